Background: an optimization exercise with open tools, aiming at small area. Do not read the settings as production practice.
RTL that was checked went through simulation tests only; none was proved equivalent to the original.
Order is by start time. A run may have started before the one above it ended, and the first run may already hold edits.
Some runs may be left out. An edit can pass the tests and still lose a function that they never use.
Function not checked in runs 2 to 4, 7 and 9 to 13: the RTL went through the layout flow alone.
Power and IR drop assume default switching activity. No driver is modelled on the clock port, so clocking that relies on it looks cheaper here than on a real chip.

==> flow/config.mk <==
export PLATFORM = sky130hd
export DESIGN_NAME = addr_fetch_unit
export DESIGN_NICKNAME = addr_fetch_unit
export VERILOG_FILES = /design/flow/design.v
export SDC_FILE = /design/flow/constraint.sdc
export NUM_CORES = 4
export LEC_CHECK = 0
export CAP_MARGIN = 20
export CORE_MARGIN = 2
export CORE_UTILIZATION = 40
export SETUP_SLACK_MARGIN = 0.5
export SLEW_MARGIN = 20
==> flow/constraint.sdc <==
create_clock -name core_clock -period 10.0 [get_ports {Clock}]
set_input_delay 2.0000 -clock core_clock [delete_from_list [all_inputs] [get_ports {Clock}]]
set_output_delay 2.0000 -clock core_clock [all_outputs]
set_load 0.01 [all_outputs]
==> flow/design.v <==
package afu_pkg;
  localparam logic [1:0] FS_DEC  = 2'b00;
  localparam logic [1:0] FS_INC  = 2'b01;
  localparam logic [1:0] FS_LOAD = 2'b10;
  localparam logic [1:0] FS_CLR  = 2'b11;
  localparam logic [1:0] SEL_AR     = 2'b00;
  localparam logic [1:0] SEL_SP     = 2'b01;
  localparam logic [1:0] SEL_PCPAST = 2'b10;
  localparam logic [1:0] SEL_PC     = 2'b11;
  localparam int RS_PCPAST = 0;
  localparam int RS_SP     = 1;
  localparam int RS_AR     = 2;
  localparam int RS_PC     = 3;
endpackage
module nbit_reg
#(
  parameter int W = 8
) (
  input  logic         clock,
  input  logic         reset_n,
  input  logic         enable,
  input  logic [1:0]   funsel,
  input  logic [W-1:0] din,
  output logic [W-1:0] q
);
  always_ff @(posedge clock) begin
    if (!reset_n) begin
      q <= '0;
    end else if (enable) begin
      case (funsel)
        afu_pkg::FS_DEC:  q <= q - W'(1);
        afu_pkg::FS_INC:  q <= q + W'(1);
        afu_pkg::FS_LOAD: q <= din;
        afu_pkg::FS_CLR:  q <= '0;
        default: q <= q;
      endcase
    end
  end
endmodule
module addr_fetch_unit
#(
  parameter int ADDR_W = 8,
  parameter int DATA_W = 8
) (
  input  logic                Clock,
  input  logic                Reset_n,
  input  logic [DATA_W-1:0]   ARF_In,
  input  logic [1:0]          ARF_OutASel,
  input  logic [1:0]          ARF_OutBSel,
  input  logic [1:0]          ARF_FunSel,
  input  logic [3:0]          ARF_RSel,
  input  logic [DATA_W-1:0]   Mem_Data,
  input  logic                Mem_WR,
  input  logic                Mem_CS,
  input  logic [1:0]          IR_Funsel,
  input  logic                IR_Enable,
  input  logic                IR_LH,
  output logic [DATA_W-1:0]   ARF_OutA,
  output logic [DATA_W-1:0]   ARF_OutB,
  output logic [DATA_W-1:0]   Mem_Out,
  output logic [2*DATA_W-1:0] IR_Out
);
  localparam int IR_W  = 2 * DATA_W;
  localparam int DEPTH = 2 ** ADDR_W;
  logic [DATA_W-1:0] pc, ar, sp, pc_past;
  logic [ADDR_W-1:0] mem_addr;
  logic [DATA_W-1:0] mem [DEPTH];
  logic [DATA_W-1:0] ir_src;
  logic [IR_W-1:0]   ir;
  nbit_reg #(.W(DATA_W)) u_pc (
    .clock(Clock), .reset_n(Reset_n), .enable(ARF_RSel[afu_pkg::RS_PC]),
    .funsel(ARF_FunSel), .din(ARF_In), .q(pc)
  );
  nbit_reg #(.W(DATA_W)) u_ar (
    .clock(Clock), .reset_n(Reset_n), .enable(ARF_RSel[afu_pkg::RS_AR]),
    .funsel(ARF_FunSel), .din(ARF_In), .q(ar)
  );
  nbit_reg #(.W(DATA_W)) u_sp (
    .clock(Clock), .reset_n(Reset_n), .enable(ARF_RSel[afu_pkg::RS_SP]),
    .funsel(ARF_FunSel), .din(ARF_In), .q(sp)
  );
  nbit_reg #(.W(DATA_W)) u_pc_past (
    .clock(Clock), .reset_n(Reset_n), .enable(ARF_RSel[afu_pkg::RS_PCPAST]),
    .funsel(ARF_FunSel), .din(ARF_In), .q(pc_past)
  );
  always_comb begin
    ARF_OutA = ar;
    case (ARF_OutASel)
      afu_pkg::SEL_AR:     ARF_OutA = ar;
      afu_pkg::SEL_SP:     ARF_OutA = sp;
      afu_pkg::SEL_PCPAST: ARF_OutA = pc_past;
      afu_pkg::SEL_PC:     ARF_OutA = pc;
      default:    ARF_OutA = ar;
    endcase
  end
  always_comb begin
    ARF_OutB = ar;
    case (ARF_OutBSel)
      afu_pkg::SEL_AR:     ARF_OutB = ar;
      afu_pkg::SEL_SP:     ARF_OutB = sp;
      afu_pkg::SEL_PCPAST: ARF_OutB = pc_past;
      afu_pkg::SEL_PC:     ARF_OutB = pc;
      default:    ARF_OutB = ar;
    endcase
  end
  assign mem_addr = ARF_OutB[ADDR_W-1:0];
  always_ff @(posedge Clock) begin
    if (Reset_n && !Mem_CS && Mem_WR) begin
      mem[mem_addr] <= Mem_Data;
    end
  end
  assign Mem_Out = (!Mem_CS && !Mem_WR) ? mem[mem_addr] : '0;
  assign ir_src = Mem_CS ? '0 : mem[mem_addr];
  always_ff @(posedge Clock) begin
    if (!Reset_n) begin
      ir <= '0;
    end else if (IR_Enable) begin
      case (IR_Funsel)
        afu_pkg::FS_DEC:  ir <= ir - IR_W'(1);
        afu_pkg::FS_INC:  ir <= ir + IR_W'(1);
        afu_pkg::FS_LOAD: begin
          if (IR_LH) ir[IR_W-1:DATA_W] <= ir_src;
          else       ir[DATA_W-1:0]    <= ir_src;
        end
        afu_pkg::FS_CLR:  ir <= '0;
        default: ir <= ir;
      endcase
    end
  end
  assign IR_Out = ir;
endmodule
==> flow/run.sh <==
#!/bin/bash
# synth_recipe.tcl (not shown) runs the flow's synth.tcl, then flattens the netlist and writes it again
# the make line also repeats each setting of config.mk as NAME=value (left out here)
make -C /OpenROAD-flow-scripts/flow DESIGN_CONFIG=/design/flow/config.mk WORK_HOME=/design/flow/orfs CLKGATE_MAP_FILE= SYNTH_SCRIPT=/design/flow/synth_recipe.tcl finish
==> results of run 1 <==
[worst paths after layout]
kind / start / endpoint / slack, ns
hold reg to reg: u_ar.q[2] / u_ar.q[2] / 0.53
setup / recovery: ARF_OutBSel[0] / Mem_Out[1] / 0.51
hold / removal: u_ar.q[2] / u_ar.q[2] / 0.53
setup reg to reg: u_pc.q[1] / mem[114][7] / 5.11
[cells in the final DEF, fill, tap and decap left out, types with 10 or more instances in the layout]
cell type	Yosys	final
clkbuf_1	119	49
nand2_1	537	536
edfxtp_1	2048	2048
nor2b_1	82	79
a221oi_1	10	10
a32oi_1	18	17
nor3_1	22	22
a311oi_1	35	35
inv_1	18	18
clkbuf_16	0	214
mux4_2	207	207
nand4_1	21	21
nand2b_1	13	12
buf_12	16	28
clkdlybuf4s50_1	0	64
dfxtp_1	48	48
nor2_1	353	347
mux2i_1	506	505
mux2_2	13	12
a21oi_1	151	150
nor4_1	20	17
xnor2_1	19	19
o211ai_1	11	11
bufinv_16	0	18
clkinv_2	0	39
nand3_1	97	97
o32ai_1	15	15
buf_4	34	193
a211oi_1	86	85
and3_1	26	26
a31oi_1	72	72
and2_1	12	11
a22oi_1	58	57
o21bai_1	14	14
clkinv_1	2	49
ha_1	26	26
o22ai_1	65	65
o21ai_0	94	93
[state kept, by name, indices dropped and copies added (netlist names)]
signal       flops
ir              16
u_pc.q           8
u_pc_past.q      8
u_sp.q           8
mem           2048
u_ar.q           8
[power breakdown]
part | internal [mW] | total [mW] | leakage (nW) | switching [mW]
logic | 0.726 | 2.33 | 8.80 | 1.61
registers | 9.66 | 9.69 | 18.8 | 0.0292
clock network | 4.41 | 7.85 | 3.32 | 3.45
[area by class of cell]
type | instances | area, sq um
Antenna cell | 4 | 10.0
Multi-Input combinational cell | 2736 | 21000
Inverter | 25 | 135
Timing Repair Buffer | 297 | 2820
Clock inverter | 126 | 1290
Sequential cell | 2096 | 62500
Clock buffer | 263 | 5540
Tap cell | 2821 | 3530
Fill cell | 18200 | 116000
[worst max-delay path, stage by stage]
cell and delay, ns:
clkdlybuf4s50_1 0.72, buf_4 0.23, mux2_8 0.47, clkinv_16 0.31, buf_12 0.35, mux2i_1 0.41, o22ai_1 0.16, o21ai_0 0.35
nand4_1 0.21, a311oi_1 0.76, o31ai_1 0.27, buf_4 0.21, nand2_1 0.23, nor2_1 0.07, clkdlybuf4s50_1 0.49
[per-layer routing]
layer	track usage [%]	up-vias	wire, microns
met4	11.7	8	14000
li1	-	20700	-
met2	36.6	3275	121000
met5	0	-	55
met1	34.7	26100	109000
met3	7.46	605	34000
[repair_timing]
| action | CTS | global route |
|---|---|---|
| hold buffers | 0 | 0 |
| setup endpoints to repair | 4 | 7 |
| gates resized for setup | 3 | 10 |
| setup buffers | 0 | 0 |
[cells by family after synthesis]
family | Yosys count | synth area share, %
flip-flops | 2096 | 72.9
AND/OR/NAND/NOR | 1228 | 6.31
adder cells (fa/ha/maj) | 30 | 0.473
buffers and inverters | 351 | 2.76
AO/OA/AOI/OAI | 720 | 5.66
XOR/XNOR | 28 | 0.286
multiplexers | 730 | 11.6
[metrics by stage]
stage | area [sq um] | hold slack (ns) | std cells | util [%] | setup WS (ns)
after floorplan | 85700 | 0.472 | 5183 | - | 3.53
after global placement | 89800 | 0.519 | 7972 | 42.3 | 0.0633
after detailed placement | 89900 | 0.523 | 7974 | 42.3 | 0.143
after CTS | 96700 | 0.531 | 8363 | 45.5 | 0.423
after global routing | 96800 | 0.557 | 8364 | 45.6 | 0.502
final | 96800 | 0.535 | 8368 | 45.6 | 0.511
==> impl_metrics.csv, run 1 <==
group,metric,value,unit
floorplanning,die_h,467,microns
place,routabilityCongestion,0.962,
global_routing,track_usage,25.2,%
logic_synthesis,synth_cell_type_count,91,
clocking,tritoncts,"built",
detailed_routing,wl,279,mm
logic_synthesis,synth_nets,5247,
setup_path,crit_type,"primary input to primary output",
logic_synthesis,syn_area,85700,sq um
power,p_leak,30.9,nW
floorplanning,initial_core_util,40.3,%
setup_path,critPathMaxFanout,76,
global_routing,grt_pass1_vias,48200,
power,finalPower,19.9,mW
detailed_routing,vias,50800,
clocking,clock_path_buffers,3,
sta,fin_tns_setup,0,ns
sta,worst_clock_skew,0.0533,ns
floorplanning,coreArea,213000,sq um
sta,min_period,9.49,ns
finish,layout-drive-gt1-share,14.4,%
logic_synthesis,ys_top_cells_by_area,"edfxtp_1, mux2i_1, mux4_2",
detailed_routing,wl_per_cell,33.3,microns
logic_synthesis,synth_most_common_cell,"edfxtp_1",
global_routing,overflow,0,
sta,fmax,105,MHz
run,maxCapViolations,0,
logic_synthesis,synth_top_cell_by_area,"edfxtp_1",
finish,area_delta_synth_final,13.0,%
clocking,cts.clk_slew.worst_paths,0.06,ns
finish,final_nets,5433,
logic_synthesis,synthArstFlopShare,0,%
detailed_routing,first_pass_iters,8,
setup_path,cp-end-kind,"primary output",
detailed_routing,ant_nets,0,
logic_synthesis,ys_ff_latch,2096,
logic_synthesis,synth_ff_type,"edfxtp_1",
clocking,root_buffer,"clkbuf_16",
floorplanning,rows,169,
logic_synthesis,syn_area_per_cell,16.5,sq um
logic_synthesis,synth_seq_area_share,72.9,%
sta,finalCritPeriodShare,94.9,%
min_path,whs_path_depth,2,
detailed_routing,drc_errors,0,
detailed_routing,vias_per_cell,6.06,
logic_synthesis,synthTopCellsByCount,"edfxtp_1, nand2_1, mux2i_1",
logic_synthesis,synth_top_area_share,71.8,%
logic_synthesis,synth-edff-count,2048,
place,portBuffers,73,
place,dp_hpwl,179,mm
global_routing,grt_pass1_wl,387,mm
global_routing,grt_max_degree,185,
sta,tightest_slew,1.38,ns
sta,finalSetupViolCount,0,
floorplanning,die_area,218000,sq um
clocking,cts_sinks,2096,
setup_path,worst-endpoint-required,8.00,ns
sta,drv_slew,0,
clocking,h-tree-depth,4,
floorplanning,ios,74,
floorplanning,chipWidth,467,microns
setup_path,crit_path_start_kind,"primary input",
min_path,hold_path_class,"register to register",
clocking,clk_latency,0.89,ns
power,irDropWorstVdd,196,uV
power,power_density,205,nW/um^2
setup_path,cp.arrival,7.49,ns
sta,hold_viol,0,
sta,maxSlewHeadroom,7.04,%
detailed_routing,drt_iter0_drc,7761,
global_routing,antenna_found_initial,17,
logic_synthesis,synthCells,5183,
status,outcome,"no timing/DRC/antenna violations",
sta,rsz0062_at_grt,"false",
logic_synthesis,ys_warn_count,2,
clocking,cts_buffers,213,
setup_path,r2r_cells,9,
==> run 2, diff against run 1 <==
--- a/flow/design.v
+++ b/flow/design.v
@@ -105,11 +105,25 @@
   end
   assign mem_addr = ARF_OutB[ADDR_W-1:0];
+  logic [DEPTH-1:0]  row_sel;
+  logic [DATA_W-1:0] rd_data;
+  logic [DATA_W-1:0] wr_data;
+  logic              wr_en;
+  afu_row_dec #(.ADDR_W(ADDR_W)) u_dec (.addr(mem_addr), .sel(row_sel));
+  for (genvar c = 0; c < DATA_W; c++) begin : g_rd
+    logic [DEPTH-1:0] col;
+    for (genvar r = 0; r < DEPTH; r++) begin : g_col
+      assign col[r] = mem[r][c];
+    end
+    afu_rd_bit #(.N(DEPTH)) u_rd (.sel(row_sel), .d(col), .y(rd_data[c]));
+  end
+  assign wr_en   = Reset_n && !Mem_CS && Mem_WR;
+  assign wr_data = wr_en ? Mem_Data : rd_data;
   always_ff @(posedge Clock) begin
-    if (Reset_n && !Mem_CS && Mem_WR) begin
-      mem[mem_addr] <= Mem_Data;
-    end
-  end
-  assign Mem_Out = (!Mem_CS && !Mem_WR) ? mem[mem_addr] : '0;
-  assign ir_src = Mem_CS ? '0 : mem[mem_addr];
+    for (int r = 0; r < DEPTH; r++) begin
+      if (row_sel[r]) mem[r] <= wr_data;
+    end
+  end
+  assign Mem_Out = (!Mem_CS && !Mem_WR) ? rd_data : '0;
+  assign ir_src = Mem_CS ? '0 : rd_data;
   always_ff @(posedge Clock) begin
     if (!Reset_n) begin
@@ -130,2 +144,79 @@
   assign IR_Out = ir;
 endmodule
+module afu_row_dec
+#(
+  parameter int ADDR_W = 8
+) (
+  input  logic [ADDR_W-1:0]    addr,
+  output logic [2**ADDR_W-1:0] sel
+);
+  localparam int LO_W = ADDR_W / 2;
+  localparam int HI_W = ADDR_W - LO_W;
+  logic [2**LO_W-1:0] lo_n;
+  logic [2**HI_W-1:0] hi_n;
+  afu_predec #(.W(LO_W)) u_lo (.a(addr[LO_W-1:0]),      .y_n(lo_n));
+  afu_predec #(.W(HI_W)) u_hi (.a(addr[ADDR_W-1:LO_W]), .y_n(hi_n));
+  for (genvar h = 0; h < 2**HI_W; h++) begin : g_h
+    for (genvar l = 0; l < 2**LO_W; l++) begin : g_l
+      afu_nor2 u_nor (.a(hi_n[h]), .b(lo_n[l]), .y(sel[h*2**LO_W+l]));
+    end
+  end
+endmodule
+module afu_predec
+#(
+  parameter int W = 4
+) (
+  input  logic [W-1:0]    a,
+  output logic [2**W-1:0] y_n
+);
+  always_comb begin
+    for (int i = 0; i < 2**W; i++) y_n[i] = (a != W'(i));
+  end
+endmodule
+module afu_nor2 (
+  input  logic a,
+  input  logic b,
+  output logic y
+);
+  assign y = !(a || b);
+endmodule
+module afu_rd_bit
+#(
+  parameter int N = 256
+) (
+  input  logic [N-1:0] sel,
+  input  logic [N-1:0] d,
+  output logic         y
+);
+  localparam int G  = N / 3;           
+  localparam int R  = N - 3 * G;       
+  localparam int NG = G + (R > 0);
+  logic [NG-1:0] g_n;
+  for (genvar g = 0; g < G; g++) begin : g_aoi
+    afu_aoi222 u_aoi (
+      .a0(sel[3*g]), .b0(d[3*g]), .a1(sel[3*g+1]), .b1(d[3*g+1]),
+      .a2(sel[3*g+2]), .b2(d[3*g+2]), .y(g_n[g])
+    );
+  end
+  if (R == 1) begin : g_r1
+    assign g_n[G] = !(sel[3*G] && d[3*G]);
+  end else if (R == 2) begin : g_r2
+    assign g_n[G] = !((sel[3*G] && d[3*G]) || (sel[3*G+1] && d[3*G+1]));
+  end
+  afu_or_n_tree #(.N(NG)) u_tree (.a_n(g_n), .y(y));
+endmodule
+module afu_aoi222 (
+  input  logic a0, b0, a1, b1, a2, b2,
+  output logic y
+);
+  assign y = !((a0 && b0) || (a1 && b1) || (a2 && b2));
+endmodule
+module afu_or_n_tree
+#(
+  parameter int N = 86
+) (
+  input  logic [N-1:0] a_n,
+  output logic         y
+);
+  assign y = !(&a_n);
+endmodule
--- a/flow/config.mk
+++ b/flow/config.mk
@@ -9,4 +9,6 @@
 export CORE_MARGIN = 2
 export CORE_UTILIZATION = 40
+export CTS_BUF_LIST = sky130_fd_sc_hd__clkbuf_4 sky130_fd_sc_hd__clkbuf_8
 export SETUP_SLACK_MARGIN = 0.5
 export SLEW_MARGIN = 20
+export SYNTH_HIERARCHICAL = 1
==> run 2 against run 1 <==
Against the previous run: core utilization rose by 2.0 points; critical path depth grew 1; count of clock-buffer cells in the layout is 201 higher; setup slack lost 0.015 ns; clock power is 8.7% lower.
==> impl_metrics.csv, run 2 <==
group,metric,value,unit
logic_synthesis,ys_top_cells_by_area,"edfxtp_1, a222oi_1, nand4_1",
sta,layout_setup_ws,0.496,ns
global_routing,use_met1,28.1,%
logic_synthesis,synth-edff-count,2048,
sta,worst_clock_skew,0.0921,ns
sta,drv_slew,0,
sta,maxSlewHeadroom,23.9,%
sta,hold_ws,0.553,ns
detailed_routing,ant_nets,0,
global_routing,antenna_found_initial,11,
power,clockPowerShare,34.0,%
clocking,cts_sinks,2096,
logic_synthesis,synth_ff_type,"edfxtp_1",
status,outcome,"no timing/DRC/antenna violations",
setup_path,crit_type,"primary input to primary output",
logic_synthesis,synth_cell_type_count,79,
finish,largest_register_ffs,2048,
detailed_routing,drt_iter0_drc,7147,
setup_path,crit_family,"simple AND/OR/NAND/NOR gates",
floorplanning,coreArea,188000,sq um
logic_synthesis,syn_area_per_cell,19.7,sq um
power,swShare,25.7,%
logic_synthesis,synthArstFlopShare,0,%
min_path,hold_start,"ir[14]",
setup_path,cp_cell_sequence,"clkdlybuf4s15_2, buf_4, mux4_2, nand4bb_4, buf_4, nor2_1, buf_4, a222oi_1, nand4_1, nor4_1, buf_4, nand4_1, buf_4, or4_1, and2_1, clkdlybuf4s50_1",
clocking,cts_buffers,348,
setup_path,worst-endpoint-required,8.00,ns
finish,fin_util,47.6,%
min_path,whs_path_depth,2,
setup_path,critPathLaunch,"ARF_OutBSel[0]",
floorplanning,die_area,193000,sq um
logic_synthesis,ys_warn_count,10,
finish,area_delta_synth_final,18.0,%
setup_path,cp-end-kind,"primary output",
floorplanning,chipWidth,440,microns
setup_path,crit_path_start_kind,"primary input",
floorplanning,initial_core_util,40.3,%
setup_path,critical_path.reg2reg.startpoint,"u_pc_past.q[0]",
setup_path,cp_slowest_stage_delay,0.65,ns
logic_synthesis,yosys.area_share.simple,5.09,%
sta,min_period,9.50,ns
setup_path,r2r_cells,13,
power,p_sw,5.41,mW
finish,top_regs,"mem: 2048 flops, ir: 16 flops",
power,pwr-share-comb,12.4,%
clocking,cts.clk_slew.worst_paths,0.06,ns
logic_synthesis,ys_ff_latch,2096,
power,seqPwrFrac,53.6,%
logic_synthesis,syn_area,75900,sq um
sta,rsz0062_at_grt,"true",
logic_synthesis,synthTopCellsByCount,"edfxtp_1, a222oi_1, nor2_1",
place,portBuffers,73,
global_routing,use_met3,3.69,%
detailed_routing,vias,44100,
setup_path,worst_path_most_repeated_cell,"buf_4",
clocking,clock_path_buffers,4,
logic_synthesis,synth_most_common_cell,"edfxtp_1",
power,p_leak,28.5,nW
logic_synthesis,synth_compound_area_share,10.7,%
logic_synthesis,synthXorXnorAreaFrac,0.219,%
power,power.internal,15.7,mW
logic_synthesis,synth_fa_ha_area_share,0.534,%
global_routing,grt_pass1_wl,280,mm
detailed_routing,drc_errors,0,
floorplanning,ios,74,
sta,finalSetupViolCount,0,
place,dpl_worst_slack,-0.281,ns
logic_synthesis,synth_top_area_share,81.0,%
logic_synthesis,muxShareOfSynthArea,0.738,%
power,finalPower,21.1,mW
global_routing,track_usage,19.2,%
finish,layout-drive-gt1-share,20.5,%
clocking,h-tree-depth,5,
setup_path,cp_slowest_cell,"mux4_2",
setup_path,cp.depth,16,
sta,finalCritPeriodShare,95.0,%
global_routing,overflow,0,
finish,final_nets,4674,
global_routing,met2_usage,29.4,%
place,dp_hpwl,113,mm
detailed_routing,wl,191,mm
finish,final_common_cell,"edfxtp_1",
logic_synthesis,synth_nets,3910,
global_routing,grt_max_degree,138,
global_routing,busiest_layer,"met2",
global_routing,grt_pass1_vias,42300,
sta,fmax,105,MHz
setup_path,cp.arrival,7.50,ns
clocking,root_buffer,"clkbuf_8",
detailed_routing,first_pass_iters,10,
min_path,hold_path_class,"register to register",
sta,hold_viol,0,
setup_path,path_buf_inv,7,
logic_synthesis,synthCells,3846,
detailed_routing,vias_per_cell,6.00,
floorplanning,rows,159,
finish,final_cell_mix,"edfxtp_1, a222oi_1, buf_4",
clocking,tritoncts,"built",
detailed_routing,wl_per_cell,26.0,microns
logic_synthesis,synth_seq_area_share,82.3,%
run,maxCapViolations,0,
place,routabilityCongestion,0.856,
finish,largest-register,"mem",
floorplanning,die_h,440,microns
clocking,postCtsHoldBufs,0,
logic_synthesis,synth_top_cell_by_area,"edfxtp_1",
setup_path,critPathMaxFanout,16,
logic_synthesis,synth_comb_area_leader,"compound AO/OA/AOI/OAI gates",
power,power_density,235,nW/um^2
sta,tightest_slew,1.14,ns
clocking,clk_latency,1.05,ns
power,irDropWorstVdd,392,uV
-- run 2: changes by cell type in the layout (fill, tap and decap cells not counted), moves of 101 or more --
cell	before	now
nand4_1	21	190
a222oi_1	0	680
clkbuf_16	214	0
a21oi_1	150	43
clkbuf_8	8	363
buf_4	193	364
clkbuf_4	0	101
mux4_2	207	16
mux2i_1	505	11
nand2_1	536	54
-- run 2: final timing paths --
| check | end | slack, ns |
|---|---|---|
| worst min-delay path | ir[14] | 0.55 |
| worst max register to register | mem[15][1] | 3.48 |
| worst min register to register | ir[14] | 0.55 |
| worst max-delay path | Mem_Out[5] | 0.50 |
-- run 2: stage by stage --
step	instance area [sq um]	setup TNS [ns]	cells
final	89600	0	7340
after CTS	89400	0	7331
after global routing	89600	0	7340
after global placement	82700	-1.14	6738
after detailed placement	82700	-0.582	6738
after floorplan	75900	0	3846
-- run 2: cell type report --
cell class | instances | area, sq um
Fill cell | 15700 | 98600
Sequential cell | 2096 | 62500
Multi-Input combinational cell | 1682 | 13500
Clock buffer | 464 | 5750
Timing Repair Buffer | 457 | 3850
Tap cell | 2495 | 3120
Clock inverter | 119 | 753
Inverter | 25 | 93.8
Antenna cell | 2 | 5.00
-- run 2: cells by family after synthesis --
kind of cell               after synthesis
DFF                                   2096
buffers and inverters                   70
muxes                                   35
adders and majority gates               30
xor gates and xnor gates                19
and+or+nand+nor                        722
AOI/OAI and AO/OA                      874
-- run 2: layer usage --
metal,part of all wire [%],vias to the layer above
met5,0.014,-
met4,2.0,4
met3,8.4,249
met2,46,2023
met1,43,22700
li1,-,19100
-- run 2: worst min-delay path, cell delays in order, from the launching register on --
cell	delay, ns
dfxtp_1	0.37
nand2_1	0.08
a32oi_1	0.06
-- run 2: what timing repair did --
item / in CTS / in global routing
gates resized for setup: 19 / 6
setup buffers: 8 / 6
pin swaps: 2 / 8
cloned: 2 / 0
endpoints found under the setup margin: 8 / 6
-- run 2: Yosys stat by module (local to each module, per instance), excerpt --
module | cells | flops+latches
addr_fetch_unit | 2286 | 2064
afu_aoi222 | 1 | 0
afu_nor2 | 1 | 0
-- run 2: power groups by stage --
stage | logic (mW) | registers [mW] | clock network (mW)
6_report | 2.62 | 11.3 | 7.17
5_1_grt | 2.83 | 11.3 | 7.70
2_1_floorplan | 1.11 | 11.6 | 0
3_3_place_gp | 2.56 | 11.5 | 0
4_1_cts | 2.66 | 11.3 | 7.32
3_5_place_dp | 2.65 | 11.5 | 0
==> run 3, diff against run 2 <==
--- a/flow/design.v
+++ b/flow/design.v
@@ -24,17 +24,89 @@
   output logic [W-1:0] q
 );
+  logic         k_keep, k_cnt, k_load;
+  logic [W-1:0] d;
+  assign k_cnt  = reset_n && enable && !funsel[1];
+  assign k_keep = reset_n && (!enable || !funsel[1]);
+  assign k_load = reset_n && enable && (funsel == afu_pkg::FS_LOAD);
+  afu_count_next #(.W(W)) u_next (
+    .q(q), .up(funsel[0]), .k_cnt(k_cnt), .k_keep({W{k_keep}}),
+    .k_load({W{k_load}}), .din(din), .d(d)
+  );
   always_ff @(posedge clock) begin
-    if (!reset_n) begin
-      q <= '0;
-    end else if (enable) begin
-      case (funsel)
-        afu_pkg::FS_DEC:  q <= q - W'(1);
-        afu_pkg::FS_INC:  q <= q + W'(1);
-        afu_pkg::FS_LOAD: q <= din;
-        afu_pkg::FS_CLR:  q <= '0;
-        default: q <= q;
-      endcase
-    end
-  end
+    q <= d;
+  end
+endmodule
+module afu_count_next
+#(
+  parameter int W = 8
+) (
+  input  logic [W-1:0] q,
+  input  logic         up,
+  input  logic         k_cnt,
+  input  logic [W-1:0] k_keep,
+  input  logic [W-1:0] k_load,
+  input  logic [W-1:0] din,
+  output logic [W-1:0] d
+);
+  logic [W-1:0] c;    
+  logic [W-1:0] p;    
+  logic [W-1:0] y;    
+  assign c[0] = k_cnt;
+  for (genvar i = 0; i < W; i++) begin : g_bit
+    if (i % 2 == 0) begin : g_even
+      if (i < W - 1) begin : g_p
+        afu_xnor2 u_p (.a(q[i]), .b(up), .y(p[i]));
+        afu_nand2 u_c (.a(c[i]), .b(p[i]), .y(c[i+1]));
+      end else begin : g_nop
+        assign p[i] = 1'b0;
+      end
+      afu_xor2 u_y (.a(q[i]), .b(c[i]), .y(y[i]));
+    end else begin : g_odd
+      if (i < W - 1) begin : g_p
+        afu_xor2 u_p (.a(q[i]), .b(up), .y(p[i]));
+        afu_nor2 u_c (.a(c[i]), .b(p[i]), .y(c[i+1]));
+      end else begin : g_nop
+        assign p[i] = 1'b0;
+      end
+      afu_xnor2 u_y (.a(q[i]), .b(c[i]), .y(y[i]));
+    end
+    afu_ao22 u_d (.a0(k_keep[i]), .b0(y[i]), .a1(k_load[i]), .b1(din[i]), .y(d[i]));
+  end
+endmodule
+module afu_nand2 (
+  input  logic a, b,
+  output logic y
+);
+  assign y = !(a && b);
+endmodule
+module afu_nor2 (
+  input  logic a, b,
+  output logic y
+);
+  assign y = !(a || b);
+endmodule
+module afu_xor2 (
+  input  logic a, b,
+  output logic y
+);
+  assign y = a ^ b;
+endmodule
+module afu_xnor2 (
+  input  logic a, b,
+  output logic y
+);
+  assign y = !(a ^ b);
+endmodule
+module afu_ao22 (
+  input  logic a0, b0, a1, b1,
+  output logic y
+);
+  assign y = (a0 && b0) || (a1 && b1);
+endmodule
+module afu_aoi222 (
+  input  logic a0, b0, a1, b1, a2, b2,
+  output logic y
+);
+  assign y = !((a0 && b0) || (a1 && b1) || (a2 && b2));
 endmodule
 module addr_fetch_unit
@@ -66,5 +138,4 @@
   logic [ADDR_W-1:0] mem_addr;
   logic [DATA_W-1:0] mem [DEPTH];
-  logic [DATA_W-1:0] ir_src;
   logic [IR_W-1:0]   ir;
   nbit_reg #(.W(DATA_W)) u_pc (
@@ -125,20 +196,20 @@
   end
   assign Mem_Out = (!Mem_CS && !Mem_WR) ? rd_data : '0;
-  assign ir_src = Mem_CS ? '0 : rd_data;
+  logic [IR_W-1:0] ir_d;
+  logic            ir_cnt, ir_ld, keep_lo, keep_hi, load_lo, load_hi;
+  assign ir_cnt  = Reset_n && IR_Enable && !IR_Funsel[1];
+  assign ir_ld   = IR_Enable && (IR_Funsel == afu_pkg::FS_LOAD);
+  assign keep_lo = Reset_n && (!IR_Enable || !IR_Funsel[1] || (ir_ld && IR_LH));
+  assign keep_hi = Reset_n && (!IR_Enable || !IR_Funsel[1] || (ir_ld && !IR_LH));
+  assign load_lo = Reset_n && ir_ld && !IR_LH && !Mem_CS;
+  assign load_hi = Reset_n && ir_ld && IR_LH && !Mem_CS;
+  afu_count_next #(.W(IR_W)) u_ir_next (
+    .q(ir), .up(IR_Funsel[0]), .k_cnt(ir_cnt),
+    .k_keep({{DATA_W{keep_hi}}, {DATA_W{keep_lo}}}),
+    .k_load({{DATA_W{load_hi}}, {DATA_W{load_lo}}}),
+    .din({rd_data, rd_data}), .d(ir_d)
+  );
   always_ff @(posedge Clock) begin
-    if (!Reset_n) begin
-      ir <= '0;
-    end else if (IR_Enable) begin
-      case (IR_Funsel)
-        afu_pkg::FS_DEC:  ir <= ir - IR_W'(1);
-        afu_pkg::FS_INC:  ir <= ir + IR_W'(1);
-        afu_pkg::FS_LOAD: begin
-          if (IR_LH) ir[IR_W-1:DATA_W] <= ir_src;
-          else       ir[DATA_W-1:0]    <= ir_src;
-        end
-        afu_pkg::FS_CLR:  ir <= '0;
-        default: ir <= ir;
-      endcase
-    end
+    ir <= ir_d;
   end
   assign IR_Out = ir;
@@ -174,11 +245,4 @@
   end
 endmodule
-module afu_nor2 (
-  input  logic a,
-  input  logic b,
-  output logic y
-);
-  assign y = !(a || b);
-endmodule
 module afu_rd_bit
 #(
@@ -206,10 +270,4 @@
   afu_or_n_tree #(.N(NG)) u_tree (.a_n(g_n), .y(y));
 endmodule
-module afu_aoi222 (
-  input  logic a0, b0, a1, b1, a2, b2,
-  output logic y
-);
-  assign y = !((a0 && b0) || (a1 && b1) || (a2 && b2));
-endmodule
 module afu_or_n_tree
 #(
--- a/flow/config.mk
+++ b/flow/config.mk
@@ -9,5 +9,7 @@
 export CORE_MARGIN = 2
 export CORE_UTILIZATION = 40
-export CTS_BUF_LIST = sky130_fd_sc_hd__clkbuf_4 sky130_fd_sc_hd__clkbuf_8
+export CTS_BUF_LIST = sky130_fd_sc_hd__clkbuf_16
+export CTS_CLUSTER_DIAMETER = 100
+export CTS_CLUSTER_SIZE = 30
 export SETUP_SLACK_MARGIN = 0.5
 export SLEW_MARGIN = 20
==> run 3 against run 2 <==
Against the previous run: global-route usage decreased by 0.78 points; largest power group unchanged; register-to-register slack gained 0.35 ns; critical path type unchanged; clock skew down 0.032 ns; count of clock-buffer cells in the layout is 382 lower; still clean.
==> impl_metrics.csv, run 3 <==
group,metric,value,unit
detailed_routing,wl,180,mm
finish,finalNonFillerCells,6669,
logic_synthesis,synthTopCellsByCount,"edfxtp_1, a222oi_1, nor2_1",
detailed_routing,drc_errors,0,
logic_synthesis,synth_top_cell_by_area,"edfxtp_1",
clocking,cts_sinks,2096,
logic_synthesis,ys_ff_latch,2096,
place,routabilityCongestion,0.794,
floorplanning,ios,74,
global_routing,antenna_found_initial,1,
clocking,root_buffer,"clkbuf_16",
global_routing,grt_pass1_vias,38400,
sta,finalCritPeriodShare,93.3,%
clocking,clock_path_buffers,3,
sta,worst_clock_skew,0.0596,ns
sta,drv_slew,0,
sta,finalSetupViolCount,0,
clocking,h-tree-depth,3,
finish,layout-drive-gt1-share,15.0,%
global_routing,track_usage,18.5,%
power,finalPower,16.8,mW
detailed_routing,vias_per_cell,6.10,
sta,min_period,9.33,ns
floorplanning,die_area,189000,sq um
setup_path,crit_path_start_kind,"primary input",
detailed_routing,top_layer,"met4",
finish,largest-register,"mem",
global_routing,overflow,0,
detailed_routing,wl_per_cell,27.0,microns
global_routing,grt_max_degree,122,
finish,final_cell_mix,"edfxtp_1, a222oi_1, buf_4",
run,maxCapViolations,0,
min_path,hold_path_class,"register to register",
logic_synthesis,synth_ff_type,"edfxtp_1",
place,portBuffers,73,
setup_path,crit_type,"primary input to primary output",
logic_synthesis,synth_cell_type_count,30,
detailed_routing,met3_length,13.5,mm
sta,maxSlewHeadroom,28.0,%
finish,top_regs,"mem: 2048 flops, ir: 16 flops",
floorplanning,chipWidth,435,microns
logic_synthesis,synth_nets,3589,
logic_synthesis,syn_area,74200,sq um
sta,tightest_slew,1.07,ns
clocking,postCtsHoldBufs,0,
detailed_routing,wl_met2,84.6,mm
floorplanning,die_h,435,microns
sta,hold_ws,0.627,ns
finish,final_common_cell,"edfxtp_1",
clocking,cts_buffers,81,
detailed_routing,first_pass_iters,10,
floorplanning,rows,158,
global_routing,grt_pass1_wl,265,mm
finish,final_nets,4179,
finish,fin_util,45.8,%
logic_synthesis,synthArstFlopShare,0,%
sta,rsz0062_at_grt,"false",
logic_synthesis,synth-edff-count,2048,
clocking,clk_latency,0.76,ns
floorplanning,initial_core_util,40.2,%
place,dp_hpwl,111,mm
status,outcome,"no timing/DRC/antenna violations",
detailed_routing,wl_met1,79.2,mm
floorplanning,coreArea,185000,sq um
logic_synthesis,synthCells,3555,
detailed_routing,drt_iter0_drc,6527,
setup_path,cp.arrival,7.33,ns
place,dpl_worst_slack,-0.224,ns
setup_path,worst-endpoint-required,8.00,ns
logic_synthesis,ys_warn_count,10,
sta,fmax,107,MHz
detailed_routing,vias,40700,
setup_path,reg2reg_slack,3.83,ns
sta,hold_viol,0,
detailed_routing,ant_nets,0,
logic_synthesis,syn_area_per_cell,20.9,sq um
finish,largest_register_ffs,2048,
logic_synthesis,synth_top_area_share,82.9,%
sta,layout_setup_ws,0.668,ns
place,placed_cells,6478,
setup_path,cp-end-kind,"primary output",
finish,area_delta_synth_final,14.1,%
power,p_leak,26.2,nW
clocking,tritoncts,"built",
power,irDropWorstVdd,214,uV
logic_synthesis,ys_top_cells_by_area,"edfxtp_1, a222oi_1, nand4_1",
clocking,cts.clk_slew.worst_paths,0.11,ns
logic_synthesis,synth_most_common_cell,"edfxtp_1",
logic_synthesis,synth_seq_area_share,84.2,%
power,power_density,198,nW/um^2
setup_path,critPathMaxFanout,10,
## run 3: cell count changes after synthesis, moves of 24 or more
cell	previous run	this run
a21oi_1	43	0
inv_1	25	1
ha_1	26	0
a22o_1	2	48
xor2_1	7	43
o21ai_0	42	0
xnor2_1	12	48
## run 3: power by group
group / internal (mW) / switching, mW / leakage [nW]
logic: 0.375 / 1.51 / 6.07
registers: 10.8 / 0.0200 / 18.9
clock network: 1.54 / 2.53 / 1.26
total: 12.7 / 4.06 / 26.2
## run 3: final timing paths
check | depth (start not counted) | endpoint | startpoint
setup / recovery | 17 | Mem_Out[1] | ARF_OutBSel[0]
hold / removal | 2 | ir[15] | ir[15]
setup reg to reg | 17 | mem[180][4] | u_pc.q[0]
hold reg to reg | 2 | ir[15] | ir[15]
## run 3: metrics by stage
step	instance area, sq um	setup TNS [ns]
finish	84700	0
floorplan	74200	0
global route	84700	0
CTS	84400	0
detailed placement	81300	-0.712
global placement	81200	-1.22
## run 3: worst max-delay path, cell delays in order
cell,delay (ns)
dlymetal6s2s_1,0.27
clkbuf_16,0.23
mux4_2,0.58
buf_4,0.18
buf_4,0.14
nand4bb_4,0.11
buf_12,0.14
buf_4,0.13
nor2_2,0.10
a222oi_1,0.74
nand4_1,0.46
nor4_4,0.57
nand4_1,0.25
buf_4,0.21
or4_4,0.56
and2_1,0.16
clkdlybuf4s50_1,0.47
## run 3: cell families after synthesis
group | after synthesis | synth area share, %
AND/OR/NAND/NOR | 597 | 4.21
buffers and inverters | 13 | 0.110
XOR/XNOR | 91 | 1.07
AO/OA/AOI/OAI | 734 | 9.80
multiplexers | 24 | 0.647
flip-flops | 2096 | 84.2
## run 3: modules after synthesis (local to each module, per instance), a selection
module	area [sq um]	times used	cells inside	flops+latches
addr_fetch_unit	62500	1	2113	2064
afu_ao22	8.76	48	1	0
afu_aoi222	10.0	680	1	0
afu_nand2	3.75	24	1	0
afu_nor2	3.75	275	1	0
afu_xnor2	8.76	48	1	0
afu_xor2	8.76	43	1	0
## run 3: area by class of cell
type,count,area (sq um)
multi-input combinational,1448,12300
sequential,2096,62500
clock buffer,82,2050
tap,2480,3100
inverter,1,3.75
antenna,1,2.50
clock inverter,44,284
timing repair buffer,517,4470
fill,15500,100000
## run 3: repair_timing
item,CTS,global route
setup buffers,49,11
pin swaps,29,37
endpoints found under the setup margin,8,8
resized for setup,56,21
cloned,2,1
## run 3: metal layers
metal | global-route usage [%] | up-vias
li1 | - | 17400
met5 | 0 | -
met3 | 2.37 | 145
met2 | 28.9 | 1618
met1 | 27.8 | 21500
met4 | 3.73 | 0
==> run 4, diff against run 3 <==
--- a/flow/config.mk
+++ b/flow/config.mk
@@ -6,11 +6,11 @@
 export NUM_CORES = 4
 export LEC_CHECK = 0
-export CAP_MARGIN = 20
+export CAP_MARGIN = 10
 export CORE_MARGIN = 2
-export CORE_UTILIZATION = 40
+export CORE_UTILIZATION = 60
 export CTS_BUF_LIST = sky130_fd_sc_hd__clkbuf_16
 export CTS_CLUSTER_DIAMETER = 100
 export CTS_CLUSTER_SIZE = 30
 export SETUP_SLACK_MARGIN = 0.5
-export SLEW_MARGIN = 20
+export SLEW_MARGIN = 10
 export SYNTH_HIERARCHICAL = 1
==> run 4 against run 3 <==
Against the previous run: register-to-register slack worse by 0.20 ns; largest power group unchanged; wire length up 0.96%; combinational power is essentially flat; design area decreased by 2.5%; highest routed layer unchanged; die area down 33%; still clean on timing, DRC and antenna; critical endpoint unchanged; synthesized cell count is the same; clock skew shrank 0.026 ns; first-iteration DRC count increased by 25%; power shrank 0.55%; critical path type unchanged; global-route usage up 10 points.
==> impl_metrics.csv, run 4 <==
group,metric,value,unit
global_routing,grt_max_degree,140,
logic_synthesis,muxShareOfSynthArea,0.647,%
clocking,clock_path_buffers,3,
setup_path,reg2reg_slack,3.63,ns
finish,final_nets,4109,
floorplanning,coreArea,123000,sq um
floorplanning,die_h,356,microns
finish,area_delta_synth_final,11.3,%
detailed_routing,drc_errors,0,
place,placed_cells,5609,
setup_path,cp.arrival,7.44,ns
logic_synthesis,synth_top_area_share,82.9,%
sta,tightest_slew,1.21,ns
floorplanning,ios,74,
min_path,hold_path_class,"register to register",
clocking,cts_sinks,2096,
logic_synthesis,syn_area_per_cell,20.9,sq um
global_routing,overflow,0,
detailed_routing,wl_per_cell,31.6,microns
global_routing,grt_pass1_vias,38700,
logic_synthesis,synth_compound_area_share,9.80,%
sta,finalCritPeriodShare,94.4,%
clocking,cts.clk_slew.worst_paths,0.10,ns
sta,fmax,106,MHz
detailed_routing,first_pass_iters,10,
sta,maxSlewHeadroom,18.8,%
finish,largest-register,"mem",
setup_path,reg2reg_to,"mem[156][3]",
status,outcome,"no timing/DRC/antenna violations",
finish,largest_register_ffs,2048,
clocking,root_buffer,"clkbuf_16",
logic_synthesis,synthTopCellsByCount,"edfxtp_1, a222oi_1, nor2_1",
global_routing,antenna_found_initial,2,
finish,finalNonFillerCells,5744,
detailed_routing,drt_iter0_drc,8147,
min_path,whs_path_depth,2,
sta,rsz0062_at_grt,"true",
detailed_routing,vias,40500,
detailed_routing,ant_nets,0,
run,maxCapViolations,0,
logic_synthesis,synth_fa_ha_area_share,0,%
logic_synthesis,yosys.area_share.simple,4.21,%
detailed_routing,vias_per_cell,7.06,
logic_synthesis,synthCells,3555,
logic_synthesis,synth_cell_type_count,30,
setup_path,critical_path.reg2reg.startpoint,"u_pc.q[2]",
global_routing,grt_pass1_wl,264,mm
sta,finalSetupViolCount,0,
clocking,clk_latency,0.71,ns
finish,final_cell_mix,"edfxtp_1, a222oi_1, buf_4",
finish,layout-drive-gt1-share,12.6,%
logic_synthesis,synthXorXnorAreaFrac,1.07,%
power,irDropWorstVdd,496,uV
sta,drv_slew,0,
finish,fin_util,67.1,%
setup_path,worst-endpoint-required,8.00,ns
place,routabilityCongestion,0.853,
logic_synthesis,syn_area,74200,sq um
logic_synthesis,synthArstFlopShare,0,%
logic_synthesis,ys_warn_count,10,
floorplanning,chipWidth,356,microns
setup_path,r2r_cells,14,
clocking,cts_buffers,80,
logic_synthesis,synth_comb_area_leader,"compound AO/OA/AOI/OAI gates",
sta,min_period,9.44,ns
setup_path,crit_type,"primary input to primary output",
place,dp_hpwl,111,mm
logic_synthesis,synth_most_common_cell,"edfxtp_1",
power,p_leak,25.7,nW
sta,worst_clock_skew,0.0334,ns
floorplanning,initial_core_util,60.3,%
setup_path,critPathMaxFanout,17,
global_routing,track_usage,28.5,%
min_path,whs_endpoint,"ir[5]",
finish,top_regs,"mem: 2048 flops, ir: 16 flops",
detailed_routing,wl,182,mm
logic_synthesis,synth_nets,3589,
sta,hold_viol,0,
sta,fin_tns_setup,0,ns
floorplanning,rows,129,
floorplanning,die_area,127000,sq um
logic_synthesis,ys_top_cells_by_area,"edfxtp_1, a222oi_1, nand4_1",
setup_path,cp-end-kind,"primary output",
logic_synthesis,synth_top_cell_by_area,"edfxtp_1",
logic_synthesis,synth-edff-count,2048,
power,power_density,202,nW/um^2
place,portBuffers,73,
min_path,hold_start,"ir[5]",
finish,final_common_cell,"edfxtp_1",
setup_path,crit_path_start_kind,"primary input",
logic_synthesis,synth_ff_type,"edfxtp_1",
logic_synthesis,synth_seq_area_share,84.2,%
logic_synthesis,ys_ff_latch,2096,
clocking,tritoncts,"built",
clocking,h-tree-depth,3,
-- run 4: cell types whose count changed in the layout (fill, tap and decap cells not counted), moves of 12 or more --
cell and delta:
inv_1 -14, buf_6 -12, nor4_1 +12, buf_4 -53
nor2_2 -23, nor4_4 -14, nor2_1 +23
-- run 4: cells by family (layout without fill, tap and decap cells) --
group                  Yosys count  count (layout)
flip-flops                    2096            2096
AO/OA/AOI/OAI                  734             734
AND/OR/NAND/NOR                597             597
XOR/XNOR                        91              91
multiplexers                    24              24
buffers and inverters           13             562
other                            0               3
-- run 4: layer usage --
layer,wire length (microns),global-route usage (%),up-vias
met1,74800,43.1,21000
met2,86500,44.3,2071
met5,0,0,-
li1,-,-,17200
met4,4190,7.15,0
met3,16300,4.44,190
-- run 4: Yosys stat by module, one instance, submodules excluded, excerpt --
module	area, sq um	cells inside	flops+latches
afu_nor2	3.75	1	0
afu_ao22	8.76	1	0
addr_fetch_unit	62500	2113	2064
afu_nand2	3.75	1	0
afu_xor2	8.76	1	0
afu_xnor2	8.76	1	0
afu_aoi222	10.0	1	0
-- run 4: worst max-delay path by stage --
stage                    from    endpoint  slack (ns)  cells past startpoint
3_5_place_dp   ARF_OutBSel[0]  Mem_Out[3]       -0.39                     12
4_1_cts        ARF_OutBSel[0]  Mem_Out[3]        0.50                     13
6_report       ARF_OutBSel[0]  Mem_Out[1]        0.56                     14
3_3_place_gp   ARF_OutBSel[0]  Mem_Out[3]       -0.38                     12
5_1_grt        ARF_OutBSel[0]  Mem_Out[3]        0.46                     14
2_1_floorplan  ARF_OutBSel[0]  Mem_Out[0]        2.64                     10
-- run 4: what timing repair did --
action	4_1_cts	5_1_grt
endpoints found under the setup margin	8	8
pin swaps	4	9
resized for setup	14	8
hold buffers	0	0
setup buffers	7	9
-- run 4: stage by stage --
stage                     cell area [sq um]  setup slack, ns  power, mW  hold slack, ns
after detailed placement              80000           -0.394       12.9           0.600
after global routing                  82600            0.463       17.2           0.670
after floorplan                       74200             2.64       11.8           0.565
final                                 82600            0.559       16.7           0.640
after global placement                80000           -0.381       12.8           0.600
after CTS                             82400            0.503       16.8           0.635
-- run 4: worst max-delay path: stages --
cell and delay, ns:
clkdlybuf4s15_2 0.39, mux4_2 0.72, nand4b_1 0.21, buf_12 0.26, nor2_1 0.23, buf_4 0.26, a222oi_1 0.65, nand4_1 0.25
nor4_1 0.37, buf_4 0.23, nand4_1 0.31, or4_1 0.80, and2_1 0.21, clkdlybuf4s50_1 0.49
-- run 4: cell type report --
class / count / area, sq um
diodes: 3 / 7.51
clock buffers: 85 / 2130
clock inverters: 26 / 135
fillers: 8024 / 40600
inverters: 1 / 3.75
multi-input cells: 1446 / 11900
flip-flops and latches: 2096 / 62500
well taps: 1637 / 2050
repair buffers: 450 / 3920
-- run 4: report_power, final --
| group | internal (mW) | switching (mW) | total (mW) |
|---|---|---|---|
| combinational | 0.305 | 1.56 | 1.86 |
| clock | 1.55 | 2.44 | 3.99 |
| sequential | 10.8 | 0.0190 | 10.8 |
==> run 5, diff against run 4 <==
--- a/flow/design.v
+++ b/flow/design.v
@@ -176,9 +176,10 @@
   end
   assign mem_addr = ARF_OutB[ADDR_W-1:0];
-  logic [DEPTH-1:0]  row_sel;
+  logic [DEPTH-1:0]  row_en, row_sel;
   logic [DATA_W-1:0] rd_data;
   logic [DATA_W-1:0] wr_data;
   logic              wr_en;
-  afu_row_dec #(.ADDR_W(ADDR_W)) u_dec (.addr(mem_addr), .sel(row_sel));
+  afu_row_dec #(.ADDR_W(ADDR_W)) u_dec_wr (.addr(mem_addr), .sel(row_en));
+  afu_row_dec #(.ADDR_W(ADDR_W)) u_dec_rd (.addr(mem_addr), .sel(row_sel));
   for (genvar c = 0; c < DATA_W; c++) begin : g_rd
     logic [DEPTH-1:0] col;
@@ -192,5 +193,5 @@
   always_ff @(posedge Clock) begin
     for (int r = 0; r < DEPTH; r++) begin
-      if (row_sel[r]) mem[r] <= wr_data;
+      if (row_en[r]) mem[r] <= wr_data;
     end
   end
==> flow/config.mk (replaced) <==
export PLATFORM = sky130hd
export DESIGN_NAME = addr_fetch_unit
export DESIGN_NICKNAME = addr_fetch_unit
export VERILOG_FILES = /design/flow/design.v
export SDC_FILE = /design/flow/constraint.sdc
export NUM_CORES = 4
export LEC_CHECK = 0
export CAP_MARGIN = 20
export CORE_MARGIN = 2
export CORE_UTILIZATION = 40
export CTS_BUF_LIST = sky130_fd_sc_hd__clkbuf_16
export CTS_CLUSTER_DIAMETER = 80
export CTS_CLUSTER_SIZE = 25
export SETUP_SLACK_MARGIN = 0.5
export SLEW_MARGIN = 20
export SYNTH_HIERARCHICAL = 1
==> run 5 against run 4 <==
Against the previous run: synthesized cell count is 8.3% higher; maximum frequency grew 0.72%; area after synthesis rose by 1.8%; still clean; critical path depth increased by 1; setup slack improved by 0.067 ns; via count is 8.1% higher; cell count up 17%.
==> impl_metrics.csv, run 5 <==
group,metric,value,unit
sta,fmax,107,MHz
logic_synthesis,syn_area,75500,sq um
clocking,clock_path_buffers,3,
sta,finalCritPeriodShare,93.7,%
power,p_leak,25.1,nW
finish,largest_register_ffs,2048,
setup_path,cp_slowest_stage_delay,0.70,ns
sta,layout_setup_ws,0.626,ns
clocking,root_buffer,"clkbuf_16",
logic_synthesis,synth-edff-count,2048,
floorplanning,chipWidth,439,microns
sta,worst_clock_skew,0.0509,ns
finish,top_regs,"mem: 2048 flops, ir: 16 flops",
logic_synthesis,synth_ff_type,"edfxtp_1",
min_path,hold_path_class,"register to register",
finish,final_nets,4201,
floorplanning,initial_core_util,40.2,%
floorplanning,rows,159,
logic_synthesis,synth_top_cell_by_area,"edfxtp_1",
status,outcome,"no timing/DRC/antenna violations",
finish,fin_util,44.9,%
run,maxCapViolations,0,
logic_synthesis,ys_ff_latch,2096,
sta,rsz0062_at_grt,"false",
detailed_routing,drt_iter0_drc,8896,
sta,min_period,9.37,ns
global_routing,grt_pass1_wl,308,mm
logic_synthesis,synth_nets,3885,
place,placed_area,80800,sq um
clocking,cts_sinks,2096,
clocking,cts_buffers,100,
clocking,cts.clk_slew.worst_paths,0.09,ns
logic_synthesis,syn_area_per_cell,19.6,sq um
setup_path,crit_path_start_kind,"primary input",
floorplanning,die_h,439,microns
floorplanning,coreArea,188000,sq um
setup_path,crit_type,"primary input to primary output",
global_routing,track_usage,22.0,%
finish,final_cell_mix,"edfxtp_1, a222oi_1, nor2_1",
logic_synthesis,synth_top_area_share,81.4,%
setup_path,crit_family,"simple AND/OR/NAND/NOR gates",
logic_synthesis,synthCells,3851,
setup_path,cp.arrival,7.37,ns
sta,maxSlewHeadroom,24.4,%
power,irDropWorstVdd,214,uV
detailed_routing,drc_errors,0,
setup_path,cp_slowest_cell,"mux4_2",
floorplanning,die_area,192000,sq um
place,dp_hpwl,135,mm
place,routabilityCongestion,0.867,
detailed_routing,wl_per_cell,32.4,microns
finish,layout-drive-gt1-share,8.47,%
detailed_routing,ant_nets,0,
floorplanning,ios,74,
logic_synthesis,synthTopCellsByCount,"edfxtp_1, a222oi_1, nor2_1",
global_routing,antenna_found_initial,9,
finish,final_area,84300,sq um
place,portBuffers,73,
clocking,postCtsHoldBufs,0,
detailed_routing,wl,218,mm
finish,largest-register,"mem",
power,power_density,207,nW/um^2
global_routing,grt_max_degree,140,
global_routing,overflow,0,
logic_synthesis,synth_cell_type_count,30,
setup_path,path_buf_inv,6,
setup_path,worst_path_most_repeated_cell,"buf_4",
logic_synthesis,ys_top_cells_by_area,"edfxtp_1, a222oi_1, nor2_1",
setup_path,critPathMaxFanout,16,
finish,final_common_cell,"edfxtp_1",
sta,hold_viol,0,
finish,area_delta_synth_final,11.6,%
detailed_routing,vias_per_cell,6.52,
place,dpl_worst_slack,-0.377,ns
detailed_routing,first_pass_iters,9,
clocking,h-tree-depth,3,
logic_synthesis,ys_warn_count,10,
setup_path,worst-endpoint-required,8.00,ns
clocking,clk_latency,0.79,ns
sta,finalSetupViolCount,0,
logic_synthesis,synth_most_common_cell,"edfxtp_1",
logic_synthesis,synth_seq_area_share,82.7,%
clocking,tritoncts,"built",
setup_path,cp_cell_sequence,"buf_2, buf_4, mux4_2, buf_4, nand4_1, buf_4, nor2_1, a222oi_1, nand4_1, nor4_1, buf_4, nand4_1, or4_1, and2_1, clkdlybuf4s50_1",
power,finalPower,17.5,mW
sta,tightest_slew,1.13,ns
setup_path,cp-end-kind,"primary output",
sta,drv_slew,0,
logic_synthesis,synthArstFlopShare,0,%
detailed_routing,vias,43800,
global_routing,grt_pass1_vias,41800,
run 5: layer usage:
layer / track usage (%) / up-vias / routed length (microns) / part of all wire [%]
li1: - / 17900 / - / -
met1: 31.4 / 22800 / 84300 / 39
met2: 34.3 / 2828 / 101000 / 46
met3: 4.18 / 315 / 25300 / 12
met4: 7.12 / 4 / 7350 / 3.4
met5: 0 / - / 27 / 0.012
run 5: cells by family (layout without fill, tap and decap cells):
logic type / count (synthesis) / in the layout / synth area share (%)
mux: 24 / 30 / 0.636
flops: 2096 / 2096 / 82.7
compound gates: 734 / 734 / 9.63
buf+inv: 21 / 391 / 0.167
xor+xnor: 91 / 91 / 1.05
simple gates: 885 / 885 / 5.84
other cells: 0 / 1 / 0
run 5: final cells by class:
class | instances | area, sq um
Fill cell | 16000 | 103000
Sequential cell | 2096 | 62500
Multi-Input combinational cell | 1740 | 13400
Tap cell | 2495 | 3120
Clock buffer | 103 | 2580
Timing Repair Buffer | 228 | 2180
Clock inverter | 59 | 522
Inverter | 1 | 3.75
Antenna cell | 1 | 2.50
run 5: worst paths after layout:
check / startpoint / to / slack, ns / cells past startpoint
setup / recovery: ARF_OutBSel[0] / Mem_Out[1] / 0.63 / 15
hold / removal: ir[15] / ir[15] / 0.62 / 2
setup reg to reg: u_pc.q[0] / mem[226][5] / 3.60 / 13
hold reg to reg: ir[15] / ir[15] / 0.62 / 2
run 5: power by group:
group / switching [mW] / total, mW / internal, mW
clock network: 2.72 / 4.70 / 1.97
logic: 1.64 / 1.97 / 0.328
registers: 0.0238 / 10.8 / 10.8
run 5: what timing repair did:
item                       in CTS  in global routing
gates cloned                    6                  0
pin swaps                       1                  9
resized for setup              21                 10
setup endpoints to repair       8                  7
setup buffers                   4                  3
run 5: through the flow:
stage | cells | TNS [ns] | hold slack (ns)
global placement | 6546 | -0.881 | 0.585
detailed placement | 6546 | -0.898 | 0.598
finish | 6723 | 0 | 0.621
global route | 6722 | 0 | 0.671
CTS | 6718 | 0 | 0.623
floorplan | 3851 | 0 | 0.565
run 5: worst min-delay path: cells and delay by family, from the launching register on:
kind	cells	cell delay, ns
flops	1	0.33
compound gates	1	0.12
xor+xnor	1	0.14
run 5: per-module statistics from Yosys (local to each module, per instance), a selection:
module           times used  flops+latches
addr_fetch_unit           1           2064
afu_nor2                531              0
afu_nand2                24              0
afu_xnor2                48              0
afu_aoi222              680              0
afu_ao22                 48              0
afu_xor2                 43              0
==> run 6, diff against run 5 <==
--- a/flow/config.mk
+++ b/flow/config.mk
@@ -6,11 +6,11 @@
 export NUM_CORES = 4
 export LEC_CHECK = 0
-export CAP_MARGIN = 20
+export CAP_MARGIN = 10
 export CORE_MARGIN = 2
-export CORE_UTILIZATION = 40
+export CORE_UTILIZATION = 60
 export CTS_BUF_LIST = sky130_fd_sc_hd__clkbuf_16
 export CTS_CLUSTER_DIAMETER = 80
 export CTS_CLUSTER_SIZE = 25
 export SETUP_SLACK_MARGIN = 0.5
-export SLEW_MARGIN = 20
+export SLEW_MARGIN = 10
 export SYNTH_HIERARCHICAL = 1
==> run 6 against run 5 <==
Against the previous run: synthesized cell count did not move; combinational power is essentially flat; setup slack got worse by 0.061 ns; count of clock-buffer cells in the layout stayed put; area after synthesis unchanged; clock skew is 0.013 ns lower; core utilization rose by 21 points; largest power group unchanged.
==> impl_metrics.csv, run 6 <==
group,metric,value,unit
status,outcome,"no timing/DRC/antenna violations",
setup_path,reg2reg_slack,3.25,ns
logic_synthesis,synthArstFlopShare,0,%
sta,finalSetupViolCount,0,
sta,layout_setup_ws,0.566,ns
logic_synthesis,syn_area_per_cell,19.6,sq um
sta,maxSlewHeadroom,9.55,%
detailed_routing,first_pass_iters,11,
power,p_leak,24.9,nW
place,placed_cells,5689,
logic_synthesis,synth_cell_type_count,30,
min_path,hold_path_class,"register to register",
run,maxCapViolations,0,
detailed_routing,wl_met2,101,mm
detailed_routing,drt_iter0_drc,10000,
clocking,clock_path_buffers,3,
finish,finalNonFillerCells,5853,
setup_path,cp.arrival,7.43,ns
detailed_routing,ant_nets,0,
floorplanning,die_area,129000,sq um
detailed_routing,wl,218,mm
setup_path,crit_path_start_kind,"primary input",
finish,final_common_cell,"edfxtp_1",
logic_synthesis,synth_nets,3885,
logic_synthesis,synthTopCellsByCount,"edfxtp_1, a222oi_1, nor2_1",
global_routing,track_usage,33.5,%
floorplanning,rows,130,
finish,layout-drive-gt1-share,8.12,%
setup_path,cp_cell_sequence,"clkdlybuf4s15_2, mux4_2, buf_4, nand4b_1, buf_4, buf_4, nor2_1, a222oi_1, nand4_1, nor4_4, buf_4, nand4_1, or4_1, and2_1, clkdlybuf4s50_1",
detailed_routing,wl_per_cell,37.3,microns
clocking,h-tree-depth,3,
sta,hold_viol,0,
power,power.internal,13.0,mW
finish,largest-register,"mem",
logic_synthesis,synth_top_cell_by_area,"edfxtp_1",
sta,fmax,106,MHz
finish,largest_register_ffs,2048,
logic_synthesis,synth-edff-count,2048,
sta,worst_clock_skew,0.0379,ns
setup_path,critPathMaxFanout,13,
sta,rsz0062_at_grt,"false",
power,clockPowerShare,26.0,%
clocking,cts_buffers,98,
global_routing,grt_pass1_wl,308,mm
clocking,clk_latency,0.76,ns
clocking,cts_sinks,2096,
setup_path,worst-endpoint-required,8.00,ns
detailed_routing,wl_met1,81.8,mm
place,dp_hpwl,136,mm
power,seqPwrFrac,62.6,%
sta,drv_slew,0,
setup_path,crit_type,"primary input to primary output",
global_routing,grt_pass1_vias,42200,
power,irDropWorstVdd,584,uV
power,power_density,209,nW/um^2
logic_synthesis,synth_top_area_share,81.4,%
finish,top_regs,"mem: 2048 flops, ir: 16 flops",
detailed_routing,vias_per_cell,7.59,
clocking,cts.clk_slew.worst_paths,0.09,ns
finish,area_delta_synth_final,9.73,%
logic_synthesis,syn_area,75500,sq um
logic_synthesis,ys_warn_count,10,
floorplanning,ios,74,
finish,final_cell_mix,"edfxtp_1, a222oi_1, nor2_1",
floorplanning,die_h,359,microns
setup_path,worst_path_most_repeated_cell,"buf_4",
detailed_routing,met3_length,27.3,mm
finish,final_nets,4196,
detailed_routing,drc_errors,0,
detailed_routing,vias,44400,
logic_synthesis,ys_top_cells_by_area,"edfxtp_1, a222oi_1, nor2_1",
global_routing,overflow,0,
power,swShare,24.9,%
sta,tightest_slew,1.36,ns
global_routing,grt_max_degree,150,
place,routabilityCongestion,0.931,
place,portBuffers,73,
power,pwr-share-comb,11.4,%
logic_synthesis,synthCells,3851,
global_routing,antenna_found_initial,17,
logic_synthesis,synth_seq_area_share,82.7,%
power,p_sw,4.31,mW
clocking,postCtsHoldBufs,0,
floorplanning,coreArea,125000,sq um
setup_path,cp_slowest_cell,"or4_1",
floorplanning,initial_core_util,60.3,%
detailed_routing,top_layer,"met5",
logic_synthesis,ys_ff_latch,2096,
clocking,tritoncts,"built",
logic_synthesis,synth_ff_type,"edfxtp_1",
logic_synthesis,synth_most_common_cell,"edfxtp_1",
sta,min_period,9.43,ns
place,dpl_worst_slack,-0.270,ns
setup_path,cp-end-kind,"primary output",
setup_path,cp_slowest_stage_delay,0.73,ns
floorplanning,chipWidth,359,microns
sta,finalCritPeriodShare,94.3,%
clocking,root_buffer,"clkbuf_16",
==> run 6: cell counts after synthesis <==
Identical to the previous run, type by type.
==> run 6: power groups by stage <==
stage	registers (mW)	logic, mW	clock network (mW)
after floorplan	11.1	0.742	0
after global placement	11.0	1.86	0
after detailed placement	11.0	1.95	0
after CTS	10.8	1.96	4.54
after global routing	10.8	2.07	4.83
final	10.8	1.97	4.50
==> run 6: cell families (layout without fill, tap and decap cells) <==
group / Yosys count / count (layout) / share of synthesized area (%)
compound gates: 734 / 734 / 9.63
mux: 24 / 29 / 0.636
flops: 2096 / 2096 / 82.7
simple gates: 885 / 885 / 5.84
buf+inv: 21 / 364 / 0.167
xor+xnor: 91 / 91 / 1.05
other cells: 0 / 4 / 0
==> run 6: path summary, 6_finish.rpt <==
| check | from | end | depth (start not counted) |
|---|---|---|---|
| worst min register to register | ir[15] | ir[15] | 2 |
| worst max register to register | u_pc_past.q[5] | mem[38][4] | 14 |
| worst min-delay path | ir[15] | ir[15] | 2 |
| worst max-delay path | ARF_OutBSel[1] | Mem_Out[4] | 15 |
==> run 6: per-module statistics from Yosys, one instance, submodules excluded, excerpt <==
module	cells inside	times used	cell area, sq um	flip-flops and latches
addr_fetch_unit	2113	1	62500	2064
afu_aoi222	1	680	10.0	0
afu_ao22	1	48	8.76	0
afu_xnor2	1	48	8.76	0
afu_xor2	1	43	8.76	0
afu_nand2	1	24	3.75	0
afu_nor2	1	531	3.75	0
==> run 6: critical path: cells and delay by family <==
family	cells	cell delay (ns)
compound gates	1	0.55
mux	1	0.60
simple gates	7	2.25
buf+inv	6	1.99
==> run 6: layout make-up <==
class                   count  area (sq um)
repair buffers            226          2090
diodes                      4          10.0
well taps                1650          2060
flip-flops and latches   2096         62500
clock buffers             103          2580
inverters                   1          3.75
multi-input cells        1739         13400
clock inverters            34           249
fillers                  8271         42300
==> run 6: metal layers <==
metal	global-route usage, %	vias to the layer above
li1	-	17900
met1	49.0	22800
met2	51.6	3314
met3	5.96	392
met4	11.7	14
met5	0	-
==> run 6: timing repair <==
action,4_1_cts,5_1_grt
gates cloned,5,0
setup buffers,13,5
endpoints found under the setup margin,8,8
gates resized for setup,26,3
pin swaps,1,2
==> run 6: through the flow <==
stage | hold WS (ns) | util (%) | setup TNS (ns) | area (sq um) | power, mW
detailed placement | 0.597 | 63.6 | -0.807 | 79600 | 13.0
global route | 0.672 | 66.2 | 0 | 82900 | 17.7
global placement | 0.590 | 63.6 | -1.21 | 79600 | 12.9
floorplan | 0.565 | - | 0 | 75600 | 11.8
finish | 0.631 | 66.2 | 0 | 82900 | 17.3
CTS | 0.634 | 66.1 | 0 | 82800 | 17.3
==> run 7, diff against run 6 <==
--- a/flow/design.v
+++ b/flow/design.v
@@ -74,4 +74,10 @@
   end
 endmodule
+module afu_inv (
+  input  logic a,
+  output logic y
+);
+  assign y = !a;
+endmodule
 module afu_nand2 (
   input  logic a, b,
@@ -242,7 +248,24 @@
   output logic [2**W-1:0] y_n
 );
-  always_comb begin
-    for (int i = 0; i < 2**W; i++) y_n[i] = (a != W'(i));
-  end
+  logic [3:0] lo, hi;
+  afu_dec2 u_lo (.a(a[1:0]), .y(lo));
+  afu_dec2 u_hi (.a(a[3:2]), .y(hi));
+  for (genvar h = 0; h < 4; h++) begin : g_h
+    for (genvar l = 0; l < 4; l++) begin : g_l
+      afu_nand2 u_nand (.a(hi[h]), .b(lo[l]), .y(y_n[4*h+l]));
+    end
+  end
+endmodule
+module afu_dec2 (
+  input  logic [1:0] a,
+  output logic [3:0] y
+);
+  logic [1:0] a_n;
+  afu_inv u_inv0 (.a(a[0]), .y(a_n[0]));
+  afu_inv u_inv1 (.a(a[1]), .y(a_n[1]));
+  afu_nor2 u_y0 (.a(a[0]),   .b(a[1]),   .y(y[0]));
+  afu_nor2 u_y1 (.a(a_n[0]), .b(a[1]),   .y(y[1]));
+  afu_nor2 u_y2 (.a(a[0]),   .b(a_n[1]), .y(y[2]));
+  afu_nor2 u_y3 (.a(a_n[0]), .b(a_n[1]), .y(y[3]));
 endmodule
 module afu_rd_bit
==> flow/flow/run.sh (new file) <==
#!/bin/bash
# Layout flow: the standard ORFS flow (standard.sh, unchanged synthesis,
# floorplan, power grid and tap cells) with two settings changed:
#  - the port buffers are the smallest buffer (buf_1) instead of ORFS's
#    default choice; the resizer may still upsize them for timing;
#  - clock tree synthesis runs without dummy loads (same clustering and
#    buffer list as config.mk gives).
# ORFS writes each step's full log under orfs/logs/; make's own output goes
# to standard.log in this folder.
set -euo pipefail
bash standard.sh \
  "BUFFER_PORTS_ARGS=-buffer_cell sky130_fd_sc_hd__buf_1" \
  "CTS_ARGS=-sink_clustering_enable -repair_clock_nets -dont_use_dummy_load -buf_list sky130_fd_sc_hd__clkbuf_16 -sink_clustering_size 25 -sink_clustering_max_diameter 80" \
  finish > standard.log 2>&1
==> flow/standard.sh (new file) <==
#!/bin/bash
# synth_recipe.tcl (not shown) runs the flow's synth.tcl, then flattens the netlist and writes it again
# the make line also repeats each setting of config.mk as NAME=value (left out here)
make -C /OpenROAD-flow-scripts/flow DESIGN_CONFIG=/design/flow/config.mk WORK_HOME=/design/flow/orfs CLKGATE_MAP_FILE= SYNTH_SCRIPT=/design/flow/synth_recipe.tcl "${@:-finish}"
removed: flow/run.sh
==> run 7 against run 6 <==
Against the previous run: clock power decreased by 7.6%; global-route usage increased by 0.062 points; power decreased by 2.0%; maximum frequency increased by 0.28%; setup slack improved by 0.026 ns; largest cell class unchanged.
==> impl_metrics.csv, run 7 <==
group,metric,value,unit
sta,hold_viol,0,
finish,finalNonFillerCells,5818,
finish,final_nets,4214,
setup_path,critical_path.reg2reg.startpoint,"u_pc_past.q[2]",
sta,min_period,9.41,ns
sta,fmax,106,MHz
global_routing,track_usage,33.5,%
setup_path,crit_path_start_kind,"primary input",
status,outcome,"no timing/DRC/antenna violations",
clocking,cts.clk_slew.worst_paths,0.09,ns
logic_synthesis,synth_nets,3917,
setup_path,r2r_cells,14,
logic_synthesis,syn_area,75200,sq um
finish,largest-register,"mem",
setup_path,crit_family,"simple AND/OR/NAND/NOR gates",
floorplanning,die_h,358,microns
sta,fin_tns_setup,0,ns
setup_path,cp_cell_sequence,"clkbuf_2, mux4_2, inv_1, nor2_1, nand2_1, buf_4, nor2_1, a222oi_1, nand4_1, nor4_1, buf_4, nand4_1, buf_4, or4_1, and2_1, buf_1",
logic_synthesis,ys_top_cells_by_area,"edfxtp_1, a222oi_1, nor2_1",
clocking,tritoncts,"built",
setup_path,path_buf_inv,6,
power,p_leak,24.3,nW
detailed_routing,first_pass_iters,10,
detailed_routing,vias_per_cell,7.55,
floorplanning,initial_core_util,60.6,%
logic_synthesis,syn_area_per_cell,19.4,sq um
clocking,cts_sinks,2096,
floorplanning,ios,74,
place,dp_hpwl,138,mm
min_path,hold_start,"u_pc_past.q[7]",
setup_path,reg2reg_to,"mem[143][0]",
global_routing,grt_max_degree,135,
setup_path,worst-endpoint-required,8.00,ns
floorplanning,coreArea,124000,sq um
finish,fillers,8266,
min_path,whs_path_depth,2,
place,placed_cells,5719,
global_routing,grt_pass1_vias,41900,
logic_synthesis,synth_seq_area_share,83.0,%
sta,finalCritPeriodShare,94.1,%
detailed_routing,drc_errors,0,
global_routing,grt_pass1_wl,303,mm
finish,top_regs,"mem: 2048 flops, ir: 16 flops",
logic_synthesis,synth_most_common_cell,"edfxtp_1",
global_routing,antenna_found_initial,11,
min_path,whs_endpoint,"u_pc_past.q[7]",
logic_synthesis,ys_ff_latch,2096,
finish,largest_register_ffs,2048,
place,portBuffers,73,
finish,area_delta_synth_final,8.06,%
clocking,postCtsHoldBufs,0,
floorplanning,rows,129,
finish,final_common_cell,"edfxtp_1",
logic_synthesis,synth_cell_type_count,24,
power,power_density,209,nW/um^2
logic_synthesis,synthArstFlopShare,0,%
floorplanning,die_area,128000,sq um
global_routing,overflow,0,
logic_synthesis,synth_top_cell_by_area,"edfxtp_1",
finish,multi_input_area,12800,sq um
setup_path,cp-end-kind,"primary output",
floorplanning,chipWidth,358,microns
setup_path,worst_path_most_repeated_cell,"buf_4",
setup_path,cp_slowest_cell,"mux4_2",
setup_path,cp.arrival,7.41,ns
detailed_routing,drt_iter0_drc,9903,
logic_synthesis,ys_warn_count,9,
clocking,h-tree-depth,3,
setup_path,critPathMaxFanout,8,
detailed_routing,wl,215,mm
sta,finalSetupViolCount,0,
place,routabilityCongestion,0.912,
clocking,clk_latency,0.71,ns
logic_synthesis,synthCells,3883,
setup_path,crit_type,"primary input to primary output",
sta,tightest_slew,1.28,ns
detailed_routing,vias,43900,
setup_path,reg2reg_slack,3.37,ns
sta,maxSlewHeadroom,14.4,%
sta,drv_slew,0,
logic_synthesis,synth-edff-count,2048,
place,dpl_worst_slack,0.428,ns
clocking,root_buffer,"clkbuf_16",
finish,seq_area,62500,sq um
setup_path,cp_slowest_stage_delay,0.68,ns
finish,layout-drive-gt1-share,6.34,%
logic_synthesis,synthTopCellsByCount,"edfxtp_1, a222oi_1, nor2_1",
sta,layout_setup_ws,0.591,ns
sta,rsz0062_at_grt,"false",
sta,hold_ws,0.626,ns
power,irDropWorstVdd,410,uV
detailed_routing,wl_per_cell,37.0,microns
clocking,clock_path_buffers,3,
detailed_routing,ant_nets,0,
min_path,hold_path_class,"register to register",
logic_synthesis,synth_top_area_share,81.8,%
sta,worst_clock_skew,0.0404,ns
run,maxCapViolations,0,
logic_synthesis,synth_ff_type,"edfxtp_1",
finish,final_cell_mix,"edfxtp_1, a222oi_1, nor2_1",
clocking,cts_buffers,95,
==> run 7: kinds of logic after synthesis <==
kind of cell / Yosys count / share of synthesized area [%]
mux: 24 / 0.639
simple gates: 917 / 5.48
xor+xnor: 91 / 1.06
buf+inv: 21 / 0.128
flops: 2096 / 83.0
compound gates: 734 / 9.67
==> run 7: cell type report <==
cell class	count	share of cell area, %
multi-input cells	1766	15.7
well taps	1637	2.52
clock buffers	95	2.92
inverters	17	0.0785
repair buffers	204	1.89
flip-flops and latches	2096	76.8
diodes	3	0.00924
==> run 7: what timing repair did <==
action                                  4_1_cts  5_1_grt
setup buffers                                 0        0
endpoints found under the setup margin        4        6
gates resized for setup                       4        2
==> run 7: how the worst max path moves through the flow <==
stage / depth (start not counted) / to / slack (ns) / startpoint
detailed placement: 14 / Mem_Out[7] / 0.43 / ARF_OutBSel[0]
floorplan: 11 / Mem_Out[0] / 2.93 / ARF_OutBSel[0]
finish: 16 / Mem_Out[2] / 0.59 / ARF_OutBSel[0]
global placement: 15 / Mem_Out[2] / 0.39 / ARF_OutBSel[0]
global route: 14 / Mem_Out[0] / 0.57 / ARF_OutBSel[0]
CTS: 16 / Mem_Out[2] / 0.47 / ARF_OutBSel[0]
==> run 7: where the power goes <==
group | switching, mW | leakage [nW] | total [mW] | internal (mW)
registers | 0.0193 | 18.9 | 10.8 | 10.8
logic | 1.69 | 4.25 | 2.00 | 0.309
clock network | 2.46 | 1.17 | 4.16 | 1.70
==> run 7: per-layer routing <==
metal  routed length, microns  GRT usage [%]  vias to the layer above
li1                         -              -                    17700
met4                     8390           10.8                        6
met3                    24800           5.46                      382
met2                   103000           53.7                     3132
met1                    79600           48.0                    22700
met5                       39              0                        -
==> run 7: Yosys stat by module, one instance, submodules excluded, a selection <==
module,area (sq um),copies in the design
afu_nor2,3.75,563
afu_nand2,3.75,88
addr_fetch_unit,62500,1
afu_aoi222,10.0,680
afu_inv,3.75,16
afu_ao22,8.76,48
afu_xnor2,8.76,48
afu_xor2,8.76,43
==> run 7: through the flow <==
stage | instance area, sq um | power (mW) | utilization (%)
4_1_cts | 81300 | 17.0 | 65.5
6_report | 81300 | 17.0 | 65.5
3_3_place_gp | 78900 | 12.9 | 63.5
2_1_floorplan | 75200 | 11.8 | -
5_1_grt | 81300 | 17.4 | 65.5
3_5_place_dp | 78900 | 13.0 | 63.5
==> run 7: worst min-delay path: stages (launching register included) <==
cell     delay, ns
dfxtp_1       0.34
xnor2_1       0.14
a22o_1        0.12
==> run 8, diff against run 7 <==
--- a/flow/design.v
+++ b/flow/design.v
@@ -74,10 +74,4 @@
   end
 endmodule
-module afu_inv (
-  input  logic a,
-  output logic y
-);
-  assign y = !a;
-endmodule
 module afu_nand2 (
   input  logic a, b,
@@ -248,24 +242,7 @@
   output logic [2**W-1:0] y_n
 );
-  logic [3:0] lo, hi;
-  afu_dec2 u_lo (.a(a[1:0]), .y(lo));
-  afu_dec2 u_hi (.a(a[3:2]), .y(hi));
-  for (genvar h = 0; h < 4; h++) begin : g_h
-    for (genvar l = 0; l < 4; l++) begin : g_l
-      afu_nand2 u_nand (.a(hi[h]), .b(lo[l]), .y(y_n[4*h+l]));
-    end
-  end
-endmodule
-module afu_dec2 (
-  input  logic [1:0] a,
-  output logic [3:0] y
-);
-  logic [1:0] a_n;
-  afu_inv u_inv0 (.a(a[0]), .y(a_n[0]));
-  afu_inv u_inv1 (.a(a[1]), .y(a_n[1]));
-  afu_nor2 u_y0 (.a(a[0]),   .b(a[1]),   .y(y[0]));
-  afu_nor2 u_y1 (.a(a_n[0]), .b(a[1]),   .y(y[1]));
-  afu_nor2 u_y2 (.a(a[0]),   .b(a_n[1]), .y(y[2]));
-  afu_nor2 u_y3 (.a(a_n[0]), .b(a_n[1]), .y(y[3]));
+  always_comb begin
+    for (int i = 0; i < 2**W; i++) y_n[i] = (a != W'(i));
+  end
 endmodule
 module afu_rd_bit
==> run 8 against run 7 <==
Against the previous run: power increased by 0.20%; wire length increased by 0.68%; sequential cell count unchanged; combinational power about the same; sequential power about the same; largest power group unchanged; first-iteration DRC count decreased by 2.0%; hold slack improved by 0.0025 ns; count of clock-buffer cells in the layout increased by 3; still clean on timing, DRC and antenna; critical path depth decreased by 2; area after synthesis increased by 0.43%; via count decreased by 0.28%.
==> impl_metrics.csv, run 8 <==
group,metric,value,unit
finish,fillers,8422,
global_routing,track_usage,33.2,%
setup_path,cp_cell_sequence,"buf_2, buf_4, mux4_2, nand4_1, buf_4, nor2_1, a222oi_1, nand4_1, nor4_1, buf_4, nand4_1, or4_1, and2_1, buf_1",
sta,fin_tns_setup,0,ns
power,p_leak,24.4,nW
place,dpl_worst_slack,-0.131,ns
clocking,clock_path_buffers,3,
power,irDropWorstVdd,486,uV
floorplanning,die_area,129000,sq um
power,power.internal,12.8,mW
global_routing,grt_pass1_vias,42000,
power,p_sw,4.16,mW
power,clockPowerShare,24.8,%
clocking,root_buffer,"clkbuf_16",
power,pwr-share-comb,11.6,%
finish,area_delta_synth_final,8.28,%
global_routing,overflow,0,
sta,layout_setup_ws,0.499,ns
setup_path,critPathMaxFanout,33,
setup_path,cp_slowest_stage_delay,0.80,ns
finish,finalNonFillerCells,5797,
detailed_routing,first_pass_iters,11,
run,maxCapViolations,0,
sta,maxSlewHeadroom,12.1,%
floorplanning,initial_core_util,60.3,%
clocking,cts_buffers,98,
clocking,h-tree-depth,3,
sta,worst_clock_skew,0.0477,ns
setup_path,worst-endpoint-required,8.00,ns
clocking,cts_sinks,2096,
sta,finalCritPeriodShare,95.0,%
finish,layout-drive-gt1-share,7.31,%
logic_synthesis,synth_cell_type_count,30,
finish,antenna_cells,0,
sta,min_period,9.50,ns
logic_synthesis,synthTopCellsByCount,"edfxtp_1, a222oi_1, nor2_1",
setup_path,cp-end-kind,"primary output",
clocking,tritoncts,"built",
logic_synthesis,ys_warn_count,10,
logic_synthesis,syn_area,75500,sq um
power,swShare,24.5,%
setup_path,reg2reg_to,"mem[193][6]",
clocking,postCtsHoldBufs,0,
floorplanning,coreArea,125000,sq um
place,portBuffers,73,
detailed_routing,ant_nets,0,
logic_synthesis,synth_seq_area_share,82.7,%
finish,largest-register,"mem",
detailed_routing,drt_iter0_drc,9706,
finish,final_area,81800,sq um
global_routing,grt_max_degree,122,
setup_path,cp-endpoint,"Mem_Out[6]",
setup_path,cp_slowest_cell,"mux4_2",
sta,drv_slew,0,
floorplanning,die_h,359,microns
logic_synthesis,synth_most_common_cell,"edfxtp_1",
sta,finalSetupViolCount,0,
detailed_routing,drc_errors,0,
sta,hold_viol,0,
setup_path,reg2reg_slack,3.19,ns
detailed_routing,vias_per_cell,7.56,
logic_synthesis,ys_top_cells_by_area,"edfxtp_1, a222oi_1, nor2_1",
logic_synthesis,synth_top_area_share,81.4,%
min_path,hold_path_class,"register to register",
global_routing,antenna_found_initial,7,
logic_synthesis,synth-edff-count,2048,
detailed_routing,vias,43800,
power,power_density,208,nW/um^2
setup_path,critPathLaunch,"ARF_OutBSel[0]",
clocking,clk_latency,0.72,ns
logic_synthesis,ys_ff_latch,2096,
logic_synthesis,synthCells,3851,
finish,final_cell_mix,"edfxtp_1, a222oi_1, nor2_1",
setup_path,r2r_cells,12,
finish,largest_register_ffs,2048,
floorplanning,ios,74,
sta,fmax,105,MHz
place,routabilityCongestion,0.952,
setup_path,crit_type,"primary input to primary output",
sta,hold_ws,0.629,ns
clocking,cts.clk_slew.worst_paths,0.09,ns
finish,final_nets,4183,
logic_synthesis,syn_area_per_cell,19.6,sq um
power,seqPwrFrac,63.6,%
place,dp_hpwl,137,mm
status,outcome,"no timing/DRC/antenna violations",
finish,fin_util,65.3,%
setup_path,crit_path_start_kind,"primary input",
detailed_routing,wl_per_cell,37.4,microns
setup_path,critical_path.reg2reg.startpoint,"u_pc_past.q[2]",
setup_path,cp.arrival,7.50,ns
power,finalPower,17.0,mW
place,placed_area,79200,sq um
floorplanning,chipWidth,359,microns
sta,rsz0062_at_grt,"false",
finish,final_common_cell,"edfxtp_1",
global_routing,grt_pass1_wl,304,mm
logic_synthesis,synth_nets,3885,
logic_synthesis,synthArstFlopShare,0,%
sta,tightest_slew,1.31,ns
detailed_routing,wl,217,mm
logic_synthesis,synth_top_cell_by_area,"edfxtp_1",
logic_synthesis,synth_ff_type,"edfxtp_1",
place,placed_cells,5691,
floorplanning,rows,130,
finish,top_regs,"mem: 2048 flops, ir: 16 flops",
## run 8: cell type report
class,instances,area [sq um],area share (%)
multi-input combinational,1735,13300,16.2
clock buffer,98,2450,3.00
tap,1650,2060,2.52
inverter,1,3.75,0.00459
sequential,2096,62500,76.3
timing repair buffer,217,1570,1.92
## run 8: cells by family after synthesis
| group | count (synthesis) | synth area share [%] |
|---|---|---|
| AOI/OAI and AO/OA | 734 | 9.63 |
| buffers and inverters | 21 | 0.167 |
| and+or+nand+nor | 885 | 5.84 |
| xor gates and xnor gates | 91 | 1.05 |
| muxes | 24 | 0.636 |
| DFF | 2096 | 82.7 |
## run 8: power by group through the flow
stage	logic, mW	registers [mW]	clock network [mW]
after CTS	1.97	10.8	4.27
after detailed placement	1.97	11.0	0
after global placement	1.87	11.0	0
after global routing	2.07	10.8	4.55
after floorplan	0.742	11.1	0
final	1.97	10.8	4.22
## run 8: worst min path at each step
| stage | slack, ns | cells past startpoint | endpoint | from |
|---|---|---|---|---|
| final | 0.63 | 2 | u_pc_past.q[7] | u_pc_past.q[7] |
| after global routing | 0.65 | 2 | u_pc.q[7] | u_pc.q[7] |
| after CTS | 0.62 | 2 | u_pc_past.q[7] | u_pc_past.q[7] |
| after detailed placement | 0.59 | 2 | u_pc_past.q[7] | u_pc_past.q[7] |
| after global placement | 0.60 | 2 | u_pc_past.q[7] | u_pc_past.q[7] |
| after floorplan | 0.57 | 2 | u_pc_past.q[7] | u_pc_past.q[7] |
## run 8: routing by layer
metal / track usage (%) / vias to the layer above / part of all wire (%)
li1: - / 17800 / -
met1: 46.9 / 22500 / 37
met2: 53.3 / 3090 / 48
met3: 6.02 / 391 / 12
met4: 10.9 / 6 / 4.0
met5: 0 / - / 0.020
## run 8: Yosys stat by module (local to each module, per instance), excerpt
module	times used	cell area [sq um]	cells
afu_aoi222	680	10.0	1
afu_ao22	48	8.76	1
addr_fetch_unit	1	62500	2113
afu_nor2	531	3.75	1
afu_xnor2	48	8.76	1
afu_nand2	24	3.75	1
afu_xor2	43	8.76	1
## run 8: worst max-delay path, delay by kind of cell
| kind | cells | cell delay (ns) |
|---|---|---|
| AOI/OAI and AO/OA | 1 | 0.56 |
| buffers and inverters | 5 | 1.25 |
| muxes | 1 | 0.80 |
| and+or+nand+nor | 7 | 2.82 |
## run 8: timing repair
item,4_1_cts,5_1_grt
cloned,1,0
resized for setup,8,1
setup buffers,4,3
endpoints found under the setup margin,7,5
pin swaps,1,0
==> run 9, diff against run 8 <==
--- a/flow/design.v
+++ b/flow/design.v
@@ -74,4 +74,10 @@
   end
 endmodule
+module afu_inv (
+  input  logic a,
+  output logic y
+);
+  assign y = !a;
+endmodule
 module afu_nand2 (
   input  logic a, b,
@@ -176,22 +182,32 @@
   end
   assign mem_addr = ARF_OutB[ADDR_W-1:0];
-  logic [DEPTH-1:0]  row_en, row_sel;
-  logic [DATA_W-1:0] rd_data;
-  logic [DATA_W-1:0] wr_data;
-  logic              wr_en;
-  afu_row_dec #(.ADDR_W(ADDR_W)) u_dec_wr (.addr(mem_addr), .sel(row_en));
-  afu_row_dec #(.ADDR_W(ADDR_W)) u_dec_rd (.addr(mem_addr), .sel(row_sel));
-  for (genvar c = 0; c < DATA_W; c++) begin : g_rd
-    logic [DEPTH-1:0] col;
-    for (genvar r = 0; r < DEPTH; r++) begin : g_col
-      assign col[r] = mem[r][c];
+  localparam int COL_W = 2;
+  localparam int WPR   = 2 ** COL_W;       
+  localparam int ROW_W = ADDR_W - COL_W;
+  localparam int ROWS  = 2 ** ROW_W;
+  logic [ROWS-1:0]              row_sel;
+  logic [WPR-1:0][DATA_W-1:0]   row_data, row_d;
+  logic [WPR-1:0]               wr_word;
+  logic [DATA_W-1:0]            rd_data;
+  logic                         wr_en;
+  afu_row_dec #(.ADDR_W(ROW_W)) u_dec (.addr(mem_addr[ADDR_W-1:COL_W]), .sel(row_sel));
+  for (genvar w = 0; w < WPR; w++) begin : g_word
+    for (genvar c = 0; c < DATA_W; c++) begin : g_rd
+      logic [ROWS-1:0] col;
+      for (genvar k = 0; k < ROWS; k++) begin : g_col
+        assign col[k] = mem[WPR*k+w][c];
+      end
+      afu_rd_bit #(.N(ROWS)) u_rd (.sel(row_sel), .d(col), .y(row_data[w][c]));
     end
-    afu_rd_bit #(.N(DEPTH)) u_rd (.sel(row_sel), .d(col), .y(rd_data[c]));
+    assign wr_word[w] = wr_en && (mem_addr[COL_W-1:0] == COL_W'(w));
+    assign row_d[w]   = wr_word[w] ? Mem_Data : row_data[w];
   end
   assign wr_en   = Reset_n && !Mem_CS && Mem_WR;
-  assign wr_data = wr_en ? Mem_Data : rd_data;
+  assign rd_data = row_data[mem_addr[COL_W-1:0]];
   always_ff @(posedge Clock) begin
-    for (int r = 0; r < DEPTH; r++) begin
-      if (row_en[r]) mem[r] <= wr_data;
+    for (int k = 0; k < ROWS; k++) begin
+      if (row_sel[k]) begin
+        for (int w = 0; w < WPR; w++) mem[WPR*k+w] <= row_d[w];
+      end
     end
   end
@@ -242,8 +258,32 @@
   output logic [2**W-1:0] y_n
 );
-  always_comb begin
-    for (int i = 0; i < 2**W; i++) y_n[i] = (a != W'(i));
+  localparam int NH = 2 ** (W - 2);
+  logic [3:0]    lo;
+  logic [NH-1:0] hi;
+  afu_dec2 u_lo (.a(a[1:0]), .y(lo));
+  if (W == 4) begin : g_hi2
+    afu_dec2 u_hi (.a(a[3:2]), .y(hi));
+  end else begin : g_hi1
+    afu_inv u_hi (.a(a[2]), .y(hi[0]));
+    assign hi[1] = a[2];
+  end
+  for (genvar h = 0; h < NH; h++) begin : g_h
+    for (genvar l = 0; l < 4; l++) begin : g_l
+      afu_nand2 u_nand (.a(hi[h]), .b(lo[l]), .y(y_n[4*h+l]));
+    end
   end
 endmodule
+module afu_dec2 (
+  input  logic [1:0] a,
+  output logic [3:0] y
+);
+  logic [1:0] a_n;
+  afu_inv u_inv0 (.a(a[0]), .y(a_n[0]));
+  afu_inv u_inv1 (.a(a[1]), .y(a_n[1]));
+  afu_nor2 u_y0 (.a(a[0]),   .b(a[1]),   .y(y[0]));
+  afu_nor2 u_y1 (.a(a_n[0]), .b(a[1]),   .y(y[1]));
+  afu_nor2 u_y2 (.a(a[0]),   .b(a_n[1]), .y(y[2]));
+  afu_nor2 u_y3 (.a(a_n[0]), .b(a_n[1]), .y(y[3]));
+endmodule
 module afu_rd_bit
 #(
==> run 9 against run 8 <==
Against the previous run: sequential power barely moved; core utilization rose by 1.8 points; synthesized cell count fell by 11%; wire length fell by 18%; cell count fell by 5.0%; register-to-register slack improved by 1.3 ns; die area fell by 1.9%; design area rose by 0.33%; maximum frequency rose by 2.2%; global-route usage fell by 5.2 points; hold slack got worse by 0.014 ns.
==> impl_metrics.csv, run 9 <==
group,metric,value,unit
min_path,hold_path_class,"register to register",
floorplanning,die_area,126000,sq um
logic_synthesis,ys_ff_latch,2096,
finish,fillers,7913,
clocking,cts_sinks,2096,
logic_synthesis,ys_warn_count,9,
finish,finalNonFillerCells,5508,
setup_path,critical_path.reg2reg.startpoint,"u_pc.q[3]",
finish,layout-drive-gt1-share,13.8,%
logic_synthesis,synth-edff-count,2048,
setup_path,cp.arrival,7.30,ns
clocking,h-tree-depth,3,
place,portBuffers,73,
logic_synthesis,synth_ff_type,"edfxtp_1",
setup_path,cp_cell_sequence,"clkdlybuf4s15_1, mux4_2, inv_1, nor2_1, nand2_1, nor2_4, a222oi_1, nand4_1, nor4_1, buf_4, nand4_1, mux2i_1, buf_4, o22ai_2, buf_1",
global_routing,track_usage,28.0,%
place,dp_hpwl,112,mm
setup_path,reg2reg_slack,4.53,ns
detailed_routing,first_pass_iters,10,
logic_synthesis,synth_cell_type_count,37,
detailed_routing,drc_errors,0,
global_routing,grt_max_degree,65,
clocking,postCtsHoldBufs,0,
power,irDropWorstVdd,152,uV
sta,min_period,9.30,ns
logic_synthesis,synthArstFlopShare,0,%
setup_path,crit_path_start_kind,"primary input",
place,placed_cells,5411,
setup_path,cp_slowest_stage_delay,0.80,ns
setup_path,crit_type,"primary input to primary output",
finish,top_regs,"mem: 2048 flops, ir: 16 flops",
sta,maxSlewHeadroom,11.4,%
logic_synthesis,synth_top_cell_by_area,"edfxtp_1",
clocking,root_buffer,"clkbuf_16",
finish,final_nets,3917,
logic_synthesis,synth_most_common_cell,"edfxtp_1",
setup_path,r2r_cells,12,
detailed_routing,ant_nets,0,
setup_path,path_buf_inv,5,
setup_path,cp_slowest_cell,"nor4_1",
sta,finalSetupViolCount,0,
finish,largest-register,"mem",
global_routing,antenna_found_initial,2,
min_path,hold_start,"ir[15]",
clocking,clock_path_buffers,3,
finish,largest_register_ffs,2048,
power,p_leak,25.1,nW
floorplanning,chipWidth,355,microns
run,maxCapViolations,0,
logic_synthesis,synth_top_area_share,83.0,%
min_path,whs_path_depth,2,
sta,fin_tns_setup,0,ns
logic_synthesis,syn_area,74100,sq um
setup_path,worst-endpoint-required,8.00,ns
clocking,cts_buffers,95,
sta,hold_ws,0.615,ns
setup_path,crit_family,"simple AND/OR/NAND/NOR gates",
floorplanning,initial_core_util,60.7,%
detailed_routing,vias_per_cell,7.15,
global_routing,overflow,0,
sta,hold_viol,0,
setup_path,critPathMaxFanout,15,
sta,finalCritPeriodShare,93.0,%
logic_synthesis,synthCells,3437,
detailed_routing,drt_iter0_drc,7321,
sta,worst_clock_skew,0.0447,ns
logic_synthesis,synthTopCellsByCount,"edfxtp_1, a222oi_1, nand4_1",
clocking,tritoncts,"built",
logic_synthesis,synth_nets,3471,
finish,area_delta_synth_final,10.7,%
detailed_routing,wl_per_cell,32.4,microns
floorplanning,rows,128,
clocking,clk_latency,0.71,ns
detailed_routing,wl,178,mm
global_routing,grt_pass1_wl,260,mm
min_path,whs_endpoint,"ir[15]",
finish,final_common_cell,"edfxtp_1",
setup_path,reg2reg_to,"mem[226][1]",
logic_synthesis,syn_area_per_cell,21.6,sq um
place,routabilityCongestion,0.867,
logic_synthesis,synth_seq_area_share,84.3,%
logic_synthesis,ys_top_cells_by_area,"edfxtp_1, a222oi_1, nand4_1",
finish,final_cell_mix,"edfxtp_1, a222oi_1, buf_4",
global_routing,grt_pass1_vias,38500,
sta,tightest_slew,1.32,ns
floorplanning,die_h,355,microns
detailed_routing,vias,39400,
floorplanning,coreArea,122000,sq um
power,power_density,209,nW/um^2
sta,rsz0062_at_grt,"false",
status,outcome,"no timing/DRC/antenna violations",
setup_path,cp-end-kind,"primary output",
clocking,cts.clk_slew.worst_paths,0.10,ns
sta,fmax,108,MHz
floorplanning,ios,74,
sta,drv_slew,0,
run 9: stage by stage:
| step | setup slack (ns) | cell area (sq um) | util [%] | power (mW) |
|---|---|---|---|---|
| finish | 0.702 | 82100 | 67.2 | 17.2 |
| global route | 0.583 | 82100 | 67.2 | 17.7 |
| CTS | 0.561 | 82000 | 67.1 | 17.3 |
| detailed placement | 0.384 | 79600 | 65.2 | 13.3 |
| global placement | -0.116 | 79600 | 65.1 | 13.1 |
| floorplan | 1.37 | 74100 | - | 12.1 |
run 9: worst max path at each step:
stage / start / end / slack, ns / cells after the start
global route: ARF_OutBSel[0] / Mem_Out[6] / 0.58 / 15
detailed placement: ARF_OutBSel[0] / Mem_Out[4] / 0.38 / 16
floorplan: ARF_OutBSel[0] / Mem_Out[0] / 1.37 / 10
global placement: ARF_OutBSel[0] / Mem_Out[6] / -0.12 / 16
CTS: ARF_OutBSel[0] / Mem_Out[6] / 0.56 / 15
finish: ARF_OutBSel[0] / Mem_Out[1] / 0.70 / 15
run 9: report_power, final:
group / internal (mW) / switching, mW / leakage [nW]
clock network: 1.70 / 2.45 / 1.17
logic: 0.373 / 1.69 / 4.96
registers: 10.9 / 0.0398 / 19.0
run 9: kinds of logic (layout without fill, tap and decap cells):
kind of cell,after synthesis,after routing,synth area share (%)
AOI/OAI and AO/OA,738,738,9.94
xor gates and xnor gates,91,91,1.08
buffers and inverters,16,460,0.140
DFF,2096,2096,84.3
muxes,78,78,1.46
other,0,2,0
and+or+nand+nor,418,418,3.12
run 9: Yosys stat by module (local to each module, per instance), excerpt:
module | cells inside | flops+latches | area, sq um | copies in the design
afu_nand2 | 1 | 0 | 3.75 | 40
afu_xor2 | 1 | 0 | 8.76 | 43
addr_fetch_unit | 2189 | 2064 | 63300 | 1
afu_xnor2 | 1 | 0 | 8.76 | 48
afu_ao22 | 1 | 0 | 8.76 | 48
afu_aoi222 | 1 | 0 | 10.0 | 672
afu_nor2 | 1 | 0 | 3.75 | 91
afu_inv | 1 | 0 | 3.75 | 6
run 9: repair_timing:
| item | CTS | global route |
|---|---|---|
| setup endpoints to repair | 3 | 2 |
| setup buffers | 0 | 0 |
| resized for setup | 5 | 5 |
| pin swaps | 0 | 0 |
run 9: layer usage:
layer  track usage, %  part of all wire [%]  wire, microns
met1             41.4                    41          73700
met3             2.86                   7.2          12800
met5                0                     0              0
met2             45.5                    49          87100
met4             7.17                   2.7           4770
run 9: area by class of cell:
type	count	area (sq um)	share of cell area (%)
sequential	2096	62500	76.1
multi-input combinational	1325	12100	14.8
timing repair buffer	356	3030	3.69
clock buffer	95	2380	2.90
tap	1625	2030	2.48
inverter	9	33.8	0.0412
antenna	2	5.00	0.00610
run 9: worst reg2reg max path, delay by kind of cell (launching register included):
kind | cells | cell delay (ns)
DFF | 1 | 0.36
and+or+nand+nor | 6 | 2.38
AOI/OAI and AO/OA | 1 | 0.68
buffers and inverters | 3 | 0.72
muxes | 2 | 0.99
==> run 10, diff against run 9 <==
--- a/flow/design.v
+++ b/flow/design.v
@@ -110,4 +110,10 @@
   assign y = (a0 && b0) || (a1 && b1);
 endmodule
+module afu_oa22 (
+  input  logic a0, b0, a1, b1,
+  output logic y
+);
+  assign y = (a0 || b0) && (a1 || b1);
+endmodule
 module afu_aoi222 (
   input  logic a0, b0, a1, b1, a2, b2,
@@ -186,10 +192,22 @@
   localparam int ROW_W = ADDR_W - COL_W;
   localparam int ROWS  = 2 ** ROW_W;
-  logic [ROWS-1:0]              row_sel;
+  logic [ROWS-1:0]              row_sel, row_hold;
   logic [WPR-1:0][DATA_W-1:0]   row_data, row_d;
   logic [WPR-1:0]               wr_word;
   logic [DATA_W-1:0]            rd_data;
   logic                         wr_en;
+  logic [DEPTH-1:0][DATA_W-1:0] mem_d;
   afu_row_dec #(.ADDR_W(ROW_W)) u_dec (.addr(mem_addr[ADDR_W-1:COL_W]), .sel(row_sel));
+  for (genvar k = 0; k < ROWS; k++) begin : g_row
+    afu_inv u_hold (.a(row_sel[k]), .y(row_hold[k]));
+    for (genvar w = 0; w < WPR; w++) begin : g_word
+      for (genvar c = 0; c < DATA_W; c++) begin : g_bit
+        afu_oa22 u_next (
+          .a0(row_hold[k]), .b0(row_d[w][c]), .a1(row_sel[k]), .b1(mem[WPR*k+w][c]),
+          .y(mem_d[WPR*k+w][c])
+        );
+      end
+    end
+  end
   for (genvar w = 0; w < WPR; w++) begin : g_word
     for (genvar c = 0; c < DATA_W; c++) begin : g_rd
@@ -206,9 +224,5 @@
   assign rd_data = row_data[mem_addr[COL_W-1:0]];
   always_ff @(posedge Clock) begin
-    for (int k = 0; k < ROWS; k++) begin
-      if (row_sel[k]) begin
-        for (int w = 0; w < WPR; w++) mem[WPR*k+w] <= row_d[w];
-      end
-    end
+    for (int i = 0; i < DEPTH; i++) mem[i] <= mem_d[i];
   end
   assign Mem_Out = (!Mem_CS && !Mem_WR) ? rd_data : '0;
==> run 10 against run 9 <==
Against the previous run: still clean on timing, DRC and antenna; non-clock buffer count decreased by 1; combinational power increased by 89%; via count increased by 47%; area after synthesis decreased by 3.1%; highest routed layer is now met5.
==> impl_metrics.csv, run 10 <==
group,metric,value,unit
setup_path,reg2reg_slack,3.85,ns
logic_synthesis,ys_top_cells_by_area,"dfxtp_1, o22a_1, a222oi_1",
sta,finalCritPeriodShare,95.3,%
detailed_routing,drt_iter0_drc,9710,
sta,maxSlewHeadroom,17.5,%
clocking,cts_setup_buffers,0,
setup_path,cp.arrival,7.53,ns
power,p_sw,5.89,mW
floorplanning,rows,126,
place,portBuffers,73,
logic_synthesis,synth_top_cell_by_area,"dfxtp_1",
logic_synthesis,ys_ff_latch,2096,
clocking,cts_resized,3,
global_routing,grt_max_degree,66,
finish,layout-drive-gt1-share,8.71,%
place,routabilityCongestion,0.894,
finish,largest_register_ffs,2048,
detailed_routing,vias,57900,
setup_path,cp-end-kind,"primary output",
logic_synthesis,ys_warn_count,10,
run,maxCapViolations,0,
logic_synthesis,syn_area_per_cell,12.9,sq um
sta,worst_clock_skew,0.0726,ns
logic_synthesis,synth_ff_type,"dfxtp_1",
global_routing,grt_pass1_wl,349,mm
clocking,tritoncts,"built",
clocking,clk_latency,0.74,ns
power,swShare,32.9,%
logic_synthesis,synth_top_area_share,58.4,%
logic_synthesis,synthTopCellsByCount,"dfxtp_1, o22a_1, a222oi_1",
global_routing,overflow,0,
sta,finalSetupViolCount,0,
setup_path,reg2reg_to,"mem[135][3]",
setup_path,critical_path.reg2reg.startpoint,"u_pc.q[3]",
setup_path,crit_type,"primary input to primary output",
finish,largest-register,"mem",
finish,final_cell_mix,"dfxtp_1, o22a_1, a222oi_1",
logic_synthesis,synth_seq_area_share,58.4,%
clocking,postCtsHoldBufs,0,
logic_synthesis,synth-edff-count,0,
clocking,cts.clk_slew.worst_paths,0.07,ns
sta,fmax,105,MHz
logic_synthesis,syn_area,71800,sq um
setup_path,critPathMaxFanout,20,
global_routing,antenna_found_initial,14,
floorplanning,ios,74,
detailed_routing,drc_errors,0,
clocking,cts_buffers,95,
finish,area_delta_synth_final,10.7,%
detailed_routing,vias_per_cell,7.62,
setup_path,r2r_cells,15,
power,irDropWorstVdd,189,uV
power,pwr-share-comb,21.7,%
logic_synthesis,synthCells,5549,
power,p_leak,28.1,nW
power,power.internal,12.0,mW
sta,rsz0062_at_grt,"false",
setup_path,worst-endpoint-required,8.00,ns
clocking,clock_path_buffers,3,
logic_synthesis,synth_nets,5583,
detailed_routing,wl_per_cell,31.2,microns
finish,top_regs,"mem: 2048 flops, ir: 16 flops",
min_path,whs_path_depth,1,
detailed_routing,wl,237,mm
sta,hold_viol,0,
min_path,whs_endpoint,"mem[103][0]",
logic_synthesis,synth_cell_type_count,37,
detailed_routing,ant_nets,0,
sta,min_period,9.53,ns
floorplanning,die_area,122000,sq um
min_path,hold_path_class,"register to register",
logic_synthesis,synth_most_common_cell,"dfxtp_1",
sta,tightest_slew,1.24,ns
finish,fillers,9033,
clocking,root_buffer,"clkbuf_16",
power,seqPwrFrac,54.5,%
setup_path,crit_path_start_kind,"primary input",
power,clockPowerShare,23.8,%
sta,fin_tns_setup,0,ns
floorplanning,die_h,350,microns
power,power_density,226,nW/um^2
global_routing,grt_pass1_vias,53300,
clocking,cts_sinks,2096,
finish,final_common_cell,"dfxtp_1",
floorplanning,chipWidth,350,microns
floorplanning,coreArea,118000,sq um
clocking,h-tree-depth,3,
place,placed_area,77000,sq um
logic_synthesis,synthArstFlopShare,0,%
status,outcome,"no timing/DRC/antenna violations",
floorplanning,initial_core_util,60.6,%
sta,drv_slew,0,
detailed_routing,first_pass_iters,11,
min_path,hold_start,"mem[103][0]",
finish,final_nets,6028,
global_routing,track_usage,37.3,%
place,dp_hpwl,148,mm
finish,final_area,79500,sq um
-- run 10: cell types whose count changed after synthesis, sizes merged --
cell and change:
inv +64, edfxtp -2048, dfxtp +2048, o22a +2048
-- run 10: area by class of cell --
| class | instances | area (sq um) | share of cell area, % |
|---|---|---|---|
| Clock buffer | 95 | 2380 | 2.99 |
| Tap cell | 1600 | 2000 | 2.52 |
| Antenna cell | 4 | 10.0 | 0.0126 |
| Timing Repair Buffer | 355 | 2840 | 3.57 |
| Inverter | 73 | 274 | 0.345 |
| Sequential cell | 2096 | 42000 | 52.8 |
| Multi-Input combinational cell | 3373 | 30000 | 37.8 |
-- run 10: power groups by stage --
stage | Sequential (mW) | Combinational [mW] | Clock [mW]
CTS | 9.76 | 3.78 | 4.30
floorplan | 9.82 | 2.00 | 0
global route | 9.87 | 4.01 | 4.59
detailed placement | 9.95 | 3.76 | 0
global placement | 9.92 | 3.69 | 0
finish | 9.78 | 3.90 | 4.26
-- run 10: critical path, stage by stage --
cell and delay, ns:
clkdlybuf4s15_1 0.62, mux4_2 0.73, inv_1 0.11, nor2_1 0.07
nand2_1 0.66, buf_4 0.31, nor2_4 0.11, buf_4 0.23
a222oi_1 0.50, nand4_1 0.54, nor4_2 0.70, buf_4 0.26
nand4_1 0.14, mux2i_1 0.23, o22ai_2 0.12, buf_1 0.16
-- run 10: worst max path at each step --
| stage | start | to | slack (ns) | cells after the start |
|---|---|---|---|---|
| 2_1_floorplan | ARF_OutBSel[0] | Mem_Out[0] | 1.76 | 10 |
| 3_3_place_gp | ARF_OutBSel[0] | Mem_Out[2] | 0.25 | 15 |
| 3_5_place_dp | ARF_OutBSel[0] | Mem_Out[2] | 0.28 | 15 |
| 4_1_cts | ARF_OutBSel[0] | Mem_Out[3] | 0.59 | 15 |
| 5_1_grt | ARF_OutBSel[0] | Mem_Out[3] | 0.50 | 13 |
| 6_report | ARF_OutBSel[0] | Mem_Out[3] | 0.47 | 16 |
-- run 10: metrics by stage --
step	power [mW]	hold slack [ns]	cells	worst slack (ns)	utilization, %
4_1_cts	17.8	0.483	7592	0.587	67.1
2_1_floorplan	11.8	0.449	5549	1.76	-
3_5_place_dp	13.7	0.464	7497	0.276	65.1
6_report	17.9	0.482	7596	0.473	67.1
3_3_place_gp	13.6	0.456	7497	0.249	65.1
5_1_grt	18.5	0.493	7593	0.502	67.1
-- run 10: modules after synthesis (local to each module, per instance), a selection --
module	flops+latches	area [sq um]
afu_inv	0	3.75
afu_oa22	0	8.76
afu_aoi222	0	10.0
afu_xor2	0	8.76
addr_fetch_unit	2064	42800
afu_xnor2	0	8.76
afu_ao22	0	8.76
afu_nor2	0	3.75
afu_nand2	0	3.75
-- run 10: cells by family (layout without fill, tap and decap cells) --
kind of cell | after synthesis | count (layout) | share of synthesized area, %
muxes | 78 | 78 | 1.50
xor gates and xnor gates | 91 | 91 | 1.11
AOI/OAI and AO/OA | 2786 | 2786 | 35.2
and+or+nand+nor | 418 | 418 | 3.22
buffers and inverters | 80 | 523 | 0.479
DFF | 2096 | 2096 | 58.4
other | 0 | 4 | 0
-- run 10: layer usage --
layer / vias to the layer above / wire length [microns] / global-route usage, % / part of all wire (%)
met5: - / 69 / 0 / 0.029
met4: 10 / 11200 / 16.2 / 4.7
met3: 444 / 21900 / 5.69 / 9.3
met2: 2909 / 103000 / 56.6 / 44
met1: 29400 / 100000 / 52.9 / 42
li1: 25200 / - / - / -
==> run 11, diff against run 10 <==
--- a/flow/design.v
+++ b/flow/design.v
@@ -188,41 +188,31 @@
   end
   assign mem_addr = ARF_OutB[ADDR_W-1:0];
-  localparam int COL_W = 2;
-  localparam int WPR   = 2 ** COL_W;       
-  localparam int ROW_W = ADDR_W - COL_W;
-  localparam int ROWS  = 2 ** ROW_W;
-  logic [ROWS-1:0]              row_sel, row_hold;
-  logic [WPR-1:0][DATA_W-1:0]   row_data, row_d;
-  logic [WPR-1:0]               wr_word;
+  logic [DEPTH-1:0]             row_en, row_hold, row_sel;
   logic [DATA_W-1:0]            rd_data;
+  logic [DATA_W-1:0]            wr_data;
   logic                         wr_en;
   logic [DEPTH-1:0][DATA_W-1:0] mem_d;
-  afu_row_dec #(.ADDR_W(ROW_W)) u_dec (.addr(mem_addr[ADDR_W-1:COL_W]), .sel(row_sel));
-  for (genvar k = 0; k < ROWS; k++) begin : g_row
-    afu_inv u_hold (.a(row_sel[k]), .y(row_hold[k]));
-    for (genvar w = 0; w < WPR; w++) begin : g_word
-      for (genvar c = 0; c < DATA_W; c++) begin : g_bit
-        afu_oa22 u_next (
-          .a0(row_hold[k]), .b0(row_d[w][c]), .a1(row_sel[k]), .b1(mem[WPR*k+w][c]),
-          .y(mem_d[WPR*k+w][c])
-        );
-      end
+  afu_row_dec #(.ADDR_W(ADDR_W)) u_dec_wr (.addr(mem_addr), .sel(row_en));
+  afu_row_dec #(.ADDR_W(ADDR_W)) u_dec_rd (.addr(mem_addr), .sel(row_sel));
+  for (genvar r = 0; r < DEPTH; r++) begin : g_row
+    afu_inv u_hold (.a(row_en[r]), .y(row_hold[r]));
+    for (genvar c = 0; c < DATA_W; c++) begin : g_bit
+      afu_oa22 u_next (
+        .a0(row_hold[r]), .b0(wr_data[c]), .a1(row_en[r]), .b1(mem[r][c]),
+        .y(mem_d[r][c])
+      );
     end
   end
-  for (genvar w = 0; w < WPR; w++) begin : g_word
-    for (genvar c = 0; c < DATA_W; c++) begin : g_rd
-      logic [ROWS-1:0] col;
-      for (genvar k = 0; k < ROWS; k++) begin : g_col
-        assign col[k] = mem[WPR*k+w][c];
-      end
-      afu_rd_bit #(.N(ROWS)) u_rd (.sel(row_sel), .d(col), .y(row_data[w][c]));
+  for (genvar c = 0; c < DATA_W; c++) begin : g_rd
+    logic [DEPTH-1:0] col;
+    for (genvar r = 0; r < DEPTH; r++) begin : g_col
+      assign col[r] = mem[r][c];
     end
-    assign wr_word[w] = wr_en && (mem_addr[COL_W-1:0] == COL_W'(w));
-    assign row_d[w]   = wr_word[w] ? Mem_Data : row_data[w];
+    afu_rd_bit #(.N(DEPTH)) u_rd (.sel(row_sel), .d(col), .y(rd_data[c]));
   end
   assign wr_en   = Reset_n && !Mem_CS && Mem_WR;
-  assign rd_data = row_data[mem_addr[COL_W-1:0]];
+  assign wr_data = wr_en ? Mem_Data : rd_data;
   always_ff @(posedge Clock) begin
-    for (int i = 0; i < DEPTH; i++) mem[i] <= mem_d[i];
+    for (int r = 0; r < DEPTH; r++) mem[r] <= mem_d[r];
   end
   assign Mem_Out = (!Mem_CS && !Mem_WR) ? rd_data : '0;
@@ -272,15 +262,8 @@
   output logic [2**W-1:0] y_n
 );
-  localparam int NH = 2 ** (W - 2);
-  logic [3:0]    lo;
-  logic [NH-1:0] hi;
+  logic [3:0] lo, hi;
   afu_dec2 u_lo (.a(a[1:0]), .y(lo));
-  if (W == 4) begin : g_hi2
-    afu_dec2 u_hi (.a(a[3:2]), .y(hi));
-  end else begin : g_hi1
-    afu_inv u_hi (.a(a[2]), .y(hi[0]));
-    assign hi[1] = a[2];
-  end
-  for (genvar h = 0; h < NH; h++) begin : g_h
+  afu_dec2 u_hi (.a(a[3:2]), .y(hi));
+  for (genvar h = 0; h < 4; h++) begin : g_h
     for (genvar l = 0; l < 4; l++) begin : g_l
       afu_nand2 u_nand (.a(hi[h]), .b(lo[l]), .y(y_n[4*h+l]));
==> run 11 against run 10 <==
Against the previous run: still clean; synthesized cell count grew 11%; core utilization shrank 1.5 points; setup slack gained 0.0016 ns; first-iteration DRC count grew 18%; register-to-register slack lost 0.78 ns; combinational power shrank 22%; sequential cell count is the same; sequential power shrank 7.4%; count of clock-buffer cells in the layout grew 1; power shrank 8.7%; maximum frequency is essentially flat.
==> impl_metrics.csv, run 11 <==
group,metric,value,unit
status,outcome,"no timing/DRC/antenna violations",
global_routing,grt_pass1_wl,376,mm
finish,top_regs,"mem: 2048 flops, ir: 16 flops",
setup_path,reg2reg_to,"mem[89][4]",
run,maxCapViolations,0,
global_routing,track_usage,38.9,%
floorplanning,coreArea,122000,sq um
sta,rsz0062_at_grt,"false",
place,dp_hpwl,173,mm
global_routing,grt_pass1_vias,57400,
detailed_routing,ant_nets,0,
setup_path,cp_cell_sequence,"clkbuf_2, mux4_2, inv_1, nor2_1, nand2_1, buf_4, nor2_1, a222oi_1, nand4_1, nor4_1, buf_4, nand4_1, or4_1, and2_1, buf_1",
finish,final_nets,6542,
clocking,clk_latency,0.74,ns
setup_path,critPathLaunch,"ARF_OutBSel[0]",
detailed_routing,drc_errors,0,
sta,min_period,9.53,ns
sta,fin_tns_setup,0,ns
place,routabilityCongestion,0.992,
sta,finalSetupViolCount,0,
logic_synthesis,synthCells,6187,
sta,layout_setup_ws,0.474,ns
setup_path,crit_path_start_kind,"primary input",
logic_synthesis,synth_top_area_share,57.0,%
floorplanning,die_area,126000,sq um
sta,fmax,105,MHz
floorplanning,rows,128,
sta,tightest_slew,1.30,ns
setup_path,cp-end-kind,"primary output",
logic_synthesis,synth_ff_type,"dfxtp_1",
sta,drv_slew,0,
setup_path,cp.arrival,7.53,ns
logic_synthesis,synth_cell_type_count,24,
clocking,cts.clk_slew.worst_paths,0.07,ns
floorplanning,chipWidth,354,microns
logic_synthesis,synth_top_cell_by_area,"dfxtp_1",
logic_synthesis,ys_ff_latch,2096,
setup_path,cp_slowest_stage_delay,0.78,ns
setup_path,reg2reg_slack,3.07,ns
logic_synthesis,synth-edff-count,0,
floorplanning,initial_core_util,60.5,%
global_routing,overflow,0,
logic_synthesis,synth_seq_area_share,57.0,%
power,power_density,205,nW/um^2
setup_path,crit_type,"primary input to primary output",
setup_path,critical_path.reg2reg.startpoint,"u_pc.q[3]",
sta,hold_ws,0.484,ns
detailed_routing,vias,61900,
finish,final_area,79800,sq um
floorplanning,ios,74,
logic_synthesis,syn_area,73600,sq um
logic_synthesis,synthTopCellsByCount,"dfxtp_1, o22a_1, a222oi_1",
detailed_routing,vias_per_cell,7.60,
clocking,h-tree-depth,3,
clocking,postCtsHoldBufs,0,
sta,hold_viol,0,
place,portBuffers,73,
global_routing,antenna_found_initial,8,
setup_path,worst-endpoint-required,8.00,ns
power,irDropWorstVdd,631,uV
floorplanning,die_h,354,microns
place,placed_area,77400,sq um
clocking,clock_path_buffers,3,
logic_synthesis,syn_area_per_cell,11.9,sq um
finish,area_delta_synth_final,8.43,%
sta,worst_clock_skew,0.0566,ns
power,p_leak,27.7,nW
detailed_routing,drt_iter0_drc,11400,
finish,layout-drive-gt1-share,4.66,%
detailed_routing,first_pass_iters,10,
setup_path,critPathMaxFanout,8,
logic_synthesis,synthArstFlopShare,0,%
clocking,root_buffer,"clkbuf_16",
finish,final_cell_mix,"dfxtp_1, o22a_1, a222oi_1",
finish,final_common_cell,"dfxtp_1",
place,dpl_worst_slack,0.393,ns
logic_synthesis,ys_top_cells_by_area,"dfxtp_1, o22a_1, a222oi_1",
setup_path,r2r_cells,16,
min_path,hold_path_class,"register to register",
logic_synthesis,synth_most_common_cell,"dfxtp_1",
clocking,tritoncts,"built",
detailed_routing,wl,256,mm
clocking,cts_buffers,96,
setup_path,cp-endpoint,"Mem_Out[4]",
logic_synthesis,synth_nets,6221,
global_routing,grt_max_degree,98,
detailed_routing,wl_per_cell,31.4,microns
logic_synthesis,ys_warn_count,10,
sta,finalCritPeriodShare,95.3,%
sta,maxSlewHeadroom,13.3,%
finish,largest_register_ffs,2048,
finish,largest-register,"mem",
setup_path,cp_slowest_cell,"nor4_1",
finish,fillers,9626,
clocking,cts_sinks,2096,
-- run 11: repair_timing --
item | 4_1_cts | 5_1_grt
setup buffers | 0 | 0
resized for setup | 4 | 3
endpoints found under the setup margin | 7 | 8
-- run 11: how the worst min path moves through the flow --
stage | start | endpoint | slack (ns) | cells after the start
2_1_floorplan | mem[0][0] | mem[0][0] | 0.45 | 1
3_3_place_gp | mem[243][6] | mem[243][6] | 0.46 | 1
3_5_place_dp | mem[54][5] | mem[54][5] | 0.46 | 1
4_1_cts | mem[191][3] | mem[191][3] | 0.48 | 1
5_1_grt | mem[27][3] | mem[27][3] | 0.49 | 1
6_report | mem[103][7] | mem[103][7] | 0.48 | 1
-- run 11: layout make-up --
| cell class | count | area [sq um] | area share (%) |
|---|---|---|---|
| Inverter | 273 | 1020 | 1.28 |
| Timing Repair Buffer | 227 | 1610 | 2.01 |
| Clock buffer | 96 | 2400 | 3.01 |
| Multi-Input combinational cell | 3814 | 30800 | 38.5 |
| Antenna cell | 11 | 27.5 | 0.0345 |
| Tap cell | 1625 | 2030 | 2.55 |
| Sequential cell | 2096 | 42000 | 52.6 |
-- run 11: modules after synthesis (local to each module, per instance), excerpt --
module / cell area (sq um) / cells
addr_fetch_unit: 42000 / 2113
afu_oa22: 8.76 / 1
afu_ao22: 8.76 / 1
afu_nor2: 3.75 / 1
afu_inv: 3.75 / 1
afu_nand2: 3.75 / 1
-- run 11: per-layer routing --
layer  global-route usage (%)  routed length, microns
met1                     55.3                  105000
met2                     57.9                  110000
met3                     8.04                   29500
met4                     15.9                   11800
met5                    0.604                     118
-- run 11: kinds of logic after synthesis --
family,share of synthesized area (%)
buffers and inverters,1.44
AND/OR/NAND/NOR,5.59
AO/OA/AOI/OAI,34.2
multiplexers,0.653
XOR/XNOR,1.08
flip-flops,57.0
-- run 11: power breakdown --
| part | switching (mW) | leakage (nW) | internal, mW |
|---|---|---|---|
| clock | 2.56 | 1.18 | 1.72 |
| sequential | 0.278 | 16.9 | 8.78 |
| combinational | 2.40 | 9.54 | 0.638 |
| total | 5.24 | 27.7 | 11.1 |
-- run 11: stage by stage --
stage | instances | total power, mW | util [%]
floorplan | 6187 | 10.5 | -
global placement | 8035 | 12.1 | 63.6
detailed placement | 8035 | 12.1 | 63.6
CTS | 8131 | 16.3 | 65.6
global route | 8131 | 16.8 | 65.6
finish | 8142 | 16.4 | 65.6
-- run 11: critical path, delay by kind of cell --
family	cells	cell delay, ns
AND/OR/NAND/NOR	8	3.17
buffers and inverters	5	1.11
multiplexers	1	0.67
AO/OA/AOI/OAI	1	0.54
==> run 12, diff against run 11 <==
--- a/flow/config.mk
+++ b/flow/config.mk
@@ -12,4 +12,5 @@
 export CTS_CLUSTER_DIAMETER = 80
 export CTS_CLUSTER_SIZE = 25
+export GPL_TIMING_DRIVEN = 0
 export SETUP_SLACK_MARGIN = 0.5
 export SLEW_MARGIN = 10
==> run 12 against run 11 <==
Against the previous run: maximum frequency grew 0.27%; cell count fell by 1.2%; critical path type unchanged; combinational power rose by 2%; critical endpoint is now Mem_Out[5]; still clean; sequential power about the same; clock power hardly changed; core utilization up 0.17 points; via count shrank 2.2%; wire length is 5.0% lower; setup slack better by 0.025 ns; sequential share of layout area fell by 0.13 points; power grew 0.29%.
==> impl_metrics.csv, run 12 <==
group,metric,value,unit
status,outcome,"no timing/DRC/antenna violations",
logic_synthesis,syn_area_per_cell,11.9,sq um
logic_synthesis,synth_most_common_cell,"dfxtp_1",
sta,fmax,105,MHz
logic_synthesis,synth-edff-count,0,
finish,fin_util,65.8,%
place,portBuffers,69,
global_routing,use_met3,7.78,%
logic_synthesis,synthTopCellsByCount,"dfxtp_1, o22a_1, a222oi_1",
run,maxCapViolations,0,
detailed_routing,drt_iter0_drc,9505,
detailed_routing,first_pass_iters,10,
global_routing,overflow,0,
setup_path,r2r_cells,14,
finish,layout-drive-gt1-share,3.99,%
setup_path,cp.arrival,7.50,ns
sta,rsz0062_at_grt,"true",
setup_path,cp-end-kind,"primary output",
logic_synthesis,synth_seq_area_share,57.0,%
power,finalPower,16.4,mW
finish,finalNonFillerCells,8044,
min_path,hold_path_class,"register to register",
place,routabilityCongestion,0.911,
place,dp_hpwl,161,mm
sta,worst_clock_skew,0.0531,ns
floorplanning,initial_core_util,60.5,%
min_path,whs_path_depth,1,
logic_synthesis,ys_warn_count,10,
sta,hold_viol,0,
sta,maxSlewHeadroom,8.73,%
global_routing,use_met1,52.4,%
logic_synthesis,synth_nets,6221,
place,placed_cells,7940,
setup_path,reg2reg_slack,2.71,ns
finish,final_nets,6448,
logic_synthesis,syn_area,73600,sq um
clocking,clock_path_buffers,3,
detailed_routing,vias,60500,
sta,fin_tns_setup,0,ns
clocking,cts_buffers,96,
clocking,root_buffer,"clkbuf_16",
clocking,tritoncts,"built",
logic_synthesis,synth_top_cell_by_area,"dfxtp_1",
min_path,whs_endpoint,"mem[81][6]",
global_routing,grt_max_degree,95,
setup_path,reg2reg_to,"mem[26][3]",
sta,finalSetupViolCount,0,
global_routing,grt_pass1_wl,359,mm
sta,tightest_slew,1.37,ns
floorplanning,die_h,354,microns
logic_synthesis,synth_ff_type,"dfxtp_1",
sta,drv_slew,0,
global_routing,antenna_found_initial,9,
detailed_routing,drc_errors,0,
finish,final_cell_mix,"dfxtp_1, o22a_1, a222oi_1",
global_routing,busiest_layer,"met2",
clocking,h-tree-depth,3,
global_routing,grt_pass1_vias,56000,
min_path,hold_start,"mem[81][6]",
power,power_density,205,nW/um^2
finish,largest_register_ffs,2048,
detailed_routing,vias_per_cell,7.52,
power,p_leak,27.6,nW
setup_path,critical_path.reg2reg.startpoint,"u_pc_past.q[6]",
floorplanning,die_area,126000,sq um
clocking,clk_latency,0.74,ns
setup_path,crit_path_start_kind,"primary input",
logic_synthesis,ys_top_cells_by_area,"dfxtp_1, o22a_1, a222oi_1",
sta,finalCritPeriodShare,95.0,%
power,irDropWorstVdd,740,uV
clocking,cts.clk_slew.worst_paths,0.07,ns
floorplanning,rows,128,
sta,min_period,9.50,ns
detailed_routing,ant_nets,0,
setup_path,critPathMaxFanout,16,
setup_path,worst-endpoint-required,8.00,ns
detailed_routing,wl,243,mm
finish,area_delta_synth_final,8.71,%
logic_synthesis,synthCells,6187,
floorplanning,coreArea,122000,sq um
logic_synthesis,synthArstFlopShare,0,%
floorplanning,ios,74,
finish,largest-register,"mem",
logic_synthesis,synth_cell_type_count,24,
global_routing,track_usage,37.1,%
finish,final_common_cell,"dfxtp_1",
clocking,cts_sinks,2096,
finish,top_regs,"mem: 2048 flops, ir: 16 flops",
detailed_routing,wl_per_cell,30.2,microns
setup_path,crit_type,"primary input to primary output",
floorplanning,chipWidth,354,microns
global_routing,met2_usage,54.3,%
logic_synthesis,synth_top_area_share,57.0,%
logic_synthesis,ys_ff_latch,2096,
==> run 12: changes by cell type in the layout (fill, tap and decap cells not counted), moves of 2 or more <==
cell | before | now
buf_4 | 140 | 2
nor4_2 | 5 | 24
buf_6 | 0 | 2
nor4_1 | 29 | 10
buf_16 | 0 | 28
buf_12 | 14 | 27
buf_2 | 0 | 2
diode_2 | 11 | 7
buf_1 | 71 | 68
nand2_2 | 16 | 42
nand2_1 | 89 | 64
==> run 12: routing by layer <==
layer / wire length, microns / vias up
li1: - / 26500
met1: 101000 / 29800
met2: 102000 / 3588
met3: 27000 / 614
met4: 12800 / 6
met5: 48 / -
==> run 12: Yosys stat by module, one instance, submodules excluded, excerpt <==
module,copies in the design,cells
addr_fetch_unit,1,2113
afu_aoi222,680,1
afu_ao22,48,1
afu_oa22,2048,1
afu_xnor2,48,1
afu_xor2,43,1
afu_inv,272,1
afu_nand2,88,1
afu_nor2,563,1
==> run 12: power breakdown <==
| group | internal [mW] | switching (mW) | leakage (nW) | total (mW) |
|---|---|---|---|---|
| sequential | 8.78 | 0.265 | 16.9 | 9.05 |
| clock | 1.72 | 2.56 | 1.18 | 4.28 |
| combinational | 0.682 | 2.41 | 9.49 | 3.10 |
| total | 11.2 | 5.24 | 27.6 | 16.4 |
==> run 12: what timing repair did <==
item / CTS / global route
setup buffers: 0 / 0
hold buffers: 0 / 0
pin swaps: 0 / 0
setup endpoints to repair: 8 / 7
gates resized for setup: 16 / 8
==> run 12: per-stage QoR <==
step | cell area (sq um) | setup WS, ns | hold WS (ns)
after detailed placement | 77500 | 0.180 | 0.464
after global placement | 75900 | -1.19 | 0.456
after CTS | 80000 | 0.309 | 0.483
after floorplan | 73600 | 2.93 | 0.449
final | 80000 | 0.500 | 0.483
after global routing | 80000 | 0.435 | 0.495
==> run 12: critical path: stages <==
cell      delay, ns
buf_6          0.14
mux4_2         0.67
inv_1          0.12
nor2_1         0.10
nand2_2        0.57
nor2_1         0.33
a222oi_1       0.66
nand4_1        0.31
nor4_2         0.89
nand4_1        0.49
or4_1          0.82
and2_1         0.22
buf_1          0.12
==> run 12: logic make-up after synthesis <==
kind of cell	count (synthesis)	share of synthesized area, %
buf+inv	277	1.44
simple gates	917	5.59
compound gates	2782	34.2
flops	2096	57.0
xor+xnor	91	1.08
mux	24	0.653
==> run 12: worst max-delay path by stage <==
stage                   startpoint          to  cells after the start
finish              ARF_OutBSel[0]  Mem_Out[5]                     13
global placement    ARF_OutBSel[0]  Mem_Out[6]                     13
detailed placement  ARF_OutBSel[0]  Mem_Out[5]                     13
CTS                 ARF_OutBSel[0]  Mem_Out[5]                     13
floorplan           ARF_OutBSel[0]  Mem_Out[0]                     11
global route        ARF_OutBSel[0]  Mem_Out[5]                     13
==> run 12: layout make-up <==
class,instances,area [sq um]
Sequential cell,2096,42000
Tap cell,1625,2030
Clock buffer,96,2400
Fill cell,9518,41700
Inverter,273,1020
Timing Repair Buffer,129,1610
Multi-Input combinational cell,3814,31000
Antenna cell,7,17.5
Buffer,4,32.5
==> run 13, diff against run 12 <==
--- a/flow/design.v
+++ b/flow/design.v
@@ -110,9 +110,9 @@
   assign y = (a0 && b0) || (a1 && b1);
 endmodule
-module afu_oa22 (
+module afu_oai22 (
   input  logic a0, b0, a1, b1,
   output logic y
 );
-  assign y = (a0 || b0) && (a1 || b1);
+  assign y = !((a0 || b0) && (a1 || b1));
 endmodule
 module afu_aoi222 (
@@ -188,31 +188,46 @@
   end
   assign mem_addr = ARF_OutB[ADDR_W-1:0];
-  logic [DEPTH-1:0]             row_en, row_hold, row_sel;
-  logic [DATA_W-1:0]            rd_data;
-  logic [DATA_W-1:0]            wr_data;
+  localparam int COL_W = 2;
+  localparam int WPR   = 2 ** COL_W;       
+  localparam int ROW_W = ADDR_W - COL_W;
+  localparam int ROWS  = 2 ** ROW_W;
+  logic                         phase;
+  logic [ROWS-1:0]              row_sel, row_hold;
+  logic [WPR-1:0][DATA_W-1:0]   row_raw;    
+  logic [WPR-1:0][DATA_W-1:0]   row_x;      
+  logic [WPR-1:0]               wr_word;
+  logic [DATA_W-1:0]            rd_data;    
   logic                         wr_en;
   logic [DEPTH-1:0][DATA_W-1:0] mem_d;
-  afu_row_dec #(.ADDR_W(ADDR_W)) u_dec_wr (.addr(mem_addr), .sel(row_en));
-  afu_row_dec #(.ADDR_W(ADDR_W)) u_dec_rd (.addr(mem_addr), .sel(row_sel));
-  for (genvar r = 0; r < DEPTH; r++) begin : g_row
-    afu_inv u_hold (.a(row_en[r]), .y(row_hold[r]));
-    for (genvar c = 0; c < DATA_W; c++) begin : g_bit
-      afu_oa22 u_next (
-        .a0(row_hold[r]), .b0(wr_data[c]), .a1(row_en[r]), .b1(mem[r][c]),
-        .y(mem_d[r][c])
-      );
+  always_ff @(posedge Clock) begin
+    phase <= !phase;
+  end
+  afu_row_dec #(.ADDR_W(ROW_W)) u_dec (.addr(mem_addr[ADDR_W-1:COL_W]), .sel(row_sel));
+  for (genvar k = 0; k < ROWS; k++) begin : g_row
+    afu_inv u_hold (.a(row_sel[k]), .y(row_hold[k]));
+    for (genvar w = 0; w < WPR; w++) begin : g_word
+      for (genvar c = 0; c < DATA_W; c++) begin : g_bit
+        afu_oai22 u_next (
+          .a0(row_hold[k]), .b0(row_x[w][c]), .a1(row_sel[k]), .b1(mem[WPR*k+w][c]),
+          .y(mem_d[WPR*k+w][c])
+        );
+      end
     end
   end
-  for (genvar c = 0; c < DATA_W; c++) begin : g_rd
-    logic [DEPTH-1:0] col;
-    for (genvar r = 0; r < DEPTH; r++) begin : g_col
-      assign col[r] = mem[r][c];
+  for (genvar w = 0; w < WPR; w++) begin : g_word
+    for (genvar c = 0; c < DATA_W; c++) begin : g_rd
+      logic [ROWS-1:0] col;
+      for (genvar k = 0; k < ROWS; k++) begin : g_col
+        assign col[k] = mem[WPR*k+w][c];
+      end
+      afu_rd_bit #(.N(ROWS)) u_rd (.sel(row_sel), .d(col), .y(row_raw[w][c]));
     end
-    afu_rd_bit #(.N(DEPTH)) u_rd (.sel(row_sel), .d(col), .y(rd_data[c]));
+    assign wr_word[w] = wr_en && (mem_addr[COL_W-1:0] == COL_W'(w));
+    assign row_x[w]   = wr_word[w] ? (Mem_Data ^ {DATA_W{phase}}) : row_raw[w];
   end
   assign wr_en   = Reset_n && !Mem_CS && Mem_WR;
-  assign wr_data = wr_en ? Mem_Data : rd_data;
+  assign rd_data = row_raw[mem_addr[COL_W-1:0]] ^ {DATA_W{phase}};
   always_ff @(posedge Clock) begin
-    for (int r = 0; r < DEPTH; r++) mem[r] <= mem_d[r];
+    for (int i = 0; i < DEPTH; i++) mem[i] <= mem_d[i];
   end
   assign Mem_Out = (!Mem_CS && !Mem_WR) ? rd_data : '0;
@@ -262,8 +277,15 @@
   output logic [2**W-1:0] y_n
 );
-  logic [3:0] lo, hi;
+  localparam int NH = 2 ** (W - 2);
+  logic [3:0]    lo;
+  logic [NH-1:0] hi;
   afu_dec2 u_lo (.a(a[1:0]), .y(lo));
-  afu_dec2 u_hi (.a(a[3:2]), .y(hi));
-  for (genvar h = 0; h < 4; h++) begin : g_h
+  if (W == 4) begin : g_hi2
+    afu_dec2 u_hi (.a(a[3:2]), .y(hi));
+  end else begin : g_hi1
+    afu_inv u_hi (.a(a[2]), .y(hi[0]));
+    assign hi[1] = a[2];
+  end
+  for (genvar h = 0; h < NH; h++) begin : g_h
     for (genvar l = 0; l < 4; l++) begin : g_l
       afu_nand2 u_nand (.a(hi[h]), .b(lo[l]), .y(y_n[4*h+l]));
--- a/flow/config.mk
+++ b/flow/config.mk
@@ -12,5 +12,4 @@
 export CTS_CLUSTER_DIAMETER = 80
 export CTS_CLUSTER_SIZE = 25
-export GPL_TIMING_DRIVEN = 0
 export SETUP_SLACK_MARGIN = 0.5
 export SLEW_MARGIN = 10
==> run 13 against run 12 <==
Against the previous run: cell count fell by 6.0%; wire length fell by 2.3%; via count fell by 3.6%; core utilization rose by 1.9 points; critical path type unchanged; power rose by 9.2%; still clean on timing, DRC and antenna; register-to-register slack improved by 1.4 ns; largest power group unchanged.
==> impl_metrics.csv, run 13 <==
group,metric,value,unit
status,outcome,"no timing/DRC/antenna violations",
global_routing,overflow,0,
clocking,root_buffer,"clkbuf_16",
detailed_routing,wl,238,mm
min_path,hold_path_class,"register to register",
finish,largest_register_ffs,2048,
place,portBuffers,73,
global_routing,antenna_found_initial,9,
global_routing,grt_max_degree,66,
logic_synthesis,synth_top_area_share,62.9,%
sta,finalCritPeriodShare,95.0,%
logic_synthesis,ys_warn_count,10,
sta,min_period,9.50,ns
finish,area_delta_synth_final,12.0,%
finish,largest-register,"mem",
detailed_routing,first_pass_iters,11,
floorplanning,chipWidth,338,microns
logic_synthesis,ys_top_cells_by_area,"dfxtp_1, o22ai_1, a222oi_1",
logic_synthesis,synthArstFlopShare,0,%
clocking,tritoncts,"built",
clocking,h-tree-depth,3,
power,irDropWorstVdd,245,uV
clocking,cts_sinks,2097,
setup_path,cp-end-kind,"primary output",
place,dp_hpwl,152,mm
setup_path,crit_type,"primary input to primary output",
global_routing,grt_pass1_vias,52900,
sta,tightest_slew,1.29,ns
logic_synthesis,synth_nets,5640,
logic_synthesis,synthTopCellsByCount,"dfxtp_1, o22ai_1, a222oi_1",
logic_synthesis,synthCells,5606,
run,maxCapViolations,0,
sta,rsz0062_at_grt,"false",
logic_synthesis,synth_most_common_cell,"dfxtp_1",
clocking,clock_path_buffers,3,
place,routabilityCongestion,0.950,
floorplanning,coreArea,111000,sq um
clocking,cts.clk_slew.worst_paths,0.09,ns
setup_path,critPathMaxFanout,24,
sta,maxSlewHeadroom,13.7,%
clocking,cts_buffers,94,
detailed_routing,vias,58300,
global_routing,grt_pass1_wl,349,mm
setup_path,crit_path_start_kind,"primary input",
power,finalPower,17.9,mW
sta,drv_slew,0,
finish,final_nets,6109,
logic_synthesis,ys_ff_latch,2097,
setup_path,cp.arrival,7.50,ns
sta,hold_viol,0,
detailed_routing,ant_nets,0,
power,power_density,240,nW/um^2
logic_synthesis,synth_seq_area_share,62.9,%
finish,layout-drive-gt1-share,8.91,%
logic_synthesis,syn_area_per_cell,11.9,sq um
finish,final_common_cell,"dfxtp_1",
detailed_routing,drc_errors,0,
logic_synthesis,synth_cell_type_count,38,
floorplanning,ios,74,
floorplanning,die_h,338,microns
logic_synthesis,synth_top_cell_by_area,"dfxtp_1",
global_routing,track_usage,40.2,%
detailed_routing,vias_per_cell,7.71,
floorplanning,die_area,114000,sq um
floorplanning,initial_core_util,60.4,%
sta,worst_clock_skew,0.0568,ns
sta,finalSetupViolCount,0,
logic_synthesis,syn_area,66700,sq um
finish,top_regs,"mem: 2048 flops, ir: 16 flops",
detailed_routing,drt_iter0_drc,10200,
sta,fmax,105,MHz
finish,final_cell_mix,"dfxtp_1, o22ai_1, a222oi_1",
logic_synthesis,synth-edff-count,0,
clocking,clk_latency,0.74,ns
setup_path,worst-endpoint-required,8.00,ns
logic_synthesis,synth_ff_type,"dfxtp_1",
clocking,postCtsHoldBufs,0,
sta,fin_tns_setup,0,ns
power,p_leak,26.3,nW
clocking,cts_setup_buffers,0,
floorplanning,rows,122,
detailed_routing,wl_per_cell,31.4,microns
[run 13: stage by stage]
step	hold WS [ns]	cells	setup slack [ns]	cell area, sq um	utilization [%]
floorplan	0.425	5606	1.35	66700	-
global placement	0.433	7466	0.416	72300	65.4
detailed placement	0.437	7466	0.481	72300	65.4
CTS	0.451	7560	0.581	74700	67.6
global route	0.460	7561	0.507	74700	67.6
finish	0.450	7563	0.503	74700	67.6
[run 13: final cells by class]
class | count | area (sq um)
Clock buffer | 94 | 2350
Tap cell | 1488 | 1860
Fill cell | 8503 | 35800
Sequential cell | 2097 | 42000
Antenna cell | 2 | 5.00
Timing Repair Buffer | 388 | 3040
Multi-Input combinational cell | 3422 | 25200
Inverter | 72 | 270
[run 13: path summary, 6_finish.rpt]
check | slack (ns) | depth (start not counted) | startpoint | endpoint
worst max-delay path | 0.50 | 17 | ARF_OutBSel[0] | Mem_Out[5]
worst min-delay path | 0.45 | 1 | mem[60][5] | mem[60][5]
worst max register to register | 4.11 | 16 | u_pc_past.q[4] | mem[183][2]
worst min register to register | 0.45 | 1 | mem[60][5] | mem[60][5]
[run 13: power breakdown]
part / leakage [nW] / total (mW) / switching [mW] / internal (mW)
logic: 6.17 / 3.98 / 3.09 / 0.890
clock network: 1.16 / 4.23 / 2.54 / 1.69
registers: 18.9 / 9.72 / 0.479 / 9.24
[run 13: Yosys stat by module (local to each module, per instance), excerpt]
module / copies in the design / cells inside / flip-flops and latches
afu_inv: 70 / 1 / 0
afu_aoi222: 672 / 1 / 0
afu_xor2: 43 / 1 / 0
afu_nor2: 91 / 1 / 0
addr_fetch_unit: 1 / 2246 / 2065
afu_xnor2: 48 / 1 / 0
afu_nand2: 40 / 1 / 0
afu_ao22: 48 / 1 / 0
afu_oai22: 2048 / 1 / 0
[run 13: per-layer routing]
layer / wire length, microns / track usage (%) / share of wire, % / up-vias
met3: 29000 / 10.8 / 12 / 587
met5: 54 / 0 / 0.023 / -
met2: 100000 / 58.1 / 42 / 3639
met1: 94900 / 55.6 / 40 / 28600
met4: 13300 / 20.0 / 5.6 / 10
li1: - / - / - / 25500
[run 13: cells by family (layout without fill, tap and decap cells)]
family                    count (synthesis)  in the layout  share of synthesized area, %
AOI/OAI and AO/OA                      2806           2806                          30.3
xor gates and xnor gates                107            107                          1.40
buffers and inverters                    87            554                         0.557
DFF                                    2097           2097                          62.9
muxes                                    56             56                          1.14
other                                     0              2                             0
and+or+nand+nor                         453            453                          3.73
[run 13: worst max-delay path, cell delays in order]
cell and delay, ns:
buf_1 0.08, buf_4 0.20, mux4_2 0.66, inv_1 0.12, nor2_1 0.06, nand2_1 0.53
buf_4 0.24, nor2_4 0.12, buf_4 0.24, a222oi_1 0.57, nand4_1 0.66, nor4_2 0.86
nand4_1 0.21, mux2i_1 0.28, mux2i_1 0.24, nand2_1 0.19, buf_1 0.19
[run 13: repair_timing]
action / in CTS / in global routing
resized for setup: 1 / 2
gates cloned: 0 / 0
endpoints found under the setup margin: 1 / 2
==> run 14, diff against run 13 <==
--- a/flow/design.v
+++ b/flow/design.v
@@ -188,14 +188,9 @@
   end
   assign mem_addr = ARF_OutB[ADDR_W-1:0];
-  localparam int COL_W = 2;
-  localparam int WPR   = 2 ** COL_W;       
-  localparam int ROW_W = ADDR_W - COL_W;
-  localparam int ROWS  = 2 ** ROW_W;
   logic                         phase;
-  logic [ROWS-1:0]              row_sel, row_hold;
-  logic [WPR-1:0][DATA_W-1:0]   row_raw;    
-  logic [WPR-1:0][DATA_W-1:0]   row_x;      
-  logic [WPR-1:0]               wr_word;
+  logic [DEPTH-1:0]             row_en, row_hold, row_sel;
+  logic [DATA_W-1:0]            rd_raw;     
   logic [DATA_W-1:0]            rd_data;    
+  logic [DATA_W-1:0]            wr_x;       
   logic                         wr_en;
   logic [DEPTH-1:0][DATA_W-1:0] mem_d;
@@ -203,31 +198,27 @@
     phase <= !phase;
   end
-  afu_row_dec #(.ADDR_W(ROW_W)) u_dec (.addr(mem_addr[ADDR_W-1:COL_W]), .sel(row_sel));
-  for (genvar k = 0; k < ROWS; k++) begin : g_row
-    afu_inv u_hold (.a(row_sel[k]), .y(row_hold[k]));
-    for (genvar w = 0; w < WPR; w++) begin : g_word
-      for (genvar c = 0; c < DATA_W; c++) begin : g_bit
-        afu_oai22 u_next (
-          .a0(row_hold[k]), .b0(row_x[w][c]), .a1(row_sel[k]), .b1(mem[WPR*k+w][c]),
-          .y(mem_d[WPR*k+w][c])
-        );
-      end
+  afu_row_dec #(.ADDR_W(ADDR_W)) u_dec_wr (.addr(mem_addr), .sel(row_en));
+  afu_row_dec #(.ADDR_W(ADDR_W)) u_dec_rd (.addr(mem_addr), .sel(row_sel));
+  for (genvar r = 0; r < DEPTH; r++) begin : g_row
+    afu_inv u_hold (.a(row_en[r]), .y(row_hold[r]));
+    for (genvar c = 0; c < DATA_W; c++) begin : g_bit
+      afu_oai22 u_next (
+        .a0(row_hold[r]), .b0(wr_x[c]), .a1(row_en[r]), .b1(mem[r][c]),
+        .y(mem_d[r][c])
+      );
     end
   end
-  for (genvar w = 0; w < WPR; w++) begin : g_word
-    for (genvar c = 0; c < DATA_W; c++) begin : g_rd
-      logic [ROWS-1:0] col;
-      for (genvar k = 0; k < ROWS; k++) begin : g_col
-        assign col[k] = mem[WPR*k+w][c];
-      end
-      afu_rd_bit #(.N(ROWS)) u_rd (.sel(row_sel), .d(col), .y(row_raw[w][c]));
+  for (genvar c = 0; c < DATA_W; c++) begin : g_rd
+    logic [DEPTH-1:0] col;
+    for (genvar r = 0; r < DEPTH; r++) begin : g_col
+      assign col[r] = mem[r][c];
     end
-    assign wr_word[w] = wr_en && (mem_addr[COL_W-1:0] == COL_W'(w));
-    assign row_x[w]   = wr_word[w] ? (Mem_Data ^ {DATA_W{phase}}) : row_raw[w];
+    afu_rd_bit #(.N(DEPTH)) u_rd (.sel(row_sel), .d(col), .y(rd_raw[c]));
   end
   assign wr_en   = Reset_n && !Mem_CS && Mem_WR;
-  assign rd_data = row_raw[mem_addr[COL_W-1:0]] ^ {DATA_W{phase}};
+  assign rd_data = rd_raw ^ {DATA_W{phase}};
+  assign wr_x    = wr_en ? (Mem_Data ^ {DATA_W{phase}}) : rd_raw;
   always_ff @(posedge Clock) begin
-    for (int i = 0; i < DEPTH; i++) mem[i] <= mem_d[i];
+    for (int r = 0; r < DEPTH; r++) mem[r] <= mem_d[r];
   end
   assign Mem_Out = (!Mem_CS && !Mem_WR) ? rd_data : '0;
@@ -277,15 +268,8 @@
   output logic [2**W-1:0] y_n
 );
-  localparam int NH = 2 ** (W - 2);
-  logic [3:0]    lo;
-  logic [NH-1:0] hi;
+  logic [3:0] lo, hi;
   afu_dec2 u_lo (.a(a[1:0]), .y(lo));
-  if (W == 4) begin : g_hi2
-    afu_dec2 u_hi (.a(a[3:2]), .y(hi));
-  end else begin : g_hi1
-    afu_inv u_hi (.a(a[2]), .y(hi[0]));
-    assign hi[1] = a[2];
-  end
-  for (genvar h = 0; h < NH; h++) begin : g_h
+  afu_dec2 u_hi (.a(a[3:2]), .y(hi));
+  for (genvar h = 0; h < 4; h++) begin : g_h
     for (genvar l = 0; l < 4; l++) begin : g_l
       afu_nand2 u_nand (.a(hi[h]), .b(lo[l]), .y(y_n[4*h+l]));
==> run 14 against run 13 <==
Against the previous run: synthesized cell count is 11% higher; area after synthesis is 2.9% higher; global-route usage is 0.41 points higher; setup slack worse by 0.020 ns; core utilization is 2.0 points lower; sequential power is 7.2% lower; combinational power is 23% lower; sequential share of layout area hardly changed; still clean on timing, DRC and antenna; hold slack better by 0.0015 ns.
==> impl_metrics.csv, run 14 <==
group,metric,value,unit
power,pwr-share-comb,18.9,%
logic_synthesis,synth_nets,6243,
setup_path,crit_type,"primary input to primary output",
place,placed_cells,7934,
logic_synthesis,synth_comb_area_leader,"compound AO/OA/AOI/OAI gates",
global_routing,track_usage,40.6,%
clocking,tritoncts,"built",
detailed_routing,ant_nets,0,
clocking,cts_sinks,2097,
detailed_routing,vias_per_cell,7.66,
logic_synthesis,synth_cell_type_count,28,
clocking,clock_path_buffers,3,
logic_synthesis,synth_most_common_cell,"dfxtp_1",
clocking,clk_latency,0.74,ns
clocking,cts_buffers,94,
place,dp_hpwl,162,mm
global_routing,use_met3,10.8,%
power,clockPowerShare,25.9,%
floorplanning,die_h,342,microns
logic_synthesis,synthTopCellsByCount,"dfxtp_1, o22ai_1, a222oi_1",
logic_synthesis,synth_fa_ha_area_share,0,%
finish,layout-drive-gt1-share,4.60,%
logic_synthesis,ys_ff_latch,2097,
finish,final_nets,6552,
logic_synthesis,synth_ff_type,"dfxtp_1",
setup_path,cp_slowest_cell,"or4_1",
finish,top_regs,"mem: 2048 flops, ir: 16 flops",
setup_path,worst-endpoint-required,8.00,ns
power,power_density,219,nW/um^2
sta,tightest_slew,1.34,ns
sta,worst_clock_skew,0.0406,ns
detailed_routing,wl,249,mm
finish,largest_register_ffs,2048,
floorplanning,chipWidth,342,microns
finish,area_delta_synth_final,8.79,%
finish,largest-register,"mem",
sta,fin_tns_setup,0,ns
logic_synthesis,ys_warn_count,10,
min_path,hold_path_class,"register to register",
floorplanning,rows,124,
place,routabilityCongestion,0.994,
global_routing,grt_pass1_vias,56000,
clocking,postCtsHoldBufs,0,
detailed_routing,first_pass_iters,11,
finish,finalNonFillerCells,8041,
finish,final_common_cell,"dfxtp_1",
sta,hold_viol,0,
logic_synthesis,synthArstFlopShare,0,%
setup_path,cp_slowest_stage_delay,0.74,ns
logic_synthesis,synthCells,6209,
logic_synthesis,ys_top_cells_by_area,"dfxtp_1, o22ai_1, a222oi_1",
power,finalPower,16.3,mW
setup_path,crit_family,"simple AND/OR/NAND/NOR gates",
global_routing,grt_max_degree,107,
status,outcome,"no timing/DRC/antenna violations",
detailed_routing,drc_errors,0,
detailed_routing,drt_iter0_drc,11800,
finish,final_area,74700,sq um
global_routing,use_met1,56.3,%
power,p_leak,26.0,nW
global_routing,antenna_found_initial,11,
power,swShare,32.7,%
logic_synthesis,syn_area_per_cell,11.1,sq um
logic_synthesis,synth_compound_area_share,29.2,%
logic_synthesis,synth-edff-count,0,
logic_synthesis,yosys.area_share.simple,5.98,%
place,portBuffers,73,
power,seqPwrFrac,55.2,%
sta,rsz0062_at_grt,"false",
setup_path,crit_path_start_kind,"primary input",
floorplanning,initial_core_util,60.3,%
sta,fmax,105,MHz
sta,finalCritPeriodShare,95.2,%
sta,drv_slew,0,
setup_path,cp_cell_sequence,"clkbuf_2, buf_4, mux4_2, inv_1, nor2_1, nand2_2, buf_4, nor2_1, a222oi_1, nand4_1, nor4_2, buf_4, nand4_1, or4_1, xor2_1, nor2b_1, buf_1",
logic_synthesis,syn_area,68700,sq um
logic_synthesis,synthXorXnorAreaFrac,1.38,%
global_routing,met2_usage,58.0,%
power,p_sw,5.34,mW
detailed_routing,wl_per_cell,30.9,microns
setup_path,worst_path_most_repeated_cell,"buf_4",
run,maxCapViolations,0,
setup_path,critPathMaxFanout,8,
place,placed_area,72200,sq um
setup_path,path_buf_inv,6,
sta,finalSetupViolCount,0,
power,power.internal,11.0,mW
global_routing,grt_pass1_wl,365,mm
logic_synthesis,muxShareOfSynthArea,0.699,%
power,irDropWorstVdd,421,uV
detailed_routing,vias,61600,
floorplanning,ios,74,
global_routing,overflow,0,
logic_synthesis,synth_top_cell_by_area,"dfxtp_1",
finish,final_cell_mix,"dfxtp_1, o22ai_1, a222oi_1",
logic_synthesis,synth_top_area_share,61.1,%
floorplanning,die_area,117000,sq um
logic_synthesis,synth_seq_area_share,61.1,%
clocking,root_buffer,"clkbuf_16",
clocking,cts.clk_slew.worst_paths,0.09,ns
setup_path,cp-end-kind,"primary output",
setup_path,cp.arrival,7.52,ns
sta,maxSlewHeadroom,10.1,%
sta,min_period,9.52,ns
clocking,h-tree-depth,3,
global_routing,busiest_layer,"met2",
floorplanning,coreArea,114000,sq um
run 14: cell types whose count changed in the layout (fill, tap and decap cells not counted), sizes merged, moves of 11 or more:
cell / delta
a21oi: -24
nor2: +447
or4: +16
nand4: +16
buf: -168
inv: +206
xor2: +16
mux2i: -40
xnor2: -16
nand2: +16
diode: +11
and4: -32
run 14: final timing paths:
check / startpoint / slack (ns) / endpoint / cells after the start
max: ARF_OutBSel[0] / 0.48 / Mem_Out[2] / 17
min: mem[121][2] / 0.45 / mem[121][2] / 1
max reg2reg: u_pc.q[6] / 3.52 / mem[198][2] / 14
min reg2reg: mem[121][2] / 0.45 / mem[121][2] / 1
run 14: metal layers:
metal | wire length, microns | vias to the layer above | part of all wire [%]
met1 | 97300 | 29600 | 39
li1 | - | 26800 | -
met5 | 89 | - | 0.036
met3 | 32300 | 790 | 13
met2 | 104000 | 4337 | 42
met4 | 15000 | 12 | 6.0
run 14: cells by family (layout without fill, tap and decap cells):
group                     after synthesis  count (layout)
and+or+nand+nor                       917             917
DFF                                  2097            2097
xor gates and xnor gates              107             107
other                                   0              13
muxes                                  24              24
buffers and inverters                 282             589
AOI/OAI and AO/OA                    2782            2782
run 14: Yosys stat by module, one instance, submodules excluded, a selection:
module	cells inside	flip-flops and latches	times used	area, sq um
afu_inv	1	0	272	3.75
afu_xor2	1	0	43	8.76
afu_aoi222	1	0	680	10.0
afu_xnor2	1	0	48	8.76
afu_nor2	1	0	563	3.75
addr_fetch_unit	2135	2065	1	42200
afu_nand2	1	0	88	3.75
run 14: area by class of cell:
class                      instances  area (sq um)
sequential                      2097         42000
timing repair buffer             221          1580
antenna                           13          32.5
inverter                         274          1030
multi-input combinational       3830         25900
clock buffer                      94          2350
fill                            9036         39100
tap                             1512          1890
run 14: power by group through the flow:
stage / logic [mW] / registers (mW) / clock network, mW
after floorplan: 1.31 / 9.10 / 0
after global placement: 2.91 / 9.20 / 0
after detailed placement: 2.95 / 9.19 / 0
after CTS: 2.95 / 9.00 / 4.24
after global routing: 3.13 / 9.06 / 4.51
final: 3.08 / 9.02 / 4.23
run 14: what timing repair did:
action / CTS / global route
resized for setup: 12 / 9
pin swaps: 1 / 0
setup endpoints to repair: 7 / 8
setup buffers: 0 / 0
run 14: metrics by stage:
| step | hold WS [ns] | setup WS (ns) | utilization (%) |
|---|---|---|---|
| after floorplan | 0.425 | 2.65 | - |
| after global placement | 0.435 | 0.114 | 63.4 |
| after detailed placement | 0.441 | 0.105 | 63.4 |
| after CTS | 0.453 | 0.467 | 65.6 |
| after global routing | 0.461 | 0.616 | 65.6 |
| final | 0.451 | 0.482 | 65.6 |
==> run 15, diff against run 14 <==
--- a/flow/flow/run.sh
+++ b/flow/flow/run.sh
@@ -11,4 +11,4 @@
 bash standard.sh \
   "BUFFER_PORTS_ARGS=-buffer_cell sky130_fd_sc_hd__buf_1" \
-  "CTS_ARGS=-sink_clustering_enable -repair_clock_nets -dont_use_dummy_load -buf_list sky130_fd_sc_hd__clkbuf_16 -sink_clustering_size 25 -sink_clustering_max_diameter 80" \
+  "CTS_ARGS=-sink_clustering_enable -repair_clock_nets -dont_use_dummy_load -buf_list sky130_fd_sc_hd__clkbuf_16 -sink_clustering_size 30 -sink_clustering_max_diameter 90" \
   finish > standard.log 2>&1
--- a/flow/config.mk
+++ b/flow/config.mk
@@ -10,6 +10,6 @@
 export CORE_UTILIZATION = 60
 export CTS_BUF_LIST = sky130_fd_sc_hd__clkbuf_16
-export CTS_CLUSTER_DIAMETER = 80
-export CTS_CLUSTER_SIZE = 25
+export CTS_CLUSTER_DIAMETER = 90
+export CTS_CLUSTER_SIZE = 30
 export SETUP_SLACK_MARGIN = 0.5
 export SLEW_MARGIN = 10
==> run 15 against run 14 <==
Against the previous run: still clean; first-iteration DRC count up 0.36%; sequential share of layout area up 0.29 points; register-to-register slack better by 0.02 ns; via count about the same; combinational power about the same; wire length down 0.19%; hold slack better by 0.0022 ns; cell count down 0.20%; setup slack better by 0.093 ns; maximum frequency up 0.99%; clock power down 7.3%; non-clock buffer count unchanged; largest power group unchanged.
==> impl_metrics.csv, run 15 <==
group,metric,value,unit
clocking,clk_latency,0.72,ns
setup_path,crit_type,"primary input to primary output",
detailed_routing,vias_per_cell,7.68,
logic_synthesis,ys_top_cells_by_area,"dfxtp_1, o22ai_1, a222oi_1",
finish,largest_register_ffs,2048,
clocking,cts_buffers,79,
floorplanning,die_area,117000,sq um
logic_synthesis,synth_top_cell_by_area,"dfxtp_1",
clocking,tritoncts,"built",
sta,finalCritPeriodShare,94.2,%
logic_synthesis,syn_area,68700,sq um
global_routing,grt_pass1_vias,55900,
finish,multi_input_area,25900,sq um
floorplanning,rows,124,
place,portBuffers,73,
sta,tightest_slew,1.31,ns
clocking,cts.clk_slew.worst_paths,0.11,ns
setup_path,critPathLaunch,"ARF_OutBSel[1]",
place,placed_area,72200,sq um
finish,final_common_cell,"dfxtp_1",
setup_path,crit_path_start_kind,"primary input",
detailed_routing,ant_nets,0,
setup_path,critical_path.reg2reg.startpoint,"u_pc_past.q[5]",
min_path,hold_start,"mem[102][1]",
finish,final_cell_mix,"dfxtp_1, o22ai_1, a222oi_1",
power,irDropWorstVdd,424,uV
finish,top_regs,"mem: 2048 flops, ir: 16 flops",
floorplanning,chipWidth,342,microns
logic_synthesis,ys_ff_latch,2097,
place,dp_hpwl,162,mm
finish,area_delta_synth_final,8.24,%
sta,hold_viol,0,
status,outcome,"no timing/DRC/antenna violations",
global_routing,grt_pass1_wl,363,mm
global_routing,track_usage,40.5,%
logic_synthesis,yosys.area_share.simple,5.98,%
global_routing,overflow,0,
power,p_leak,25.8,nW
detailed_routing,drc_errors,0,
setup_path,cp_slowest_cell,"or4_1",
min_path,whs_endpoint,"mem[102][1]",
setup_path,r2r_cells,13,
power,finalPower,16.0,mW
clocking,cts_sinks,2097,
logic_synthesis,muxShareOfSynthArea,0.699,%
global_routing,grt_max_degree,107,
detailed_routing,wl,248,mm
clocking,h-tree-depth,3,
detailed_routing,wl_per_cell,30.9,microns
finish,final_nets,6537,
logic_synthesis,ys_warn_count,10,
clocking,postCtsHoldBufs,0,
finish,seq_area,42000,sq um
detailed_routing,first_pass_iters,14,
run,maxCapViolations,0,
logic_synthesis,synth_fa_ha_area_share,0,%
setup_path,cp-end-kind,"primary output",
finish,largest-register,"mem",
logic_synthesis,synthCells,6209,
setup_path,worst-endpoint-required,8.00,ns
setup_path,critPathMaxFanout,8,
detailed_routing,vias,61600,
sta,finalSetupViolCount,0,
setup_path,cp_slowest_stage_delay,0.73,ns
global_routing,antenna_found_initial,14,
sta,maxSlewHeadroom,12.5,%
logic_synthesis,synth_ff_type,"dfxtp_1",
setup_path,reg2reg_to,"mem[204][2]",
min_path,hold_path_class,"register to register",
floorplanning,coreArea,114000,sq um
power,power_density,215,nW/um^2
sta,rsz0062_at_grt,"false",
logic_synthesis,synth_seq_area_share,61.1,%
finish,layout-drive-gt1-share,4.38,%
setup_path,reg2reg_slack,3.54,ns
finish,final_area,74400,sq um
place,routabilityCongestion,0.994,
logic_synthesis,synth_compound_area_share,29.2,%
setup_path,cp_cell_sequence,"buf_1, mux4_2, nor2_1, nand2_1, nor2_1, a222oi_1, nand4_1, nor4_2, buf_4, nand4_1, or4_1, xor2_1, nor2b_1, buf_1",
sta,min_period,9.42,ns
logic_synthesis,synthTopCellsByCount,"dfxtp_1, o22ai_1, a222oi_1",
detailed_routing,drt_iter0_drc,11900,
sta,drv_slew,0,
logic_synthesis,synth-edff-count,0,
logic_synthesis,syn_area_per_cell,11.1,sq um
finish,fillers,9093,
logic_synthesis,synth_comb_area_leader,"compound AO/OA/AOI/OAI gates",
setup_path,cp.arrival,7.42,ns
floorplanning,initial_core_util,60.3,%
logic_synthesis,synthXorXnorAreaFrac,1.38,%
clocking,root_buffer,"clkbuf_16",
min_path,whs_path_depth,1,
sta,worst_clock_skew,0.0361,ns
floorplanning,die_h,342,microns
floorplanning,ios,74,
logic_synthesis,synth_most_common_cell,"dfxtp_1",
logic_synthesis,synth_cell_type_count,28,
sta,fin_tns_setup,0,ns
clocking,clock_path_buffers,3,
logic_synthesis,synth_nets,6243,
logic_synthesis,synth_top_area_share,61.1,%
logic_synthesis,synthArstFlopShare,0,%
sta,fmax,106,MHz
[run 15: cell counts after synthesis]
Identical to the previous run, type by type.
[run 15: stage by stage]
| stage | hold WS, ns | utilization, % | setup slack [ns] | instances |
|---|---|---|---|---|
| after detailed placement | 0.441 | 63.4 | 0.105 | 7934 |
| after global routing | 0.463 | 65.3 | 0.613 | 8013 |
| after global placement | 0.435 | 63.4 | 0.114 | 7934 |
| final | 0.454 | 65.3 | 0.576 | 8025 |
| after CTS | 0.456 | 65.2 | 0.467 | 8013 |
| after floorplan | 0.425 | - | 2.65 | 6209 |
[run 15: how the worst max path moves through the flow]
stage	slack (ns)	end	cells past startpoint
finish	0.58	Mem_Out[2]	14
floorplan	2.65	Mem_Out[0]	12
detailed placement	0.11	Mem_Out[1]	17
global route	0.61	Mem_Out[2]	17
global placement	0.11	Mem_Out[1]	17
CTS	0.47	Mem_Out[1]	17
[run 15: final cells by class]
type                       count  share of cell area [%]
timing repair buffer         221                    2.12
multi-input combinational   3830                    34.8
antenna                       12                  0.0404
inverter                     274                    1.38
sequential                  2097                    56.5
tap                         1512                    2.54
clock buffer                  79                    2.66
[run 15: kinds of logic after synthesis]
| logic type | after synthesis |
|---|---|
| compound gates | 2782 |
| simple gates | 917 |
| mux | 24 |
| flops | 2097 |
| buf+inv | 282 |
| xor+xnor | 107 |
[run 15: worst max-delay path: cells and delay by family]
family                    cells  cell delay, ns
AOI/OAI and AO/OA             1            0.54
buffers and inverters         3            0.74
xor gates and xnor gates      1            0.22
and+or+nand+nor               8            3.47
muxes                         1            0.42
[run 15: routing by layer]
layer	share of wire, %	routed length, microns	GRT usage (%)
met1	39	97000	56.2
met2	42	103000	57.8
met3	13	32500	10.5
met4	6.3	15600	21.7
met5	0.031	76	0
[run 15: modules after synthesis (local to each module, per instance), excerpt]
module	flip-flops and latches	area, sq um	cells	copies in the design
addr_fetch_unit	2065	42200	2135	1
afu_ao22	0	8.76	1	48
afu_aoi222	0	10.0	1	680
afu_inv	0	3.75	1	272
afu_nand2	0	3.75	1	88
afu_nor2	0	3.75	1	563
afu_oai22	0	6.26	1	2048
afu_xnor2	0	8.76	1	48
afu_xor2	0	8.76	1	43
[run 15: what timing repair did]
action | 4_1_cts | 5_1_grt
gates resized for setup | 12 | 9
pin swaps | 1 | 3
setup buffers | 0 | 0
gates cloned | 0 | 0
endpoints found under the hold margin | 0 | 0
endpoints found under the setup margin | 7 | 8
[run 15: power breakdown]
group | internal [mW] | switching (mW) | leakage [nW] | total (mW)
Combinational | 0.547 | 2.53 | 5.70 | 3.08
Clock | 1.44 | 2.48 | 0.974 | 3.92
Sequential | 8.76 | 0.264 | 19.1 | 9.02
Total | 10.7 | 5.28 | 25.8 | 16.0
==> run 16, diff against run 15 <==
--- a/flow/config.mk
+++ b/flow/config.mk
@@ -6,11 +6,11 @@
 export NUM_CORES = 4
 export LEC_CHECK = 0
-export CAP_MARGIN = 10
+export CAP_MARGIN = 5
 export CORE_MARGIN = 2
-export CORE_UTILIZATION = 60
+export CORE_UTILIZATION = 66
 export CTS_BUF_LIST = sky130_fd_sc_hd__clkbuf_16
 export CTS_CLUSTER_DIAMETER = 90
 export CTS_CLUSTER_SIZE = 30
 export SETUP_SLACK_MARGIN = 0.5
-export SLEW_MARGIN = 10
+export SLEW_MARGIN = 5
 export SYNTH_HIERARCHICAL = 1
==> run 16 against run 15 <==
Against the previous run: still clean on timing, DRC and antenna; combinational power shrank 5%; wire length shrank 2.3%; global-route usage grew 2.8 points; largest power group unchanged.
==> impl_metrics.csv, run 16 <==
group,metric,value,unit
status,outcome,"no timing/DRC/antenna violations",
min_path,whs_path_depth,1,
logic_synthesis,synth_cell_type_count,28,
power,power_density,215,nW/um^2
finish,finalNonFillerCells,7853,
clocking,cts.clk_slew.worst_paths,0.11,ns
floorplanning,chipWidth,327,microns
clocking,clk_latency,0.73,ns
setup_path,reg2reg_to,"mem[182][7]",
logic_synthesis,ys_warn_count,10,
setup_path,r2r_cells,14,
finish,largest_register_ffs,2048,
clocking,cts_sinks,2097,
run,maxCapViolations,0,
logic_synthesis,synth_ff_type,"dfxtp_1",
logic_synthesis,synthArstFlopShare,0,%
clocking,cts_resized,2,
setup_path,reg2reg_slack,3.48,ns
place,routabilityCongestion,1.02,
setup_path,worst-endpoint-required,8.00,ns
finish,area_delta_synth_final,7.33,%
power,finalPower,15.8,mW
sta,drv_slew,0,
sta,fin_tns_setup,0,ns
clocking,root_buffer,"clkbuf_16",
floorplanning,die_h,327,microns
logic_synthesis,synth_nets,6243,
sta,min_period,9.37,ns
floorplanning,initial_core_util,66.5,%
logic_synthesis,synthCells,6209,
detailed_routing,wl_per_cell,30.9,microns
detailed_routing,first_pass_iters,13,
finish,top_regs,"mem: 2048 flops, ir: 16 flops",
logic_synthesis,synth_seq_area_share,61.1,%
power,irDropWorstVdd,399,uV
global_routing,grt_pass1_vias,56000,
logic_synthesis,synth_top_area_share,61.1,%
sta,maxSlewHeadroom,7.31,%
place,dpl_worst_slack,0.115,ns
logic_synthesis,ys_ff_latch,2097,
detailed_routing,ant_nets,0,
place,dp_hpwl,155,mm
clocking,tritoncts,"built",
clocking,cts_setup_buffers,0,
sta,layout_setup_ws,0.626,ns
logic_synthesis,synthTopCellsByCount,"dfxtp_1, o22ai_1, a222oi_1",
setup_path,crit_path_start_kind,"primary input",
logic_synthesis,syn_area_per_cell,11.1,sq um
floorplanning,ios,74,
floorplanning,die_area,107000,sq um
detailed_routing,drt_iter0_drc,12500,
clocking,postCtsHoldBufs,0,
setup_path,critPathLaunch,"ARF_OutBSel[0]",
finish,final_area,73700,sq um
detailed_routing,vias,62000,
sta,worst_clock_skew,0.0358,ns
logic_synthesis,ys_top_cells_by_area,"dfxtp_1, o22ai_1, a222oi_1",
sta,fmax,107,MHz
place,portBuffers,73,
sta,tightest_slew,1.39,ns
finish,final_common_cell,"dfxtp_1",
floorplanning,coreArea,103000,sq um
global_routing,track_usage,43.3,%
finish,largest-register,"mem",
global_routing,grt_pass1_wl,357,mm
detailed_routing,vias_per_cell,7.89,
detailed_routing,drc_errors,0,
sta,finalCritPeriodShare,93.7,%
place,placed_cells,7762,
logic_synthesis,syn_area,68700,sq um
setup_path,cp-end-kind,"primary output",
setup_path,cp.arrival,7.37,ns
setup_path,critical_path.reg2reg.startpoint,"u_pc_past.q[5]",
detailed_routing,wl,243,mm
setup_path,critPathMaxFanout,16,
clocking,cts_buffers,79,
clocking,h-tree-depth,3,
global_routing,antenna_found_initial,10,
clocking,clock_path_buffers,3,
sta,hold_viol,0,
logic_synthesis,synth_top_cell_by_area,"dfxtp_1",
finish,final_nets,6497,
sta,rsz0062_at_grt,"false",
logic_synthesis,synth_most_common_cell,"dfxtp_1",
logic_synthesis,synth-edff-count,0,
finish,final_cell_mix,"dfxtp_1, o22ai_1, a222oi_1",
place,placed_area,71700,sq um
sta,finalSetupViolCount,0,
setup_path,crit_type,"primary input to primary output",
finish,fillers,7590,
global_routing,overflow,0,
finish,layout-drive-gt1-share,3.61,%
floorplanning,rows,118,
global_routing,grt_max_degree,150,
power,p_leak,25.5,nW
min_path,hold_path_class,"register to register",
setup_path,cp-endpoint,"Mem_Out[7]",
run 16: cell count changes in the layout (fill, tap and decap cells not counted), sizes merged:
cell	previous run	this run
buf	219	179
run 16: worst min-delay path by stage:
stage | startpoint | endpoint
after floorplan | mem[0][0] | mem[0][0]
after global routing | mem[71][5] | mem[71][5]
after global placement | mem[21][1] | mem[21][1]
after detailed placement | mem[198][6] | mem[198][6]
final | mem[53][7] | mem[53][7]
after CTS | mem[198][6] | mem[198][6]
run 16: worst max-delay path, cell delays in order:
cell and delay, ns:
clkbuf_2 0.26, mux4_2 0.67, inv_1 0.12, nor2_1 0.10, nand2_1 0.66, nor2_1 0.29, a222oi_1 0.51, nand4_1 0.37
nor4_1 0.59, buf_4 0.19, nand4_1 0.22, or4_1 0.70, xor2_1 0.29, nor2b_1 0.21, buf_1 0.17
run 16: metal layers:
layer  global-route usage, %  up-vias  wire (microns)
met5                       0        -              69
met1                    60.9    29600           92800
li1                        -    26700               -
met2                    60.9     4857           98600
met4                    21.3       10           14100
met3                    12.6      848           37100
run 16: per-module statistics from Yosys, one instance, submodules excluded, a selection:
module / cell area [sq um] / cells inside / flops+latches / times used
afu_nor2: 3.75 / 1 / 0 / 563
afu_aoi222: 10.0 / 1 / 0 / 680
afu_nand2: 3.75 / 1 / 0 / 88
afu_xor2: 8.76 / 1 / 0 / 43
afu_xnor2: 8.76 / 1 / 0 / 48
afu_oai22: 6.26 / 1 / 0 / 2048
afu_ao22: 8.76 / 1 / 0 / 48
addr_fetch_unit: 42200 / 2135 / 2065 / 1
afu_inv: 3.75 / 1 / 0 / 272
run 16: where the power goes:
part | leakage (nW) | internal, mW | switching, mW
Combinational | 5.42 | 0.435 | 2.48
Sequential | 19.1 | 8.76 | 0.261
Clock | 0.974 | 1.44 | 2.47
Total | 25.5 | 10.6 | 5.21
run 16: through the flow:
stage	util, %	hold WS (ns)
2_1_floorplan	-	0.425
3_3_place_gp	69.4	0.435
3_5_place_dp	69.4	0.440
4_1_cts	71.3	0.455
5_1_grt	71.3	0.466
6_report	71.3	0.455
run 16: layout make-up:
type | count | area (sq um) | area share, %
inverters | 274 | 1030 | 1.39
multi-input cells | 3830 | 25800 | 34.9
well taps | 1380 | 1730 | 2.34
clock buffers | 79 | 1980 | 2.68
repair buffers | 181 | 1240 | 1.68
flip-flops and latches | 2097 | 42000 | 56.9
diodes | 12 | 30.0 | 0.0407
run 16: kinds of logic (layout without fill, tap and decap cells):
| group | count (synthesis) | count (layout) | share of synthesized area (%) |
|---|---|---|---|
| compound gates | 2782 | 2782 | 29.2 |
| xor+xnor | 107 | 107 | 1.38 |
| buf+inv | 282 | 534 | 1.60 |
| flops | 2097 | 2097 | 61.1 |
| mux | 24 | 24 | 0.699 |
| other cells | 0 | 12 | 0 |
| simple gates | 917 | 917 | 5.98 |

==> re-timing with driven ports <==
Ports are ideal in the flow. The routed layouts listed here were re-timed in OpenROAD. Step 1 sets driving cells, clkbuf_16 on the clock port and buf_2 on the other inputs (assumed; they add their load-dependent delay and slew). Step 2 adds t to the input delays and takes it off the output delays; t is the mean of the earliest and latest rising clock arrival at the registers after step 1. Input paths then give back, and output paths get back, about the clock's delay inside the block. Slacks: ideal ports / drivers / drivers and shift; pairs: ideal ports / drivers.
| run | t (ns) | slack for setup (ns) | hold WS [ns] | worst setup path at the end | pins driven straight from the clock port |
|---|---|---|---|---|---|
| run 1 | 0.951 | 0.511 / 0.476 / 0.476 | 0.535 / 0.535 / 0.535 | input to output | 1 |
| run 2 | 1.074 | 0.496 / 0.469 / 0.469 | 0.553 / 0.553 / 0.553 | input to output | 1 |
| run 3 | 0.809 | 0.668 / 0.636 / 0.636 | 0.627 / 0.627 / 0.627 | input to output | 1 |
| run 4 | 0.774 | 0.559 / 0.531 / 0.531 | 0.640 / 0.640 / 0.640 | input to output | 1 |
| run 5 | 0.855 | 0.626 / 0.602 / 0.602 | 0.621 / 0.621 / 0.621 | input to output | 1 |
| run 6 | 0.815 | 0.566 / 0.537 / 0.537 | 0.631 / 0.631 / 0.631 | input to output | 1 |
| run 7 | 0.774 | 0.591 / 0.559 / 0.559 | 0.626 / 0.626 / 0.626 | input to output | 1 |
| run 8 | 0.770 | 0.499 / 0.460 / 0.460 | 0.629 / 0.629 / 0.629 | input to output | 1 |
| run 9 | 0.764 | 0.702 / 0.652 / 0.652 | 0.615 / 0.615 / 0.615 | input to output | 1 |
| run 10 | 0.790 | 0.473 / 0.433 / 0.433 | 0.482 / 0.482 / 0.482 | input to output | 1 |
| run 11 | 0.800 | 0.474 / 0.437 / 0.437 | 0.484 / 0.484 / 0.484 | input to output | 1 |
| run 12 | 0.796 | 0.500 / 0.456 / 0.456 | 0.483 / 0.483 / 0.483 | input to output | 1 |
| run 13 | 0.795 | 0.503 / 0.471 / 0.471 | 0.450 / 0.450 / 0.450 | input to output | 1 |
| run 14 | 0.801 | 0.482 / 0.447 / 0.447 | 0.451 / 0.451 / 0.451 | input to output | 1 |
| run 15 | 0.784 | 0.576 / 0.547 / 0.547 | 0.454 / 0.454 / 0.454 | input to output | 1 |
| run 16 | 0.786 | 0.626 / 0.579 / 0.579 | 0.455 / 0.455 / 0.455 | input to output | 1 |
After both steps setup and hold are still met in every run listed. The setup slack of run 9, which loses most, moves by -0.050 ns with the drivers and by -0.050 ns with both steps.
